This design comes from an exercise in tuning for small area on the open sky130 flow, not from production work. In this exercise RTL edits were held to simulation tests only and were not proved equivalent to the original. The runs stand in the order in which they began. Some may have run side by side, so a run need not build on the results above it, and the first need not be the original design. The series may have gaps, and a smaller design here may also do less where the tests do not look. Power is estimated from default activity; no workload was simulated. No driver is modelled on the clock port, so clocking that relies on it looks cheaper here than on a real chip.

$ cat design.v
package wb_pkg;
    localparam int XLEN = 32;
    localparam int REG_ADDR_W = 5;
    localparam int NUM_REGS = 32;
    typedef enum logic [2:0] {
        WB_NOP  = 3'd0,
        WB_GPR  = 3'd1,
        WB_MTHI = 3'd2,
        WB_MTLO = 3'd3,
        WB_MULT = 3'd4,
        WB_MADD = 3'd5,
        WB_MSUB = 3'd6
    } wb_op_t;
endpackage
`timescale 1ns/10ps
module wb_control (
    input  logic clk,
    input  logic reset,
    input  logic i_req,
    output logic o_ack,
    output logic o_commit
);
    typedef enum logic [1:0] {
        ST_IDLE   = 2'd0,
        ST_COMMIT = 2'd1,
        ST_ACK    = 2'd2
    } state_t;
    state_t state;
    state_t state_next;
    always_comb begin
        state_next = state;
        case (state)
            ST_IDLE: begin
                if (i_req) begin
                    state_next = ST_COMMIT;
                end
            end
            ST_COMMIT: begin
                state_next = ST_ACK;
            end
            ST_ACK: begin
                if (!i_req) begin
                    state_next = ST_IDLE;
                end
            end
            default: begin
                state_next = ST_IDLE;
            end
        endcase
    end
    always_ff @(posedge clk) begin
        if (reset) begin
            state <= ST_IDLE;
        end else begin
            state <= state_next;
        end
    end
    assign o_commit = (state == ST_COMMIT);
    assign o_ack = (state == ST_ACK);
endmodule
`timescale 1ns/10ps
module hilo_unit (
    input  logic                        clk,
    input  logic                        reset,
    input  logic                        i_commit,
    input  wb_pkg::wb_op_t              i_op0,
    input  wb_pkg::wb_op_t              i_op1,
    input  logic [wb_pkg::XLEN-1:0]     i_data0,
    input  logic [wb_pkg::XLEN-1:0]     i_data1,
    input  logic [2*wb_pkg::XLEN-1:0]   i_prod0,
    input  logic [2*wb_pkg::XLEN-1:0]   i_prod1,
    output logic [wb_pkg::XLEN-1:0]     o_hi,
    output logic [wb_pkg::XLEN-1:0]     o_lo
);
    logic [wb_pkg::XLEN-1:0]   hi_q;
    logic [wb_pkg::XLEN-1:0]   lo_q;
    logic [wb_pkg::XLEN-1:0]   hi_next;
    logic [wb_pkg::XLEN-1:0]   lo_next;
    logic [2*wb_pkg::XLEN-1:0] hilo_old;
    wb_pkg::wb_op_t            lane_op [2];
    logic [wb_pkg::XLEN-1:0]   lane_data [2];
    logic [2*wb_pkg::XLEN-1:0] lane_prod [2];
    logic [2*wb_pkg::XLEN-1:0] lane_cand [2];
    logic [1:0]                hi_we;
    logic [1:0]                lo_we;
    assign lane_op[0] = i_op0;
    assign lane_op[1] = i_op1;
    assign lane_data[0] = i_data0;
    assign lane_data[1] = i_data1;
    assign lane_prod[0] = i_prod0;
    assign lane_prod[1] = i_prod1;
    assign hilo_old = {hi_q, lo_q};
    always_comb begin
        for (int l = 0; l < 2; l++) begin
            hi_we[l] = 1'b0;
            lo_we[l] = 1'b0;
            lane_cand[l] = hilo_old;
            case (lane_op[l])
                wb_pkg::WB_MTHI: begin
                    hi_we[l] = 1'b1;
                    lane_cand[l] = {lane_data[l], lo_q};
                end
                wb_pkg::WB_MTLO: begin
                    lo_we[l] = 1'b1;
                    lane_cand[l] = {hi_q, lane_data[l]};
                end
                wb_pkg::WB_MULT: begin
                    {hi_we[l], lo_we[l]} = 2'b11;
                    lane_cand[l] = lane_prod[l];
                end
                wb_pkg::WB_MADD: begin
                    {hi_we[l], lo_we[l]} = 2'b11;
                    lane_cand[l] = hilo_old + lane_prod[l];
                end
                wb_pkg::WB_MSUB: begin
                    {hi_we[l], lo_we[l]} = 2'b11;
                    lane_cand[l] = hilo_old - lane_prod[l];
                end
                default: begin
                end
            endcase
        end
    end
    always_comb begin
        hi_next = hi_q;
        lo_next = lo_q;
        for (int l = 0; l < 2; l++) begin
            if (hi_we[l]) begin
                hi_next = lane_cand[l][2*wb_pkg::XLEN-1:wb_pkg::XLEN];
            end
            if (lo_we[l]) begin
                lo_next = lane_cand[l][wb_pkg::XLEN-1:0];
            end
        end
    end
    always_ff @(posedge clk) begin
        if (reset) begin
            hi_q <= '0;
            lo_q <= '0;
        end else if (i_commit) begin
            hi_q <= hi_next;
            lo_q <= lo_next;
        end
    end
    assign o_hi = hi_q;
    assign o_lo = lo_q;
endmodule
`timescale 1ns/10ps
module gpr_file (
    input  logic                            clk,
    input  logic                            reset,
    input  logic                            i_commit,
    input  wb_pkg::wb_op_t                  i_op0,
    input  wb_pkg::wb_op_t                  i_op1,
    input  logic [wb_pkg::REG_ADDR_W-1:0]   i_rdst0,
    input  logic [wb_pkg::REG_ADDR_W-1:0]   i_rdst1,
    input  logic [wb_pkg::XLEN-1:0]         i_data0,
    input  logic [wb_pkg::XLEN-1:0]         i_data1,
    input  logic [wb_pkg::REG_ADDR_W-1:0]   i_raddr,
    output logic [wb_pkg::XLEN-1:0]         o_rdata
);
    logic [wb_pkg::XLEN-1:0] regs [wb_pkg::NUM_REGS];
    logic                    we0;
    logic                    we1;
    assign we0 = i_commit && (i_op0 == wb_pkg::WB_GPR) && (i_rdst0 != '0);
    assign we1 = i_commit && (i_op1 == wb_pkg::WB_GPR) && (i_rdst1 != '0);
    always_ff @(posedge clk) begin
        if (reset) begin
            for (int r = 0; r < wb_pkg::NUM_REGS; r++) begin
                regs[r] <= '0;
            end
        end else begin
            if (we0) begin
                regs[i_rdst0] <= i_data0;
            end
            if (we1) begin
                regs[i_rdst1] <= i_data1;
            end
        end
    end
    assign o_rdata = regs[i_raddr];
endmodule
`timescale 1ns/10ps
module wb_top (
    input  logic                            clk,
    input  logic                            reset,
    input  logic                            i_req,
    output logic                            o_ack,
    input  wb_pkg::wb_op_t                  i_op0,
    input  wb_pkg::wb_op_t                  i_op1,
    input  logic [wb_pkg::REG_ADDR_W-1:0]   i_rdst0,
    input  logic [wb_pkg::REG_ADDR_W-1:0]   i_rdst1,
    input  logic [wb_pkg::XLEN-1:0]         i_data0,
    input  logic [wb_pkg::XLEN-1:0]         i_data1,
    input  logic [2*wb_pkg::XLEN-1:0]       i_prod0,
    input  logic [2*wb_pkg::XLEN-1:0]       i_prod1,
    input  logic [wb_pkg::REG_ADDR_W-1:0]   i_raddr,
    output logic [wb_pkg::XLEN-1:0]         o_rdata,
    output logic [wb_pkg::XLEN-1:0]         o_hi,
    output logic [wb_pkg::XLEN-1:0]         o_lo
);
    logic commit;
    wb_control u_control (
        .clk      (clk),
        .reset    (reset),
        .i_req    (i_req),
        .o_ack    (o_ack),
        .o_commit (commit)
    );
    hilo_unit u_hilo (
        .clk      (clk),
        .reset    (reset),
        .i_commit (commit),
        .i_op0    (i_op0),
        .i_op1    (i_op1),
        .i_data0  (i_data0),
        .i_data1  (i_data1),
        .i_prod0  (i_prod0),
        .i_prod1  (i_prod1),
        .o_hi     (o_hi),
        .o_lo     (o_lo)
    );
    gpr_file u_gpr (
        .clk      (clk),
        .reset    (reset),
        .i_commit (commit),
        .i_op0    (i_op0),
        .i_op1    (i_op1),
        .i_rdst0  (i_rdst0),
        .i_rdst1  (i_rdst1),
        .i_data0  (i_data0),
        .i_data1  (i_data1),
        .i_raddr  (i_raddr),
        .o_rdata  (o_rdata)
    );
endmodule
$ cat run.sh
#!/bin/bash
# synth_recipe.tcl (not shown) runs the flow's synth.tcl, then flattens the netlist and writes it again
# the make line also repeats each setting of config.mk as NAME=value (left out here)
make -C /OpenROAD-flow-scripts/flow DESIGN_CONFIG=/design/flow/config.mk WORK_HOME=/design/flow/orfs CLKGATE_MAP_FILE= SYNTH_SCRIPT=/design/flow/synth_recipe.tcl finish
$ cat config.mk
export PLATFORM = sky130hd
export DESIGN_NAME = wb_top
export DESIGN_NICKNAME = wb_top
export VERILOG_FILES = /design/flow/design.v
export SDC_FILE = /design/flow/constraint.sdc
export NUM_CORES = 4
export LEC_CHECK = 0
export CAP_MARGIN = 20
export CORE_MARGIN = 2
export CORE_UTILIZATION = 40
export SLEW_MARGIN = 20
$ cat constraint.sdc
create_clock -name core_clock -period 7.0 [get_ports {clk}]
set_input_delay 1.4000 -clock core_clock [delete_from_list [all_inputs] [get_ports {clk}]]
set_output_delay 1.4000 -clock core_clock [all_outputs]
set_load 0.01 [all_outputs]
==> impl_results.md, run 1 <==
- Status: timing/DRC/antenna clean
- Tcrit/Tclk final: between 90% and 100%
- Max-Cap Viols: 0
- Sequential share of power: around 45%
- Worst slew pin tran: between 1000 and 1500 ps
- Final hold vios: 0
- Layout Nets: just under 6000
- Commonest non-fill, non-tap cell in the layout: edfxtp_1
- CTS Buffer Depth: 3
- Placer Congestion: 1.009
- Top cell family by delay on the critical path: compound AO/OA/AOI/OAI gates
- Critical Path Most Common Cell: buf_4
- Port buffer count: between 300 and 400
- Sequential share of the synthesized area: 49.41%
- Detailed Place HPWL: roughly 170 mm
- Clock Power Share: between 30 and 40%
- Stages on the worst setup path: 25
- Area contributors post-synth: edfxtp_1 47%, a22o_1 14%, mux4_2 11%
- Startpoint types: input port
- Switching power: 4.698 mW
- Critical Path AT: approximately 7300 ps
- # Post-CTS Setup Buffers: 0
- Critical path type: input port to register
- Netlist cell types: 79
- Most used DFF post-synth: edfxtp_1
- Peak VDD IR: just under 0.2 mV
- Worst Setup End Kind: register
- Crit-path slowest cell: a2111oi_0
- Slew margin rel.: 21.07%
- RSZ-0062 raised after global routing: no
- # resized after CTS: 0
- Clock latency on the worst-skew pair: 780 ps
- Die H: between 400 and 500 um
- Root Buffer: clkbuf_16
- Area share of the largest cell type after synthesis: ~47%
- Max H-tree Level: 3
- Worst path max stage delay: roughly 760 ps
- Crit path max fanout: 5
- CTS sink cnt: approximately 1100
- Ports: 313
- Via density: approximately 6.7
- DRT antenna net count: 0
- Syn. warnings: 7
- Grt ovf: 0
- Total Power: ~17 mW
- Most frequent cells in the layout: 1024 x edfxtp_1, 1007 x a22o_1, 512 x buf_4, 320 x mux4_2, 268 x clkdlybuf4s50_1
- Routed wire length: ~260 mm
- Combinational share of power: 18.5%
- Fin. max-slew vios: 0
- Worst Reg2Reg Path Length in Cells: 18
- Int Pwr: around 12 mW
- Initial Utilization: approximately two fifths
- Cts hold-fix bufs: 0
- Largest net degree at the start of global routing: 63
- Antenna violations before repair: 11
- Num CTS Buffers: between 100 and 150
- Async set-reset flop share out of synthesis: 0%
- GR Util All Layers: between 30% and 40%
- Setup_tns: 0 ps
- Synthesized area: between 60000 and 70000 um^2
- R2R setup slack: between 2000 and 2500 ps
- Leak: about 28 nW
- Reg clk slew, reported paths: 60 ps
- CP required: roughly 7600 ps
- Via count: 52167
- Max Freq: between 100 and 150 MHz
- Die width: between 400 and 500 um
- Core ar.: about 160000 um^2
- CP Launch Point: i_prod1[2]
- Setup violations, final: 0
- Vias in the first global route: roughly 50000
- Crit path buffers/inverters: 8
- Layout area overhead: 18.70%
- Avg WL per Cell: roughly 33 um
- Layout Skew: ~53 ps
- DR iter-0 viols: a little under 7000
- Switch share: between 20% and 30%
- Mapped Avg Cell Area: between 10 and 15 um^2
- Final min period: 6680 ps
- Number of synthesized register bits: approximately 1100
- Hold Crit Class: register to register
- CTS tree: done
- EDFF count, synth: a little over 1000
- DR pass1 iterations: 10
- Post-Syn Instances: 5224
- Critical Path Sink: u_hilo.hi_q[31]$_SDFFE_PP0P_
- Die area: between 150000 and 200000 um^2
- Power density cells: 215.6 nW/um^2
- DRC errors left: 0
- Share of cells above drive strength 1: between 20% and 30%
- RR Endpoint: u_hilo.hi_q[30]$_SDFFE_PP0P_
- First-pass GRT wire length: about 370 mm
- # rows: roughly 150
- Area leader, netlist: edfxtp_1
- Reg-to-Reg Start: u_hilo.lo_q[0]$_SDFFE_PP0P_
-- layout make-up --
type / count / area, um^2
diodes: 10 / 25.02
flip-flops and latches: 1090 / 32070
inverters: 47 / 178.9
fillers: 14189 / 83890
clock buffers: 156 / 3117
multi-input cells: 3449 / 31250
well taps: 2160 / 2703
clock inverters: 57 / 559.3
repair buffers: 840 / 7138
-- metrics by stage --
stage | hold WS, ps | cells | setup slack [ps] | area, um^2 | utilization, %
after detailed placement | 469.8 | 7586 | -321.2 | 73340 | 45.57
after CTS | 473.9 | 7799 | 407.9 | 77020 | 47.86
after global routing | 509.3 | 7805 | 61.45 | 77040 | 47.87
final | 476.9 | 7809 | 320.3 | 77050 | 47.87
after floorplan | 429.0 | 5255 | 734.3 | 65030 | -
after global placement | 444.5 | 7584 | -389.1 | 73290 | 45.54
-- power groups by stage --
stage	clock (mW)	combinational [mW]	sequential (mW)
finish	6.07	3.08	7.46
global route	6.36	3.24	7.47
CTS	6.12	3.02	7.46
detailed placement	0	3.00	7.59
global placement	0	3.00	7.58
floorplan	0	1.65	7.56
-- worst min path at each step --
stage / startpoint / cells past startpoint / endpoint
2_1_floorplan: u_control.state[1]$_SDFFE_PP0P_ / 1 / u_control.state[0]$_SDFFE_PP0P_
3_3_place_gp: u_control.state[1]$_SDFFE_PP0P_ / 1 / u_control.state[0]$_SDFFE_PP0P_
3_5_place_dp: u_control.state[0]$_SDFFE_PP0P_ / 1 / u_control.state[0]$_SDFFE_PP0P_
4_1_cts: u_control.state[1]$_SDFFE_PP0P_ / 1 / u_control.state[0]$_SDFFE_PP0P_
5_1_grt: u_control.state[1]$_SDFFE_PP0P_ / 1 / u_control.state[0]$_SDFFE_PP0P_
6_report: u_control.state[1]$_SDFFE_PP0P_ / 1 / u_control.state[0]$_SDFFE_PP0P_
-- registers in the layout (all words and copies together) (netlist names) --
register and flops:
u_hilo.lo_q 32, u_hilo.hi_q 32, u_gpr.regs 1024, u_control.state 2
-- Yosys cell counts, types with 21 or more instances --
cell	count
a22oi_1	35
xnor2_1	109
a31oi_1	33
clkbuf_1	573
dfxtp_1	66
a221oi_1	31
edfxtp_1	1024
mux2_2	33
a222oi_1	27
a21oi_1	236
o21ai_0	197
a21o_1	75
mux2i_1	22
nand2_1	173
a22o_1	1007
xor2_1	133
nand2b_1	31
ha_1	128
o211ai_1	24
a211oi_1	26
buf_1	95
o22ai_1	21
o21bai_1	27
mux4_2	320
or3_1	32
nand4_1	42
nor3_1	71
nor2b_1	34
o31ai_1	33
nand3_1	44
o221ai_1	55
inv_1	44
nor2_1	210
-- routing by layer --
layer	vias up	part of all wire (%)	GRT usage, %
met1	26388	39	41.72
met5	-	0.021	0
met4	8	5.3	14.82
met3	587	10	5.756
met2	3289	45	48.45
li1	21895	-	-
-- cells by family after synthesis --
kind of cell / after synthesis / share of synthesized area [%]
simple gates: 727 / 5.442
mux: 375 / 12.01
buf+inv: 716 / 4.142
compound gates: 1938 / 23.12
other cells: 1 / 0.005777
fa+ha+maj: 135 / 2.606
xor+xnor: 242 / 3.265
flops: 1090 / 49.41
==> run 2: changes to the inputs <==
--- a/design.v
+++ b/design.v
@@ -72,74 +72,52 @@
     output logic [wb_pkg::XLEN-1:0]     o_hi,
     output logic [wb_pkg::XLEN-1:0]     o_lo
 );
-    logic [wb_pkg::XLEN-1:0]   hi_q;
-    logic [wb_pkg::XLEN-1:0]   lo_q;
-    logic [wb_pkg::XLEN-1:0]   hi_next;
-    logic [wb_pkg::XLEN-1:0]   lo_next;
-    logic [2*wb_pkg::XLEN-1:0] hilo_old;
-    wb_pkg::wb_op_t            lane_op [2];
-    logic [wb_pkg::XLEN-1:0]   lane_data [2];
-    logic [2*wb_pkg::XLEN-1:0] lane_prod [2];
-    logic [2*wb_pkg::XLEN-1:0] lane_cand [2];
-    logic [1:0]                hi_we;
-    logic [1:0]                lo_we;
-    assign lane_op[0] = i_op0;
-    assign lane_op[1] = i_op1;
-    assign lane_data[0] = i_data0;
-    assign lane_data[1] = i_data1;
-    assign lane_prod[0] = i_prod0;
-    assign lane_prod[1] = i_prod1;
-    assign hilo_old = {hi_q, lo_q};
+    localparam int W = wb_pkg::XLEN;
+    logic [W-1:0]   hi_q;
+    logic [W-1:0]   lo_q;
+    logic           mul1, acc1, mul0, acc0;
+    logic           lane1;
+    logic           use_old;
+    logic           sub;
+    logic [2*W-1:0] a;
+    logic [2*W-1:0] p;
+    logic [2*W-1:0] sum;
+    assign acc1 = (i_op1 == wb_pkg::WB_MADD) || (i_op1 == wb_pkg::WB_MSUB);
+    assign mul1 = acc1 || (i_op1 == wb_pkg::WB_MULT);
+    assign acc0 = (i_op0 == wb_pkg::WB_MADD) || (i_op0 == wb_pkg::WB_MSUB);
+    assign mul0 = acc0 || (i_op0 == wb_pkg::WB_MULT);
+    assign lane1   = mul1;
+    assign use_old = lane1 ? acc1 : acc0;
+    assign sub     = lane1 ? (i_op1 == wb_pkg::WB_MSUB) : (i_op0 == wb_pkg::WB_MSUB);
+    assign p       = lane1 ? i_prod1 : i_prod0;
+    assign a       = {hi_q, lo_q} & {2*W{use_old}};
+    assign sum     = a + (p ^ {2*W{sub}}) + {{2*W-1{1'b0}}, sub};
+    logic hi_d1, hi_d0, hi_s, lo_d1, lo_d0, lo_s;
+    logic hi_en, lo_en;
     always_comb begin
-        for (int l = 0; l < 2; l++) begin
-            hi_we[l] = 1'b0;
-            lo_we[l] = 1'b0;
-            lane_cand[l] = hilo_old;
-            case (lane_op[l])
-                wb_pkg::WB_MTHI: begin
-                    hi_we[l] = 1'b1;
-                    lane_cand[l] = {lane_data[l], lo_q};
-                end
-                wb_pkg::WB_MTLO: begin
-                    lo_we[l] = 1'b1;
-                    lane_cand[l] = {hi_q, lane_data[l]};
-                end
-                wb_pkg::WB_MULT: begin
-                    {hi_we[l], lo_we[l]} = 2'b11;
-                    lane_cand[l] = lane_prod[l];
-                end
-                wb_pkg::WB_MADD: begin
-                    {hi_we[l], lo_we[l]} = 2'b11;
-                    lane_cand[l] = hilo_old + lane_prod[l];
-                end
-                wb_pkg::WB_MSUB: begin
-                    {hi_we[l], lo_we[l]} = 2'b11;
-                    lane_cand[l] = hilo_old - lane_prod[l];
-                end
-                default: begin
-                end
-            endcase
-        end
-    end
-    always_comb begin
-        hi_next = hi_q;
-        lo_next = lo_q;
-        for (int l = 0; l < 2; l++) begin
-            if (hi_we[l]) begin
-                hi_next = lane_cand[l][2*wb_pkg::XLEN-1:wb_pkg::XLEN];
-            end
-            if (lo_we[l]) begin
-                lo_next = lane_cand[l][wb_pkg::XLEN-1:0];
-            end
-        end
-    end
-    always_ff @(posedge clk) begin
+        hi_d1 = 1'b0; hi_d0 = 1'b0; hi_s = 1'b0;
+        lo_d1 = 1'b0; lo_d0 = 1'b0; lo_s = 1'b0;
+        if (i_op1 == wb_pkg::WB_MTHI)      hi_d1 = 1'b1;
+        else if (mul1)                     hi_s  = 1'b1;
+        else if (i_op0 == wb_pkg::WB_MTHI) hi_d0 = 1'b1;
+        else if (mul0)                     hi_s  = 1'b1;
+        if (i_op1 == wb_pkg::WB_MTLO)      lo_d1 = 1'b1;
+        else if (mul1)                     lo_s  = 1'b1;
+        else if (i_op0 == wb_pkg::WB_MTLO) lo_d0 = 1'b1;
+        else if (mul0)                     lo_s  = 1'b1;
         if (reset) begin
-            hi_q <= '0;
-            lo_q <= '0;
-        end else if (i_commit) begin
-            hi_q <= hi_next;
-            lo_q <= lo_next;
+            hi_d1 = 1'b0; hi_d0 = 1'b0; hi_s = 1'b0;
+            lo_d1 = 1'b0; lo_d0 = 1'b0; lo_s = 1'b0;
+        end
+    end
+    assign hi_en = reset || (i_commit && (hi_d1 || hi_d0 || hi_s));
+    assign lo_en = reset || (i_commit && (lo_d1 || lo_d0 || lo_s));
+    always_ff @(posedge clk) begin
+        if (hi_en) begin
+            hi_q <= ({W{hi_s}} & sum[2*W-1:W]) | ({W{hi_d1}} & i_data1) | ({W{hi_d0}} & i_data0);
+        end
+        if (lo_en) begin
+            lo_q <= ({W{lo_s}} & sum[W-1:0]) | ({W{lo_d1}} & i_data1) | ({W{lo_d0}} & i_data0);
         end
     end
     assign o_hi = hi_q;
@@ -159,26 +137,64 @@
     input  logic [wb_pkg::REG_ADDR_W-1:0]   i_raddr,
     output logic [wb_pkg::XLEN-1:0]         o_rdata
 );
-    logic [wb_pkg::XLEN-1:0] regs [wb_pkg::NUM_REGS];
-    logic                    we0;
-    logic                    we1;
+    localparam int N = wb_pkg::NUM_REGS;
+    localparam int W = wb_pkg::XLEN;
+    logic [W-1:0]                  regs [1:N-1];
+    logic [N-1:1]                  valid;
+    logic                          pv;
+    logic [wb_pkg::REG_ADDR_W-1:0] pa;
+    logic [W-1:0]                  pd;
+    logic                          we0;
+    logic                          we1;
+    logic                          wen;
+    logic [wb_pkg::REG_ADDR_W-1:0] waddr;
+    logic [W-1:0]                  wdata;
     assign we0 = i_commit && (i_op0 == wb_pkg::WB_GPR) && (i_rdst0 != '0);
     assign we1 = i_commit && (i_op1 == wb_pkg::WB_GPR) && (i_rdst1 != '0);
+    assign wen   = i_commit ? we0 : pv;
+    assign waddr = i_commit ? i_rdst0 : pa;
+    assign wdata = i_commit ? i_data0 : pd;
     always_ff @(posedge clk) begin
         if (reset) begin
-            for (int r = 0; r < wb_pkg::NUM_REGS; r++) begin
-                regs[r] <= '0;
-            end
+            pv <= 1'b0;
         end else begin
-            if (we0) begin
-                regs[i_rdst0] <= i_data0;
-            end
-            if (we1) begin
-                regs[i_rdst1] <= i_data1;
-            end
-        end
-    end
-    assign o_rdata = regs[i_raddr];
+            pv <= we1;
+        end
+    end
+    always_ff @(posedge clk) begin
+        if (we1) begin
+            pa <= i_rdst1;
+            pd <= i_data1;
+        end
+    end
+    for (genvar r = 1; r < N; r++) begin : g_reg
+        logic wr;
+        assign wr = wen && (waddr == r);
+        always_ff @(posedge clk) begin
+            if (reset) begin
+                valid[r] <= 1'b0;
+            end else if (wr) begin
+                valid[r] <= 1'b1;
+            end
+        end
+        always_ff @(posedge clk) begin
+            if (wr) begin
+                regs[r] <= wdata;
+            end
+        end
+    end
+    logic          hit;
+    logic [N-1:1]  rsel;
+    logic [W-1:0]  rdata;
+    assign hit = pv && (pa == i_raddr);
+    always_comb begin
+        rdata = {W{hit}} & pd;
+        for (int r = 1; r < N; r++) begin
+            rsel[r] = !hit && valid[r] && (i_raddr == r);
+            rdata   = rdata | ({W{rsel[r]}} & regs[r]);
+        end
+    end
+    assign o_rdata = rdata;
 endmodule
 `timescale 1ns/10ps
 module wb_top (
==> impl_results.md, run 2 <==
- # Post-CTS Setup Buffers: 0 (unchanged)
- First-pass GRT wire length: 245.0 mm (-34%)
- Detailed Place HPWL: 113.4 mm (-34%)
- Setup_tns: 0 ps (unchanged)
- RSZ-0062 raised after global routing: no
- Main combinational cell family by area after synthesis: compound AO/OA/AOI/OAI gates
- Area leader, netlist: edfxtp_1
- Netlist cell types: 67 (-15%)
- Slew margin rel.: 17.55% (-3.5 points)
- Layout Cells excl Fill: 5208 (-33%)
- DRC errors left: 0 (unchanged)
- Compound-gate portion of the synthesized area: 13.80% (-9.3 points)
- Placer Congestion: 0.9442 (-6.5%)
- Fin. max-slew vios: 0 (unchanged)
- Worst Setup End Kind: output pin
- Reg clk slew, reported paths: 60 ps (about the same)
- Max reg flops: 992 (-3.1%)
- DR iter-0 viols: 5701 (-17%)
- Routed length on met3: 21.88 mm (-17%)
- Layout Skew: 20.55 ps (-32.91 ps)
- Core ar.: 117500 um^2 (-27%)
- Die width: 347.5 um (-15%)
- DRT antenna net count: 0 (unchanged)
- Tcrit/Tclk final: 97.59% (+2.2 points)
- Routed wire length: 176.9 mm (-32%)
- M1 WL: 67.20 mm (-34%)
- EDFF count, synth: 1093 (+6.7%)
- Mux share of post-synthesis cell area: 1.400% (-11 points)
- Critical path type: input port to output pin
- Syn. warnings: 4 (-3)
- Root Buffer: clkbuf_16
- Commonest non-fill, non-tap cell in the layout: edfxtp_1
- Via density: 6.331 (-5.2%)
- Layout Nets: 3859 (-35%)
- GR Util All Layers: 28.70% (-2.3 points)
- Setup violations, final: 0 (unchanged)
- Final WS setup: 168.7 ps (-151.6 ps)
- Top Layer Used: met5
- Met2 wire len: 81.62 mm (-31%)
- Worst slack, placed: 187.0 ps (+508.2 ps)
- Die H: 347.5 um (-15%)
- # resized after CTS: 0 (unchanged)
- Hold Crit Class: register to register
- Leak: 18.66 nW (-34%)
- XOR/XNOR Fraction of Synth Area: 2.357% (-0.91 points)
- WHS Path Cells: 2 (+1)
- Via count: 32971 (-37%)
- Worst slew pin tran: 1234 ps (+49.85 ps)
- Worst Reg2Reg Path Length in Cells: 13 (-5)
- Post-DP Area: 52870 um^2 (-28%)
- CTS Buffer Depth: 3 (unchanged)
- Total Power: 15.00 mW (-9.7%)
- DR pass1 iterations: 9 (-1)
- Fin util: 48.12% (+0.25 points)
- Vias in the first global route: 31681 (-38%)
- Adder-Cell Fraction of Synth Area: 1.687% (-0.92 points)
- Peak VDD IR: 0.2065 mV (+4.0%)
- CTS tree: done
- Port buffer count: 312 (unchanged)
- Mapped Avg Cell Area: 14.69 um^2 (+18%)
- Ports: 313 (unchanged)
- Critical Path AT: 5430 ps (-1850 ps)
- Most common cell in the synthesized netlist: edfxtp_1
- Avg WL per Cell: 33.97 um (+1.6%)
- Num CTS Buffers: 111 (-5.9%)
- Most used DFF post-synth: edfxtp_1
- Startpoint types: input port
- Max-Cap Viols: 0 (unchanged)
- Die area: 120700 um^2 (-27%)
- Most flop-heavy register: u_gpr.regs
- Final hold vios: 0 (unchanged)
- Post-synthesis simple-gate area fraction: 7.971% (+2.5 points)
- Crit path max fanout: 16 (+11)
- Design area: 56520 um^2 (-27%)
- Post-Syn Instances: 3213 (-38%)
- Placed Instances: 4999 (-34%)
- Synthesized area: 47180 um^2 (-27%)
- Share of cells above drive strength 1: 10.84% (-11 points)
- Fin Hold WS: 464.9 ps (-11.99 ps)
- Layout area overhead: 19.78%
- Status: timing/DRC/antenna clean
- CTS sink cnt: 1127 (+3.4%)
- Area share of the largest cell type after synthesis: 69.56% (+22 points)
- Initial Utilization: 40.17% (-0.16 points)
- Clock latency on the worst-skew pair: 690 ps (-90 ps)
- Fillers: 10082 (-29%)
- Power density cells: 265.4 nW/um^2 (+23%)
- Sequential share of the synthesized area: 71.00% (+22 points)
- Area contributors post-synth: edfxtp_1 70%, a22oi_1 5.0%, xnor2_1 2.0%
- Grt ovf: 0 (unchanged)
- Cts hold-fix bufs: 0 (unchanged)
- # rows: 126 (-14%)
- Final min period: 6831 ps (+151.6 ps)
- Max H-tree Level: 3 (unchanged)
- Largest net degree at the start of global routing: 66 (+4.8%)
- Max Freq: 146.4 MHz (-2.2%)
- Number of synthesized register bits: 1127 (+3.4%)
- Top cells by count, synth: 1093 x edfxtp_1, 315 x a22oi_1, 167 x nand2_1
- Antenna violations before repair: 9 (-2)
- Async set-reset flop share out of synthesis: 0% (unchanged)
- Most frequent cells in the layout: 1093 x edfxtp_1, 315 x a22oi_1, 309 x clkdlybuf4s50_1, 146 x nand2_1
- CP required: 5600 ps (-2000 ps)
[run 2: changes by cell type in the layout (fill, tap and decap cells not counted), sizes merged, moves of 71 or more]
cell   previous run  this run
mux4            320         0
o21ai           197       101
a21oi           236       102
and2             15        86
a22oi            35       315
xor2            133        20
buf             572       137
a22o           1007        66
nor2            210       135
[run 2: layout make-up]
class	instances	area, um^2	area share [%]
diodes	2	5.005	0.008855
multi-input cells	1866	13140	23.25
inverters	28	105.1	0.1860
flip-flops and latches	1127	33500	59.28
repair buffers	446	4319	7.642
well taps	1536	1922	3.400
clock buffers	154	3052	5.400
clock inverters	49	470.5	0.8324
[run 2: power by group]
part,internal [mW],total [mW],switching [mW]
Clock,3.33,5.90,2.57
Sequential,7.50,7.55,0.0521
Combinational,0.624,1.55,0.928
Total,11.5,15.0,3.55
[run 2: cell families after synthesis]
family          Yosys count
simple gates            734
fa+ha+maj                63
xor+xnor                127
flops                  1127
mux                      66
compound gates          876
buf+inv                 220
[run 2: worst paths after layout]
kind                               start                     endpoint  slack, ps
max                           i_raddr[1]                  o_rdata[28]        170
min          u_gpr.valid[8]$_SDFFE_PP0P_  u_gpr.valid[8]$_SDFFE_PP0P_        460
max reg2reg     u_hilo.lo_q[0]$_DFFE_PP_    u_hilo.hi_q[24]$_DFFE_PP_       2420
min reg2reg  u_gpr.valid[8]$_SDFFE_PP0P_  u_gpr.valid[8]$_SDFFE_PP0P_        460
[run 2: per-layer routing]
| layer | up-vias | track usage [%] |
|---|---|---|
| met5 | - | 0 |
| met4 | 10 | 9.294 |
| met3 | 310 | 6.091 |
| met2 | 2364 | 45.79 |
| met1 | 16583 | 39.23 |
| li1 | 13704 | - |
[run 2: worst max-delay path, cell delays in order]
cell and delay [ps]:
clkdlybuf4s50_1 490, xnor2_1 120, nand3_1 200, o31ai_2 270, buf_4 190, nor2_1 170
and3_2 560, buf_4 350, a221oi_1 460, nand4_1 300, nor2_1 240, nand4_1 140
clkdlybuf4s50_1 520
==> run 3: changes to the inputs <==
--- a/design.v
+++ b/design.v
@@ -59,6 +59,42 @@
     assign o_ack = (state == ST_ACK);
 endmodule
 `timescale 1ns/10ps
+module hilo_add #(
+    parameter int N = 64
+) (
+    input  logic [N-1:0] a,
+    input  logic [N-1:0] b,
+    input  logic         cin,
+    output logic [N-1:0] y
+);
+    logic [N-1:0] p;
+    logic [N-1:0] g;
+    logic [N-1:0] gg;
+    logic [N-1:0] pp;
+    always_comb begin
+        p = a ^ b;
+        g = a & b;
+        g[0] = g[0] | (p[0] & cin);
+        gg = g;
+        pp = p;
+        for (int d = 1; d < N; d = d * 2) begin
+            for (int i = 2 * d - 1; i < N; i = i + 2 * d) begin
+                gg[i] = gg[i] | (pp[i] & gg[i-d]);
+                pp[i] = pp[i] & pp[i-d];
+            end
+        end
+        for (int d = N / 4; d >= 1; d = d / 2) begin
+            for (int i = 3 * d - 1; i < N; i = i + 2 * d) begin
+                gg[i] = gg[i] | (pp[i] & gg[i-d]);
+                pp[i] = pp[i] & pp[i-d];
+            end
+        end
+        y[0] = p[0] ^ cin;
+        for (int i = 1; i < N; i++) begin
+            y[i] = p[i] ^ gg[i-1];
+        end
+    end
+endmodule
 module hilo_unit (
     input  logic                        clk,
     input  logic                        reset,
@@ -89,9 +125,14 @@
     assign lane1   = mul1;
     assign use_old = lane1 ? acc1 : acc0;
     assign sub     = lane1 ? (i_op1 == wb_pkg::WB_MSUB) : (i_op0 == wb_pkg::WB_MSUB);
-    assign p       = lane1 ? i_prod1 : i_prod0;
+    assign p       = (lane1 ? i_prod1 : i_prod0) ^ {2*W{sub}};
     assign a       = {hi_q, lo_q} & {2*W{use_old}};
-    assign sum     = a + (p ^ {2*W{sub}}) + {{2*W-1{1'b0}}, sub};
+    hilo_add #(.N(2*W)) u_add (
+        .a   (a),
+        .b   (p),
+        .cin (sub),
+        .y   (sum)
+    );
     logic hi_d1, hi_d0, hi_s, lo_d1, lo_d0, lo_s;
     logic hi_en, lo_en;
     always_comb begin
@@ -140,7 +181,6 @@
     localparam int N = wb_pkg::NUM_REGS;
     localparam int W = wb_pkg::XLEN;
     logic [W-1:0]                  regs [1:N-1];
-    logic [N-1:1]                  valid;
     logic                          pv;
     logic [wb_pkg::REG_ADDR_W-1:0] pa;
     logic [W-1:0]                  pd;
@@ -153,30 +193,15 @@
     assign we1 = i_commit && (i_op1 == wb_pkg::WB_GPR) && (i_rdst1 != '0);
     assign wen   = i_commit ? we0 : pv;
     assign waddr = i_commit ? i_rdst0 : pa;
-    assign wdata = i_commit ? i_data0 : pd;
+    assign wdata = reset ? '0 : (i_commit ? i_data0 : pd);
     always_ff @(posedge clk) begin
-        if (reset) begin
-            pv <= 1'b0;
-        end else begin
-            pv <= we1;
-        end
-    end
-    always_ff @(posedge clk) begin
-        if (we1) begin
-            pa <= i_rdst1;
-            pd <= i_data1;
-        end
+        pv <= we1 && !reset;
+        pa <= i_rdst1;
+        pd <= i_data1;
     end
     for (genvar r = 1; r < N; r++) begin : g_reg
         logic wr;
-        assign wr = wen && (waddr == r);
-        always_ff @(posedge clk) begin
-            if (reset) begin
-                valid[r] <= 1'b0;
-            end else if (wr) begin
-                valid[r] <= 1'b1;
-            end
-        end
+        assign wr = reset || (wen && (waddr == r));
         always_ff @(posedge clk) begin
             if (wr) begin
                 regs[r] <= wdata;
@@ -184,14 +209,12 @@
         end
     end
     logic          hit;
-    logic [N-1:1]  rsel;
     logic [W-1:0]  rdata;
     assign hit = pv && (pa == i_raddr);
     always_comb begin
         rdata = {W{hit}} & pd;
         for (int r = 1; r < N; r++) begin
-            rsel[r] = !hit && valid[r] && (i_raddr == r);
-            rdata   = rdata | ({W{rsel[r]}} & regs[r]);
+            rdata = rdata | ({W{!hit && (i_raddr == r)}} & regs[r]);
         end
     end
     assign o_rdata = rdata;
==> config.mk (replaced) <==
export PLATFORM = sky130hd
export DESIGN_NAME = wb_top
export DESIGN_NICKNAME = wb_top
export VERILOG_FILES = /design/flow/design.v
export SDC_FILE = /design/flow/constraint.sdc
export NUM_CORES = 4
export LEC_CHECK = 0
export CAP_MARGIN = 5
export CORE_MARGIN = 2
export CORE_UTILIZATION = 60
export CTS_CLUSTER_DIAMETER = 100
export CTS_CLUSTER_SIZE = 30
export SLEW_MARGIN = 5
==> impl_results.md, run 3 <==
- Peak VDD IR: 0.3168 mV (+53%)
- Crit path max fanout: 13 (-3)
- Mux share of post-synthesis cell area: 1.453% (+0.053 points)
- Async set-reset flop share out of synthesis: 0% (unchanged)
- Setup violations, final: 0 (unchanged)
- Design area: 51500 um^2 (-8.9%)
- Final min period: 6799 ps (-32.63 ps)
- Avg WL per Cell: 38.19 um (+12%)
- WHS Path Cells: 1 (-1)
- Clock latency on the worst-skew pair: 650 ps (-40 ps)
- Int Pwr: 9.645 mW (-16%)
- GR Util All Layers: 41.20% (+12 points)
- Die area: 76810 um^2 (-36%)
- CTS tree: done
- Antenna violations before repair: 6 (-3)
- Max H-tree Level: 2 (-1)
- Num CTS Buffers: 43 (-61%)
- Via count: 30236 (-8.3%)
- Post-synthesis simple-gate area fraction: 5.380% (-2.6 points)
- Slew margin rel.: 8.215% (-9.3 points)
- Max-Cap Viols: 0 (unchanged)
- Tcrit/Tclk final: 97.12% (-0.47 points)
- Most frequent cells in the layout: 1056 x edfxtp_1, 380 x a22oi_1, 311 x clkdlybuf4s50_1, 146 x buf_4, 124 x nand2_1
- Mapped Avg Cell Area: 15.81 um^2 (+7.6%)
- Detailed Place HPWL: 103.0 mm (-9.2%)
- Initial Utilization: 60.34% (+20 points)
- Share of cells above drive strength 1: 10.02% (-0.83 points)
- Port buffer count: 312 (unchanged)
- Critical Path Sink: o_rdata[27]
- Sequential share of the synthesized area: 72.62% (+1.6 points)
- Area contributors post-synth: edfxtp_1 71%, a22oi_1 6.4%, a22o_1 1.8%
- Final WS setup: 201.3 ps (+32.63 ps)
- Combinational share of power: 14.3% (+4.0 points)
- RR Endpoint: u_hilo.hi_q[14]$_DFFE_PP_
- Post-Syn Instances: 2832 (-12%)
- Ports: 313 (unchanged)
- Netlist cell types: 62 (-7.5%)
- Layout Skew: 46.34 ps (+25.79 ps)
- Sequential share of power: 61.4% (+11 points)
- Layout area overhead: 15.04%
- Switching power: 3.293 mW (-7.2%)
- DR iter-0 viols: 5629 (-1.3%)
- Top cells by count, synth: 1056 x edfxtp_1, 380 x a22oi_1, 124 x nand2_1
- Compound-gate portion of the synthesized area: 13.32% (-0.48 points)
- Startpoint types: input port
- Synthesized area: 44770 um^2 (-5.1%)
- Largest net degree at the start of global routing: 53 (-20%)
- Critical Path AT: 5400 ps (-30 ps)
- Number of synthesized register bits: 1096 (-2.8%)
- DR pass1 iterations: 9 (unchanged)
- Fin. max-slew vios: 0 (unchanged)
- Grt ovf: 0 (unchanged)
- CTS Buffer Depth: 3 (unchanged)
- XOR/XNOR Fraction of Synth Area: 1.996% (-0.36 points)
- Leak: 18.16 nW (-2.7%)
- Layout Nets: 3497 (-9.4%)
- Vias in the first global route: 29055 (-8.3%)
- First-pass GRT wire length: 220.9 mm (-9.8%)
- Syn. warnings: 5 (+1)
- Max Freq: 147.1 MHz (+0.48%)
- Status: timing/DRC/antenna clean
- # resized after CTS: 0 (unchanged)
- Max reg flops: 992 (unchanged)
- Setup_tns: 0 ps (unchanged)
- Adder-Cell Fraction of Synth Area: 3.108% (+1.4 points)
- Die width: 277.2 um (-20%)
- Post-DP Area: 50170 um^2 (-5.1%)
- DRT antenna net count: 0 (unchanged)
- Root Buffer: clkbuf_16
- Most common cell in the synthesized netlist: edfxtp_1
- Hold Crit Class: register to register
- RSZ-0062 raised after global routing: no
- Area leader, netlist: edfxtp_1
- Worst Setup End Kind: output pin
- Via density: 7.235 (+14%)
- R2R setup slack: 2550 ps (+130 ps)
- Clock Power Share: 24.3% (-15 points)
- Switch share: 25.45% (+1.8 points)
- Worst Reg2Reg Path Length in Cells: 13 (unchanged)
- Most flop-heavy register: u_gpr.regs
- Placer Congestion: 1.006 (+6.5%)
- Power density cells: 251.2 nW/um^2 (-5.3%)
- Main combinational cell family by area after synthesis: compound AO/OA/AOI/OAI gates
- Hold path start: u_control.state[0]$_SDFFE_PP0P_
- DRC errors left: 0 (unchanged)
- Cts hold-fix bufs: 0 (unchanged)
- Total Power: 12.94 mW (-14%)
- Die H: 277.2 um (-20%)
- CTS sink cnt: 1096 (-2.8%)
- Core ar.: 74200 um^2 (-37%)
- EDFF count, synth: 1056 (-3.4%)
- Reg-to-Reg Start: u_hilo.lo_q[9]$_DFFE_PP_
- Worst slew pin tran: 1377 ps (+143.0 ps)
- CP required: 5600 ps (about the same)
- Worst slack, placed: 80.83 ps (-106.1 ps)
- Reg clk slew, reported paths: 120 ps (+60 ps)
- Area share of the largest cell type after synthesis: 70.83% (+1.3 points)
- Commonest non-fill, non-tap cell in the layout: edfxtp_1
- CP Launch Point: i_raddr[1]
- # rows: 100 (-21%)
- Final hold vios: 0 (unchanged)
- Fin Hold WS: 526.2 ps (+61.29 ps)
- Critical path type: input port to output pin
- Routed wire length: 159.6 mm (-9.8%)
- Most used DFF post-synth: edfxtp_1
run 3: layout make-up:
| type | instances | area (um^2) |
|---|---|---|
| Inverter | 69 | 259.0 |
| Antenna cell | 5 | 12.51 |
| Sequential cell | 1096 | 32510 |
| Clock inverter | 5 | 76.32 |
| Fill cell | 4942 | 22700 |
| Timing Repair Buffer | 470 | 4469 |
| Multi-Input combinational cell | 1509 | 11800 |
| Clock buffer | 56 | 1156 |
| Tap cell | 969 | 1212 |
run 3: per-layer routing:
layer  track usage [%]  share of wire, %  vias to the layer above
met1             57.40                36                    15060
met5                 0             0.012                        -
met2             63.43                46                     2596
met4             18.83               5.6                        2
li1                  -                 -                    12115
met3             8.361                13                      463
run 3: cells by family (layout without fill, tap and decap cells):
group                      count (synthesis)  in the layout
adders and majority gates                 92             92
buffers and inverters                    227            600
other                                      0              5
and+or+nand+nor                          453            453
muxes                                     65             65
DFF                                     1096           1096
xor gates and xnor gates                 102            102
AOI/OAI and AO/OA                        797            797
run 3: repair_timing:
item | CTS | global route
hold endpoints to repair | 0 | 0
endpoints found under the setup margin | 0 | 4
setup buffers | 0 | 3
run 3: worst min path at each step:
stage                                                  to  slack, ps
after floorplan           u_control.state[0]$_SDFFE_PP0P_        430
after global placement    u_control.state[0]$_SDFFE_PP0P_        480
after detailed placement  u_control.state[0]$_SDFFE_PP0P_        510
after CTS                 u_control.state[0]$_SDFFE_PP0P_        520
after global routing      u_control.state[0]$_SDFFE_PP0P_        560
final                     u_control.state[0]$_SDFFE_PP0P_        530
run 3: metrics by stage:
step | util (%) | cells
final | 69.41 | 4179
after global routing | 69.41 | 4178
after CTS | 69.28 | 4171
after detailed placement | 67.62 | 4110
after global placement | 67.62 | 4110
after floorplan | - | 2832
run 3: worst max-delay path, cell delays in order:
cell and delay, ps:
clkdlybuf4s50_1 730, xor2_1 180, nor4_4 210, and2_2 500
buf_4 230, nor4_4 50, buf_4 170, buf_4 190
a22o_1 240, a221oi_1 210, nand3_1 110, or4_1 610
clkdlybuf4s50_1 550
run 3: power groups by stage:
stage | registers, mW | logic (mW) | clock network, mW
finish | 7.94 | 1.85 | 3.14
detailed placement | 8.08 | 1.80 | 0
CTS | 7.93 | 1.81 | 3.12
global placement | 8.06 | 1.78 | 0
floorplan | 8.05 | 0.871 | 0
global route | 7.98 | 1.96 | 3.34
==> run 4: changes to the inputs <==
==> flow/run.sh (new file) <==
#!/bin/bash
# Standard synthesis and layout, with single-drive buffers on the ports
# (in place of the default delay-cell buffers) and no dummy clock loads.
set -euo pipefail
export BUFFER_PORTS_ARGS="-buffer_cell sky130_fd_sc_hd__buf_1"
export CTS_ARGS="-sink_clustering_enable -repair_clock_nets -dont_use_dummy_load -sink_clustering_size 25 -sink_clustering_max_diameter 100"
bash standard.sh finish \
    "BUFFER_PORTS_ARGS=$BUFFER_PORTS_ARGS" \
    "CTS_ARGS=$CTS_ARGS" > flow_standard.log 2>&1
==> standard.sh (new file) <==
#!/bin/bash
# synth_recipe.tcl (not shown) runs the flow's synth.tcl, then flattens the netlist and writes it again
# the make line also repeats each setting of config.mk as NAME=value (left out here)
make -C /OpenROAD-flow-scripts/flow DESIGN_CONFIG=/design/flow/config.mk WORK_HOME=/design/flow/orfs CLKGATE_MAP_FILE= SYNTH_SCRIPT=/design/flow/synth_recipe.tcl "${@:-finish}"
--- a/config.mk
+++ b/config.mk
@@ -9,5 +9,5 @@
 export CORE_MARGIN = 2
 export CORE_UTILIZATION = 60
 export CTS_CLUSTER_DIAMETER = 100
-export CTS_CLUSTER_SIZE = 30
+export CTS_CLUSTER_SIZE = 25
 export SLEW_MARGIN = 5
removed: run.sh
==> impl_results.md, run 4 <==
- Status: timing/DRC/antenna clean
- Switch share: 25.48% (about the same)
- Peak VDD IR: 0.2823 mV (-11%)
- Number of synthesized register bits: 1096 (unchanged)
- Startpoint types: input port
- Initial Utilization: 60.34% (unchanged)
- Area leader, netlist: edfxtp_1
- Hold Crit Class: register to register
- Final hold vios: 0 (unchanged)
- Placer Congestion: 0.9928 (-1.3%)
- Die H: 277.2 um (unchanged)
- RR Endpoint: u_hilo.hi_q[14]$_DFFE_PP_
- Critical Path Sink: o_rdata[26]
- # resized after CTS: 0 (unchanged)
- Routed wire length: 160.7 mm (+0.73%)
- Root Buffer: clkbuf_16
- Layout Cells excl Fill: 4126 (-1.3%)
- Detailed Place HPWL: 98.01 mm (-4.8%)
- Max-Cap Viols: 0 (unchanged)
- Most used DFF post-synth: edfxtp_1
- DR iter-0 viols: 5282 (-6.2%)
- Max reg flops: 992 (unchanged)
- Worst Setup End Kind: output pin
- DRT antenna net count: 0 (unchanged)
- CTS Buffer Depth: 3 (unchanged)
- Commonest non-fill, non-tap cell in the layout: edfxtp_1
- CTS sink cnt: 1096 (unchanged)
- Die area: 76810 um^2 (unchanged)
- Sequential share of the synthesized area: 72.62% (unchanged)
- Final min period: 6354 ps (-444.9 ps)
- Most flop-heavy register: u_gpr.regs
- Num CTS Buffers: 51 (+19%)
- R2R setup slack: 2510 ps (-40 ps)
- Top cells by count, synth: 1056 x edfxtp_1, 380 x a22oi_1, 124 x nand2_1
- Area contributors post-synth: edfxtp_1 71%, a22oi_1 6.4%, a22o_1 1.8%
- Area share of the largest cell type after synthesis: 70.83% (unchanged)
- EDFF count, synth: 1056 (unchanged)
- Die width: 277.2 um (unchanged)
- Reg clk slew, reported paths: 70 ps (-50 ps)
- CTS tree: done
- Max Freq: 157.4 MHz (+7.0%)
- CP Launch Point: i_raddr[3]
- First-pass GRT wire length: 222.0 mm (+0.49%)
- Int Pwr: 9.553 mW (-0.95%)
- Max H-tree Level: 2 (unchanged)
- Worst slew pin tran: 1341 ps (-35.28 ps)
- Layout area overhead: 9.955%
- Post-Syn Instances: 2832 (unchanged)
- Setup violations, final: 0 (unchanged)
- Share of cells above drive strength 1: 8.852% (-1.2 points)
- Placed Instances: 4070 (-0.97%)
- Most frequent cells in the layout: 1056 x edfxtp_1, 380 x a22oi_1, 311 x buf_1, 124 x nand2_1, 110 x buf_4
- CP required: 5600 ps (about the same)
- Avg WL per Cell: 38.96 um (+2.0%)
- Critical path type: input port to output pin
- Antenna violations before repair: 5 (-1)
- Power density cells: 260.4 nW/um^2 (+3.7%)
- Async set-reset flop share out of synthesis: 0% (unchanged)
- Via density: 7.336 (+1.4%)
- Mapped Avg Cell Area: 15.81 um^2 (unchanged)
- Vias in the first global route: 29240 (+0.64%)
- DRC errors left: 0 (unchanged)
- Layout Skew: 106.9 ps (+60.58 ps)
- RSZ-0062 raised after global routing: no
- Critical Path, Cell by Cell: buf_1 -> xor2_1 -> nor4_4 -> and2_2 -> nor4_4 -> buf_4 -> buf_4 -> a22oi_1 -> nand3_1 -> or4_1 -> buf_1
- Reg-to-Reg Start: u_hilo.lo_q[9]$_DFFE_PP_
- Syn. warnings: 5 (unchanged)
- Slew margin rel.: 10.57% (+2.4 points)
- Crit path max fanout: 18 (+5)
- Via count: 30267 (+0.10%)
- Critical Path AT: 4950 ps (-450 ps)
- Fin. max-slew vios: 0 (unchanged)
- Most common cell in the synthesized netlist: edfxtp_1
- Tcrit/Tclk final: 90.77% (-6.4 points)
- Switching power: 3.266 mW (-0.83%)
- Layout Nets: 3462 (-1.0%)
- Worst Reg2Reg Path Length in Cells: 13 (unchanged)
- DR pass1 iterations: 6 (-3)
- Clock latency on the worst-skew pair: 700 ps (+50 ps)
- Worst path max stage delay: 1010 ps (+280 ps)
- Setup_tns: 0 ps (unchanged)
- Crit-path slowest cell: nor4_4
- Netlist cell types: 62 (unchanged)
- Synthesized area: 44770 um^2 (unchanged)
- Ports: 313 (unchanged)
- # Post-CTS Setup Buffers: 0 (unchanged)
- # rows: 100 (unchanged)
- Leak: 17.12 nW (-5.7%)
- GR Util All Layers: 41.52% (+0.33 points)
- Port buffer count: 312 (unchanged)
- Largest net degree at the start of global routing: 65 (+23%)
- Combinational share of power: 12.8% (-1.5 points)
- Core ar.: 74200 um^2 (unchanged)
- Cts hold-fix bufs: 0 (unchanged)
- Clock Power Share: 25.2% (+0.9 points)
- Sequential share of power: 62.0% (+0.6 points)
- Grt ovf: 0 (unchanged)
-- run 4: changes by cell type in the layout (fill, tap and decap cells not counted), sizes merged --
cell           before  now
clkbuf             56   52
buf               159  426
inv                71   69
clkdlybuf4s50     311    0
clkinv              3    0
-- run 4: cell type report --
type | count | area (um^2)
Sequential cell | 1096 | 32510
Clock buffer | 51 | 1276
Timing Repair Buffer | 427 | 2101
Fill cell | 5318 | 24970
Antenna cell | 5 | 12.51
Inverter | 69 | 259.0
Multi-Input combinational cell | 1509 | 11850
Tap cell | 969 | 1212
-- run 4: critical path: cells and delay by family --
| kind | cells | cell delay (ps) |
|---|---|---|
| xor+xnor | 1 | 290 |
| simple gates | 5 | 1770 |
| buf+inv | 4 | 1360 |
| compound gates | 1 | 110 |
-- run 4: metrics by stage --
| step | util (%) | worst slack [ps] | hold slack [ps] | instance area, um^2 | power, mW |
|---|---|---|---|---|---|
| after detailed placement | 64.54 | 529.4 | 509.9 | 47880 | 9.672 |
| after global placement | 64.54 | 614.0 | 476.9 | 47880 | 9.622 |
| after CTS | 66.26 | 778.8 | 520.1 | 49160 | 12.75 |
| after floorplan | - | 836.2 | 430.4 | 44770 | 8.918 |
| final | 66.34 | 646.2 | 528.8 | 49220 | 12.82 |
| after global routing | 66.33 | 579.2 | 559.3 | 49210 | 13.14 |
-- run 4: worst min path at each step --
stage                                                from  slack [ps]  cells after the start                         endpoint
after floorplan           u_control.state[1]$_SDFFE_PP0P_         430                      1  u_control.state[0]$_SDFFE_PP0P_
after global placement    u_control.state[0]$_SDFFE_PP0P_         480                      1  u_control.state[0]$_SDFFE_PP0P_
after detailed placement  u_control.state[0]$_SDFFE_PP0P_         510                      1  u_control.state[0]$_SDFFE_PP0P_
after CTS                 u_control.state[0]$_SDFFE_PP0P_         520                      1  u_control.state[0]$_SDFFE_PP0P_
after global routing      u_control.state[0]$_SDFFE_PP0P_         560                      1  u_control.state[0]$_SDFFE_PP0P_
final                     u_control.state[0]$_SDFFE_PP0P_         530                      1  u_control.state[0]$_SDFFE_PP0P_
-- run 4: routing by layer --
layer  global-route usage (%)  wire length, um
met1                    57.71            57610
met2                    63.96            72890
met3                    8.766            21250
met4                    18.67             8982
met5                        0                7
-- run 4: cells by family after synthesis --
group / share of synthesized area, %
adders and majority gates: 3.108
muxes: 1.453
xor gates and xnor gates: 1.996
AOI/OAI and AO/OA: 13.32
buffers and inverters: 2.119
DFF: 72.62
and+or+nand+nor: 5.380
-- run 4: power by group through the flow --
stage          clock, mW  combinational [mW]  sequential (mW)
2_1_floorplan          0               0.871             8.05
3_3_place_gp           0                1.56             8.06
3_5_place_dp           0                1.59             8.08
4_1_cts             3.21                1.60             7.93
5_1_grt             3.42                1.74             7.98
6_report            3.23                1.64             7.94
==> run 5: changes to the inputs <==
--- a/design.v
+++ b/design.v
@@ -209,15 +209,59 @@
         end
     end
     logic          hit;
-    logic [W-1:0]  rdata;
+    logic [32:0]   rsel;
+    logic [W-1:0]  rsrc [33];
+    logic [10:0][W-1:0] grp_n;
     assign hit = pv && (pa == i_raddr);
     always_comb begin
-        rdata = {W{hit}} & pd;
+        rsel[0] = hit;
+        rsrc[0] = pd;
         for (int r = 1; r < N; r++) begin
-            rdata = rdata | ({W{!hit && (i_raddr == r)}} & regs[r]);
-        end
-    end
-    assign o_rdata = rdata;
+            rsel[r] = !hit && (i_raddr == r);
+            rsrc[r] = regs[r];
+        end
+        rsel[32] = 1'b0;
+        rsrc[32] = '0;
+    end
+    for (genvar k = 0; k < 11; k++) begin : g_rd
+        gpr_rd_aoi3 u_aoi (
+            .i_d0  (rsrc[3*k]),
+            .i_d1  (rsrc[3*k+1]),
+            .i_d2  (rsrc[3*k+2]),
+            .i_s0  (rsel[3*k]),
+            .i_s1  (rsel[3*k+1]),
+            .i_s2  (rsel[3*k+2]),
+            .o_y_n (grp_n[k])
+        );
+    end
+    gpr_rd_nand11 u_nand (
+        .i_g_n (grp_n),
+        .o_y   (o_rdata)
+    );
+endmodule
+module gpr_rd_aoi3 (
+    input  logic [wb_pkg::XLEN-1:0] i_d0,
+    input  logic [wb_pkg::XLEN-1:0] i_d1,
+    input  logic [wb_pkg::XLEN-1:0] i_d2,
+    input  logic                    i_s0,
+    input  logic                    i_s1,
+    input  logic                    i_s2,
+    output logic [wb_pkg::XLEN-1:0] o_y_n
+);
+    assign o_y_n = ~(({wb_pkg::XLEN{i_s0}} & i_d0) |
+                     ({wb_pkg::XLEN{i_s1}} & i_d1) |
+                     ({wb_pkg::XLEN{i_s2}} & i_d2));
+endmodule
+module gpr_rd_nand11 (
+    input  logic [10:0][wb_pkg::XLEN-1:0] i_g_n,
+    output logic [wb_pkg::XLEN-1:0] o_y
+);
+    always_comb begin
+        o_y = '0;
+        for (int k = 0; k < 11; k++) begin
+            o_y = o_y | ~i_g_n[k];
+        end
+    end
 endmodule
 `timescale 1ns/10ps
 module wb_top (
==> run.sh (new file) <==
#!/bin/bash
# synth_recipe.tcl (not shown) runs the flow's synth.tcl, then flattens the netlist and writes it again
# the make line also repeats each setting of config.mk as NAME=value (left out here)
make -C /OpenROAD-flow-scripts/flow DESIGN_CONFIG=/design/flow/config.mk WORK_HOME=/design/flow/orfs CLKGATE_MAP_FILE= SYNTH_SCRIPT=/design/flow/synth_recipe.tcl finish
--- a/config.mk
+++ b/config.mk
@@ -11,3 +11,5 @@
 export CTS_CLUSTER_DIAMETER = 100
 export CTS_CLUSTER_SIZE = 25
 export SLEW_MARGIN = 5
+export SYNTH_HIERARCHICAL = 1
+export SYNTH_MINIMUM_KEEP_SIZE = 0
removed: flow/run.sh
removed: standard.sh
==> impl_results.md, run 5 <==
- Status: timing/DRC/antenna clean
- Tcrit/Tclk final: 94.31% (+3.5 points)
- Fin. max-slew vios: 0 (unchanged)
- Cts hold-fix bufs: 0 (unchanged)
- Number of synthesized register bits: 1096 (unchanged)
- Final min period: 6602 ps (+248.0 ps)
- Vias in the first global route: 27344 (-6.5%)
- Root Buffer: clkbuf_16
- Top cell family by delay on the critical path: buffers and inverters
- Max H-tree Level: 2 (unchanged)
- Max Freq: 151.5 MHz (-3.8%)
- Layout area overhead: 13.79%
- Detailed Place HPWL: 82.93 mm (-15%)
- Largest net degree at the start of global routing: 77 (+18%)
- CTS Buffer Depth: 3 (unchanged)
- EDFF count, synth: 1056 (unchanged)
- DRC errors left: 0 (unchanged)
- Die H: 281.2 um (+1.5%)
- Sequential share of the synthesized area: 70.50% (-2.1 points)
- Most common cell in the synthesized netlist: edfxtp_1
- DRT antenna net count: 0 (unchanged)
- Initial Utilization: 60.62% (+0.28 points)
- Final hold vios: 0 (unchanged)
- Num CTS Buffers: 51 (unchanged)
- Via count: 28018 (-7.4%)
- Via density: 6.874 (-6.3%)
- Port buffer count: 312 (unchanged)
- Fin Hold WS: 509.1 ps (-19.72 ps)
- CTS sink cnt: 1096 (unchanged)
- Routed wire length: 126.6 mm (-21%)
- Critical Path AT: 5200 ps (+250 ps)
- Hold Crit Class: register to register
- Layout Skew: 36.65 ps (-70.26 ps)
- Placer Congestion: 0.9664 (-2.7%)
- Reg clk slew, reported paths: 90 ps (+20 ps)
- Ports: 313 (unchanged)
- Peak VDD IR: 0.2117 mV (-25%)
- Post-DP Area: 50970 um^2 (+6.4%)
- Core ar.: 76080 um^2 (+2.5%)
- Critical path type: input port to output pin
- Die width: 281.2 um (+1.5%)
- Worst Setup End Kind: output pin
- ANT cells: 0 (-5)
- Crit path buffers/inverters: 4 (unchanged)
- CP required: 5600 ps (about the same)
- Netlist cell types: 83 (+34%)
- CTS tree: done
- Clock latency on the worst-skew pair: 650 ps (-50 ps)
- Setup violations, final: 0 (unchanged)
- # Post-CTS Setup Buffers: 0 (unchanged)
- Async set-reset flop share out of synthesis: 0% (unchanged)
- Post-Syn Instances: 2674 (-5.6%)
- Die area: 79090 um^2 (+3.0%)
- Mapped Avg Cell Area: 17.25 um^2 (+9.1%)
- Critical Path, Cell by Cell: clkdlybuf4s50_1 -> xnor2_1 -> and4_2 -> buf_12 -> a211oi_4 -> buf_4 -> a222oi_1 -> nand4_1 -> or3_1 -> clkdlybuf4s50_1
- Top cells by count, synth: 1056 x edfxtp_1, 352 x a222oi_1, 103 x nand4_1
- GR Util All Layers: 31.60% (-9.9 points)
- Worst slew pin tran: 1241 ps (-101.0 ps)
- Most flop-heavy register: u_gpr.regs
- Max-Cap Viols: 0 (unchanged)
- Most frequent cells in the layout: 1056 x edfxtp_1, 352 x a222oi_1, 311 x clkdlybuf4s50_1, 126 x buf_4, 103 x nand4_1
- # rows: 101 (+1.0%)
- Critical Path Most Common Cell: clkdlybuf4s50_1
- Commonest non-fill, non-tap cell in the layout: edfxtp_1
- Met1 Use GR: 43.52% (-14 points)
- Area share of the largest cell type after synthesis: 68.76% (-2.1 points)
- First-pass GRT wire length: 182.6 mm (-18%)
- DR pass1 iterations: 8 (+2)
- Setup_tns: 0 ps (unchanged)
- Worst path max stage delay: 640 ps (-370 ps)
- Area contributors post-synth: edfxtp_1 69%, a222oi_1 7.6%, buf_6 2.1%
- Crit-path slowest cell: clkdlybuf4s50_1
- Synthesized area: 46110 um^2 (+3.0%)
- DR iter-0 viols: 4572 (-13%)
- Avg WL per Cell: 31.05 um (-20%)
- Slew margin rel.: 17.21% (+6.6 points)
- Met3 Track Usage GR: 4.905% (-3.9 points)
- Area leader, netlist: edfxtp_1
- GRT Max-Usage Layer: met2
- # resized after CTS: 0 (unchanged)
- GR Util met2: 52.45% (-12 points)
- Layout Nets: 3324 (-4.0%)
- Max reg flops: 992 (unchanged)
- Most used DFF post-synth: edfxtp_1
- Grt ovf: 0 (unchanged)
- Antenna violations before repair: 3 (-2)
- Crit path max fanout: 23 (+5)
- Startpoint types: input port
- Power density cells: 252.1 nW/um^2 (-3.2%)
- Leak: 18.33 nW (+7.1%)
- Syn. warnings: 15 (+10)
- RSZ-0062 raised after global routing: no
- Design area: 52470 um^2 (+6.6%)
- Share of cells above drive strength 1: 11.98% (+3.1 points)
-- run 5: cell count changes in the layout (fill, tap and decap cells not counted), moves of 41 or more --
cell,before,now
nand2_1,124,58
a22oi_1,380,0
a221oi_1,91,2
nand4_1,62,103
a222oi_1,8,352
o21ai_0,68,13
buf_1,311,0
a22o_1,94,1
clkdlybuf4s50_1,0,311
nor3b_2,1,60
-- run 5: path summary, 6_finish.rpt --
kind / from / end / slack (ps) / depth (start not counted)
setup / recovery: i_raddr[1] / o_rdata[0] / 400 / 10
hold / removal: u_control.state[0]$_SDFFE_PP0P_ / u_control.state[0]$_SDFFE_PP0P_ / 510 / 1
setup reg to reg: u_hilo.lo_q[0]$_DFFE_PP_ / u_hilo.hi_q[30]$_DFFE_PP_ / 2260 / 15
hold reg to reg: u_control.state[0]$_SDFFE_PP0P_ / u_control.state[0]$_SDFFE_PP0P_ / 510 / 1
-- run 5: through the flow --
| step | setup WS, ps | std cells | util, % | power [mW] |
|---|---|---|---|---|
| 2_1_floorplan | 1134 | 2710 | - | 9.066 |
| 3_3_place_gp | 249.9 | 3992 | 67.00 | 9.899 |
| 3_5_place_dp | 214.9 | 3992 | 67.00 | 9.955 |
| 4_1_cts | 439.6 | 4076 | 68.97 | 13.25 |
| 5_1_grt | 272.1 | 4076 | 68.97 | 13.64 |
| 6_report | 398.2 | 4076 | 68.97 | 13.23 |
-- run 5: per-layer routing --
layer	vias to the layer above	part of all wire, %
met3	204	9.6
met1	14149	39
met4	4	3.2
met5	-	0.021
li1	11970	-
met2	1691	48
-- run 5: per-module statistics from Yosys (local to each module, per instance), excerpt --
module / cells / copies in the design / flip-flops and latches / cell area [um^2]
hilo_unit: 537 / 1 / 64 / 5843
gpr_file: 1243 / 1 / 1030 / 32250
gpr_rd_nand11: 128 / 1 / 0 / 760.7
gpr_rd_aoi3: 41 / 11 / 0 / 402.9
wb_control: 8 / 1 / 2 / 90.09
-- run 5: kinds of logic (layout without fill, tap and decap cells) --
| group | after synthesis | after routing | synth area share (%) |
|---|---|---|---|
| adders and majority gates | 93 | 93 | 3.061 |
| and+or+nand+nor | 469 | 469 | 6.840 |
| muxes | 97 | 97 | 2.116 |
| xor gates and xnor gates | 102 | 102 | 1.937 |
| AOI/OAI and AO/OA | 582 | 582 | 11.96 |
| other | 1 | 37 | 0.008132 |
| DFF | 1096 | 1096 | 70.50 |
| buffers and inverters | 234 | 570 | 3.576 |
-- run 5: report_power, final --
part / total, mW / internal [mW] / switching, mW
Sequential: 7.92 / 7.75 / 0.167
Combinational: 1.92 / 0.776 / 1.14
Clock: 3.39 / 1.45 / 1.95
-- run 5: area by class of cell --
type | instances | area (um^2)
Inverter | 43 | 161.4
Timing Repair Buffer | 443 | 4164
Multi-Input combinational cell | 1380 | 12840
Fill cell | 5053 | 23600
Sequential cell | 1096 | 32510
Clock buffer | 77 | 1395
Tap cell | 1030 | 1289
Clock inverter | 7 | 110.1
==> run 6: changes to the inputs <==
--- a/design.v
+++ b/design.v
@@ -209,59 +209,15 @@
         end
     end
     logic          hit;
-    logic [32:0]   rsel;
-    logic [W-1:0]  rsrc [33];
-    logic [10:0][W-1:0] grp_n;
+    logic [W-1:0]  rdata;
     assign hit = pv && (pa == i_raddr);
     always_comb begin
-        rsel[0] = hit;
-        rsrc[0] = pd;
+        rdata = {W{hit}} & pd;
         for (int r = 1; r < N; r++) begin
-            rsel[r] = !hit && (i_raddr == r);
-            rsrc[r] = regs[r];
-        end
-        rsel[32] = 1'b0;
-        rsrc[32] = '0;
-    end
-    for (genvar k = 0; k < 11; k++) begin : g_rd
-        gpr_rd_aoi3 u_aoi (
-            .i_d0  (rsrc[3*k]),
-            .i_d1  (rsrc[3*k+1]),
-            .i_d2  (rsrc[3*k+2]),
-            .i_s0  (rsel[3*k]),
-            .i_s1  (rsel[3*k+1]),
-            .i_s2  (rsel[3*k+2]),
-            .o_y_n (grp_n[k])
-        );
-    end
-    gpr_rd_nand11 u_nand (
-        .i_g_n (grp_n),
-        .o_y   (o_rdata)
-    );
-endmodule
-module gpr_rd_aoi3 (
-    input  logic [wb_pkg::XLEN-1:0] i_d0,
-    input  logic [wb_pkg::XLEN-1:0] i_d1,
-    input  logic [wb_pkg::XLEN-1:0] i_d2,
-    input  logic                    i_s0,
-    input  logic                    i_s1,
-    input  logic                    i_s2,
-    output logic [wb_pkg::XLEN-1:0] o_y_n
-);
-    assign o_y_n = ~(({wb_pkg::XLEN{i_s0}} & i_d0) |
-                     ({wb_pkg::XLEN{i_s1}} & i_d1) |
-                     ({wb_pkg::XLEN{i_s2}} & i_d2));
-endmodule
-module gpr_rd_nand11 (
-    input  logic [10:0][wb_pkg::XLEN-1:0] i_g_n,
-    output logic [wb_pkg::XLEN-1:0] o_y
-);
-    always_comb begin
-        o_y = '0;
-        for (int k = 0; k < 11; k++) begin
-            o_y = o_y | ~i_g_n[k];
-        end
-    end
+            rdata = rdata | ({W{!hit && (i_raddr == r)}} & regs[r]);
+        end
+    end
+    assign o_rdata = rdata;
 endmodule
 `timescale 1ns/10ps
 module wb_top (
==> flow/run.sh (new file) <==
#!/bin/bash
# Standard synthesis and layout, with single-drive buffers on the ports
# (in place of the default delay-cell buffers) and no dummy clock loads.
set -euo pipefail
export BUFFER_PORTS_ARGS="-buffer_cell sky130_fd_sc_hd__buf_1"
export CTS_ARGS="-sink_clustering_enable -repair_clock_nets -dont_use_dummy_load -sink_clustering_size 25 -sink_clustering_max_diameter 100"
bash standard.sh finish \
    "BUFFER_PORTS_ARGS=$BUFFER_PORTS_ARGS" \
    "CTS_ARGS=$CTS_ARGS" > flow_standard.log 2>&1
==> standard.sh (new file) <==
#!/bin/bash
# synth_recipe.tcl (not shown) runs the flow's synth.tcl, then flattens the netlist and writes it again
# the make line also repeats each setting of config.mk as NAME=value (left out here)
make -C /OpenROAD-flow-scripts/flow DESIGN_CONFIG=/design/flow/config.mk WORK_HOME=/design/flow/orfs CLKGATE_MAP_FILE= SYNTH_SCRIPT=/design/flow/synth_recipe.tcl "${@:-finish}"
--- a/config.mk
+++ b/config.mk
@@ -5,11 +5,10 @@
 export SDC_FILE = /design/flow/constraint.sdc
 export NUM_CORES = 4
 export LEC_CHECK = 0
+export ABC_AREA = 1
 export CAP_MARGIN = 5
 export CORE_MARGIN = 2
 export CORE_UTILIZATION = 60
 export CTS_CLUSTER_DIAMETER = 100
 export CTS_CLUSTER_SIZE = 25
 export SLEW_MARGIN = 5
-export SYNTH_HIERARCHICAL = 1
-export SYNTH_MINIMUM_KEEP_SIZE = 0
removed: run.sh
==> impl_results.md, run 6 <==
- Layout Skew: 61.78 ps (+25.12 ps)
- Root Buffer: clkbuf_16
- Initial Utilization: 60.24% (-0.38 points)
- Leak: 21.02 nW (+15%)
- Critical Path Most Common Cell: nand2_1
- Netlist cell types: 45 (-46%)
- Critical Path AT: 4640 ps (-560 ps)
- Most flop-heavy register: u_gpr.regs
- Layout area overhead: 9.005%
- Number of synthesized register bits: 1096 (unchanged)
- Ports: 313 (unchanged)
- Largest net degree at the start of global routing: 43 (-44%)
- GR Util All Layers: 36.32% (+4.7 points)
- Die area: 81190 um^2 (+2.7%)
- Share of cells above drive strength 1: 5.829% (-6.2 points)
- Startpoint types: input port
- EDFF count, synth: 1056 (unchanged)
- Post-Syn Instances: 4263 (+59%)
- Core ar.: 78610 um^2 (+3.3%)
- Tcrit/Tclk final: 86.31% (-8.0 points)
- Sequential share of the synthesized area: 68.66% (-1.8 points)
- Placed Instances: 5563 (+39%)
- CTS tree: done
- Hold Crit Class: register to register
- Grt ovf: 0 (unchanged)
- Routed wire length: 148.3 mm (+17%)
- Layout Cells excl Fill: 5613 (+38%)
- Critical Path, Cell by Cell: buf_1 -> buf_4 -> inv_4 -> o21ai_2 -> a21oi_2 -> nand3_4 -> nand2_1 -> inv_1 -> nand2_1 -> nand2_1 -> nor2_1 -> nand3_1 -> nor2_1 -> nand2_1 -> buf_1
- Commonest non-fill, non-tap cell in the layout: nand2_1
- ANT cells: 0 (unchanged)
- CTS Buffer Depth: 3 (unchanged)
- Synthesized area: 47350 um^2 (+2.7%)
- CTS sink cnt: 1096 (unchanged)
- First-pass GRT wire length: 211.4 mm (+16%)
- Final min period: 6042 ps (-560.2 ps)
- Crit path max fanout: 37 (+61%)
- Clock latency on the worst-skew pair: 660 ps (about the same)
- Die width: 284.9 um (+1.3%)
- Area contributors post-synth: edfxtp_1 67%, nand2_1 12%, nor2_1 2.7%
- Max Freq: 165.5 MHz (+9.3%)
- Via count: 33135 (+18%)
- Critical path type: input port to output pin
- Vias in the first global route: 30806 (+13%)
- Layout Nets: 4873 (+47%)
- Detailed Place HPWL: 96.17 mm (+16%)
- Max H-tree Level: 2 (unchanged)
- Worst slew pin tran: 1254 ps (+13.43 ps)
- Most frequent cells in the layout: 1568 x nand2_1, 1056 x edfxtp_1, 334 x nor2_1, 312 x buf_1, 246 x nand3_1
- Num CTS Buffers: 50 (-2.0%)
- Placer Congestion: 0.9946 (+2.9%)
- Fillers: 6087 (+20%)
- DRC errors left: 0 (unchanged)
- CP required: 5600 ps (about the same)
- Area leader, netlist: edfxtp_1
- # rows: 103 (+2.0%)
- Cts hold-fix bufs: 0 (unchanged)
- Top cells by count, synth: 1569 x nand2_1, 1056 x edfxtp_1, 340 x nor2_1
- # Post-CTS Setup Buffers: 0 (unchanged)
- Reg clk slew, reported paths: 110 ps (+20 ps)
- Most used DFF post-synth: edfxtp_1
- Port buffer count: 312 (unchanged)
- Peak VDD IR: 0.2010 mV (-5.1%)
- Setup violations, final: 0 (unchanged)
- RSZ-0062 raised after global routing: no
- Setup_tns: 0 ps (unchanged)
- Worst path max stage delay: 470 ps (-170 ps)
- Most common cell in the synthesized netlist: nand2_1
- Area share of the largest cell type after synthesis: 66.96% (-1.8 points)
- Mapped Avg Cell Area: 11.11 um^2 (-36%)
- Worst Setup End Kind: output pin
- Slew margin rel.: 16.09% (-1.1 points)
- Die H: 284.9 um (+1.3%)
- DRT antenna net count: 0 (unchanged)
- Crit-path slowest cell: nor2_1
- Max reg flops: 992 (unchanged)
- Syn. warnings: 5 (-10)
- Avg WL per Cell: 26.42 um (-15%)
- # resized after CTS: 0 (unchanged)
- Final hold vios: 0 (unchanged)
- DR pass1 iterations: 6 (-2)
- Status: timing/DRC/antenna clean
- Max-Cap Viols: 0 (unchanged)
- Power density cells: 246.4 nW/um^2 (-2.3%)
- Antenna violations before repair: 9 (+6)
- DR iter-0 viols: 4450 (-2.7%)
- Fin. max-slew vios: 0 (unchanged)
- Via density: 5.903 (-14%)
- Async set-reset flop share out of synthesis: 0% (unchanged)
==> run 6: cell types whose count changed in the layout (fill, tap and decap cells not counted), moves of 184 or more <==
| cell | before | now |
|---|---|---|
| a222oi_1 | 352 | 0 |
| nand2_1 | 58 | 1568 |
| buf_1 | 0 | 312 |
| nand3_1 | 39 | 246 |
| nor2_1 | 42 | 334 |
| inv_1 | 40 | 224 |
| clkdlybuf4s50_1 | 311 | 0 |
==> run 6: worst paths after layout <==
check,from,endpoint,slack (ps),cells after the start
hold / removal,u_control.state[0]$_SDFFE_PP0P_,u_control.state[0]$_SDFFE_PP0P_,440,1
hold reg to reg,u_control.state[0]$_SDFFE_PP0P_,u_control.state[0]$_SDFFE_PP0P_,440,1
setup / recovery,i_raddr[4],o_rdata[12],960,15
setup reg to reg,u_control.state[0]$_SDFFE_PP0P_,u_gpr.regs[26][23]$_DFFE_PP_,2590,9
==> run 6: final cells by class <==
class                   count  area, um^2  share of cell area, %
clock buffers              50        1251                  2.424
flip-flops and latches   1096       32510                  62.98
well taps                1050        1314                  2.545
multi-input cells        2744       13610                  26.37
repair buffers            418        1967                  3.810
inverters                 255       962.2                  1.864
==> run 6: power by group <==
group	internal (mW)	leakage, nW	switching [mW]
Clock	1.28	0.616	1.92
Sequential	7.77	11.1	0.157
Combinational	0.436	9.32	1.15
==> run 6: logic make-up after synthesis <==
group	synth area share, %
XOR/XNOR	1.739
buffers and inverters	3.736
flip-flops	68.66
AO/OA/AOI/OAI	3.924
AND/OR/NAND/NOR	18.50
multiplexers	0.5073
adder cells (fa/ha/maj)	2.938
==> run 6: worst max-delay path, delay by kind of cell <==
family / cells / cell delay, ps
AOI/OAI and AO/OA: 2 / 230
buffers and inverters: 5 / 1080
and+or+nand+nor: 8 / 1880
==> run 6: routing by layer <==
metal / vias to the layer above / wire [um] / GRT usage, %
met1: 16099 / 58780 / 52.38
met3: 265 / 16780 / 7.080
met4: 8 / 5289 / 12.02
met5: - / 47 / 0
li1: 14924 / - / -
met2: 1839 / 67420 / 56.25
==> run 6: stage by stage <==
stage / util [%] / hold WS, ps / power (mW) / area (um^2) / worst slack, ps
2_1_floorplan: - / 399.1 / 8.923 / 47350 / 1938
3_3_place_gp: 64.07 / 410.4 / 9.604 / 50370 / 987.8
3_5_place_dp: 64.07 / 420.9 / 9.630 / 50370 / 839.0
4_1_cts: 65.66 / 435.7 / 12.69 / 51620 / 1043
5_1_grt: 65.66 / 456.7 / 13.10 / 51620 / 875.4
6_report: 65.66 / 441.1 / 12.72 / 51620 / 958.4
==> run 7: changes to the inputs <==
==> flow/run.sh (replaced) <==
#!/bin/bash
# Standard synthesis and layout, with single-drive buffers on the ports
# (in place of the default delay-cell buffers) and no dummy clock loads.
set -euo pipefail
export BUFFER_PORTS_ARGS="-buffer_cell sky130_fd_sc_hd__buf_1"
export CTS_ARGS="-sink_clustering_enable -repair_clock_nets -dont_use_dummy_load -sink_clustering_size 30 -sink_clustering_max_diameter 100"
bash standard.sh finish \
    "BUFFER_PORTS_ARGS=$BUFFER_PORTS_ARGS" \
    "CTS_ARGS=$CTS_ARGS" > flow_standard.log 2>&1
==> config.mk (replaced) <==
export PLATFORM = sky130hd
export DESIGN_NAME = wb_top
export DESIGN_NICKNAME = wb_top
export VERILOG_FILES = /design/flow/design.v
export SDC_FILE = /design/flow/constraint.sdc
export NUM_CORES = 4
export LEC_CHECK = 0
export CAP_MARGIN = 10
export CORE_MARGIN = 2
export CORE_UTILIZATION = 60
export CTS_CLUSTER_DIAMETER = 100
export CTS_CLUSTER_SIZE = 30
export GPL_TIMING_DRIVEN = 0
export SLEW_MARGIN = 10
==> impl_results.md, run 7 <==
- Placer Congestion: 1.061 (+6.6%)
- Initial Utilization: 60.34% (+0.10 points)
- Setup violations, final: 2 (+2)
- Fin. max-slew vios: 11 (+11)
- EDFF count, synth: 1056 (unchanged)
- Via density: 7.689 (+30%)
- Crit path max fanout: 10 (-73%)
- Layout area overhead: 10.22%
- GR Util All Layers: 46.89% (+11 points)
- Status: finished with violations
- Layout check failures: capacitance limit, slew limit, setup timing
- CTS tree: done
- Worst slew pin tran: 1507 ps (+252.8 ps)
- Fillers: 5214 (-14%)
- Leak: 17.21 nW (-18%)
- Root Buffer: clkbuf_16
- Design area: 49340 um^2 (-4.4%)
- Num CTS Buffers: 44 (-12%)
- # rows: 100 (-2.9%)
- Clock latency on the worst-skew pair: 670 ps (about the same)
- Port buffer count: 308 (-1.3%)
- Mapped Avg Cell Area: 15.81 um^2 (+42%)
- Largest net degree at the start of global routing: 33 (-23%)
- Core ar.: 74200 um^2 (-5.6%)
- Area share of the largest cell type after synthesis: 70.83% (+3.9 points)
- Final hold vios: 0 (unchanged)
- Most common cell in the synthesized netlist: edfxtp_1
- Cts hold-fix bufs: 0 (unchanged)
- Reg clk slew, reported paths: 120 ps (about the same)
- Synthesized area: 44770 um^2 (-5.5%)
- Max reg flops: 992 (unchanged)
- Area leader, netlist: edfxtp_1
- Post-Syn Instances: 2832 (-34%)
- Peak VDD IR: 0.2983 mV (+48%)
- Post-DP Area: 48100 um^2 (-4.5%)
- Fin util: 66.50% (+0.84 points)
- Most used DFF post-synth: edfxtp_1
- CP required: 5600 ps (about the same)
- Netlist cell types: 62 (+38%)
- First-pass GRT wire length: 242.8 mm (+15%)
- Number of synthesized register bits: 1096 (unchanged)
- Commonest non-fill, non-tap cell in the layout: edfxtp_1
- Ports: 313 (unchanged)
- Max-Cap Viols: 4 (+4)
- Layout Nets: 3538 (-27%)
- DR pass1 iterations: 12 (+6)
- Area contributors post-synth: edfxtp_1 71%, a22oi_1 6.4%, a22o_1 1.8%
- Share of cells above drive strength 1: 8.024% (+2.2 points)
- Avg WL per Cell: 43.22 um (+64%)
- Max H-tree Level: 2 (unchanged)
- Async set-reset flop share out of synthesis: 0% (unchanged)
- Most flop-heavy register: u_gpr.regs
- Max Freq: 141.4 MHz (-15%)
- DRT antenna net count: 0 (unchanged)
- RSZ-0062 raised after global routing: no
- Worst slack, placed: -1854 ps (-2693 ps)
- Layout Skew: 83.98 ps (+22.21 ps)
- Antenna violations before repair: 15 (+6)
- Slew margin rel.: -0.4516% (-17 points)
- Final min period: 7074 ps (+1033 ps)
- CTS Buffer Depth: 3 (unchanged)
- Grt ovf: 0 (unchanged)
- Worst Setup End Kind: output pin
- Hold Crit Class: register to register
- Die area: 76810 um^2 (-5.4%)
- Startpoint types: input port
- Sequential share of the synthesized area: 72.62% (+4.0 points)
- Most frequent cells in the layout: 1056 x edfxtp_1, 380 x a22oi_1, 315 x buf_1, 124 x nand2_1, 94 x a22o_1
- Detailed Place HPWL: 117.2 mm (+22%)
- Critical Path AT: 5670 ps (+1030 ps)
- Via count: 32357 (-2.3%)
- Syn. warnings: 5 (unchanged)
- Power density cells: 258.9 nW/um^2 (+5.1%)
- Tcrit/Tclk final: 101.1% (+15 points)
- Die width: 277.2 um (-2.7%)
- Die H: 277.2 um (-2.7%)
- Final WS setup: -74.25 ps (-1033 ps)
- Critical path type: input port to output pin
- DRC errors left: 0 (unchanged)
- CTS sink cnt: 1096 (unchanged)
- Routed wire length: 181.9 mm (+23%)
- DR iter-0 viols: 6724 (+51%)
- Top cells by count, synth: 1056 x edfxtp_1, 380 x a22oi_1, 124 x nand2_1
- Vias in the first global route: 29796 (-3.3%)
run 7: changes by cell type after synthesis, moves of 37 or more:
cell and delta:
a21o_1 +37, a21oi_1 -67, a221oi_1 +91, a22o_1 +94, a22oi_1 +364, and2_1 +41
buf_2 -46, inv_1 -156, mux2i_1 +41, nand2_1 -1445, nand3_1 -172, nor2_1 -295
xnor2_1 +57, xor2_1 -49
run 7: layout make-up:
type | count | area, um^2 | share of cell area, %
Clock buffer | 44 | 1101 | 2.231
Inverter | 69 | 259.0 | 0.5249
Antenna cell | 11 | 27.53 | 0.05579
Timing Repair Buffer | 352 | 1743 | 3.532
Tap cell | 969 | 1212 | 2.457
Buffer | 158 | 734.5 | 1.488
Multi-Input combinational cell | 1509 | 11750 | 23.82
Sequential cell | 1096 | 32510 | 65.89
run 7: worst max-delay path, cell delays in order:
cell	delay, ps
buf_4	210
xor2_1	280
nor4_4	90
and2_2	200
buf_6	150
nor3_1	1070
buf_2	680
buf_2	600
a22oi_1	290
nand4_1	310
or3_1	160
buf_1	190
run 7: per-layer routing:
layer  part of all wire, %  vias up  global-route usage (%)
met5                 0.043        -                       0
met4                   6.8        8                   24.87
met3                    18      653                   16.92
met2                    41     3407                   65.47
met1                    35    16109                   64.85
li1                      -    12180                       -
run 7: metrics by stage:
stage | total power, mW | hold WS (ps) | instances | setup TNS, ps
after floorplan | 8.918 | 430.4 | 2832 | 0
after global placement | 9.668 | 444.4 | 4109 | -62920
after detailed placement | 9.764 | 457.9 | 4147 | -43730
after CTS | 12.62 | 476.1 | 4191 | 0
after global routing | 13.00 | 505.7 | 4197 | 0
final | 12.77 | 497.9 | 4208 | -144.5
run 7: logic make-up (layout without fill, tap and decap cells):
group           count (synthesis)  in the layout  share of synthesized area [%]
other cells                     0             11                              0
simple gates                  453            453                          5.380
mux                            65             65                          1.453
xor+xnor                      102            102                          1.996
fa+ha+maj                      92             92                          3.108
compound gates                797            797                          13.32
flops                        1096           1096                          72.62
buf+inv                       227            623                          2.119
run 7: worst paths after layout:
| kind | from | to | slack, ps | cells after the start |
|---|---|---|---|---|
| worst min register to register | u_control.state[1]$_SDFFE_PP0P_ | u_control.state[0]$_SDFFE_PP0P_ | 500 | 1 |
| worst max-delay path | i_raddr[3] | o_rdata[13] | -70 | 12 |
| worst min-delay path | u_control.state[1]$_SDFFE_PP0P_ | u_control.state[0]$_SDFFE_PP0P_ | 500 | 1 |
| worst max register to register | u_hilo.lo_q[0]$_DFFE_PP_ | u_hilo.hi_q[31]$_DFFE_PP_ | 2200 | 17 |
run 7: report_power, final:
| part | switching [mW] | internal, mW | leakage, nW | total [mW] |
|---|---|---|---|---|
| sequential | 0.174 | 7.76 | 11.1 | 7.94 |
| combinational | 1.26 | 0.512 | 5.56 | 1.78 |
| clock | 1.92 | 1.14 | 0.542 | 3.06 |
| total | 3.36 | 9.41 | 17.2 | 12.8 |
run 7: timing repair:
action                                  in CTS  in global routing
resized for setup                           14                 26
endpoints found under the setup margin      39                  4
setup buffers                                0                  4
pin swaps                                    0                  2
==> run 8: changes to the inputs <==
--- a/design.v
+++ b/design.v
@@ -117,6 +117,7 @@
     logic           sub;
     logic [2*W-1:0] a;
     logic [2*W-1:0] p;
+    logic [2*W-1:0] pm;
     logic [2*W-1:0] sum;
     assign acc1 = (i_op1 == wb_pkg::WB_MADD) || (i_op1 == wb_pkg::WB_MSUB);
     assign mul1 = acc1 || (i_op1 == wb_pkg::WB_MULT);
@@ -125,40 +126,41 @@
     assign lane1   = mul1;
     assign use_old = lane1 ? acc1 : acc0;
     assign sub     = lane1 ? (i_op1 == wb_pkg::WB_MSUB) : (i_op0 == wb_pkg::WB_MSUB);
-    assign p       = (lane1 ? i_prod1 : i_prod0) ^ {2*W{sub}};
-    assign a       = {hi_q, lo_q} & {2*W{use_old}};
+    assign pm      = lane1 ? i_prod1 : i_prod0;
+    assign p       = pm ^ {2*W{sub}};
+    assign a       = {hi_q, lo_q};
     hilo_add #(.N(2*W)) u_add (
         .a   (a),
         .b   (p),
         .cin (sub),
         .y   (sum)
     );
-    logic hi_d1, hi_d0, hi_s, lo_d1, lo_d0, lo_s;
+    logic hi_d1, hi_d0, hi_s, lo_d1, lo_d0, lo_s, hi_p, lo_p;
     logic hi_en, lo_en;
     always_comb begin
-        hi_d1 = 1'b0; hi_d0 = 1'b0; hi_s = 1'b0;
-        lo_d1 = 1'b0; lo_d0 = 1'b0; lo_s = 1'b0;
+        hi_d1 = 1'b0; hi_d0 = 1'b0; hi_s = 1'b0; hi_p = 1'b0;
+        lo_d1 = 1'b0; lo_d0 = 1'b0; lo_s = 1'b0; lo_p = 1'b0;
         if (i_op1 == wb_pkg::WB_MTHI)      hi_d1 = 1'b1;
-        else if (mul1)                     hi_s  = 1'b1;
+        else if (mul1)                     begin hi_s = use_old; hi_p = !use_old; end
         else if (i_op0 == wb_pkg::WB_MTHI) hi_d0 = 1'b1;
-        else if (mul0)                     hi_s  = 1'b1;
+        else if (mul0)                     begin hi_s = use_old; hi_p = !use_old; end
         if (i_op1 == wb_pkg::WB_MTLO)      lo_d1 = 1'b1;
-        else if (mul1)                     lo_s  = 1'b1;
+        else if (mul1)                     begin lo_s = use_old; lo_p = !use_old; end
         else if (i_op0 == wb_pkg::WB_MTLO) lo_d0 = 1'b1;
-        else if (mul0)                     lo_s  = 1'b1;
+        else if (mul0)                     begin lo_s = use_old; lo_p = !use_old; end
         if (reset) begin
-            hi_d1 = 1'b0; hi_d0 = 1'b0; hi_s = 1'b0;
-            lo_d1 = 1'b0; lo_d0 = 1'b0; lo_s = 1'b0;
-        end
-    end
-    assign hi_en = reset || (i_commit && (hi_d1 || hi_d0 || hi_s));
-    assign lo_en = reset || (i_commit && (lo_d1 || lo_d0 || lo_s));
+            hi_d1 = 1'b0; hi_d0 = 1'b0; hi_s = 1'b0; hi_p = 1'b0;
+            lo_d1 = 1'b0; lo_d0 = 1'b0; lo_s = 1'b0; lo_p = 1'b0;
+        end
+    end
+    assign hi_en = reset || (i_commit && (hi_d1 || hi_d0 || hi_s || hi_p));
+    assign lo_en = reset || (i_commit && (lo_d1 || lo_d0 || lo_s || lo_p));
     always_ff @(posedge clk) begin
         if (hi_en) begin
-            hi_q <= ({W{hi_s}} & sum[2*W-1:W]) | ({W{hi_d1}} & i_data1) | ({W{hi_d0}} & i_data0);
+            hi_q <= ({W{hi_s}} & sum[2*W-1:W]) | ({W{hi_p}} & pm[2*W-1:W]) | ({W{hi_d1}} & i_data1) | ({W{hi_d0}} & i_data0);
         end
         if (lo_en) begin
-            lo_q <= ({W{lo_s}} & sum[W-1:0]) | ({W{lo_d1}} & i_data1) | ({W{lo_d0}} & i_data0);
+            lo_q <= ({W{lo_s}} & sum[W-1:0]) | ({W{lo_p}} & pm[W-1:0]) | ({W{lo_d1}} & i_data1) | ({W{lo_d0}} & i_data0);
         end
     end
     assign o_hi = hi_q;
==> flow/run.sh (replaced) <==
#!/bin/bash
# Standard synthesis and layout, with single-drive buffers on the ports
# (in place of the default delay-cell buffers) and no dummy clock loads.
set -euo pipefail
export BUFFER_PORTS_ARGS="-buffer_cell sky130_fd_sc_hd__buf_1"
export CTS_ARGS="-sink_clustering_enable -repair_clock_nets -dont_use_dummy_load -sink_clustering_size 25 -sink_clustering_max_diameter 100"
bash standard.sh finish \
    "BUFFER_PORTS_ARGS=$BUFFER_PORTS_ARGS" \
    "CTS_ARGS=$CTS_ARGS" > flow_standard.log 2>&1
==> config.mk (replaced) <==
export PLATFORM = sky130hd
export DESIGN_NAME = wb_top
export DESIGN_NICKNAME = wb_top
export VERILOG_FILES = /design/flow/design.v
export SDC_FILE = /design/flow/constraint.sdc
export NUM_CORES = 4
export LEC_CHECK = 0
export CAP_MARGIN = 5
export CORE_MARGIN = 2
export CORE_UTILIZATION = 60
export CTS_CLUSTER_DIAMETER = 100
export CTS_CLUSTER_SIZE = 25
export SLEW_MARGIN = 5
==> impl_results.md, run 8 <==
- Status: timing/DRC/antenna clean
- Max reg flops: 992 (unchanged)
- Critical path type: input port to output pin
- Core ar.: 74070 um^2 (-0.17%)
- Layout Skew: 99.98 ps (+15.99 ps)
- Max H-tree Level: 2 (unchanged)
- Number of synthesized register bits: 1096 (unchanged)
- Area leader, netlist: edfxtp_1
- # Post-CTS Setup Buffers: 0 (unchanged)
- Most used DFF post-synth: edfxtp_1
- Leak: 17.10 nW (-0.65%)
- Worst slack, placed: 191.9 ps (+2046 ps)
- Cts hold-fix bufs: 0 (unchanged)
- Crit path max fanout: 32 (+22)
- Slew margin rel.: 6.693% (+7.1 points)
- Final hold vios: 0 (unchanged)
- Die area: 76680 um^2 (-0.18%)
- CTS tree: done
- Clock latency on the worst-skew pair: 690 ps (+20 ps)
- Tcrit/Tclk final: 91.26% (-9.8 points)
- Sequential share of the synthesized area: 72.75% (+0.13 points)
- Met3 Track Usage GR: 8.167% (-8.7 points)
- Reg clk slew, reported paths: 80 ps (-40 ps)
- R2R setup slack: 2120 ps (-80 ps)
- Port buffer count: 312 (+1.3%)
- Num CTS Buffers: 52 (+18%)
- Post-Syn Instances: 2798 (-1.2%)
- Syn. warnings: 5 (unchanged)
- Max Freq: 156.5 MHz (+11%)
- Most common cell in the synthesized netlist: edfxtp_1
- Mapped Avg Cell Area: 15.97 um^2 (+1.0%)
- Critical Path AT: 4990 ps (-680 ps)
- Startpoint types: input port
- Area contributors post-synth: edfxtp_1 71%, a22oi_1 6.1%, a22o_1 1.9%
- Setup_tns: 0 ps (+144.5 ps)
- Critical Path Sink: o_rdata[13]
- Peak VDD IR: 0.2032 mV (-32%)
- CP required: 5600 ps (about the same)
- Worst slew pin tran: 1400 ps (-107.2 ps)
- Top cells by count, synth: 1056 x edfxtp_1, 364 x a22oi_1, 101 x nand2_1
- Die width: 276.9 um (about the same)
- Most frequent cells in the layout: 1056 x edfxtp_1, 364 x a22oi_1, 311 x buf_1, 105 x buf_4, 100 x nand2_1
- # resized after CTS: 0 (-14)
- Root Buffer: clkbuf_16
- Commonest non-fill, non-tap cell in the layout: edfxtp_1
- GRT Max-Usage Layer: met2
- Placed Instances: 4029 (-2.8%)
- DR pass1 iterations: 6 (-6)
- Via density: 7.417 (-3.5%)
- Worst Setup End Kind: output pin
- Via count: 30322 (-6.3%)
- Grt ovf: 0 (unchanged)
- Design area: 49280 um^2 (-0.13%)
- Post-DP Area: 47910 um^2 (-0.40%)
- RR Endpoint: u_hilo.hi_q[31]$_DFFE_PP_
- Placer Congestion: 0.9933 (-6.4%)
- Hold Crit Class: register to register
- CTS sink cnt: 1096 (unchanged)
- Synthesized area: 44690 um^2 (-0.18%)
- DR iter-0 viols: 5631 (-16%)
- Async set-reset flop share out of synthesis: 0% (unchanged)
- Detailed Place HPWL: 99.14 mm (-15%)
- Max-Cap Viols: 0 (-4)
- Routed wire length: 159.4 mm (-12%)
- Area share of the largest cell type after synthesis: 70.96% (+0.13 points)
- Avg WL per Cell: 38.99 um (-9.8%)
- Layout Cells excl Fill: 4088 (-2.9%)
- Power density cells: 265.5 nW/um^2 (+2.5%)
- Layout area overhead: 10.28% (about the same)
- Initial Utilization: 60.33% (about the same)
- First-pass GRT wire length: 220.9 mm (-9.0%)
- Met1 Use GR: 56.59% (-8.3 points)
- Final WS setup: 611.7 ps (+686.0 ps)
- CTS Buffer Depth: 3 (unchanged)
- Final min period: 6388 ps (-686.0 ps)
- Most flop-heavy register: u_gpr.regs
- Die H: 276.9 um (about the same)
- Fin. max-slew vios: 0 (-11)
- Fin Hold WS: 520.3 ps (+22.41 ps)
- CP Launch Point: i_raddr[4]
- Fin util: 66.53% (about the same)
- # rows: 100 (unchanged)
- Vias in the first global route: 28986 (-2.7%)
- Share of cells above drive strength 1: 9.123% (+1.1 points)
- Reg-to-Reg Start: u_hilo.lo_q[0]$_DFFE_PP_
- Netlist cell types: 55 (-11%)
- Ports: 313 (unchanged)
- Layout Nets: 3423 (-3.3%)
- GR Util met2: 64.95% (-0.53 points)
- Worst Reg2Reg Path Length in Cells: 15 (-2)
- GR Util All Layers: 41.16% (-5.7 points)
- DRT antenna net count: 0 (unchanged)
- EDFF count, synth: 1056 (unchanged)
- RSZ-0062 raised after global routing: no
- Total Power: 13.08 mW (+2.4%)
- Largest net degree at the start of global routing: 70 (+110%)
- Antenna violations before repair: 9 (-6)
- DRC errors left: 0 (unchanged)
- Setup violations, final: 0 (-2)
==> run 8: cell count changes in the layout (fill, tap and decap cells not counted), moves of 29 or more <==
cell	before	now
clkbuf_2	29	0
buf_2	44	0
o221ai_1	1	44
buf_4	7	105
and2_1	42	7
clkbuf_1	72	0
==> run 8: worst min-delay path by stage <==
stage | slack [ps] | endpoint | startpoint | depth (start not counted)
6_report | 520 | u_control.state[0]$_SDFFE_PP0P_ | u_control.state[0]$_SDFFE_PP0P_ | 1
5_1_grt | 550 | u_control.state[0]$_SDFFE_PP0P_ | u_control.state[0]$_SDFFE_PP0P_ | 1
4_1_cts | 520 | u_control.state[0]$_SDFFE_PP0P_ | u_control.state[0]$_SDFFE_PP0P_ | 1
3_5_place_dp | 510 | u_control.state[0]$_SDFFE_PP0P_ | u_control.state[0]$_SDFFE_PP0P_ | 1
3_3_place_gp | 480 | u_control.state[0]$_SDFFE_PP0P_ | u_control.state[0]$_SDFFE_PP0P_ | 1
2_1_floorplan | 430 | u_control.state[0]$_SDFFE_PP0P_ | u_control.state[1]$_SDFFE_PP0P_ | 1
==> run 8: routing by layer <==
| layer | vias to the layer above | wire (um) | part of all wire, % |
|---|---|---|---|
| li1 | 12033 | - | - |
| met1 | 15329 | 56160 | 35 |
| met2 | 2519 | 74480 | 47 |
| met3 | 437 | 20920 | 13 |
| met4 | 4 | 7814 | 4.9 |
| met5 | - | 27 | 0.017 |
==> run 8: cells by family (layout without fill, tap and decap cells) <==
kind of cell | Yosys count | after routing | synth area share, %
adders and majority gates | 92 | 92 | 3.114
buffers and inverters | 225 | 540 | 2.019
AOI/OAI and AO/OA | 817 | 817 | 13.89
and+or+nand+nor | 400 | 400 | 4.749
DFF | 1096 | 1096 | 72.75
muxes | 64 | 64 | 1.436
xor gates and xnor gates | 104 | 104 | 2.038
other | 0 | 6 | 0
==> run 8: final cells by class <==
class	instances	area [um^2]
diodes	6	15.01
repair buffers	426	2135
inverters	62	232.7
well taps	969	1212
multi-input cells	1477	11870
flip-flops and latches	1096	32510
clock buffers	52	1301
fillers	5241	24790
==> run 8: critical path, stage by stage <==
cell and delay (ps):
buf_1 340, xor2_1 190, nor4_4 300, and2_2 570
nor4_2 90, buf_4 380, a22o_1 290, a221oi_1 340
nand3_1 140, or4_1 710, buf_1 220
==> run 8: where the power goes <==
part / leakage, nW / switching (mW) / internal, mW
clock: 0.641 / 1.95 / 1.33
combinational: 5.35 / 1.26 / 0.580
sequential: 11.1 / 0.196 / 7.78
==> run 9: changes to the inputs <==
--- a/design.v
+++ b/design.v
@@ -59,42 +59,6 @@
     assign o_ack = (state == ST_ACK);
 endmodule
 `timescale 1ns/10ps
-module hilo_add #(
-    parameter int N = 64
-) (
-    input  logic [N-1:0] a,
-    input  logic [N-1:0] b,
-    input  logic         cin,
-    output logic [N-1:0] y
-);
-    logic [N-1:0] p;
-    logic [N-1:0] g;
-    logic [N-1:0] gg;
-    logic [N-1:0] pp;
-    always_comb begin
-        p = a ^ b;
-        g = a & b;
-        g[0] = g[0] | (p[0] & cin);
-        gg = g;
-        pp = p;
-        for (int d = 1; d < N; d = d * 2) begin
-            for (int i = 2 * d - 1; i < N; i = i + 2 * d) begin
-                gg[i] = gg[i] | (pp[i] & gg[i-d]);
-                pp[i] = pp[i] & pp[i-d];
-            end
-        end
-        for (int d = N / 4; d >= 1; d = d / 2) begin
-            for (int i = 3 * d - 1; i < N; i = i + 2 * d) begin
-                gg[i] = gg[i] | (pp[i] & gg[i-d]);
-                pp[i] = pp[i] & pp[i-d];
-            end
-        end
-        y[0] = p[0] ^ cin;
-        for (int i = 1; i < N; i++) begin
-            y[i] = p[i] ^ gg[i-1];
-        end
-    end
-endmodule
 module hilo_unit (
     input  logic                        clk,
     input  logic                        reset,
@@ -109,6 +73,31 @@
     output logic [wb_pkg::XLEN-1:0]     o_lo
 );
     localparam int W = wb_pkg::XLEN;
+    function automatic logic [2*W-1:0] bk_add(input logic [2*W-1:0] x, input logic [2*W-1:0] y, input logic cin);
+        logic [2*W-1:0] p, g, gg, pp, r;
+        p = x ^ y;
+        g = x & y;
+        g[0] = g[0] | (p[0] & cin);
+        gg = g;
+        pp = p;
+        for (int d = 1; d < 2*W; d = d * 2) begin
+            for (int i = 2 * d - 1; i < 2*W; i = i + 2 * d) begin
+                gg[i] = gg[i] | (pp[i] & gg[i-d]);
+                pp[i] = pp[i] & pp[i-d];
+            end
+        end
+        for (int d = W / 2; d >= 1; d = d / 2) begin
+            for (int i = 3 * d - 1; i < 2*W; i = i + 2 * d) begin
+                gg[i] = gg[i] | (pp[i] & gg[i-d]);
+                pp[i] = pp[i] & pp[i-d];
+            end
+        end
+        r[0] = p[0] ^ cin;
+        for (int i = 1; i < 2*W; i++) begin
+            r[i] = p[i] ^ gg[i-1];
+        end
+        bk_add = r;
+    endfunction
     logic [W-1:0]   hi_q;
     logic [W-1:0]   lo_q;
     logic           mul1, acc1, mul0, acc0;
@@ -129,12 +118,7 @@
     assign pm      = lane1 ? i_prod1 : i_prod0;
     assign p       = pm ^ {2*W{sub}};
     assign a       = {hi_q, lo_q};
-    hilo_add #(.N(2*W)) u_add (
-        .a   (a),
-        .b   (p),
-        .cin (sub),
-        .y   (sum)
-    );
+    assign sum = bk_add(a, p, sub);
     logic hi_d1, hi_d0, hi_s, lo_d1, lo_d0, lo_s, hi_p, lo_p;
     logic hi_en, lo_en;
     always_comb begin
@@ -211,15 +195,72 @@
         end
     end
     logic          hit;
-    logic [W-1:0]  rdata;
+    logic [31:0]   rsel;
+    logic [W-1:0]  rsrc [32];
+    logic [10:0][W-1:0] grp_n;
     assign hit = pv && (pa == i_raddr);
+    assign rsel[0] = hit;
+    assign rsrc[0] = pd;
+    for (genvar r = 1; r < N; r++) begin : g_rsel
+        assign rsel[r] = !hit && (i_raddr == r);
+        assign rsrc[r] = regs[r];
+    end
+    for (genvar k = 0; k < 10; k++) begin : g_rd
+        gpr_rd_aoi3 u_aoi (
+            .i_d0  (rsrc[3*k]),
+            .i_d1  (rsrc[3*k+1]),
+            .i_d2  (rsrc[3*k+2]),
+            .i_s0  (rsel[3*k]),
+            .i_s1  (rsel[3*k+1]),
+            .i_s2  (rsel[3*k+2]),
+            .o_y_n (grp_n[k])
+        );
+    end
+    gpr_rd_aoi2 u_aoi2 (
+        .i_d0  (rsrc[30]),
+        .i_d1  (rsrc[31]),
+        .i_s0  (rsel[30]),
+        .i_s1  (rsel[31]),
+        .o_y_n (grp_n[10])
+    );
+    gpr_rd_nand11 u_nand (
+        .i_g_n (grp_n),
+        .o_y   (o_rdata)
+    );
+endmodule
+module gpr_rd_aoi3 (
+    input  logic [wb_pkg::XLEN-1:0] i_d0,
+    input  logic [wb_pkg::XLEN-1:0] i_d1,
+    input  logic [wb_pkg::XLEN-1:0] i_d2,
+    input  logic                    i_s0,
+    input  logic                    i_s1,
+    input  logic                    i_s2,
+    output logic [wb_pkg::XLEN-1:0] o_y_n
+);
+    assign o_y_n = ~(({wb_pkg::XLEN{i_s0}} & i_d0) |
+                     ({wb_pkg::XLEN{i_s1}} & i_d1) |
+                     ({wb_pkg::XLEN{i_s2}} & i_d2));
+endmodule
+module gpr_rd_aoi2 (
+    input  logic [wb_pkg::XLEN-1:0] i_d0,
+    input  logic [wb_pkg::XLEN-1:0] i_d1,
+    input  logic                    i_s0,
+    input  logic                    i_s1,
+    output logic [wb_pkg::XLEN-1:0] o_y_n
+);
+    assign o_y_n = ~(({wb_pkg::XLEN{i_s0}} & i_d0) |
+                     ({wb_pkg::XLEN{i_s1}} & i_d1));
+endmodule
+module gpr_rd_nand11 (
+    input  logic [10:0][wb_pkg::XLEN-1:0] i_g_n,
+    output logic [wb_pkg::XLEN-1:0] o_y
+);
     always_comb begin
-        rdata = {W{hit}} & pd;
-        for (int r = 1; r < N; r++) begin
-            rdata = rdata | ({W{!hit && (i_raddr == r)}} & regs[r]);
-        end
-    end
-    assign o_rdata = rdata;
+        o_y = '0;
+        for (int k = 0; k < 11; k++) begin
+            o_y = o_y | ~i_g_n[k];
+        end
+    end
 endmodule
 `timescale 1ns/10ps
 module wb_top (
--- a/config.mk
+++ b/config.mk
@@ -11,3 +11,5 @@
 export CTS_CLUSTER_DIAMETER = 100
 export CTS_CLUSTER_SIZE = 25
 export SLEW_MARGIN = 5
+export SYNTH_HIERARCHICAL = 1
+export SYNTH_MINIMUM_KEEP_SIZE = 0
==> impl_results.md, run 9 <==
- Placer Congestion: 0.9205 (-7.3%)
- Crit-path slowest cell: and4_2
- CTS tree: done
- Worst Setup End Kind: output pin
- Detailed Place HPWL: 76.49 mm (-23%)
- Commonest non-fill, non-tap cell in the layout: edfxtp_1
- Netlist cell types: 81 (+47%)
- DRC errors left: 0 (unchanged)
- Design area: 48780 um^2 (-1.0%)
- Core ar.: 74070 um^2 (unchanged)
- Int Pwr: 9.648 mW (-0.36%)
- RR Endpoint: u_hilo.hi_q[31]$_DFFE_PP_
- Top cell family by delay on the critical path: simple AND/OR/NAND/NOR gates
- Final WS setup: 776.2 ps (+164.5 ps)
- Layout Nets: 3172 (-7.3%)
- CTS Buffer Depth: 3 (unchanged)
- # Post-CTS Setup Buffers: 0 (unchanged)
- Hold Crit Class: register to register
- GR Util All Layers: 30.96% (-10 points)
- First-pass GRT wire length: 176.1 mm (-20%)
- Max Freq: 160.7 MHz (+2.6%)
- Grt ovf: 0 (unchanged)
- Most flop-heavy register: u_gpr.regs
- Max-Cap Viols: 0 (unchanged)
- Mapped Avg Cell Area: 17.53 um^2 (+9.8%)
- RSZ-0062 raised after global routing: no
- Antenna violations before repair: 4 (-5)
- Register area: 32510 um^2 (unchanged)
- Routed wire length: 120.3 mm (-25%)
- Slew margin rel.: 16.30% (+9.6 points)
- Leak: 16.65 nW (-2.6%)
- Largest net degree at the start of global routing: 51 (-27%)
- Critical Path Most Common Cell: buf_1
- Stages on the worst setup path: 9 (-2)
- Via density: 7.004 (-5.6%)
- # rows: 100 (unchanged)
- CP required: 5600 ps (about the same)
- Placed Instances: 3779 (-6.2%)
- Final hold vios: 0 (unchanged)
- Worst path max stage delay: 750 ps (+40 ps)
- Setup violations, final: 0 (unchanged)
- Most common cell in the synthesized netlist: edfxtp_1
- Die H: 276.9 um (about the same)
- Async set-reset flop share out of synthesis: 0% (unchanged)
- Tcrit/Tclk final: 88.91% (-2.3 points)
- Reg clk slew, reported paths: 90 ps (about the same)
- Crit path max fanout: 19 (-41%)
- Synthesized area: 44680 um^2 (about the same)
- Max H-tree Level: 2 (unchanged)
- Critical Path AT: 4820 ps (-170 ps)
- Cts hold-fix bufs: 0 (unchanged)
- Startpoint types: input port
- Most frequent cells in the layout: 1056 x edfxtp_1, 351 x a222oi_1, 311 x buf_1, 114 x buf_4, 96 x mux2i_1
- Ports: 313 (unchanged)
- Critical path type: input port to output pin
- Sequential share of power: 61.8% (+0.8 points)
- Post-DP Area: 47480 um^2 (-0.89%)
- EDFF count, synth: 1056 (unchanged)
- DRT antenna net count: 0 (unchanged)
- Switching power: 3.182 mW (-6.4%)
- Switch share: 24.80% (-1.2 points)
- Final min period: 6224 ps (-164.5 ps)
- Number of synthesized register bits: 1096 (unchanged)
- Post-Syn Instances: 2549 (-8.9%)
- Die area: 76670 um^2 (about the same)
- Syn. warnings: 14 (+9)
- Fillers: 5161 (-1.5%)
- Sequential share of the synthesized area: 72.76% (about the same)
- Layout Skew: 64.37 ps (-35.60 ps)
- Area taken by multi-input logic gates: 11600 um^2 (-2.3%)
- Vias in the first global route: 26791 (-7.6%)
- Avg WL per Cell: 31.38 um (-20%)
- Fin util: 65.86% (-0.67 points)
- Critical Path Sink: o_rdata[25]
- Root Buffer: clkbuf_16
- Via count: 26860 (-11%)
- Worst Reg2Reg Path Length in Cells: 15 (unchanged)
- Status: timing/DRC/antenna clean
- DR iter-0 viols: 4635 (-18%)
- Layout area overhead: 9.182%
- Port buffer count: 312 (unchanged)
- Setup_tns: 0 ps (unchanged)
- Max reg flops: 992 (unchanged)
- Num CTS Buffers: 51 (-1.9%)
- Combinational share of power: 13.6% (-0.4 points)
- Area contributors post-synth: edfxtp_1 71%, a222oi_1 7.9%, mux2i_1 2.2%
- Die width: 276.9 um (about the same)
- Crit path buffers/inverters: 3 (unchanged)
- Initial Utilization: 60.32% (about the same)
- Area leader, netlist: edfxtp_1
- CP Launch Point: i_raddr[0]
- # resized after CTS: 0 (unchanged)
- DR pass1 iterations: 7 (+1)
- Share of cells above drive strength 1: 9.923% (+0.80 points)
- Most used DFF post-synth: edfxtp_1
- Clock latency on the worst-skew pair: 650 ps (-40 ps)
- Top cells by count, synth: 1056 x edfxtp_1, 351 x a222oi_1, 96 x mux2i_1
- Worst slack, placed: 570.8 ps (+378.9 ps)
- Power density cells: 263.0 nW/um^2 (-0.92%)
- Critical Path, Cell by Cell: buf_1 -> xnor2_1 -> and4_2 -> a211oi_4 -> buf_4 -> a222oi_1 -> nand4_1 -> or3_1 -> buf_1
- CTS sink cnt: 1096 (unchanged)
- Clock Power Share: 24.6% (-0.4 points)
- R2R setup slack: 2470 ps (+350 ps)
- Area share of the largest cell type after synthesis: 70.97% (about the same)
- Layout Cells excl Fill: 3835 (-6.2%)
- Reg-to-Reg Start: u_hilo.lo_q[0]$_DFFE_PP_
- Worst slew pin tran: 1254 ps (-145.4 ps)
- Fin. max-slew vios: 0 (unchanged)
- Peak VDD IR: 0.2973 mV (+46%)
## run 9: through the flow
stage          hold WS (ps)  power (mW)
3_5_place_dp          474.2       9.795
5_1_grt               533.9       13.28
6_report              492.4       12.83
4_1_cts               491.9       12.87
3_3_place_gp          456.4       9.735
2_1_floorplan         440.3       9.098
## run 9: layer usage
layer	global-route usage, %	part of all wire [%]	vias to the layer above
met2	51.95	49	1537
met3	3.653	8.6	164
met5	0	0	-
met1	43.50	40	13628
li1	-	-	11531
met4	8.459	2.6	0
## run 9: worst min path at each step
stage	start	endpoint	slack, ps	cells past startpoint
after global placement	u_control.state[0]$_SDFFE_PP0P_	u_control.state[0]$_SDFFE_PP0P_	460	1
after global routing	u_control.state[1]$_SDFFE_PP0P_	u_control.state[0]$_SDFFE_PP0P_	530	1
final	u_control.state[1]$_SDFFE_PP0P_	u_control.state[0]$_SDFFE_PP0P_	490	1
after detailed placement	u_control.state[0]$_SDFFE_PP0P_	u_control.state[0]$_SDFFE_PP0P_	470	1
after CTS	u_control.state[1]$_SDFFE_PP0P_	u_control.state[0]$_SDFFE_PP0P_	490	1
after floorplan	u_control.state[0]$_SDFFE_PP0P_	u_control.state[0]$_SDFFE_PP0P_	440	1
## run 9: modules after synthesis, one instance, submodules excluded, a selection
module | cells inside | copies in the design
gpr_file | 1242 | 1
gpr_rd_aoi2 | 38 | 1
wb_control | 8 | 1
gpr_rd_aoi3 | 41 | 10
hilo_unit | 723 | 1
gpr_rd_nand11 | 128 | 1
## run 9: cell families (layout without fill, tap and decap cells)
kind of cell,count (synthesis),count (layout),share of synthesized area [%]
AO/OA/AOI/OAI,663,663,13.12
XOR/XNOR,101,101,1.980
adder cells (fa/ha/maj),92,92,3.114
buffers and inverters,191,504,2.960
flip-flops,1096,1096,72.76
multiplexers,98,98,2.209
other,0,4,0
AND/OR/NAND/NOR,308,308,3.859
## run 9: cell type report
class                      instances  area share (%)
clock buffer                      51           2.616
inverter                          24          0.1847
multi-input combinational       1262           23.78
antenna                            4         0.02052
sequential                      1096           66.64
timing repair buffer             429           4.270
tap                              969           2.485
## run 9: power groups by stage
| stage | sequential, mW | combinational [mW] | clock [mW] |
|---|---|---|---|
| final | 7.93 | 1.74 | 3.16 |
| after global routing | 7.97 | 1.90 | 3.42 |
| after CTS | 7.93 | 1.73 | 3.21 |
| after detailed placement | 8.08 | 1.72 | 0 |
| after global placement | 8.05 | 1.69 | 0 |
| after floorplan | 8.06 | 1.04 | 0 |
==> run 10: changes to the inputs <==
==> flow/run.sh (replaced) <==
#!/bin/bash
# Standard synthesis and layout, with single-drive buffers on the ports
# (in place of the default delay-cell buffers) and no dummy clock loads.
set -euo pipefail
export BUFFER_PORTS_ARGS="-buffer_cell sky130_fd_sc_hd__buf_1"
export CTS_ARGS="-sink_clustering_enable -repair_clock_nets -dont_use_dummy_load -sink_clustering_size 30 -sink_clustering_max_diameter 100"
bash standard.sh finish \
    "BUFFER_PORTS_ARGS=$BUFFER_PORTS_ARGS" \
    "CTS_ARGS=$CTS_ARGS" > flow_standard.log 2>&1
--- a/config.mk
+++ b/config.mk
@@ -9,7 +9,7 @@
 export CORE_MARGIN = 2
 export CORE_UTILIZATION = 60
 export CTS_CLUSTER_DIAMETER = 100
-export CTS_CLUSTER_SIZE = 25
+export CTS_CLUSTER_SIZE = 30
 export SLEW_MARGIN = 5
 export SYNTH_HIERARCHICAL = 1
 export SYNTH_MINIMUM_KEEP_SIZE = 0
==> impl_results.md, run 10 <==
- Status: timing/DRC/antenna clean
- Most used DFF post-synth: edfxtp_1
- Top cells by count, synth: 1056 x edfxtp_1, 351 x a222oi_1, 96 x mux2i_1
- # resized after CTS: 0 (unchanged)
- Startpoint types: input port
- Critical Path AT: 4760 ps (-60 ps)
- DRT antenna net count: 0 (unchanged)
- Layout Cells excl Fill: 3827 (-0.21%)
- Area contributors post-synth: edfxtp_1 71%, a222oi_1 7.9%, mux2i_1 2.2%
- Post-Syn Instances: 2549 (unchanged)
- Layout Nets: 3163 (-0.28%)
- Layout area overhead: 8.706%
- Max Freq: 162.3 MHz (+1.0%)
- Grt ovf: 0 (unchanged)
- Setup_tns: 0 ps (unchanged)
- Synthesized area: 44680 um^2 (unchanged)
- Async set-reset flop share out of synthesis: 0% (unchanged)
- Root Buffer: clkbuf_16
- Share of cells above drive strength 1: 9.639% (-0.28 points)
- Antenna violations before repair: 3 (-1)
- Worst Setup End Kind: output pin
- Initial Utilization: 60.32% (unchanged)
- Fillers: 5170 (+0.17%)
- Area leader, netlist: edfxtp_1
- Fin. max-slew vios: 0 (unchanged)
- Most flop-heavy register: u_gpr.regs
- Area share of the largest cell type after synthesis: 70.97% (unchanged)
- # rows: 100 (unchanged)
- Reg clk slew, reported paths: 110 ps (+20 ps)
- Total Power: 12.58 mW (-1.9%)
- Reg-to-Reg Start: u_hilo.lo_q[0]$_DFFE_PP_
- Commonest non-fill, non-tap cell in the layout: edfxtp_1
- Netlist cell types: 81 (unchanged)
- CTS Buffer Depth: 3 (unchanged)
- Fin util: 65.57% (-0.29 points)
- Layout Skew: 49.12 ps (-15.25 ps)
- Critical Path Sink: o_rdata[10]
- GR Util All Layers: 30.86% (-0.10 points)
- Worst Reg2Reg Path Length in Cells: 15 (unchanged)
- Final min period: 6161 ps (-62.98 ps)
- Placed Instances: 3779 (unchanged)
- Power density cells: 259.0 nW/um^2 (-1.5%)
- Leak: 16.55 nW (-0.64%)
- Detailed Place HPWL: 76.49 mm (unchanged)
- Cts hold-fix bufs: 0 (unchanged)
- Die H: 276.9 um (unchanged)
- Port buffer count: 312 (unchanged)
- # Post-CTS Setup Buffers: 0 (unchanged)
- Final hold vios: 0 (unchanged)
- Most common cell in the synthesized netlist: edfxtp_1
- RSZ-0062 raised after global routing: no
- Ports: 313 (unchanged)
- Most frequent cells in the layout: 1056 x edfxtp_1, 351 x a222oi_1, 311 x buf_1, 114 x buf_4, 96 x mux2i_1
- Setup violations, final: 0 (unchanged)
- Routed wire length: 120.1 mm (-0.19%)
- Via density: 7.021 (+0.25%)
- Critical path type: input port to output pin
- First-pass GRT wire length: 175.6 mm (-0.26%)
- Mapped Avg Cell Area: 17.53 um^2 (unchanged)
- Die width: 276.9 um (unchanged)
- Max-Cap Viols: 0 (unchanged)
- Max reg flops: 992 (unchanged)
- Hold Crit Class: register to register
- Avg WL per Cell: 31.38 um (about the same)
- EDFF count, synth: 1056 (unchanged)
- Sequential share of the synthesized area: 72.76% (unchanged)
- R2R setup slack: 2490 ps (+20 ps)
- Number of synthesized register bits: 1096 (unchanged)
- Placer Congestion: 0.9205 (unchanged)
- Vias in the first global route: 26707 (-0.31%)
- Worst path max stage delay: 750 ps (about the same)
- Worst slew pin tran: 1263 ps (+8.415 ps)
- Largest net degree at the start of global routing: 51 (unchanged)
- CTS tree: done
- RR Endpoint: u_hilo.hi_q[31]$_DFFE_PP_
- Clock latency on the worst-skew pair: 630 ps (-20 ps)
- CP required: 5600 ps (about the same)
- CTS sink cnt: 1096 (unchanged)
- Peak VDD IR: 0.3027 mV (+1.8%)
- Syn. warnings: 14 (unchanged)
- Core ar.: 74070 um^2 (unchanged)
- DR pass1 iterations: 7 (unchanged)
- Tcrit/Tclk final: 88.01% (-0.90 points)
- Num CTS Buffers: 43 (-16%)
- Critical Path, Cell by Cell: buf_1 -> xnor2_1 -> and4_2 -> buf_4 -> a211oi_4 -> buf_4 -> a222oi_1 -> nand3_1 -> or3_1 -> buf_1
- Via count: 26870 (+0.037%)
- Slew margin rel.: 15.73% (-0.56 points)
- DRC errors left: 0 (unchanged)
- DR iter-0 viols: 4565 (-1.5%)
- CP Launch Point: i_raddr[0]
- Die area: 76670 um^2 (unchanged)
- Max H-tree Level: 2 (unchanged)
- Crit-path slowest cell: and4_2
- Crit path max fanout: 17 (-2)
## run 10: cell counts after synthesis
Identical to the previous run, type by type.
## run 10: logic make-up after synthesis
group	count (synthesis)	synth area share, %
flip-flops	1096	72.76
AO/OA/AOI/OAI	663	13.12
AND/OR/NAND/NOR	308	3.859
buffers and inverters	191	2.960
XOR/XNOR	101	1.980
multiplexers	98	2.209
adder cells (fa/ha/maj)	92	3.114
## run 10: worst min path at each step
| stage | from | to | slack [ps] | depth (start not counted) |
|---|---|---|---|---|
| final | u_control.state[1]$_SDFFE_PP0P_ | u_control.state[0]$_SDFFE_PP0P_ | 490 | 1 |
| after global routing | u_control.state[1]$_SDFFE_PP0P_ | u_control.state[0]$_SDFFE_PP0P_ | 540 | 1 |
| after CTS | u_control.state[1]$_SDFFE_PP0P_ | u_control.state[0]$_SDFFE_PP0P_ | 490 | 1 |
| after detailed placement | u_control.state[0]$_SDFFE_PP0P_ | u_control.state[0]$_SDFFE_PP0P_ | 470 | 1 |
| after global placement | u_control.state[0]$_SDFFE_PP0P_ | u_control.state[0]$_SDFFE_PP0P_ | 460 | 1 |
| after floorplan | u_control.state[0]$_SDFFE_PP0P_ | u_control.state[0]$_SDFFE_PP0P_ | 440 | 1 |
## run 10: Yosys stat by module, one instance, submodules excluded, a selection
module         cells inside  area, um^2  copies in the design  flip-flops and latches
gpr_file               1242       32250                     1                    1030
gpr_rd_aoi3              41       402.9                    10                       0
wb_control                8       90.09                     1                       2
gpr_rd_nand11           128       760.7                     1                       0
hilo_unit               723        7263                     1                      64
gpr_rd_aoi2              38       289.0                     1                       0
## run 10: area by class of cell
type / instances / area, um^2 / area share (%)
diodes: 5 / 12.51 / 0.02576
multi-input cells: 1262 / 11600 / 23.88
flip-flops and latches: 1096 / 32510 / 66.93
well taps: 969 / 1212 / 2.496
inverters: 24 / 90.09 / 0.1855
clock buffers: 43 / 1076 / 2.215
repair buffers: 428 / 2068 / 4.258
## run 10: power by group
group	internal, mW	leakage (nW)	switching (mW)
clock network	1.11	0.530	1.80
registers	7.75	11.1	0.179
logic	0.595	4.91	1.14
## run 10: per-stage QoR
step	hold WS, ps	instance area [um^2]	setup slack [ps]
floorplan	440.3	44680	1134
global placement	456.4	47480	637.5
detailed placement	474.2	47480	570.8
CTS	494.3	48560	878.9
global route	536.9	48560	686.4
finish	494.7	48570	839.2
## run 10: layer usage
metal  vias up  track usage [%]  part of all wire, %  wire (um)
li1      11513                -                    -          -
met1     13685            43.52                   40      47530
met2      1504            51.41                   49      58870
met3       168            4.092                  8.9      10630
met4         0            8.124                  2.6       3070
met5         -                0                    0          0
## run 10: critical path, delay by kind of cell
family	cells	cell delay, ps
simple gates	3	1420
buf+inv	4	1170
compound gates	2	580
xor+xnor	1	170
==> run 11: changes to the inputs <==
==> flow/run.sh (replaced) <==
#!/bin/bash
# Standard synthesis and layout, with single-drive buffers on the ports
# (in place of the default delay-cell buffers) and no dummy clock loads.
set -euo pipefail
export BUFFER_PORTS_ARGS="-buffer_cell sky130_fd_sc_hd__buf_1"
export CTS_ARGS="-sink_clustering_enable -repair_clock_nets -dont_use_dummy_load -sink_clustering_size 20 -sink_clustering_max_diameter 80 -buf_list sky130_fd_sc_hd__clkbuf_8"
bash standard.sh finish \
    "BUFFER_PORTS_ARGS=$BUFFER_PORTS_ARGS" \
    "CTS_ARGS=$CTS_ARGS" > flow_standard.log 2>&1
--- a/config.mk
+++ b/config.mk
@@ -8,8 +8,9 @@
 export CAP_MARGIN = 5
 export CORE_MARGIN = 2
 export CORE_UTILIZATION = 60
-export CTS_CLUSTER_DIAMETER = 100
-export CTS_CLUSTER_SIZE = 30
+export CTS_BUF_LIST = sky130_fd_sc_hd__clkbuf_8
+export CTS_CLUSTER_DIAMETER = 80
+export CTS_CLUSTER_SIZE = 20
 export SLEW_MARGIN = 5
 export SYNTH_HIERARCHICAL = 1
 export SYNTH_MINIMUM_KEEP_SIZE = 0
==> impl_results.md, run 11 <==
- Status: timing/DRC/antenna clean
- Mapped Avg Cell Area: 17.53 um^2 (unchanged)
- Cts hold-fix bufs: 0 (unchanged)
- Synthesized area: 44680 um^2 (unchanged)
- Fin. max-slew vios: 0 (unchanged)
- Area leader, netlist: edfxtp_1
- Critical path type: input port to output pin
- Hold Crit Class: register to register
- WHS Path Cells: 1 (unchanged)
- Max H-tree Level: 3 (+1)
- Final hold vios: 0 (unchanged)
- Final WS setup: 818.3 ps (-20.89 ps)
- Tcrit/Tclk final: 88.31% (+0.30 points)
- Peak VDD IR: 0.2087 mV (-31%)
- Num CTS Buffers: 68 (+58%)
- Most flop-heavy register: u_gpr.regs
- Avg WL per Cell: 31.28 um (-0.33%)
- Most used DFF post-synth: edfxtp_1
- Top cells by count, synth: 1056 x edfxtp_1, 351 x a222oi_1, 96 x mux2i_1
- Max Freq: 161.8 MHz (-0.34%)
- Clock latency on the worst-skew pair: 700 ps (+70 ps)
- Startpoint types: input port
- Syn. warnings: 14 (unchanged)
- Root Buffer: clkbuf_8
- DRC errors left: 0 (unchanged)
- Worst Setup End Kind: output pin
- DR pass1 iterations: 7 (unchanged)
- Initial Utilization: 60.32% (unchanged)
- Die area: 76670 um^2 (unchanged)
- Hold path start: u_control.state[1]$_SDFFE_PP0P_
- Via count: 26947 (+0.29%)
- RR Endpoint: u_hilo.hi_q[31]$_DFFE_PP_
- # Post-CTS Setup Buffers: 0 (unchanged)
- Crit path max fanout: 24 (+7)
- Power density cells: 255.5 nW/um^2 (-1.4%)
- Ports: 313 (unchanged)
- Commonest non-fill, non-tap cell in the layout: edfxtp_1
- Worst slack, placed: 570.8 ps (unchanged)
- Vias in the first global route: 26891 (+0.69%)
- Placer Congestion: 0.9205 (unchanged)
- Final min period: 6182 ps (+20.89 ps)
- Largest net degree at the start of global routing: 51 (unchanged)
- CTS Buffer Depth: 3 (unchanged)
- # resized after CTS: 0 (unchanged)
- Detailed Place HPWL: 76.49 mm (unchanged)
- CTS tree: done
- CTS sink cnt: 1096 (unchanged)
- Reg-to-Reg Start: u_hilo.lo_q[0]$_DFFE_PP_
- Layout area overhead: 8.387%
- DRT antenna net count: 0 (unchanged)
- Area contributors post-synth: edfxtp_1 71%, a222oi_1 7.9%, mux2i_1 2.2%
- Critical Path AT: 4780 ps (+20 ps)
- Grt ovf: 0 (unchanged)
- Core ar.: 74070 um^2 (unchanged)
- Area share of the largest cell type after synthesis: 70.97% (unchanged)
- RSZ-0062 raised after global routing: no
- CP required: 5600 ps (about the same)
- Reg clk slew, reported paths: 120 ps (about the same)
- Total Power: 12.38 mW (-1.6%)
- Layout Skew: 59.16 ps (+10.04 ps)
- Netlist cell types: 81 (unchanged)
- GR Util All Layers: 31.07% (+0.21 points)
- Die H: 276.9 um (unchanged)
- Max-Cap Viols: 0 (unchanged)
- Worst Reg2Reg Path Length in Cells: 15 (unchanged)
- Post-Syn Instances: 2549 (unchanged)
- Sequential share of the synthesized area: 72.76% (unchanged)
- Setup violations, final: 0 (unchanged)
- Async set-reset flop share out of synthesis: 0% (unchanged)
- Max reg flops: 992 (unchanged)
- Number of synthesized register bits: 1096 (unchanged)
- Routed wire length: 120.5 mm (+0.30%)
- Share of cells above drive strength 1: 10.42% (+0.78 points)
- Leak: 16.51 nW (-0.25%)
- R2R setup slack: 2510 ps (+20 ps)
- DR iter-0 viols: 4404 (-3.5%)
- Via density: 6.997 (-0.34%)
- Most frequent cells in the layout: 1056 x edfxtp_1, 351 x a222oi_1, 311 x buf_1, 114 x buf_4, 96 x mux2i_1
- Die width: 276.9 um (unchanged)
- Layout Nets: 3188 (+0.79%)
- First-pass GRT wire length: 176.3 mm (+0.37%)
- Hold EP: u_control.state[0]$_SDFFE_PP0P_
- Slew margin rel.: 16.71% (+0.97 points)
- # rows: 100 (unchanged)
- Antenna violations before repair: 7 (+4)
- Setup_tns: 0 ps (unchanged)
- Most common cell in the synthesized netlist: edfxtp_1
- EDFF count, synth: 1056 (unchanged)
- Port buffer count: 312 (unchanged)
- Worst slew pin tran: 1248 ps (-14.56 ps)
run 11: cell counts after synthesis:
No cell type changed its count.
run 11: worst max-delay path: stages:
cell	delay, ps
buf_1	270
xnor2_1	170
and4_2	750
a211oi_4	250
buf_4	300
a222oi_1	650
nand4_1	300
or3_1	510
buf_1	170
run 11: layout make-up:
| class | instances | area [um^2] |
|---|---|---|
| antenna | 4 | 10.01 |
| clock buffer | 68 | 935.9 |
| fill | 5209 | 25640 |
| inverter | 24 | 90.09 |
| multi-input combinational | 1262 | 11600 |
| sequential | 1096 | 32510 |
| tap | 969 | 1212 |
| timing repair buffer | 428 | 2068 |
run 11: worst max-delay path by stage:
stage | cells after the start | slack, ps | to | from
6_report | 9 | 820 | o_rdata[30] | i_raddr[0]
5_1_grt | 9 | 690 | o_rdata[25] | i_raddr[1]
3_3_place_gp | 19 | 640 | u_hilo.hi_q[31]$_DFFE_PP_ | i_op1[0]
4_1_cts | 10 | 880 | o_rdata[14] | i_raddr[0]
2_1_floorplan | 4 | 1130 | u_gpr.regs[4][0]$_DFFE_PP_ | i_rdst0[4]
3_5_place_dp | 19 | 570 | u_hilo.hi_q[31]$_DFFE_PP_ | i_op1[0]
run 11: power breakdown:
group | switching, mW | internal [mW] | total [mW]
sequential | 0.178 | 7.75 | 7.93
clock | 1.83 | 0.882 | 2.71
combinational | 1.14 | 0.595 | 1.74
run 11: kinds of logic after synthesis:
logic type	after synthesis	share of synthesized area (%)
xor gates and xnor gates	101	1.980
adders and majority gates	92	3.114
AOI/OAI and AO/OA	663	13.12
DFF	1096	72.76
buffers and inverters	191	2.960
and+or+nand+nor	308	3.859
muxes	98	2.209
run 11: through the flow:
step	util, %	instance area [um^2]	hold WS [ps]	instances
floorplan	-	44680	440.3	2549
global placement	64.10	47480	456.4	3779
detailed placement	64.10	47480	474.2	3779
CTS	65.37	48420	495.7	3847
global route	65.38	48430	538.2	3850
finish	65.38	48430	497.9	3851
run 11: Yosys stat by module (local to each module, per instance), excerpt:
| module | cells inside | times used |
|---|---|---|
| gpr_rd_aoi3 | 41 | 10 |
| hilo_unit | 723 | 1 |
| gpr_rd_aoi2 | 38 | 1 |
| gpr_rd_nand11 | 128 | 1 |
| gpr_file | 1242 | 1 |
| wb_control | 8 | 1 |
run 11: routing by layer:
metal	up-vias	global-route usage, %	part of all wire (%)
li1	11540	-	-
met1	13645	43.50	39
met2	1558	51.64	49
met3	204	3.763	8.8
met4	0	9.769	2.8
met5	-	0	0
==> run 12: changes to the inputs <==
==> flow/run.sh (replaced) <==
#!/bin/bash
# Standard synthesis and layout, with single-drive buffers on the ports
# (in place of the default delay-cell buffers), no dummy clock loads, and
# power recovery (downsizing gates off the critical paths) after global route.
set -euo pipefail
export BUFFER_PORTS_ARGS="-buffer_cell sky130_fd_sc_hd__buf_1"
export CTS_ARGS="-sink_clustering_enable -repair_clock_nets -dont_use_dummy_load -sink_clustering_size 20 -sink_clustering_max_diameter 80 -buf_list sky130_fd_sc_hd__clkbuf_8"
bash standard.sh finish \
    "BUFFER_PORTS_ARGS=$BUFFER_PORTS_ARGS" \
    "CTS_ARGS=$CTS_ARGS" \
    "RECOVER_POWER=100" > flow_standard.log 2>&1
==> impl_results.md, run 12 <==
- Sequential share of the synthesized area: 72.76% (unchanged)
- Setup violations, final: 0 (unchanged)
- Leak: 16.27 nW (-1.5%)
- # resized after CTS: 0 (unchanged)
- Slew margin rel.: -70.59% (-87 points)
- CTS tree: done
- Syn. warnings: 14 (unchanged)
- Met3 Track Usage GR: 3.763% (unchanged)
- Tcrit/Tclk final: 93.25% (+4.9 points)
- Most flop-heavy register: u_gpr.regs
- Placer Congestion: 0.9205 (unchanged)
- RSZ-0062 raised after global routing: no
- GRT Max-Usage Layer: met2
- Die area: 76670 um^2 (unchanged)
- Most used DFF post-synth: edfxtp_1
- Max Freq: 153.2 MHz (-5.3%)
- DRC errors left: 0 (unchanged)
- Main combinational cell family by area after synthesis: compound AO/OA/AOI/OAI gates
- Max-Cap Viols: 18 (+18)
- Vias in the first global route: 26891 (unchanged)
- XOR/XNOR Fraction of Synth Area: 1.980% (unchanged)
- Design area: 48010 um^2 (-0.86%)
- GR Util All Layers: 31.07% (unchanged)
- Antenna violations before repair: 7 (unchanged)
- Root Buffer: clkbuf_8
- Power density cells: 257.6 nW/um^2 (+0.82%)
- Area share of the largest cell type after synthesis: 70.97% (unchanged)
- # Post-CTS Setup Buffers: 0 (unchanged)
- Port buffer count: 312 (unchanged)
- Layout check failures: capacitance limit, slew limit
- Adder-Cell Fraction of Synth Area: 3.114% (unchanged)
- Commonest non-fill, non-tap cell in the layout: edfxtp_1
- Startpoint types: input port
- Netlist cell types: 81 (unchanged)
- Share of cells above drive strength 1: 8.235% (-2.2 points)
- Status: finished with violations
- Peak VDD IR: 0.2091 mV (+0.20%)
- Layout Nets: 3188 (unchanged)
- EDFF count, synth: 1056 (unchanged)
- Avg WL per Cell: 31.35 um (+0.21%)
- Hold Crit Class: register to register
- Clock latency on the worst-skew pair: 690 ps (about the same)
- Detailed Place HPWL: 76.49 mm (unchanged)
- # rows: 100 (unchanged)
- Routed wire length: 120.7 mm (+0.24%)
- Max H-tree Level: 3 (unchanged)
- Fin. max-slew vios: 586 (+586)
- Num CTS Buffers: 68 (unchanged)
- CP required: 5600 ps (about the same)
- Hold path start: u_control.state[1]$_SDFFE_PP0P_
- Initial Utilization: 60.32% (unchanged)
- DR pass1 iterations: 9 (+2)
- Core ar.: 74070 um^2 (unchanged)
- GR Util met2: 51.64% (unchanged)
- Layout Cells excl Fill: 3852 (+0.026%)
- Async set-reset flop share out of synthesis: 0% (unchanged)
- CTS sink cnt: 1096 (unchanged)
- Area contributors post-synth: edfxtp_1 71%, a222oi_1 7.9%, mux2i_1 2.2%
- Post-Syn Instances: 2549 (unchanged)
- Fin Hold WS: 494.2 ps (-3.682 ps)
- Mux share of post-synthesis cell area: 2.209% (unchanged)
- Top cells by count, synth: 1056 x edfxtp_1, 351 x a222oi_1, 96 x mux2i_1
- Via density: 7.018 (+0.29%)
- Grt ovf: 0 (unchanged)
- Worst Setup End Kind: output pin
- Layout Skew: 59.85 ps (+0.6880 ps)
- First-pass GRT wire length: 176.3 mm (unchanged)
- Layout area overhead: 7.451%
- Cts hold-fix bufs: 0 (unchanged)
- CTS Buffer Depth: 3 (unchanged)
- Met1 Use GR: 43.50% (unchanged)
- Synthesized area: 44680 um^2 (unchanged)
- Critical Path AT: 5130 ps (+350 ps)
- Number of synthesized register bits: 1096 (unchanged)
- Largest net degree at the start of global routing: 51 (unchanged)
- DRT antenna net count: 0 (unchanged)
- Critical path type: input port to output pin
- Final hold vios: 0 (unchanged)
- Most common cell in the synthesized netlist: edfxtp_1
- Ports: 313 (unchanged)
- Crit path max fanout: 32 (+33%)
- Placed Instances: 3779 (unchanged)
- Post-DP Area: 47480 um^2 (unchanged)
- Post-synthesis simple-gate area fraction: 3.859% (unchanged)
- Die H: 276.9 um (unchanged)
- DR iter-0 viols: 4407 (+0.068%)
- Reg clk slew, reported paths: 120 ps (about the same)
- Area leader, netlist: edfxtp_1
- Setup_tns: 0 ps (unchanged)
- Compound-gate portion of the synthesized area: 13.12% (unchanged)
- Most frequent cells in the layout: 1056 x edfxtp_1, 351 x a222oi_1, 302 x buf_1, 96 x mux2i_1, 77 x xnor2_1
- Via count: 27032 (+0.32%)
- Max reg flops: 992 (unchanged)
- Reg-to-Reg Start: u_hilo.lo_q[0]$_DFFE_PP_
- Final min period: 6527 ps (+345.7 ps)
- Die width: 276.9 um (unchanged)
- CP Launch Point: i_raddr[0]
- Mapped Avg Cell Area: 17.53 um^2 (unchanged)
- Worst slew pin tran: 2559 ps (+1311 ps)
## run 12: cell types whose count changed in the layout (fill, tap and decap cells not counted), sizes merged
| cell | delta |
|---|---|
| diode | +1 |
| buf | -76 |
| clkbuf | +76 |
## run 12: kinds of logic (layout without fill, tap and decap cells)
family                     Yosys count  count (layout)
xor gates and xnor gates           101             101
DFF                               1096            1096
buffers and inverters              191             520
adders and majority gates           92              92
muxes                               98              98
and+or+nand+nor                    308             308
AOI/OAI and AO/OA                  663             663
other                                0               5
## run 12: modules after synthesis, one instance, submodules excluded, excerpt
| module | flops+latches | cells | cell area [um^2] | copies in the design |
|---|---|---|---|---|
| gpr_file | 1030 | 1242 | 32250 | 1 |
| wb_control | 2 | 8 | 90.09 | 1 |
| gpr_rd_aoi3 | 0 | 41 | 402.9 | 10 |
| hilo_unit | 64 | 723 | 7263 | 1 |
| gpr_rd_aoi2 | 0 | 38 | 289.0 | 1 |
| gpr_rd_nand11 | 0 | 128 | 760.7 | 1 |
## run 12: per-layer routing
metal / up-vias / share of wire [%]
li1: 11534 / -
met1: 13743 / 40
met2: 1562 / 49
met3: 193 / 8.6
met4: 0 / 2.8
met5: - / 0
## run 12: final timing paths
check / endpoint / slack [ps] / cells past startpoint
worst max register to register: u_hilo.hi_q[23]$_DFFE_PP_ / 2250 / 14
worst min-delay path: u_control.state[0]$_SDFFE_PP0P_ / 490 / 1
worst max-delay path: o_rdata[27] / 470 / 10
worst min register to register: u_control.state[0]$_SDFFE_PP0P_ / 490 / 1
## run 12: worst max-delay path, stage by stage
cell and delay [ps]:
buf_1 270, xnor2_1 170, and4_2 740, buf_4 370, a211oi_1 120, clkbuf_2 610
a222oi_1 600, nand4_1 240, or3_1 430, buf_1 150
## run 12: area by class of cell
cell class / instances / area (um^2)
well taps: 969 / 1212
inverters: 24 / 90.09
clock buffers: 68 / 935.9
fillers: 5298 / 26060
repair buffers: 428 / 1852
diodes: 5 / 12.51
flip-flops and latches: 1096 / 32510
multi-input cells: 1262 / 11400
## run 12: through the flow
stage / utilization (%) / setup slack, ps / total power, mW
5_1_grt: 64.81 / 359.8 / 12.83
2_1_floorplan: - / 1134 / 9.098
3_3_place_gp: 64.10 / 637.5 / 9.735
6_report: 64.82 / 472.6 / 12.37
3_5_place_dp: 64.10 / 570.8 / 9.795
4_1_cts: 65.37 / 876.7 / 12.43
## run 12: power by group
group / leakage [nW] / total [mW] / internal [mW] / switching, mW
combinational: 4.67 / 1.71 / 0.575 / 1.13
clock: 0.489 / 2.72 / 0.883 / 1.83
sequential: 11.1 / 7.95 / 7.77 / 0.179
==> run 13: changes to the inputs <==
==> flow/run.sh (replaced) <==
#!/bin/bash
# Standard synthesis and layout, with single-drive buffers on the ports
# (in place of the default delay-cell buffers), no dummy clock loads, and
# power recovery (downsizing gates off the critical paths) after global route.
set -euo pipefail
export BUFFER_PORTS_ARGS="-buffer_cell sky130_fd_sc_hd__buf_1"
export CTS_ARGS="-sink_clustering_enable -repair_clock_nets -dont_use_dummy_load -sink_clustering_size 18 -sink_clustering_max_diameter 70 -buf_list sky130_fd_sc_hd__clkbuf_8"
bash standard.sh finish \
    "BUFFER_PORTS_ARGS=$BUFFER_PORTS_ARGS" \
    "CTS_ARGS=$CTS_ARGS" \
    "RECOVER_POWER=100" > flow_standard.log 2>&1
--- a/config.mk
+++ b/config.mk
@@ -9,8 +9,8 @@
 export CORE_MARGIN = 2
 export CORE_UTILIZATION = 60
 export CTS_BUF_LIST = sky130_fd_sc_hd__clkbuf_8
-export CTS_CLUSTER_DIAMETER = 80
-export CTS_CLUSTER_SIZE = 20
+export CTS_CLUSTER_DIAMETER = 70
+export CTS_CLUSTER_SIZE = 18
 export SLEW_MARGIN = 5
 export SYNTH_HIERARCHICAL = 1
 export SYNTH_MINIMUM_KEEP_SIZE = 0
==> impl_results.md, run 13 <==
- Max reg flops: 992 (unchanged)
- Layout Nets: 3195 (+0.22%)
- Placer Congestion: 0.9205 (unchanged)
- Mapped Avg Cell Area: 17.53 um^2 (unchanged)
- First-pass GRT wire length: 176.4 mm (about the same)
- Most used DFF post-synth: edfxtp_1
- Critical path type: input port to output pin
- Sequential share of the synthesized area: 72.76% (unchanged)
- Most flop-heavy register: u_gpr.regs
- Commonest non-fill, non-tap cell in the layout: edfxtp_1
- RR Endpoint: u_hilo.hi_q[15]$_DFFE_PP_
- RSZ-0062 raised after global routing: no
- Crit path max fanout: 31 (-3.1%)
- Most common cell in the synthesized netlist: edfxtp_1
- Final hold vios: 0 (unchanged)
- Reg clk slew, reported paths: 110 ps (about the same)
- Hold path start: u_control.state[0]$_SDFFE_PP0P_
- DR pass1 iterations: 9 (unchanged)
- Clock latency on the worst-skew pair: 700 ps (about the same)
- Crit-path slowest cell: and4_2
- Design area: 48130 um^2 (+0.24%)
- Reg-to-Reg Start: u_hilo.lo_q[0]$_DFFE_PP_
- Routed length on met3: 10.93 mm (+4.7%)
- WHS Path Cells: 1 (unchanged)
- Status: finished with violations
- Max-Cap Viols: 17 (-1)
- Area share of the largest cell type after synthesis: 70.97% (unchanged)
- Antenna violations before repair: 7 (unchanged)
- Async set-reset flop share out of synthesis: 0% (unchanged)
- Critical Path Most Common Cell: buf_1
- Cts hold-fix bufs: 0 (unchanged)
- Critical Path AT: 5080 ps (-50 ps)
- Share of cells above drive strength 1: 8.492% (+0.26 points)
- Area contributors post-synth: edfxtp_1 71%, a222oi_1 7.9%, mux2i_1 2.2%
- Initial Utilization: 60.32% (unchanged)
- Netlist cell types: 81 (unchanged)
- Die width: 276.9 um (unchanged)
- # Post-CTS Setup Buffers: 0 (unchanged)
- EDFF count, synth: 1056 (unchanged)
- Avg WL per Cell: 31.27 um (-0.23%)
- CTS Buffer Depth: 3 (unchanged)
- Met2 wire len: 59.13 mm (+0.31%)
- Peak VDD IR: 0.2116 mV (+1.2%)
- Post-Syn Instances: 2549 (unchanged)
- Startpoint types: input port
- Routed wire length: 120.7 mm (about the same)
- DRT antenna net count: 0 (unchanged)
- Die H: 276.9 um (unchanged)
- Area leader, netlist: edfxtp_1
- Top Layer Used: met4
- Leak: 16.32 nW (+0.32%)
- Setup violations, final: 0 (unchanged)
- Worst Reg2Reg Path Length in Cells: 14 (unchanged)
- Top cells by count, synth: 1056 x edfxtp_1, 351 x a222oi_1, 96 x mux2i_1
- Max Freq: 154.3 MHz (+0.73%)
- # resized after CTS: 0 (unchanged)
- Critical Path, Cell by Cell: buf_1 -> xnor2_1 -> and4_2 -> buf_4 -> a211oi_4 -> clkbuf_2 -> a222oi_1 -> nand3_1 -> or3_1 -> buf_1
- Number of synthesized register bits: 1096 (unchanged)
- CTS tree: done
- Tcrit/Tclk final: 92.58% (-0.67 points)
- Via density: 6.984 (-0.48%)
- Num CTS Buffers: 75 (+10%)
- Synthesized area: 44680 um^2 (unchanged)
- Grt ovf: 0 (unchanged)
- Placed Instances: 3779 (unchanged)
- Fillers: 5238 (-1.1%)
- Layout Skew: 89.39 ps (+29.54 ps)
- Syn. warnings: 14 (unchanged)
- Setup_tns: 0 ps (unchanged)
- DR iter-0 viols: 4340 (-1.5%)
- # rows: 100 (unchanged)
- Fin. max-slew vios: 554 (-5.5%)
- CP required: 5600 ps (about the same)
- DRC errors left: 0 (unchanged)
- Ports: 313 (unchanged)
- Layout check failures: capacitance limit, slew limit
- M1 WL: 47.43 mm (-1.2%)
- Worst path max stage delay: 740 ps (about the same)
- Slew margin rel.: -69.78% (+0.81 points)
- Via count: 26952 (-0.30%)
- Max H-tree Level: 3 (unchanged)
- Hold EP: u_control.state[0]$_SDFFE_PP0P_
- Root Buffer: clkbuf_8
- Die area: 76670 um^2 (unchanged)
- GR Util All Layers: 31.07% (about the same)
- Layout Cells excl Fill: 3859 (+0.18%)
- Worst slew pin tran: 2547 ps (-12.13 ps)
- Hold Crit Class: register to register
- Most frequent cells in the layout: 1056 x edfxtp_1, 351 x a222oi_1, 303 x buf_1, 96 x mux2i_1, 77 x xnor2_1
- Layout area overhead: 7.712%
- Detailed Place HPWL: 76.49 mm (unchanged)
- Port buffer count: 312 (unchanged)
- Final min period: 6480 ps (-47.08 ps)
- Largest net degree at the start of global routing: 51 (unchanged)
- Vias in the first global route: 26979 (+0.33%)
- Power density cells: 259.2 nW/um^2 (+0.63%)
- CTS sink cnt: 1096 (unchanged)
- Core ar.: 74070 um^2 (unchanged)
- Worst Setup End Kind: output pin
- R2R setup slack: 2230 ps (-20 ps)
- Post-DP Area: 47480 um^2 (unchanged)
==> run 13: cell counts after synthesis <==
Identical to the previous run, type by type.
==> run 13: per-layer routing <==
| metal | global-route usage [%] | vias up |
|---|---|---|
| li1 | - | 11551 |
| met1 | 43.47 | 13611 |
| met2 | 51.52 | 1601 |
| met3 | 4.168 | 189 |
| met4 | 9.462 | 0 |
| met5 | 0 | - |
==> run 13: Yosys stat by module (local to each module, per instance), excerpt <==
module / copies in the design / cell area [um^2]
hilo_unit: 1 / 7263
gpr_rd_nand11: 1 / 760.7
gpr_file: 1 / 32250
gpr_rd_aoi3: 10 / 402.9
wb_control: 1 / 90.09
gpr_rd_aoi2: 1 / 289.0
==> run 13: worst max-delay path: cells and delay by family <==
family	cells	cell delay [ps]
buffers and inverters	4	1420
and+or+nand+nor	3	1410
AOI/OAI and AO/OA	2	660
xor gates and xnor gates	1	170
==> run 13: area by class of cell <==
cell class | instances | area [um^2] | share of cell area (%)
Antenna cell | 5 | 12.51 | 0.02600
Tap cell | 969 | 1212 | 2.519
Timing Repair Buffer | 428 | 1852 | 3.848
Multi-Input combinational cell | 1262 | 11420 | 23.72
Sequential cell | 1096 | 32510 | 67.55
Inverter | 24 | 90.09 | 0.1872
Clock buffer | 75 | 1032 | 2.145
==> run 13: logic make-up (layout without fill, tap and decap cells) <==
group | count (synthesis) | in the layout | share of synthesized area, %
DFF | 1096 | 1096 | 72.76
AOI/OAI and AO/OA | 663 | 663 | 13.12
and+or+nand+nor | 308 | 308 | 3.859
buffers and inverters | 191 | 527 | 2.960
xor gates and xnor gates | 101 | 101 | 1.980
muxes | 98 | 98 | 2.209
adders and majority gates | 92 | 92 | 3.114
other | 0 | 5 | 0
==> run 13: worst max path at each step <==
| stage | start | end | slack (ps) | cells past startpoint |
|---|---|---|---|---|
| after floorplan | i_rdst0[4] | u_gpr.regs[4][0]$_DFFE_PP_ | 1130 | 4 |
| after global placement | i_op1[0] | u_hilo.hi_q[31]$_DFFE_PP_ | 640 | 19 |
| after detailed placement | i_op1[0] | u_hilo.hi_q[31]$_DFFE_PP_ | 570 | 19 |
| after CTS | i_raddr[0] | o_rdata[14] | 880 | 10 |
| after global routing | i_raddr[1] | o_rdata[6] | 390 | 10 |
| final | i_raddr[0] | o_rdata[1] | 520 | 10 |
==> run 13: stage by stage <==
step / hold WS (ps) / utilization (%) / setup WS, ps / power [mW]
detailed placement: 474.2 / 64.10 / 570.8 / 9.795
global route: 529.3 / 64.97 / 388.7 / 12.94
CTS: 493.8 / 65.50 / 877.9 / 12.54
finish: 497.8 / 64.97 / 519.7 / 12.48
floorplan: 440.3 / - / 1134 / 9.098
global placement: 456.4 / 64.10 / 637.5 / 9.735
==> run 13: report_power, final <==
part | switching, mW | internal [mW]
clock network | 1.86 | 0.967
logic | 1.13 | 0.576
registers | 0.178 | 7.77
total | 3.17 | 9.31
==> run 14: changes to the inputs <==
==> flow/run.sh (replaced) <==
#!/bin/bash
# Standard synthesis and layout, with single-drive buffers on the ports
# (in place of the default delay-cell buffers), no dummy clock loads, and
# power recovery (downsizing gates off the critical paths) after global route,
# followed by a design repair pass (post_grt.tcl).
set -euo pipefail
export BUFFER_PORTS_ARGS="-buffer_cell sky130_fd_sc_hd__buf_1"
export CTS_ARGS="-sink_clustering_enable -repair_clock_nets -dont_use_dummy_load -sink_clustering_size 20 -sink_clustering_max_diameter 80 -buf_list sky130_fd_sc_hd__clkbuf_8"
bash standard.sh finish \
    "BUFFER_PORTS_ARGS=$BUFFER_PORTS_ARGS" \
    "CTS_ARGS=$CTS_ARGS" \
    "RECOVER_POWER=100" \
    "POST_GLOBAL_ROUTE_TCL=$PWD/flow/post_grt.tcl" > flow_standard.log 2>&1
==> flow/post_grt.tcl (new file) <==
# After power recovery at global route: fix the slew and capacitance
# violations the downsizing left, then legalize and re-route the changed nets.
global_route -start_incremental
repair_design -verbose -slew_margin 5 -cap_margin 5
detailed_placement
global_route -end_incremental
estimate_parasitics -global_routing
report_design_area
--- a/config.mk
+++ b/config.mk
@@ -9,8 +9,8 @@
 export CORE_MARGIN = 2
 export CORE_UTILIZATION = 60
 export CTS_BUF_LIST = sky130_fd_sc_hd__clkbuf_8
-export CTS_CLUSTER_DIAMETER = 70
-export CTS_CLUSTER_SIZE = 18
+export CTS_CLUSTER_DIAMETER = 80
+export CTS_CLUSTER_SIZE = 20
 export SLEW_MARGIN = 5
 export SYNTH_HIERARCHICAL = 1
 export SYNTH_MINIMUM_KEEP_SIZE = 0
==> impl_results.md, run 14 <==
- GR Util All Layers: 31.07% (about the same)
- DRC errors left: 0 (unchanged)
- Async set-reset flop share out of synthesis: 0% (unchanged)
- Die H: 276.9 um (unchanged)
- Die width: 276.9 um (unchanged)
- Mux share of post-synthesis cell area: 2.209% (unchanged)
- Via density: 6.983 (about the same)
- Leak: 16.49 nW (+1.1%)
- Max H-tree Level: 3 (unchanged)
- Initial Utilization: 60.32% (unchanged)
- Placer Congestion: 0.9205 (unchanged)
- Ports: 313 (unchanged)
- # Post-CTS Setup Buffers: 0 (unchanged)
- Int Pwr: 9.230 mW (-0.86%)
- Sequential share of power: 64.1% (+0.4 points)
- CTS tree: done
- Max reg flops: 992 (unchanged)
- Switching power: 3.151 mW (-0.50%)
- Critical Path AT: 5120 ps (+40 ps)
- Largest net degree at the start of global routing: 51 (unchanged)
- Post-Syn Instances: 2549 (unchanged)
- Worst slew pin tran: 1397 ps (-1150 ps)
- Max Freq: 153.3 MHz (-0.64%)
- Crit path max fanout: 23 (-26%)
- Antenna violations before repair: 7 (unchanged)
- Most frequent cells in the layout: 1056 x edfxtp_1, 351 x a222oi_1, 302 x buf_1, 96 x mux2i_1, 77 x xnor2_1
- Root Buffer: clkbuf_8
- Worst path max stage delay: 750 ps (about the same)
- Hold Crit Class: register to register
- Critical path type: input port to output pin
- Main combinational cell family by area after synthesis: compound AO/OA/AOI/OAI gates
- CTS Buffer Depth: 3 (unchanged)
- Sequential share of the synthesized area: 72.76% (unchanged)
- Routed wire length: 120.9 mm (+0.15%)
- Share of cells above drive strength 1: 9.990% (+1.5 points)
- Crit path buffers/inverters: 4 (unchanged)
- Num CTS Buffers: 68 (-9.3%)
- Netlist cell types: 81 (unchanged)
- Cts hold-fix bufs: 0 (unchanged)
- DR iter-0 viols: 4579 (+5.5%)
- Detailed Place HPWL: 76.49 mm (unchanged)
- Vias in the first global route: 26891 (-0.33%)
- Avg WL per Cell: 31.27 um (about the same)
- Slew margin rel.: 6.870% (+77 points)
- Worst slack, placed: 570.8 ps (unchanged)
- Adder-Cell Fraction of Synth Area: 3.114% (unchanged)
- Status: timing/DRC/antenna clean
- Switch share: 25.45% (+0.069 points)
- Layout Skew: 54.48 ps (-34.91 ps)
- Fin. max-slew vios: 0 (-100%)
- Most common cell in the synthesized netlist: edfxtp_1
- Layout Nets: 3203 (+0.25%)
- Core ar.: 74070 um^2 (unchanged)
- Setup violations, final: 0 (unchanged)
- Top cell family by delay on the critical path: simple AND/OR/NAND/NOR gates
- Top cells by count, synth: 1056 x edfxtp_1, 351 x a222oi_1, 96 x mux2i_1
- Total Power: 12.38 mW (-0.77%)
- Combinational share of power: 14.0% (+0.3 points)
- Layout area overhead: 8.121%
- Setup_tns: 0 ps (unchanged)
- Mapped Avg Cell Area: 17.53 um^2 (unchanged)
- Max-Cap Viols: 0 (-17)
- CP required: 5600 ps (about the same)
- Syn. warnings: 14 (unchanged)
- Final WS setup: 478.2 ps (-41.48 ps)
- Tcrit/Tclk final: 93.17% (+0.59 points)
- # rows: 100 (unchanged)
- DRT antenna net count: 0 (unchanged)
- Final min period: 6522 ps (+41.48 ps)
- Compound-gate portion of the synthesized area: 13.12% (unchanged)
- Clock Power Share: 21.9% (-0.7 points)
- Port buffer count: 312 (unchanged)
- Most used DFF post-synth: edfxtp_1
- First-pass GRT wire length: 176.3 mm (about the same)
- Area contributors post-synth: edfxtp_1 71%, a222oi_1 7.9%, mux2i_1 2.2%
- Commonest non-fill, non-tap cell in the layout: edfxtp_1
- Grt ovf: 0 (unchanged)
- # resized after CTS: 0 (unchanged)
- Synthesized area: 44680 um^2 (unchanged)
- Area leader, netlist: edfxtp_1
- Reg clk slew, reported paths: 120 ps (about the same)
- XOR/XNOR Fraction of Synth Area: 1.980% (unchanged)
- Peak VDD IR: 0.2097 mV (-0.86%)
- Worst Setup End Kind: output pin
- Via count: 26988 (+0.13%)
- Final hold vios: 0 (unchanged)
- Most flop-heavy register: u_gpr.regs
- EDFF count, synth: 1056 (unchanged)
- Die area: 76670 um^2 (unchanged)
- DR pass1 iterations: 10 (+1)
- Startpoint types: input port
- Critical Path Most Common Cell: buf_1
- Crit-path slowest cell: and4_2
- Critical Path, Cell by Cell: buf_1 -> xnor2_1 -> and4_2 -> buf_4 -> a211oi_2 -> clkbuf_2 -> a222oi_1 -> nand4_1 -> or3_1 -> buf_1
- CTS sink cnt: 1096 (unchanged)
- Post-synthesis simple-gate area fraction: 3.859% (unchanged)
- Number of synthesized register bits: 1096 (unchanged)
- Clock latency on the worst-skew pair: 690 ps (about the same)
- Area share of the largest cell type after synthesis: 70.97% (unchanged)
- Power density cells: 256.3 nW/um^2 (-1.1%)
run 14: cell count changes in the layout (fill, tap and decap cells not counted), sizes merged:
cell and change:
diode -2, clkbuf -6, buf +14
run 14: routing by layer:
metal	share of wire, %	global-route usage, %	wire, um
met2	49	51.64	59020
met3	8.7	3.763	10540
met4	2.9	9.769	3533
met5	0	0	0
met1	40	43.50	47760
run 14: per-module statistics from Yosys, one instance, submodules excluded, excerpt:
module / cells inside / area, um^2
gpr_rd_aoi2: 38 / 289.0
gpr_rd_nand11: 128 / 760.7
wb_control: 8 / 90.09
hilo_unit: 723 / 7263
gpr_file: 1242 / 32250
gpr_rd_aoi3: 41 / 402.9
run 14: worst register-to-register path: cells and delay by family (launching register included):
kind	cells	cell delay [ps]
compound gates	10	2600
mux	1	350
fa+ha+maj	2	880
xor+xnor	1	180
flops	1	470
run 14: metrics by stage:
step / utilization (%) / hold WS, ps / instance area (um^2) / cells
3_3_place_gp: 64.10 / 456.4 / 47480 / 3779
3_5_place_dp: 64.10 / 474.2 / 47480 / 3779
2_1_floorplan: - / 440.3 / 44680 / 2549
4_1_cts: 65.37 / 495.7 / 48420 / 3847
6_report: 65.22 / 492.7 / 48310 / 3865
run 14: final cells by class:
type	instances	area [um^2]
diodes	3	7.507
clock buffers	68	935.9
fillers	5256	25760
inverters	24	90.09
multi-input cells	1262	11410
flip-flops and latches	1096	32510
well taps	969	1212
repair buffers	443	2146
run 14: power by group through the flow:
stage | clock (mW) | combinational, mW | sequential (mW)
3_3_place_gp | 0 | 1.69 | 8.05
2_1_floorplan | 0 | 1.04 | 8.06
6_report | 2.72 | 1.73 | 7.94
3_5_place_dp | 0 | 1.72 | 8.08
4_1_cts | 2.77 | 1.73 | 7.93
run 14: final timing paths:
check | end | cells past startpoint | slack [ps] | start
max reg2reg | u_hilo.hi_q[23]$_DFFE_PP_ | 14 | 2220 | u_hilo.lo_q[0]$_DFFE_PP_
min | u_control.state[0]$_SDFFE_PP0P_ | 1 | 490 | u_control.state[1]$_SDFFE_PP0P_
min reg2reg | u_control.state[0]$_SDFFE_PP0P_ | 1 | 490 | u_control.state[1]$_SDFFE_PP0P_
max | o_rdata[26] | 10 | 480 | i_raddr[0]
run 14: kinds of logic (layout without fill, tap and decap cells):
kind of cell | count (synthesis) | in the layout
compound gates | 663 | 663
xor+xnor | 101 | 101
fa+ha+maj | 92 | 92
buf+inv | 191 | 535
flops | 1096 | 1096
mux | 98 | 98
other cells | 0 | 3
simple gates | 308 | 308
==> run 15: changes to the inputs <==
==> flow/run.sh (replaced) <==
#!/bin/bash
# Standard synthesis and layout, with single-drive buffers on the ports
# (in place of the default delay-cell buffers) and no dummy clock loads.
set -euo pipefail
export BUFFER_PORTS_ARGS="-buffer_cell sky130_fd_sc_hd__buf_1"
export CTS_ARGS="-sink_clustering_enable -repair_clock_nets -dont_use_dummy_load -sink_clustering_size 18 -sink_clustering_max_diameter 70 -buf_list sky130_fd_sc_hd__clkbuf_8"
bash standard.sh finish \
    "BUFFER_PORTS_ARGS=$BUFFER_PORTS_ARGS" \
    "CTS_ARGS=$CTS_ARGS" > flow_standard.log 2>&1
--- a/config.mk
+++ b/config.mk
@@ -9,8 +9,8 @@
 export CORE_MARGIN = 2
 export CORE_UTILIZATION = 60
 export CTS_BUF_LIST = sky130_fd_sc_hd__clkbuf_8
-export CTS_CLUSTER_DIAMETER = 80
-export CTS_CLUSTER_SIZE = 20
+export CTS_CLUSTER_DIAMETER = 70
+export CTS_CLUSTER_SIZE = 18
 export SLEW_MARGIN = 5
 export SYNTH_HIERARCHICAL = 1
 export SYNTH_MINIMUM_KEEP_SIZE = 0
removed: flow/post_grt.tcl
==> impl_results.md, run 15 <==
- Most used DFF post-synth: edfxtp_1
- Number of synthesized register bits: 1096 (unchanged)
- Initial Utilization: 60.32% (unchanged)
- Most frequent cells in the layout: 1056 x edfxtp_1, 351 x a222oi_1, 311 x buf_1, 114 x buf_4, 96 x mux2i_1
- Layout Nets: 3195 (-0.25%)
- Compound-gate portion of the synthesized area: 13.12% (unchanged)
- Root Buffer: clkbuf_8
- XOR/XNOR Fraction of Synth Area: 1.980% (unchanged)
- Max Freq: 162.2 MHz (+5.8%)
- DRT antenna net count: 0 (unchanged)
- Hold Crit Class: register to register
- # Post-CTS Setup Buffers: 0 (unchanged)
- CTS sink cnt: 1096 (unchanged)
- Mapped Avg Cell Area: 17.53 um^2 (unchanged)
- Antenna violations before repair: 7 (unchanged)
- Tcrit/Tclk final: 88.06% (-5.1 points)
- Reg clk slew, reported paths: 110 ps (about the same)
- DRC errors left: 0 (unchanged)
- Area contributors post-synth: edfxtp_1 71%, a222oi_1 7.9%, mux2i_1 2.2%
- Avg WL per Cell: 31.25 um (about the same)
- Adder-Cell Fraction of Synth Area: 3.114% (unchanged)
- Power density cells: 257.3 nW/um^2 (+0.41%)
- DR iter-0 viols: 4341 (-5.2%)
- Placer Congestion: 0.9205 (unchanged)
- Sequential share of the synthesized area: 72.76% (unchanged)
- Crit path max fanout: 24 (+4.3%)
- Switch share: 25.42% (-0.027 points)
- Max H-tree Level: 3 (unchanged)
- Layout area overhead: 8.608%
- Final WS setup: 836.1 ps (+357.9 ps)
- Num CTS Buffers: 75 (+10%)
- Commonest non-fill, non-tap cell in the layout: edfxtp_1
- Peak VDD IR: 0.2106 mV (+0.41%)
- # rows: 100 (unchanged)
- CTS Buffer Depth: 3 (unchanged)
- Setup_tns: 0 ps (unchanged)
- Worst slack, placed: 570.8 ps (unchanged)
- Vias in the first global route: 26979 (+0.33%)
- Via density: 6.994 (+0.16%)
- Status: timing/DRC/antenna clean
- Critical path type: input port to output pin
- EDFF count, synth: 1056 (unchanged)
- Critical Path AT: 4760 ps (-360 ps)
- Register area: 32510 um^2 (unchanged)
- Fin util: 65.52% (+0.29 points)
- Netlist cell types: 81 (unchanged)
- Area share of the largest cell type after synthesis: 70.97% (unchanged)
- Max-Cap Viols: 0 (unchanged)
- Main combinational cell family by area after synthesis: compound AO/OA/AOI/OAI gates
- Layout Skew: 93.66 ps (+39.19 ps)
- GR Util All Layers: 31.07% (about the same)
- Largest net degree at the start of global routing: 51 (unchanged)
- Share of cells above drive strength 1: 10.64% (+0.65 points)
- Core ar.: 74070 um^2 (unchanged)
- Mux share of post-synthesis cell area: 2.209% (unchanged)
- Post-synthesis simple-gate area fraction: 3.859% (unchanged)
- Setup violations, final: 0 (unchanged)
- Port buffer count: 312 (unchanged)
- RSZ-0062 raised after global routing: no
- Fin. max-slew vios: 0 (unchanged)
- Die area: 76670 um^2 (unchanged)
- Via count: 26989 (+0.0037%)
- Most common cell in the synthesized netlist: edfxtp_1
- DR pass1 iterations: 10 (unchanged)
- Leak: 16.56 nW (+0.40%)
- Area leader, netlist: edfxtp_1
- Max reg flops: 992 (unchanged)
- Clock Power Share: 22.6% (+0.7 points)
- Async set-reset flop share out of synthesis: 0% (unchanged)
- Cts hold-fix bufs: 0 (unchanged)
- Final hold vios: 0 (unchanged)
- Die width: 276.9 um (unchanged)
- First-pass GRT wire length: 176.4 mm (about the same)
- CP required: 5600 ps (about the same)
- Switching power: 3.175 mW (+0.75%)
- Total Power: 12.49 mW (+0.86%)
- Int Pwr: 9.312 mW (+0.89%)
- Most flop-heavy register: u_gpr.regs
- Slew margin rel.: 16.86% (+10 points)
- Synthesized area: 44680 um^2 (unchanged)
- CTS tree: done
- Sequential share of power: 63.5% (-0.6 points)
- Detailed Place HPWL: 76.49 mm (unchanged)
- Die H: 276.9 um (unchanged)
- Final min period: 6164 ps (-357.9 ps)
- Ports: 313 (unchanged)
- Worst slew pin tran: 1246 ps (-150.6 ps)
- Fillers: 5152 (-2.0%)
- Worst Setup End Kind: output pin
- Grt ovf: 0 (unchanged)
- Top cells by count, synth: 1056 x edfxtp_1, 351 x a222oi_1, 96 x mux2i_1
- Routed wire length: 120.6 mm (-0.22%)
- Post-Syn Instances: 2549 (unchanged)
- Combinational share of power: 13.9% (about the same)
- Area taken by multi-input logic gates: 11600 um^2 (+1.7%)
- Startpoint types: input port
- # resized after CTS: 0 (unchanged)
- Clock latency on the worst-skew pair: 710 ps (+20 ps)
- Syn. warnings: 14 (unchanged)
[run 15: per-layer routing]
metal	track usage [%]	share of wire, %	up-vias
met4	9.462	2.6	0
met2	51.52	49	1661
met5	0	0	-
met3	4.168	9.3	178
li1	-	-	11560
met1	43.47	39	13590
[run 15: Yosys stat by module (local to each module, per instance), a selection]
module / flip-flops and latches / cells inside / area [um^2]
gpr_rd_aoi3: 0 / 41 / 402.9
gpr_file: 1030 / 1242 / 32250
gpr_rd_aoi2: 0 / 38 / 289.0
gpr_rd_nand11: 0 / 128 / 760.7
hilo_unit: 64 / 723 / 7263
wb_control: 2 / 8 / 90.09
[run 15: per-stage QoR]
stage / instances / area (um^2) / hold WS, ps
after global placement: 3779 / 47480 / 456.4
after floorplan: 2549 / 44680 / 440.3
final: 3859 / 48530 / 495.4
after global routing: 3857 / 48520 / 536.9
after detailed placement: 3779 / 47480 / 474.2
after CTS: 3854 / 48520 / 493.8
[run 15: final timing paths]
| kind | startpoint | slack, ps | endpoint | cells after the start |
|---|---|---|---|---|
| setup / recovery | i_raddr[0] | 840 | o_rdata[30] | 9 |
| hold / removal | u_control.state[1]$_SDFFE_PP0P_ | 500 | u_control.state[0]$_SDFFE_PP0P_ | 1 |
| setup reg to reg | u_hilo.lo_q[0]$_DFFE_PP_ | 2530 | u_hilo.hi_q[31]$_DFFE_PP_ | 15 |
| hold reg to reg | u_control.state[1]$_SDFFE_PP0P_ | 500 | u_control.state[0]$_SDFFE_PP0P_ | 1 |
[run 15: final cells by class]
cell class                 instances  area share, %
clock buffer                      75          2.127
sequential                      1096          67.00
multi-input combinational       1262          23.91
inverter                          24         0.1856
timing repair buffer             428          4.262
antenna                            5        0.02578
tap                              969          2.498
[run 15: critical path, cell delays in order]
cell      delay [ps]
buf_1            270
xnor2_1          170
and4_2           740
a211oi_4         250
buf_4            290
a222oi_1         650
nand4_1          280
or3_1            520
buf_1            180
[run 15: cell families after synthesis]
logic type,count (synthesis)
muxes,98
DFF,1096
xor gates and xnor gates,101
adders and majority gates,92
and+or+nand+nor,308
AOI/OAI and AO/OA,663
buffers and inverters,191
[run 15: power by group through the flow]
stage | Sequential [mW] | Combinational [mW] | Clock (mW)
floorplan | 8.06 | 1.04 | 0
global placement | 8.05 | 1.69 | 0
detailed placement | 8.08 | 1.72 | 0
CTS | 7.93 | 1.73 | 2.88
global route | 7.97 | 1.90 | 3.08
finish | 7.93 | 1.74 | 2.82

-- afterwards: timing with drivers on the ports --
The flow's constraints put no driver on any port. The routed layouts listed below were extracted and timed again, unchanged, in two steps.
Step 1 assumes that a clkbuf_16 drives the clock port and a buf_2 every other input.
Step 2 also shifts input and output timing later by t, the mid clock arrival at the registers, as if the neighbouring blocks saw the same clock.
Three values: ideal ports, drivers, drivers and shift; two values: the first two.
| run | shift t [ns] | setup WS [ns] | hold WS [ns] | worst setup path after step 2 | slew at the worst register clock pin (ns) |
|---|---|---|---|---|---|
| run 1 | 0.832 | 0.320 / 0.387 / -0.445 | 0.477 / 0.477 / 0.477 | input to register | 0.07 / 0.07 |
| run 2 | 0.751 | 0.169 / 0.080 / 0.080 | 0.465 / 0.465 / 0.465 | input to output | 0.07 / 0.07 |
| run 3 | 0.693 | 0.201 / 0.165 / 0.037 | 0.526 / 0.526 / 0.526 | input to register | 0.12 / 0.12 |
| run 4 | 0.700 | 0.646 / 0.559 / 0.447 | 0.529 / 0.529 / 0.529 | input to register | 0.10 / 0.10 |
| run 5 | 0.705 | 0.398 / 0.367 / 0.179 | 0.509 / 0.509 / 0.509 | input to register | 0.11 / 0.11 |
| run 6 | 0.695 | 0.958 / 0.871 / 0.688 | 0.441 / 0.441 / 0.441 | input to register | 0.11 / 0.11 |
| run 7 | 0.692 | -0.074 / -0.169 / -0.420 | 0.498 / 0.498 / 0.498 | input to register | 0.12 / 0.12 |
| run 8 | 0.697 | 0.612 / 0.529 / 0.032 | 0.520 / 0.520 / 0.520 | input to register | 0.10 / 0.10 |
| run 9 | 0.689 | 0.776 / 0.747 / 0.474 | 0.492 / 0.492 / 0.492 | input to register | 0.10 / 0.10 |
| run 10 | 0.675 | 0.839 / 0.811 / 0.465 | 0.495 / 0.495 / 0.495 | input to register | 0.11 / 0.11 |
| run 11 | 0.734 | 0.818 / 0.789 / 0.458 | 0.498 / 0.498 / 0.498 | input to register | 0.12 / 0.12 |
| run 12 | 0.728 | 0.473 / 0.441 / 0.046 | 0.494 / 0.494 / 0.494 | input to register | 0.12 / 0.12 |
| run 13 | 0.733 | 0.520 / 0.488 / -0.003 | 0.498 / 0.498 / 0.498 | input to register | 0.12 / 0.12 |
| run 14 | 0.734 | 0.478 / 0.447 / 0.012 | 0.493 / 0.493 / 0.493 | input to register | 0.12 / 0.12 |
| run 15 | 0.734 | 0.836 / 0.807 / 0.494 | 0.495 / 0.495 / 0.495 | input to register | 0.12 / 0.12 |
For run 1, which loses most, drivers alone change the setup slack by +0.067 ns; drivers and shift together by -0.765 ns.
